From an optimization exercise on the open Yosys and OpenROAD flow, aimed at small area; shortcuts taken in it are not production practice.
Where RTL was checked, it was by simulation tests only, not by an equivalence proof against the original.
Runs are listed by start time; runs that overlapped did not see each other's results, and the first one shown may already differ from the original design.
Some runs may be left out. An edit can pass the tests and still lose a function that they never use.
The RTL of run 8 was laid out without a check of its function.

===== design.v =====
module mode7_stepper #(
  parameter int HACT = 640,
  parameter int VACT = 480,
  parameter int VTOT = 525
) (
  input  logic        clk,
  input  logic        reset,
  input  logic        p_tick,
  input  logic        video_on,
  input  logic [9:0]  pixel_x,
  input  logic [9:0]  pixel_y,
  input  logic [15:0] originx,
  input  logic [15:0] originy,
  input  logic [15:0] offsetx,
  input  logic [15:0] offsety,
  input  logic [23:0] scalex,
  input  logic [23:0] scaley,
  input  logic [8:0]  angle,
  input  logic [15:0] tex_mask,
  output logic [8:0]  rom_addr,
  input  logic [15:0] rom_cos,
  input  logic [15:0] rom_sin,
  output logic [15:0] tex_u,
  output logic [15:0] tex_v,
  output logic        tex_valid
);
  localparam logic [9:0] X_END  = 10'(HACT);
  localparam logic [9:0] Y_ACT  = 10'(VACT);
  localparam logic [9:0] Y_LAST = 10'(VTOT - 1);
  typedef enum logic [1:0] {IDLE, SETUP, WAIT, RUN} state_t;
  logic [15:0]        sh_orgx, sh_orgy, sh_offx, sh_offy, sh_mask;
  logic [23:0]        sh_sclx, sh_scly;
  logic [8:0]         sh_ang;
  logic [1:0]         ld_pipe;
  logic signed [15:0] cap_cos, cap_sin;
  logic               shadow_ld;
  assign shadow_ld = p_tick && (pixel_x == '0) && (pixel_y == Y_ACT);
  assign rom_addr  = sh_ang;
  always_ff @(posedge clk or negedge reset) begin
    if (!reset) begin
      sh_orgx <= '0;
      sh_orgy <= '0;
      sh_offx <= '0;
      sh_offy <= '0;
      sh_sclx <= 24'h000100;
      sh_scly <= 24'h000100;
      sh_ang  <= '0;
      sh_mask <= 16'hFFFF;
      ld_pipe <= '0;
      cap_cos <= 16'sd16384;
      cap_sin <= '0;
    end else begin
      ld_pipe <= {ld_pipe[0], shadow_ld};
      if (shadow_ld) begin
        sh_orgx <= originx;
        sh_orgy <= originy;
        sh_offx <= offsetx;
        sh_offy <= offsety;
        sh_sclx <= scalex;
        sh_scly <= scaley;
        sh_ang  <= angle;
        sh_mask <= tex_mask;
      end
      if (ld_pipe[1]) begin
        cap_cos <= rom_cos;
        cap_sin <= rom_sin;
      end
    end
  end
  state_t             state;
  logic [2:0]         step;
  logic signed [15:0] w_cos, w_sin;
  logic [23:0]        w_sclx, w_scly;
  logic [15:0]        w_offx, w_offy, w_mask;
  logic signed [16:0] dx0, dy;
  logic signed [39:0] du, su, dv, cv;
  logic signed [47:0] acc_u, acc_v;
  logic               line_end, present;
  logic [9:0]         ny;
  logic signed [39:0] mul_a;
  logic signed [24:0] mul_b;
  logic signed [47:0] mul_p;
  assign line_end = p_tick && (pixel_x == X_END);
  assign ny       = (pixel_y == Y_LAST) ? 10'd0 : pixel_y + 10'd1;
  assign present  = p_tick && video_on && !line_end &&
                    ((state == RUN) || ((state == WAIT) && (pixel_x == '0)));
  always_comb begin
    mul_a = '0;
    mul_b = '0;
    case (step)
      3'd0: begin mul_a = 40'(w_cos); mul_b = {1'b0, w_sclx}; end
      3'd1: begin mul_a = 40'(w_sin); mul_b = {1'b0, w_sclx}; end
      3'd2: begin mul_a = 40'(w_sin); mul_b = {1'b0, w_scly}; end
      3'd3: begin mul_a = 40'(w_cos); mul_b = {1'b0, w_scly}; end
      3'd4: begin mul_a = du;         mul_b = 25'(dx0);       end
      3'd5: begin mul_a = su;         mul_b = 25'(dy);        end
      3'd6: begin mul_a = dv;         mul_b = 25'(dx0);       end
      default: begin mul_a = cv;      mul_b = 25'(dy);        end
    endcase
    mul_p = 48'(mul_a) * 48'(mul_b);
  end
  always_ff @(posedge clk or negedge reset) begin
    if (!reset) begin
      state     <= IDLE;
      step      <= '0;
      w_cos     <= 16'sd16384;
      w_sin     <= '0;
      w_sclx    <= 24'h000100;
      w_scly    <= 24'h000100;
      w_offx    <= '0;
      w_offy    <= '0;
      w_mask    <= 16'hFFFF;
      dx0       <= '0;
      dy        <= '0;
      du        <= '0;
      su        <= '0;
      dv        <= '0;
      cv        <= '0;
      acc_u     <= '0;
      acc_v     <= '0;
      tex_u     <= '0;
      tex_v     <= '0;
      tex_valid <= 1'b0;
    end else begin
      tex_valid <= 1'b0;
      if (line_end) begin
        w_cos  <= cap_cos;
        w_sin  <= cap_sin;
        w_sclx <= sh_sclx;
        w_scly <= sh_scly;
        w_offx <= sh_offx;
        w_offy <= sh_offy;
        w_mask <= sh_mask;
        dx0    <= 17'd0 - {1'b0, sh_orgx};
        dy     <= {7'd0, ny} - {1'b0, sh_orgy};
        step   <= '0;
        state  <= (ny >= Y_ACT) ? WAIT : SETUP;
      end else if (present) begin
        tex_u     <= (acc_u[37:22] + w_offx) & w_mask;
        tex_v     <= (acc_v[37:22] + w_offy) & w_mask;
        tex_valid <= 1'b1;
        acc_u     <= acc_u + 48'(du);
        acc_v     <= acc_v + 48'(dv);
        state     <= RUN;
      end else begin
        case (state)
          SETUP: begin
            step <= step + 3'd1;
            case (step)
              3'd0: du    <= mul_p[39:0];
              3'd1: su    <= mul_p[39:0];
              3'd2: dv    <= mul_p[39:0];
              3'd3: cv    <= mul_p[39:0];
              3'd4: acc_u <= mul_p;
              3'd5: acc_u <= acc_u - mul_p;
              3'd6: acc_v <= mul_p;
              default: begin
                acc_v <= acc_v + mul_p;
                state <= WAIT;
              end
            endcase
          end
          RUN: if (p_tick && !video_on) state <= IDLE;
          default: ;
        endcase
      end
    end
  end
endmodule

===== run.sh =====
#!/bin/bash
# synth_recipe.tcl (not shown) runs the flow's synth.tcl, then flattens the netlist and writes it again
# the make line also repeats each setting of config.mk as NAME=value (left out here)
make -C /OpenROAD-flow-scripts/flow DESIGN_CONFIG=/design/flow/config.mk WORK_HOME=/design/flow/orfs CLKGATE_MAP_FILE= SYNTH_SCRIPT=/design/flow/synth_recipe.tcl finish

===== constraint.sdc =====
create_clock -name core_clock -period 14.0 [get_ports {clk}]
set_input_delay 2.8000 -clock core_clock [delete_from_list [all_inputs] [get_ports {clk}]]
set_output_delay 2.8000 -clock core_clock [all_outputs]
set_load 0.01 [all_outputs]

===== config.mk =====
export PLATFORM = sky130hd
export DESIGN_NAME = mode7_stepper
export DESIGN_NICKNAME = mode7_stepper
export VERILOG_FILES = /design/flow/design.v
export SDC_FILE = /design/flow/constraint.sdc
export NUM_CORES = 4
export LEC_CHECK = 0
export CAP_MARGIN = 20
export CORE_MARGIN = 2
export CORE_UTILIZATION = 40
export SLEW_MARGIN = 20

==> results of run 1 <==
==> path summary, 6_finish.rpt <==
check	slack [ns]	cells past startpoint	end
worst min-delay path	0.34	0	ld_pipe[1]
max in group asynchronous	9.46	3	dv[14]
worst max register to register	1.25	42	acc_u[36]
min in group asynchronous	2.16	1	w_scly[19]
worst max-delay path	1.25	42	acc_u[36]
worst min register to register	0.34	0	ld_pipe[1]
==> state kept, by name (all words and copies together), names as in the netlist, 38 cells and up <==
| name | count |
|---|---|
| acc_u | 38 |
| acc_v | 38 |
| cv | 38 |
| du | 38 |
| dv | 38 |
| su | 38 |
==> layer usage <==
layer | GRT usage (%) | part of all wire (%)
met1 | 36.0 | 45
met3 | 3.44 | 6.0
met5 | 0 | 0
met4 | 7.49 | 2.9
met2 | 41.1 | 46
==> placed cells by master (no fill, tap or decap), drive strengths merged, types with 11 or more instances in the layout <==
cell type / n
nand2: 1097
o211ai: 74
clkdlybuf4s50: 233
o31ai: 24
o21bai: 48
nor2b: 27
a211oi: 41
clkinv: 13
dfstp: 38
fa: 539
mux2: 161
a22oi: 57
and2: 21
or2: 27
a31oi: 22
inv: 755
clkbuf: 103
a21oi: 188
and3: 18
dfrtp: 561
o21ai: 397
a222oi: 16
nor2: 510
nor4: 11
ha: 322
nor3: 54
nand2b: 44
o21a: 69
a21o: 82
nand3: 97
or3: 31
nand4: 26
xnor2: 175
xor2: 78
buf: 126
o22ai: 22
==> per-stage QoR <==
step | worst slack, ns | area (um^2) | util, %
after global placement | 1.48 | 58200 | 43.7
after floorplan | 2.77 | 53600 | -
final | 1.25 | 60600 | 45.5
after global routing | 0.638 | 60600 | 45.5
after detailed placement | 1.26 | 58200 | 43.7
after CTS | 1.33 | 60600 | 45.4
==> area by class of cell <==
type	count	area share, %
antenna	2	0.00826
clock inverter	24	0.605
inverter	751	4.65
multi-input combinational	4427	57.5
clock buffer	103	3.31
sequential	599	24.8
tap	1768	3.65
timing repair buffer	359	5.46
==> logic make-up (layout without fill, tap and decap cells) <==
family / after synthesis / count (layout) / share of synthesized area (%)
and+or+nand+nor: 1993 / 1993 / 15.5
AOI/OAI and AO/OA: 1143 / 1143 / 13.8
buffers and inverters: 1030 / 1237 / 7.22
adders and majority gates: 867 / 867 / 27.7
DFF: 599 / 599 / 28.0
xor gates and xnor gates: 253 / 253 / 4.13
muxes: 171 / 171 / 3.57
other: 0 / 2 / 0
==> reports/qor.json, run 1 <==
{
  "initial_utilization_pct": 40.2,
  "worstPathMaxFanout": 42,
  "post-cts-setup-buffers": 0,
  "clock-skew-final_ns": 0.0501,
  "synth-seq-cells": 599,
  "synth-edff-count": 0,
  "ioPinCount": 235,
  "r2r-start": "step[2]",
  "post_drt_via_cell_ratio": 5.44,
  "clock_insertion_delay_worst_skew_ns": 0.68,
  "tritoncts.num_buffers": 70,
  "synth-seq-area-share_pct": 28.0,
  "grt_start_max_net_pins": 101,
  "dp.cells": 7904,
  "worst_setup_hold_path_clk_slew_ns": 0.06,
  "status": "timing/DRC/antenna clean",
  "cts_max_path_buffers": 3,
  "rsz0062_at_grt": "false",
  "globalRouteTotalUtil_pct": 25.6,
  "slew_headroom_pct": 17.4,
  "cts-htree-levels": 3,
  "antenna_left": 0,
  "global_route.overflow_total": 0,
  "cts_hold_buf": 0,
  "postSynthCellCount": 6056,
  "design.die.area_mm2": 0.137,
  "mean_syn_cell_area_um2": 8.86,
  "critPathLaunchType": "register",
  "critPathCaptureType": "register",
  "cp_top_family": "adder cells",
  "synth.most_common_cell": "nand2_1",
  "timing_hold_violations_final": 0,
  "critPathSlowestCell": "o21ai_2",
  "layout.area.seq_mm2": 0.0150,
  "hold_start": "ld_pipe[0]",
  "cts.repair.resized": 0,
  "gpl_wtd_cong": 0.944,
  "standard_cell_rows": 134,
  "synth_nets": 7110,
  "die-height_um": 370,
  "initial_antenna_violation_count": 2,
  "critical_path_class": "reg -> reg",
  "setup_viol": 0,
  "report.final.slew_viol_count": 0,
  "worst-slew-pin-transition_ns": 1.23,
  "wirelength_mm": 174,
  "synthDistinctLibCells": 92,
  "hpwl_mm": 135,
  "core_area_mm2": 0.133,
  "synth_async_sr_flop_share_pct": 100,
  "fin_nets": 7262,
  "max_freq_mhz": 78.5,
  "route.detailed.drc": 0,
  "firstDrtPassIters": 6,
  "yosysTopAreaCellShare_pct": 26.2,
  "startpoint": "step[2]",
  "drive_above_1_share_pct": 8.29,
  "routed-via-count": 43700,
  "ys.flop_type": "dfrtp_1",
  "clock_tree_from_tritoncts": "built",
  "io_buffer_count": 234,
  "fin_crit_sh_pct": 91.0,
  "synthDominantAreaCellType": "dfrtp_1",
  "timing.hold.worst.class": "reg -> reg",
  "hold_slack_ns": 0.343,
  "drt_iter0_drc": 3618,
  "grt_pass1_vias": 43800,
  "first_pass_grt_wire_length_mm": 269,
  "critPathMaxStageDelay_ns": 0.89,
  "critical_path_buf_inv_count": 8,
  "cts_sinks": 599,
  "synth_area_leaders": "dfrtp_1 (26%), fa_1 (20%), nand2_1 (7.7%), ha_1 (7.5%), inv_1 (5.2%)",
  "areaGrowthSynthToFinish_pct": 13.0,
  "combined_area_of_all_synthesized_cells_mm2": 0.0536,
  "most_numerous_cell_types_in_the_synthesized_netlist": "nand2_1 (1096), inv_1 (746), dfrtp_1 (561)",
  "multi_input_comb_area_mm2": 0.0348,
  "fill_cells": 13000,
  "critical_path_rt_ns": 14.51,
  "cap_violations": 0,
  "synthesis.yosys.warnings": 1,
  "timing.setup.tns_ns": 0,
  "cp.arrival_ns": 13.26,
  "finalWorstPathRequiredPeriod_ns": 12.75,
  "fin_cells": 8033,
  "floorplan.die.width_um": 370,
  "clockRootBuffer": "clkbuf_16",
  "avgRoutedWirePerCell_um": 21.7
}
Power of run 1 is left out: the tool's default activity adds up to more than one toggle a clock period on the data nets, which glitch-free logic cannot reach.
==> run 2, diff against run 1 <==
==> design.v (replaced) <==
module mode7_stepper #(
  parameter int HACT = 640,
  parameter int VACT = 480,
  parameter int VTOT = 525
) (
  input  logic        clk,
  input  logic        reset,
  input  logic        p_tick,
  input  logic        video_on,
  input  logic [9:0]  pixel_x,
  input  logic [9:0]  pixel_y,
  input  logic [15:0] originx,
  input  logic [15:0] originy,
  input  logic [15:0] offsetx,
  input  logic [15:0] offsety,
  input  logic [23:0] scalex,
  input  logic [23:0] scaley,
  input  logic [8:0]  angle,
  input  logic [15:0] tex_mask,
  output logic [8:0]  rom_addr,
  input  logic [15:0] rom_cos,
  input  logic [15:0] rom_sin,
  output logic [15:0] tex_u,
  output logic [15:0] tex_v,
  output logic        tex_valid
);
  localparam logic [9:0] X_END  = 10'(HACT);
  localparam logic [9:0] Y_ACT  = 10'(VACT);
  localparam logic [9:0] Y_LAST = 10'(VTOT - 1);
  typedef enum logic [1:0] {IDLE, FD, FS, LINE} mode_t;
  logic        ld, line_end, present;
  logic [9:0]  ny;
  assign ld       = p_tick && (pixel_x == '0) && (pixel_y == Y_ACT);
  assign line_end = p_tick && (pixel_x == X_END);
  assign ny       = (pixel_y == Y_LAST) ? 10'd0 : pixel_y + 10'd1;
  logic [8:0]  ra;
  logic [15:0] mask, ox, oy, offx, offy;
  assign rom_addr = ra;
  always_ff @(posedge clk or negedge reset) begin
    if (!reset) begin
      ra   <= '0;
      mask <= 16'hFFFF;
      ox   <= '0;
      oy   <= '0;
      offx <= '0;
      offy <= '0;
    end else if (ld) begin
      ra   <= angle;
      mask <= tex_mask;
      ox   <= originx;
      oy   <= originy;
      offx <= offsetx;
      offy <= offsety;
    end
  end
  mode_t      mode;
  logic [5:0] k;
  logic [1:0] ph;
  logic       fin, armed;
  logic [9:0] yl;
  assign present = p_tick && video_on && armed;
  always_ff @(posedge clk or negedge reset) begin
    if (!reset) begin
      mode  <= IDLE;
      k     <= '0;
      ph    <= '0;
      fin   <= 1'b0;
      armed <= 1'b0;
    end else begin
      if (line_end) armed <= (ny < Y_ACT);
      if (ld) begin
        mode <= FD;
        k    <= 6'd37;
        ph   <= '0;
        fin  <= 1'b0;
      end else if (line_end && (ny < Y_ACT)) begin
        mode <= LINE;
        k    <= 6'd37;
        ph   <= '0;
        fin  <= 1'b0;
      end else if (mode != IDLE) begin
        if (!fin) begin
          if (ph == 2'd3 || (ph == 2'd2 && k >= 6'd10)) begin
            ph <= '0;
            if (k == '0) begin
              fin <= 1'b1;
              ph  <= 2'd1;
            end
            k <= k - 6'd1;
          end else begin
            ph <= ph + 2'd1;
          end
        end else begin
          ph <= ph + 2'd1;
          if (ph == 2'd3) begin
            fin  <= 1'b0;
            k    <= 6'd37;
            mode <= (mode == FD) ? FS : IDLE;
          end
        end
      end
    end
  end
  always_ff @(posedge clk) begin
    if (line_end) yl <= ny;
  end
  logic [3:0] kc;
  logic [3:0] ko;
  logic       cosb, sinb, oxb, oyb, ylb, offxb, offyb;
  assign kc    = (k >= 6'd15) ? 4'd15 : k[3:0];
  assign ko    = 4'(k - 6'd22);
  assign cosb  = rom_cos[kc];
  assign sinb  = rom_sin[kc];
  assign oxb   = (k < 6'd16) && ox[k[3:0]];
  assign oyb   = (k < 6'd16) && oy[k[3:0]];
  assign ylb   = (k < 6'd10) && yl[k[3:0]];
  assign offxb = (k >= 6'd22) && offx[ko];
  assign offyb = (k >= 6'd22) && offy[ko];
  logic       line, run;
  logic       selA, cinu, cinv;
  logic       selDu, selDv, selSu, selSv;
  assign line = (mode == LINE);
  assign run  = (mode != IDLE);
  always_comb begin
    selA  = 1'b0;
    cinu  = 1'b0;
    cinv  = 1'b0;
    selDu = present;
    selDv = present;
    selSu = 1'b0;
    selSv = 1'b0;
    if (run && !fin) begin
      case (ph)
        2'd0: begin
          selA = 1'b1;
          cinu = line && offxb;
          cinv = line && offyb;
        end
        2'd1: begin
          selDu = line && !oxb;
          selDv = line && !oxb;
        end
        2'd2: begin
          selSu = line ? !oyb : (mode == FD) ? cosb : !sinb;
          selSv = line ? !oyb : (mode == FD) ? sinb : cosb;
        end
        default: begin
          selSu = line && ylb;
          selSv = line && ylb;
        end
      endcase
    end else if (run && fin) begin
      case (ph)
        2'd1: begin
          selDu = line;
          selDv = line;
        end
        2'd2: begin
          selSu = line || (mode == FS);
          selSv = line;
        end
        default: ;
      endcase
    end
  end
  logic [37:0] A, B, Du, Dv, Su, Sv;
  logic [37:0] xu, xv;
  assign xu = ({38{selA}} & A) | ({38{selDu}} & Du) | ({38{selSu}} & Su);
  assign xv = ({38{selA}} & B) | ({38{selDv}} & Dv) | ({38{selSv}} & Sv);
  always_ff @(posedge clk) begin
    A <= A + xu + 38'(cinu);
    B <= B + xv + 38'(cinv);
  end
  logic wb;
  assign wb = run && fin && (ph == 2'd3);
  always_ff @(posedge clk or negedge reset) begin
    if (!reset) begin
      Du <= 38'd1 << 22;
      Su <= '0;
      Dv <= '0;
      Sv <= 38'd1 << 22;
    end else begin
      if (ld) begin
        Su <= 38'(scalex);
        Sv <= 38'(scaley);
      end else if (wb && mode == FS) begin
        Su <= A;
        Sv <= B;
      end
      if (wb && mode == FD) begin
        Du <= A;
        Dv <= B;
      end
    end
  end
  always_ff @(posedge clk or negedge reset) begin
    if (!reset) begin
      tex_u     <= '0;
      tex_v     <= '0;
      tex_valid <= 1'b0;
    end else begin
      tex_valid <= present;
      if (present) begin
        tex_u <= A[37:22] & mask;
        tex_v <= B[37:22] & mask;
      end
    end
  end
endmodule
==> run 2 against run 1 <==
  * Still clean
  * Synthesized cell count decreased by 69%
  * Sequential share of layout area increased by 13 points
  * First-iteration DRC count decreased by 76%
  * Cell area decreased by 61%
  * Synthesized area decreased by 64%
  * Setup slack improved by 4.5 ns
  * Global-route usage decreased by 6.3 points
  * Core utilization increased by 4.1 points
  * Hold slack improved by 0.14 ns
  * Routed wire length decreased by 72%
  * Fmax increased by 56%
  * Largest cell class unchanged
  * Highest routed layer is now met5
==> reports/qor.json, run 2 <==
{
  "status": {"value": "timing/DRC/antenna clean", "change": "unchanged"},
  "timing.rr.end": {"value": "A[36]", "change": "was acc_u[36]"},
  "critPathCaptureType": {"value": "register", "change": "unchanged"},
  "grt_pass1_vias": {"value": 15200, "change": "was 43800"},
  "startpoint": {"value": "p_tick", "change": "was step[2]"},
  "drt_iter0_drc": {"value": 860, "change": "was 3618"},
  "cp.arrival": {"value": 8.69, "unit": "ns", "change": "was 13.26 ns"},
  "synthDistinctLibCells": {"value": 80, "change": "was 92"},
  "critPathMaxStageDelay": {"value": 0.50, "unit": "ns", "change": "was 0.89 ns"},
  "cts_max_path_buffers": {"value": 3, "change": "unchanged"},
  "post-cts-setup-buffers": {"value": 0, "change": "unchanged"},
  "ys.flop_type": {"value": "dfrtp_1", "change": "unchanged"},
  "crit_top_cell": "buf_4",
  "rsz0062_at_grt": {"value": "false", "change": "unchanged"},
  "gpl_wtd_cong": {"value": 0.852, "change": "was 0.944"},
  "clock_insertion_delay_worst_skew": {"value": 0.57, "unit": "ns", "change": "was 0.68 ns"},
  "fin_crit_sh": {"value": 58.6, "unit": "%", "change": "was 91.0%"},
  "post_drt_via_cell_ratio": {"value": 5.41, "change": "was 5.44"},
  "antenna_left": {"value": 0, "change": "unchanged"},
  "mean_syn_cell_area": {"value": 10.5, "unit": "um^2", "change": "was 8.86 um^2"},
  "r2r-start": {"value": "k[0]", "change": "was step[2]"},
  "worst_r2r_path_depth": {"value": 22, "change": "was 42"},
  "worst-slew-pin-transition": {"value": 0.991, "unit": "ns", "change": "was 1.23 ns"},
  "fin_ws": {"value": 5.80, "unit": "ns", "change": "was 1.25 ns"},
  "synthesis.yosys.warnings": {"value": 1, "change": "unchanged"},
  "hpwl": {"value": 33.0, "unit": "mm", "change": "was 135 mm"},
  "route.detailed.drc": {"value": 0, "change": "unchanged"},
  "synth_nets": {"value": 2137, "change": "was 7110"},
  "floorplan.die.width": {"value": 225, "unit": "um", "change": "was 370 um"},
  "firstDrtPassIters": {"value": 8, "change": "was 6"},
  "yosysTopAreaCellShare": {"value": 34.4, "unit": "%", "change": "was 26.2%"},
  "globalRouteTotalUtil": {"value": 19.3, "unit": "%", "change": "was 25.6%"},
  "areaGrowthSynthToFinish": {"value": 21.9, "unit": "%", "change": "was 13.0%"},
  "cap_violations": {"value": 0, "change": "unchanged"},
  "core_area": {"value": 0.0478, "unit": "mm^2", "change": "was 0.133 mm^2"},
  "cts_sinks": {"value": 372, "change": "was 599"},
  "ioPinCount": {"value": 235, "change": "unchanged"},
  "max_freq": {"value": 122, "unit": "MHz", "change": "was 78.5 MHz"},
  "timing.hold.worst.class": {"value": "reg -> reg", "change": "unchanged"},
  "grt_start_max_net_pins": {"value": 161, "change": "was 101"},
  "design.die.area": {"value": 0.0505, "unit": "mm^2", "change": "was 0.137 mm^2"},
  "synth_async_sr_flop_share": {"value": 76.9, "unit": "%", "change": "was 100%"},
  "placed_instance_area": {"value": 0.0224, "unit": "mm^2", "change": "was 0.0582 mm^2"},
  "clock-skew-final": {"value": 0.0127, "unit": "ns", "change": "was 0.0501 ns"},
  "finalWorstPathRequiredPeriod": {"value": 8.20, "unit": "ns", "change": "was 12.75 ns"},
  "critPathLaunchType": {"value": "primary input", "change": "was register"},
  "most_common_cell_after_layout_fill_and_taps_aside": {"value": "dfrtp_1", "change": "was nand2_1"},
  "die-height": {"value": 225, "unit": "um", "change": "was 370 um"},
  "synth-seq-area-share": {"value": 46.2, "unit": "%", "change": "was 28.0%"},
  "clockRootBuffer": {"value": "clkbuf_16", "change": "unchanged"},
  "worstPathMaxFanout": {"value": 66, "change": "was 42"},
  "initial_antenna_violation_count": {"value": 4, "change": "was 2"},
  "setup_viol": {"value": 0, "change": "unchanged"},
  "fin_area": {"value": 0.0237, "unit": "mm^2", "change": "was 0.0606 mm^2"},
  "worst-r2r-setup-slack": {"value": 7.36, "unit": "ns", "change": "was 1.25 ns"},
  "routed-via-count": {"value": 14600, "change": "was 43700"},
  "wirelength": {"value": 48.2, "unit": "mm", "change": "was 174 mm"},
  "combined_area_of_all_synthesized_cells": {"value": 0.0195, "unit": "mm^2", "change": "was 0.0536 mm^2"},
  "global_route.overflow_total": {"value": 0, "change": "unchanged"},
  "fin_cells": {"value": 2702, "change": "was 8033"},
  "initial_utilization": {"value": 40.7, "unit": "%", "change": "was 40.2%"},
  "first_pass_grt_wire_length": {"value": 78.7, "unit": "mm", "change": "was 269 mm"},
  "avgRoutedWirePerCell": {"value": 17.8, "unit": "um", "change": "was 21.7 um"},
  "slew_headroom": {"value": 34.0, "unit": "%", "change": "was 17.4%"},
  "fin_nets": {"value": 2334, "change": "was 7262"},
  "cts-htree-levels": {"value": 2, "change": "was 3"},
  "critical_path.cell_chain": "clkdlybuf4s50_1 > nand3_2 > buf_4 > a21oi_1 > a31oi_1 > a41oi_4 > buf_4 > buf_4 > a222oi_1 > inv_1 > fa_1 > fa_1 > a211oi_1 > nor2_1 > o41ai_2 > o21ai_1 > a21boi_1 > o21a_1 > o2111ai_1 > a21o_1 > a21oi_1 > xnor2_1",
  "crit_path_end": {"value": "A[36]", "change": "was acc_u[36]"},
  "worst_setup_hold_path_clk_slew": {"value": 0.06, "unit": "ns", "change": "about the same"},
  "critical_path_rt": {"value": 14.50, "unit": "ns", "change": "was 14.51 ns"},
  "timing_hold_violations_final": {"value": 0, "change": "unchanged"},
  "synth_area_leaders": {"value": "dfrtp_1 (34%), mux2_2 (9.7%), dfxtp_1 (7.8%), ha_1 (5.5%), nand2_1 (4.3%)", "change": "was dfrtp_1 (26%), fa_1 (20%), nand2_1 (7.7%), ha_1 (7.5%), inv_1 (5.2%)"},
  "report.final.slew_viol_count": {"value": 0, "change": "unchanged"},
  "drive_above_1_share": {"value": 15.3, "unit": "%", "change": "was 8.29%"},
  "synth-seq-cells": {"value": 372, "change": "was 599"},
  "layout.cells.most_common_list": {"value": "dfrtp_1 (267), clkdlybuf4s50_1 (233), nand2_1 (224)", "change": "was nand2_1 (1092), inv_1 (745), dfrtp_1 (561)"},
  "io_buffer_count": {"value": 234, "change": "unchanged"},
  "clock_tree_from_tritoncts": {"value": "built", "change": "unchanged"},
  "timing.setup.tns": {"value": 0, "unit": "ns", "change": "unchanged"},
  "synthDominantAreaCellType": {"value": "dfrtp_1", "change": "unchanged"},
  "dp.cells": {"value": 2622, "change": "was 7904"},
  "synth-edff-count": {"value": 10, "change": "was 0"},
  "cts_hold_buf": {"value": 0, "change": "unchanged"},
  "cts.repair.resized": {"value": 0, "change": "unchanged"},
  "synth.most_common_cell": {"value": "dfrtp_1", "change": "was nand2_1"},
  "standard_cell_rows": {"value": 80, "change": "was 134"},
  "critPathSlowestCell": {"value": "o41ai_2", "change": "was o21ai_2"},
  "critical_path_class": {"value": "in -> reg", "change": "was reg -> reg"},
  "most_numerous_cell_types_in_the_synthesized_netlist": {"value": "dfrtp_1 (268), nand2_1 (224), mux2_2 (167)", "change": "was nand2_1 (1096), inv_1 (746), dfrtp_1 (561)"},
  "preCtsSetupSlack": {"value": 5.21, "unit": "ns", "change": "was 1.26 ns"},
  "tritoncts.num_buffers": {"value": 42, "change": "was 70"},
  "postSynthCellCount": {"value": 1855, "change": "was 6056"}
}
[run 2: cell count changes after synthesis, moves of 257 or more]
cell / before / now
inv_1: 746 / 104
o21ai_0: 369 / 112
nand2_1: 1096 / 224
dfrtp_1: 561 / 268
nor2_1: 510 / 58
fa_1: 539 / 4
[run 2: worst max-delay path, delay by kind of cell]
family	cells	cell delay, ns
simple gates	2	0.23
xor+xnor	1	0.13
buf+inv	5	1.73
compound gates	12	2.84
fa+ha+maj	2	0.89
[run 2: final cells by class]
class                           count  area (um^2)
Timing Repair Buffer              249         2490
Tap cell                          615          769
Clock buffer                       63         1230
Inverter                          106          398
Clock inverter                     14          116
Sequential cell                   372         9000
Fill cell                        4416        24100
Antenna cell                        2         5.00
Multi-Input combinational cell   1281         9720
[run 2: logic make-up after synthesis]
family,after synthesis,share of synthesized area (%)
AOI/OAI and AO/OA,468,15.7
muxes,252,15.5
and+or+nand+nor,400,9.29
buffers and inverters,202,4.15
xor gates and xnor gates,72,3.24
DFF,372,46.2
adders and majority gates,89,5.87
[run 2: how the worst min path moves through the flow]
| stage | from | end | slack (ns) | cells past startpoint |
|---|---|---|---|---|
| 3_5_place_dp | tex_v[15] | tex_v[15] | 0.47 | 2 |
| 5_1_grt | tex_v[15] | tex_v[15] | 0.51 | 2 |
| 4_1_cts | tex_v[15] | tex_v[15] | 0.49 | 2 |
| 2_1_floorplan | armed | armed | 0.46 | 1 |
| 6_report | tex_v[12] | tex_v[12] | 0.48 | 2 |
| 3_3_place_gp | tex_u[15] | tex_u[15] | 0.46 | 2 |
[run 2: through the flow]
stage | hold WS, ns | util, %
global placement | 0.464 | 46.7
floorplan | 0.457 | -
global route | 0.507 | 49.6
detailed placement | 0.472 | 46.7
finish | 0.480 | 49.6
CTS | 0.485 | 49.5
[run 2: routing by layer]
| metal | vias to the layer above | routed length, um | part of all wire (%) | GRT usage (%) |
|---|---|---|---|---|
| met1 | 7159 | 21600 | 45 | 24.5 |
| met3 | 64 | 3090 | 6.4 | 4.78 |
| met5 | - | 31 | 0.064 | 0 |
| met4 | 4 | 801 | 1.7 | 4.74 |
| met2 | 322 | 22700 | 47 | 32.8 |
| li1 | 7077 | - | - | - |
Power of run 2 is not shown: the default activity estimate is doubtful for this run.
==> run 3, diff against run 2 <==
==> design.v (replaced) <==
module mode7_stepper #(
  parameter int HACT = 640,
  parameter int VACT = 480,
  parameter int VTOT = 525
) (
  input  logic        clk,
  input  logic        reset,
  input  logic        p_tick,
  input  logic        video_on,
  input  logic [9:0]  pixel_x,
  input  logic [9:0]  pixel_y,
  input  logic [15:0] originx,
  input  logic [15:0] originy,
  input  logic [15:0] offsetx,
  input  logic [15:0] offsety,
  input  logic [23:0] scalex,
  input  logic [23:0] scaley,
  input  logic [8:0]  angle,
  input  logic [15:0] tex_mask,
  output logic [8:0]  rom_addr,
  input  logic [15:0] rom_cos,
  input  logic [15:0] rom_sin,
  output logic [15:0] tex_u,
  output logic [15:0] tex_v,
  output logic        tex_valid
);
  localparam logic [9:0] X_END  = 10'(HACT);
  localparam logic [9:0] Y_ACT  = 10'(VACT);
  localparam logic [9:0] Y_LAST = 10'(VTOT - 1);
  localparam int W  = 38;    
  localparam int WL = 19;    
  localparam int WH = W - WL;
  typedef enum logic [1:0] {IDLE, FD, FS, LINE} mode_t;
  logic        ld, line_end, arm, present;
  logic [9:0]  ny;
  assign ld       = p_tick && (pixel_x == '0) && (pixel_y == Y_ACT);
  assign line_end = p_tick && (pixel_x == X_END);
  assign ny       = (pixel_y == Y_LAST) ? 10'd0 : pixel_y + 10'd1;
  assign arm      = line_end && (ny < Y_ACT);
  logic [8:0]  ra;
  logic        dflt;
  logic [15:0] mask, ox, oy, offx, offy;
  assign rom_addr = ra;
  always_ff @(posedge clk or negedge reset) begin
    if (!reset) begin
      ra   <= '0;
      dflt <= 1'b1;
    end else if (ld) begin
      ra   <= angle;
      dflt <= 1'b0;
    end
  end
  always_ff @(posedge clk) begin
    if (ld) begin
      mask <= tex_mask;
      ox   <= originx;
      oy   <= originy;
      offx <= offsetx;
      offy <= offsety;
    end
  end
  mode_t      mode;
  logic [5:0] k;
  logic [1:0] ph;
  logic       fin, armed;
  logic [9:0] yl;
  assign present = p_tick && video_on && armed;
  always_ff @(posedge clk or negedge reset) begin
    if (!reset) begin
      mode  <= IDLE;
      k     <= '0;
      ph    <= '0;
      fin   <= 1'b0;
      armed <= 1'b0;
    end else begin
      if (line_end) armed <= (ny < Y_ACT);
      if (ld || arm) begin
        mode <= ld ? FD : LINE;
        k    <= 6'd37;
        ph   <= '0;
        fin  <= 1'b0;
      end else if (mode != IDLE) begin
        ph <= ph + 2'd1;
        if (!fin) begin
          if (ph == 2'd3 || (ph == 2'd2 && k >= 6'd10)) begin
            ph <= (k == '0) ? 2'd1 : 2'd0;
            fin <= (k == '0);
            k   <= k - 6'd1;
          end
        end else if (ph == 2'd0) begin
          ph   <= 2'd0;
          fin  <= 1'b0;
          k    <= 6'd37;
          mode <= (mode == FD) ? FS : IDLE;
        end
      end
    end
  end
  always_ff @(posedge clk) begin
    if (line_end) yl <= ny;
  end
  logic [3:0] kc, ko;
  logic       cosb, sinb, oxb, oyb, ylb, offxb, offyb;
  assign kc    = (k >= 6'd15) ? 4'd15 : k[3:0];
  assign ko    = 4'(k - 6'd22);
  assign cosb  = rom_cos[kc];
  assign sinb  = rom_sin[kc];
  assign oxb   = (k < 6'd16) && ox[k[3:0]];
  assign oyb   = (k < 6'd16) && oy[k[3:0]];
  assign ylb   = (k < 6'd10) && yl[k[3:0]];
  assign offxb = (k >= 6'd22) && offx[ko];
  assign offyb = (k >= 6'd22) && offy[ko];
  logic line, run, hd;
  logic selA, selD, selSu, selSv, inju, injv, cinu, cinv;
  assign line = (mode == LINE);
  assign run  = (mode != IDLE);
  assign hd   = line && !dflt;
  always_comb begin
    selA  = 1'b0;
    cinu  = 1'b0;
    cinv  = 1'b0;
    selD  = present && !dflt;
    selSu = 1'b0;
    selSv = 1'b0;
    if (run && !fin) begin
      case (ph)
        2'd0: begin
          selA = 1'b1;
          cinu = hd && offxb;
          cinv = hd && offyb;
        end
        2'd1: selD = hd && !oxb;
        2'd2: begin
          selSu = line ? hd && !oyb : (mode == FD) ? cosb : !sinb;
          selSv = line ? hd && !oyb : (mode == FD) ? sinb : cosb;
        end
        default: begin
          selSu = hd && ylb;
          selSv = hd && ylb;
        end
      endcase
    end else if (run) begin
      case (ph)
        2'd1: selD = hd;
        2'd2: begin
          selSu = hd || (mode == FS);
          selSv = hd;
        end
        default: ;
      endcase
    end
  end
  assign inju = dflt && present;
  assign injv = dflt && line && !fin && (ph == 2'd3) && ylb;
  logic [WL-1:0] Al, Bl;
  logic [WH-1:0] Ah, Bh;
  logic [W-1:0]  Du, Dv, Su, Sv;
  logic          cu, cv;                  
  logic          hA, hD, hSu, hSv, hiu, hiv;   
  function automatic logic [WL:0] add_lo(input logic [WL-1:0] a, input logic [WL-1:0] b,
                                         input logic ci);
    logic [WL:0]   c;
    logic [WL-1:0] s;
    c[0] = ci;
    for (int i = 0; i < WL; i++) begin
      s[i]   = a[i] ^ b[i] ^ c[i];
      c[i+1] = (a[i] & b[i]) | (a[i] & c[i]) | (b[i] & c[i]);
    end
    add_lo = {c[WL], s};
  endfunction
  function automatic logic [WH-1:0] add_hi(input logic [WH-1:0] a, input logic [WH-1:0] b,
                                           input logic ci);
    logic [WH:0]   c;
    logic [WH-1:0] s;
    c[0] = ci;
    for (int i = 0; i < WH; i++) begin
      s[i]   = a[i] ^ b[i] ^ c[i];
      c[i+1] = (a[i] & b[i]) | (a[i] & c[i]) | (b[i] & c[i]);
    end
    add_hi = s;
  endfunction
  logic [WL-1:0] xul, xvl;
  logic [WH-1:0] xuh, xvh;
  logic [WL:0]   sul, svl;
  logic [WH-1:0] suh, svh;
  assign xul = ({WL{selA}} & Al) | ({WL{selD}} & Du[WL-1:0]) | ({WL{selSu}} & Su[WL-1:0]);
  assign xvl = ({WL{selA}} & Bl) | ({WL{selD}} & Dv[WL-1:0]) | ({WL{selSv}} & Sv[WL-1:0]);
  assign xuh = ({WH{hA}} & Ah) | ({WH{hD}} & Du[W-1:WL]) | ({WH{hSu}} & Su[W-1:WL]) |
               (WH'(hiu) << (22 - WL));
  assign xvh = ({WH{hA}} & Bh) | ({WH{hD}} & Dv[W-1:WL]) | ({WH{hSv}} & Sv[W-1:WL]) |
               (WH'(hiv) << (22 - WL));
  assign sul = add_lo(Al, xul, cinu);
  assign svl = add_lo(Bl, xvl, cinv);
  assign suh = add_hi(Ah, xuh, cu);
  assign svh = add_hi(Bh, xvh, cv);
  always_ff @(posedge clk) begin
    Al  <= sul[WL-1:0];
    Bl  <= svl[WL-1:0];
    cu  <= sul[WL];
    cv  <= svl[WL];
    Ah  <= suh;
    Bh  <= svh;
  end
  always_ff @(posedge clk or negedge reset) begin
    if (!reset) begin
      hA  <= 1'b0;
      hD  <= 1'b0;
      hSu <= 1'b0;
      hSv <= 1'b0;
      hiu <= 1'b0;
      hiv <= 1'b0;
    end else begin
      hA  <= selA;
      hD  <= selD;
      hSu <= selSu;
      hSv <= selSv;
      hiu <= inju;
      hiv <= injv;
    end
  end
  logic wb;
  assign wb = run && fin && (ph == 2'd0);
  always_ff @(posedge clk) begin
    if (ld) begin
      Su <= W'(scalex);
      Sv <= W'(scaley);
    end else if (wb && mode == FS) begin
      Su <= {Ah, Al};
      Sv <= {Bh, Bl};
    end
    if (wb && mode == FD) begin
      Du <= {Ah, Al};
      Dv <= {Bh, Bl};
    end
  end
  always_ff @(posedge clk or negedge reset) begin
    if (!reset) begin
      tex_u     <= '0;
      tex_v     <= '0;
      tex_valid <= 1'b0;
    end else begin
      tex_valid <= present;
      if (present) begin
        tex_u <= suh[WH-1:WH-16] & (mask | {16{dflt}});
        tex_v <= svh[WH-1:WH-16] & (mask | {16{dflt}});
      end
    end
  end
endmodule
==> run 3 against run 2 <==
  * Still clean on timing, DRC and antenna
  * Hold slack got worse by 0.032 ns
  * Critical path depth rose by 6
  * First-iteration DRC count rose by 7.0%
  * Clock skew rose by 0.0095 ns
  * Non-clock buffer count rose by 2
  * Fmax fell by 34%
  * Clock-buffer cell count fell by 7
  * Flip-flop and latch count rose by 9
  * Largest cell class is now flip-flops and latches
==> reports/qor.json, run 3 <==
{
  "synthDominantAreaCellType": {"value": "edfxtp_1", "change": "was dfrtp_1"},
  "timing.setup.tns": {"value": 0, "unit": "ns", "change": "unchanged"},
  "antenna_left": {"value": 0, "change": "unchanged"},
  "synthesis.yosys.warnings": {"value": 1, "change": "unchanged"},
  "layout.area.seq": {"value": 0.0101, "unit": "mm^2", "change": "was 0.00900 mm^2"},
  "report.final.slew_viol_count": {"value": 0, "change": "unchanged"},
  "critical_path_buf_inv_count": {"value": 2, "change": "was 5"},
  "ioPinCount": {"value": 235, "change": "unchanged"},
  "worstPathMaxFanout": {"value": 2, "change": "was 66"},
  "critPathLaunchType": {"value": "primary input", "change": "unchanged"},
  "synth_async_sr_flop_share": {"value": 16.0, "unit": "%", "change": "was 76.9%"},
  "crit_top_cell": {"value": "fa_1", "change": "was buf_4"},
  "tritoncts.num_buffers": {"value": 42, "change": "unchanged"},
  "mean_syn_cell_area": {"value": 13.1, "unit": "um^2", "change": "was 10.5 um^2"},
  "multi_input_comb_area": {"value": 0.00568, "unit": "mm^2", "change": "was 0.00972 mm^2"},
  "fin_area": {"value": 0.0208, "unit": "mm^2", "change": "was 0.0237 mm^2"},
  "clock_tree_from_tritoncts": {"value": "built", "change": "unchanged"},
  "route.detailed.drc": {"value": 0, "change": "unchanged"},
  "global_route.overflow_total": {"value": 0, "change": "unchanged"},
  "fin_cells": {"value": 2056, "change": "was 2702"},
  "drive_above_1_share": {"value": 9.65, "unit": "%", "change": "was 15.3%"},
  "critPathMaxStageDelay": {"value": 0.47, "unit": "ns", "change": "was 0.50 ns"},
  "worst-slew-pin-transition": {"value": 1.09, "unit": "ns", "change": "was 0.991 ns"},
  "cp_top_family": {"value": "adder cells", "change": "was compound AO/OA/AOI/OAI gates"},
  "synthDistinctLibCells": {"value": 72, "change": "was 80"},
  "cts-htree-levels": {"value": 2, "change": "unchanged"},
  "cts_hold_buf": {"value": 0, "change": "unchanged"},
  "cts_max_path_buffers": {"value": 3, "change": "unchanged"},
  "synth-edff-count": {"value": 214, "change": "was 10"},
  "slew_headroom": {"value": 27.5, "unit": "%", "change": "was 34.0%"},
  "dp.cells": {"value": 1978, "change": "was 2622"},
  "post-cts-setup-buffers": {"value": 0, "change": "unchanged"},
  "areaGrowthSynthToFinish": {"value": 25.0, "unit": "%", "change": "was 21.9%"},
  "synth.most_common_cell": {"value": "edfxtp_1", "change": "was dfrtp_1"},
  "most_numerous_cell_types_in_the_synthesized_netlist": {"value": "edfxtp_1 (214), inv_1 (142), dfxtp_1 (106)", "change": "was dfrtp_1 (268), nand2_1 (224), mux2_2 (167)"},
  "io_buffer_count": {"value": 234, "change": "unchanged"},
  "fill_cells": {"value": 3554, "change": "was 4416"},
  "critPathSlowestCell": {"value": "fa_1", "change": "was o41ai_2"},
  "grt_start_max_net_pins": {"value": 81, "change": "was 161"},
  "design.die.area": {"value": 0.0433, "unit": "mm^2", "change": "was 0.0505 mm^2"},
  "cts.repair.resized": {"value": 0, "change": "unchanged"},
  "firstDrtPassIters": {"value": 8, "change": "unchanged"},
  "clock_insertion_delay_worst_skew": {"value": 0.55, "unit": "ns", "change": "was 0.57 ns"},
  "layout.cells.most_common_list": {"value": "clkdlybuf4s50_1 (233), edfxtp_1 (214), inv_1 (142)", "change": "was dfrtp_1 (267), clkdlybuf4s50_1 (233), nand2_1 (224)"},
  "first_pass_grt_wire_length": {"value": 61.9, "unit": "mm", "change": "was 78.7 mm"},
  "rsz0062_at_grt": {"value": "false", "change": "unchanged"},
  "fin_nets": {"value": 1771, "change": "was 2334"},
  "cp.arrival": {"value": 12.75, "unit": "ns", "change": "was 8.69 ns"},
  "standard_cell_rows": {"value": 74, "change": "was 80"},
  "status": {"value": "timing/DRC/antenna clean", "change": "unchanged"},
  "timing_hold_violations_final": {"value": 0, "change": "unchanged"},
  "setup_viol": {"value": 0, "change": "unchanged"},
  "combined_area_of_all_synthesized_cells": {"value": 0.0167, "unit": "mm^2", "change": "was 0.0195 mm^2"},
  "synth_area_leaders": {"value": "edfxtp_1 (39%), dfxtp_1 (13%), dfrtp_1 (9.0%), fa_1 (8.9%), a222oi_1 (4.2%)", "change": "was dfrtp_1 (34%), mux2_2 (9.7%), dfxtp_1 (7.8%), ha_1 (5.5%), nand2_1 (4.3%)"},
  "cap_violations": {"value": 0, "change": "unchanged"},
  "clockRootBuffer": {"value": "clkbuf_16", "change": "unchanged"},
  "synth_nets": {"value": 1551, "change": "was 2137"},
  "grt_pass1_vias": {"value": 11200, "change": "was 15200"},
  "floorplan.die.width": {"value": 208, "unit": "um", "change": "was 225 um"},
  "timing.hold.worst.class": {"value": "reg -> reg", "change": "unchanged"},
  "cts_sinks": {"value": 381, "change": "was 372"},
  "initial_utilization": {"value": 40.6, "unit": "%", "change": "was 40.7%"},
  "avgRoutedWirePerCell": {"value": 18.9, "unit": "um", "change": "was 17.8 um"},
  "initial_antenna_violation_count": {"value": 1, "change": "was 4"},
  "postSynthCellCount": {"value": 1270, "change": "was 1855"},
  "hpwl": {"value": 25.9, "unit": "mm", "change": "was 33.0 mm"},
  "gpl_wtd_cong": {"value": 0.814, "change": "was 0.852"},
  "core_area": {"value": 0.0410, "unit": "mm^2", "change": "was 0.0478 mm^2"},
  "critical_path_rt": {"value": 14.41, "unit": "ns", "change": "was 14.50 ns"},
  "critical_path_class": {"value": "in -> reg", "change": "unchanged"},
  "clock-skew-final": {"value": 0.0222, "unit": "ns", "change": "was 0.0127 ns"},
  "globalRouteTotalUtil": {"value": 18.1, "unit": "%", "change": "was 19.3%"},
  "drt_iter0_drc": {"value": 920, "change": "was 860"},
  "routed-via-count": {"value": 10800, "change": "was 14600"},
  "post_drt_via_cell_ratio": {"value": 5.24, "change": "was 5.41"},
  "fin_crit_sh": {"value": 88.2, "unit": "%", "change": "was 58.6%"},
  "most_common_cell_after_layout_fill_and_taps_aside": {"value": "clkdlybuf4s50_1", "change": "was dfrtp_1"},
  "synth-seq-cells": {"value": 381, "change": "was 372"},
  "ys.flop_type": {"value": "edfxtp_1", "change": "was dfrtp_1"},
  "synth-seq-area-share": {"value": 60.5, "unit": "%", "change": "was 46.2%"},
  "max_freq": {"value": 81.0, "unit": "MHz", "change": "was 122 MHz"},
  "die-height": {"value": 208, "unit": "um", "change": "was 225 um"},
  "finalWorstPathRequiredPeriod": {"value": 12.35, "unit": "ns", "change": "was 8.20 ns"},
  "yosysTopAreaCellShare": {"value": 38.6, "unit": "%", "change": "was 34.4%"},
  "wirelength": {"value": 38.8, "unit": "mm", "change": "was 48.2 mm"},
  "placed_instance_area": {"value": 0.0194, "unit": "mm^2", "change": "was 0.0224 mm^2"},
  "worst_setup_hold_path_clk_slew": {"value": 0.07, "unit": "ns", "change": "was 0.06 ns"},
  "critPathCaptureType": {"value": "register", "change": "unchanged"}
}
## run 3: cell types whose count changed in the layout (fill, tap and decap cells not counted), sizes merged, moves of 121 or more
cell	previous run	this run
dfrtp	268	60
edfxtp	10	214
mux2	170	20
nand2	224	103
## run 3: stage by stage
stage          util [%]  hold WS [ns]  worst slack (ns)
2_1_floorplan         -         0.429              1.90
3_3_place_gp       47.4         0.437              1.13
3_5_place_dp       47.4         0.441              1.15
4_1_cts            50.8         0.452              1.65
5_1_grt            50.8         0.466              1.22
6_report           50.8         0.448              1.65
## run 3: final cells by class
| class | count | share of cell area, % |
|---|---|---|
| multi-input cells | 671 | 27.3 |
| inverters | 143 | 2.58 |
| well taps | 532 | 3.20 |
| clock inverters | 21 | 0.769 |
| repair buffers | 251 | 11.8 |
| flip-flops and latches | 381 | 48.4 |
| diodes | 1 | 0.0120 |
| clock buffers | 56 | 5.95 |
## run 3: final timing paths
kind / from / endpoint / slack, ns / depth (start not counted)
max: rom_cos[13] / Al[18] / 1.65 / 28
min: Bh[7] / Dv[26] / 0.45 / 0
max reg2reg: k[0] / Al[18] / 2.66 / 29
min reg2reg: Bh[7] / Dv[26] / 0.45 / 0
max in group asynchronous: reset / k[0] / 10.97 / 1
min in group asynchronous: reset / tex_valid / 2.39 / 1
## run 3: cells by family (layout without fill, tap and decap cells)
group | count (synthesis) | in the layout | share of synthesized area, %
flip-flops | 381 | 381 | 60.5
AND/OR/NAND/NOR | 258 | 258 | 6.92
AO/OA/AOI/OAI | 250 | 250 | 11.0
buffers and inverters | 218 | 471 | 5.63
adder cells (fa/ha/maj) | 88 | 88 | 9.94
multiplexers | 61 | 61 | 5.31
XOR/XNOR | 14 | 14 | 0.736
other | 0 | 1 | 0
## run 3: routing by layer
| layer | vias to the layer above | GRT usage (%) | share of wire [%] |
|---|---|---|---|
| met1 | 5354 | 25.4 | 46 |
| met4 | 0 | 5.78 | 2.5 |
| li1 | 5043 | - | - |
| met3 | 64 | 3.23 | 5.6 |
| met5 | - | 0 | 0 |
| met2 | 316 | 28.6 | 46 |
Power of run 3 is not shown: the default activity estimate is doubtful for this run.
==> run 4, diff against run 3 <==
--- a/config.mk
+++ b/config.mk
@@ -8,4 +8,7 @@
 export CAP_MARGIN = 20
 export CORE_MARGIN = 2
 export CORE_UTILIZATION = 40
+export CTS_BUF_LIST = sky130_fd_sc_hd__clkbuf_8
+export CTS_CLUSTER_DIAMETER = 60
+export CTS_CLUSTER_SIZE = 16
 export SLEW_MARGIN = 20
==> run 4 against run 3 <==
  * Still clean
  * Cell area is 3.9% lower
  * Synthesized cell count stayed put
  * Routed wire length is 1.7% lower
  * Core utilization is 2.0 points lower
  * Sequential share of layout area is 2.0 points higher
  * Register-to-register slack hardly changed
  * Cell count is 0.97% lower
  * Die area stayed put
==> reports/qor.json, run 4 <==
{
  "fill_cells": {"value": 3619, "change": "was 3554"},
  "fin_crit_sh": {"value": 87.6, "unit": "%", "change": "was 88.2%"},
  "grt_pass1_vias": {"value": 11100, "change": "was 11200"},
  "worstPathMaxFanout": {"value": 2, "change": "unchanged"},
  "fin_nets": {"value": 1760, "change": "was 1771"},
  "setup_viol": {"value": 0, "change": "unchanged"},
  "tritoncts.num_buffers": {"value": 31, "change": "was 42"},
  "slew_headroom": {"value": 27.4, "unit": "%", "change": "was 27.5%"},
  "rsz0062_at_grt": {"value": "false", "change": "unchanged"},
  "initial_antenna_violation_count": {"value": 1, "change": "unchanged"},
  "synth.most_common_cell": {"value": "edfxtp_1", "change": "unchanged"},
  "cts.repair.resized": {"value": 0, "change": "unchanged"},
  "cap_violations": {"value": 0, "change": "unchanged"},
  "fin_ws": {"value": 1.73, "unit": "ns", "change": "was 1.65 ns"},
  "ioPinCount": {"value": 235, "change": "unchanged"},
  "critPathMaxStageDelay": {"value": 0.46, "unit": "ns", "change": "was 0.47 ns"},
  "wirelength": {"value": 38.1, "unit": "mm", "change": "was 38.8 mm"},
  "hpwl": {"value": 25.9, "unit": "mm", "change": "unchanged"},
  "most_common_cell_after_layout_fill_and_taps_aside": {"value": "clkdlybuf4s50_1", "change": "unchanged"},
  "avgRoutedWirePerCell": {"value": 18.7, "unit": "um", "change": "was 18.9 um"},
  "combined_area_of_all_synthesized_cells": {"value": 0.0167, "unit": "mm^2", "change": "unchanged"},
  "critical_path_buf_inv_count": {"value": 2, "change": "unchanged"},
  "grt_start_max_net_pins": {"value": 81, "change": "unchanged"},
  "mean_syn_cell_area": {"value": 13.1, "unit": "um^2", "change": "unchanged"},
  "cp.arrival": {"value": 12.77, "unit": "ns", "change": "was 12.75 ns"},
  "status": {"value": "timing/DRC/antenna clean", "change": "unchanged"},
  "yosysTopAreaCellShare": {"value": 38.6, "unit": "%", "change": "unchanged"},
  "timing.setup.tns": {"value": 0, "unit": "ns", "change": "unchanged"},
  "synth-seq-cells": {"value": 381, "change": "unchanged"},
  "critPathSlowestCell": {"value": "clkdlybuf4s50_1", "change": "was fa_1"},
  "post-cts-setup-buffers": {"value": 0, "change": "unchanged"},
  "globalRouteTotalUtil": {"value": 17.7, "unit": "%", "change": "was 18.1%"},
  "synth-edff-count": {"value": 214, "change": "unchanged"},
  "standard_cell_rows": {"value": 74, "change": "unchanged"},
  "finalWorstPathRequiredPeriod": {"value": 12.27, "unit": "ns", "change": "was 12.35 ns"},
  "synth-seq-area-share": {"value": 60.5, "unit": "%", "change": "unchanged"},
  "postSynthCellCount": {"value": 1270, "change": "unchanged"},
  "initial_utilization": {"value": 40.6, "unit": "%", "change": "unchanged"},
  "clock_tree_from_tritoncts": {"value": "built", "change": "unchanged"},
  "areaGrowthSynthToFinish": {"value": 20.1, "unit": "%", "change": "was 25.0%"},
  "cts_hold_buf": {"value": 0, "change": "unchanged"},
  "synthesis.yosys.warnings": {"value": 1, "change": "unchanged"},
  "max_freq": {"value": 81.5, "unit": "MHz", "change": "was 81.0 MHz"},
  "report.final.slew_viol_count": {"value": 0, "change": "unchanged"},
  "worst_setup_hold_path_clk_slew": {"value": 0.10, "unit": "ns", "change": "was 0.07 ns"},
  "route.detailed.drc": {"value": 0, "change": "unchanged"},
  "fin_area": {"value": 0.0200, "unit": "mm^2", "change": "was 0.0208 mm^2"},
  "clockRootBuffer": {"value": "clkbuf_8", "change": "was clkbuf_16"},
  "routed-via-count": {"value": 10700, "change": "was 10800"},
  "synthDistinctLibCells": {"value": 72, "change": "unchanged"},
  "post_drt_via_cell_ratio": {"value": 5.24, "change": "about the same"},
  "crit_top_cell": {"value": "fa_1", "change": "unchanged"},
  "critical_path_class": {"value": "in -> reg", "change": "unchanged"},
  "die-height": {"value": 208, "unit": "um", "change": "unchanged"},
  "worst-slew-pin-transition": {"value": 1.09, "unit": "ns", "change": "about the same"},
  "core_area": {"value": 0.0410, "unit": "mm^2", "change": "unchanged"},
  "synth_async_sr_flop_share": {"value": 16.0, "unit": "%", "change": "unchanged"},
  "synth_nets": {"value": 1551, "change": "unchanged"},
  "clock_insertion_delay_worst_skew": {"value": 0.63, "unit": "ns", "change": "was 0.55 ns"},
  "gpl_wtd_cong": {"value": 0.814, "change": "unchanged"},
  "synthDominantAreaCellType": {"value": "edfxtp_1", "change": "unchanged"},
  "ys.flop_type": {"value": "edfxtp_1", "change": "unchanged"},
  "first_pass_grt_wire_length": {"value": 61.2, "unit": "mm", "change": "was 61.9 mm"},
  "firstDrtPassIters": {"value": 7, "change": "was 8"},
  "synth_area_leaders": {"value": "edfxtp_1 (39%), dfxtp_1 (13%), dfrtp_1 (9.0%), fa_1 (8.9%), a222oi_1 (4.2%)", "change": "unchanged"},
  "io_buffer_count": {"value": 234, "change": "unchanged"},
  "critical_path_rt": {"value": 14.51, "unit": "ns", "change": "was 14.41 ns"},
  "antenna_left": {"value": 0, "change": "unchanged"},
  "global_route.overflow_total": {"value": 0, "change": "unchanged"},
  "most_numerous_cell_types_in_the_synthesized_netlist": {"value": "edfxtp_1 (214), inv_1 (142), dfxtp_1 (106)", "change": "unchanged"},
  "critPathLaunchType": {"value": "primary input", "change": "unchanged"},
  "cp_top_family": {"value": "adder cells", "change": "unchanged"},
  "design.die.area": {"value": 0.0433, "unit": "mm^2", "change": "unchanged"},
  "clock-skew-final": {"value": 0.0191, "unit": "ns", "change": "was 0.0222 ns"},
  "cts-htree-levels": {"value": 1, "change": "was 2"},
  "floorplan.die.width": {"value": 208, "unit": "um", "change": "unchanged"},
  "layout.cells.most_common_list": {"value": "clkdlybuf4s50_1 (233), edfxtp_1 (214), inv_1 (155)", "change": "was clkdlybuf4s50_1 (233), edfxtp_1 (214), inv_1 (142)"},
  "timing_hold_violations_final": {"value": 0, "change": "unchanged"},
  "preCtsSetupSlack": {"value": 1.15, "unit": "ns", "change": "unchanged"},
  "drt_iter0_drc": {"value": 886, "change": "was 920"},
  "placed_instance_area": {"value": 0.0194, "unit": "mm^2", "change": "unchanged"},
  "critPathCaptureType": {"value": "register", "change": "unchanged"},
  "timing.hold.worst.class": {"value": "reg -> reg", "change": "unchanged"},
  "cts_max_path_buffers": {"value": 3, "change": "unchanged"},
  "drive_above_1_share": {"value": 8.32, "unit": "%", "change": "was 9.65%"},
  "cts_sinks": {"value": 381, "change": "unchanged"},
  "hold_slack": {"value": 0.458, "unit": "ns", "change": "was 0.448 ns"}
}
-- run 4: cell counts after synthesis --
Identical to the previous run, type by type.
-- run 4: layout make-up --
type | count | area (um^2) | area share [%]
Timing Repair Buffer | 251 | 2470 | 12.3
Sequential cell | 381 | 10100 | 50.3
Clock buffer | 34 | 468 | 2.34
Inverter | 143 | 537 | 2.68
Clock inverter | 23 | 123 | 0.612
Multi-Input combinational cell | 671 | 5680 | 28.4
Tap cell | 532 | 666 | 3.32
Antenna cell | 1 | 2.50 | 0.0125
-- run 4: cells by family (layout without fill, tap and decap cells) --
| kind of cell | after synthesis | after routing | share of synthesized area (%) |
|---|---|---|---|
| compound gates | 250 | 250 | 11.0 |
| xor+xnor | 14 | 14 | 0.736 |
| fa+ha+maj | 88 | 88 | 9.94 |
| buf+inv | 218 | 451 | 5.63 |
| flops | 381 | 381 | 60.5 |
| mux | 61 | 61 | 5.31 |
| other cells | 0 | 1 | 0 |
| simple gates | 258 | 258 | 6.92 |
-- run 4: metrics by stage --
stage / utilization, % / instances
global placement: 47.4 / 1978
detailed placement: 47.4 / 1978
global route: 48.8 / 2035
finish: 48.8 / 2036
floorplan: - / 1270
CTS: 48.8 / 2035
-- run 4: routing by layer --
| layer | GRT usage, % | routed length (um) | vias to the layer above |
|---|---|---|---|
| met5 | 0 | 0 | - |
| met2 | 27.9 | 17600 | 296 |
| met4 | 4.42 | 883 | 0 |
| met1 | 25.5 | 17500 | 5318 |
| li1 | - | - | 4998 |
| met3 | 3.08 | 2140 | 57 |
-- run 4: worst paths after layout --
path | from | to | slack (ns) | cells past startpoint
hold reg to reg | Bl[8] | Dv[8] | 0.46 | 0
min in group asynchronous | reset | tex_valid | 2.29 | 1
setup / recovery | rom_cos[13] | Al[18] | 1.73 | 28
hold / removal | Bl[8] | Dv[8] | 0.46 | 0
setup reg to reg | k[0] | Al[18] | 2.67 | 29
max in group asynchronous | reset | k[0] | 11.06 | 1
-- run 4: worst reg2reg max path, delay by kind of cell (launching register included) --
kind                     cells  cell delay (ns)
adder cells (fa/ha/maj)     20             8.49
AO/OA/AOI/OAI                6             1.33
AND/OR/NAND/NOR              1             0.09
flip-flops                   1             0.79
buffers and inverters        2             0.51
Power of run 4 is not shown: the default activity estimate is doubtful for this run.
==> run 5, diff against run 4 <==
--- a/config.mk
+++ b/config.mk
@@ -8,7 +8,7 @@
 export CAP_MARGIN = 20
 export CORE_MARGIN = 2
 export CORE_UTILIZATION = 40
-export CTS_BUF_LIST = sky130_fd_sc_hd__clkbuf_8
-export CTS_CLUSTER_DIAMETER = 60
-export CTS_CLUSTER_SIZE = 16
+export CTS_BUF_LIST = sky130_fd_sc_hd__clkbuf_4 sky130_fd_sc_hd__clkbuf_8
+export CTS_CLUSTER_DIAMETER = 50
+export CTS_CLUSTER_SIZE = 10
 export SLEW_MARGIN = 20
==> run 5 against run 4 <==
  * Non-clock buffer count unchanged
  * Critical path depth unchanged
  * Die area unchanged
  * Synthesized cell count unchanged
  * Clock skew up 0.014 ns
==> reports/qor.json, run 5 <==
{
  "drt_iter0_drc": {"value": 967, "change": "was 886"},
  "cts_sinks": {"value": 381, "change": "unchanged"},
  "global_route.overflow_total": {"value": 0, "change": "unchanged"},
  "ys.flop_type": {"value": "edfxtp_1", "change": "unchanged"},
  "most_common_cell_after_layout_fill_and_taps_aside": {"value": "clkdlybuf4s50_1", "change": "unchanged"},
  "route.detailed.drc": {"value": 0, "change": "unchanged"},
  "rsz0062_at_grt": {"value": "false", "change": "unchanged"},
  "cts.repair.resized": {"value": 0, "change": "unchanged"},
  "startpoint": {"value": "rom_cos[13]", "change": "unchanged"},
  "worstPathMaxFanout": {"value": 2, "change": "unchanged"},
  "first_pass_grt_wire_length": {"value": 62.3, "unit": "mm", "change": "was 61.2 mm"},
  "synth-seq-area-share": {"value": 60.5, "unit": "%", "change": "unchanged"},
  "synthesis.yosys.warnings": {"value": 1, "change": "unchanged"},
  "design.die.area": {"value": 0.0433, "unit": "mm^2", "change": "unchanged"},
  "grt_pass1_vias": {"value": 11300, "change": "was 11100"},
  "firstDrtPassIters": {"value": 6, "change": "was 7"},
  "core_area": {"value": 0.0410, "unit": "mm^2", "change": "unchanged"},
  "tritoncts.num_buffers": {"value": 47, "change": "was 31"},
  "cts_hold_buf": {"value": 0, "change": "unchanged"},
  "clockRootBuffer": {"value": "clkbuf_8", "change": "unchanged"},
  "clock-skew-final": {"value": 0.0327, "unit": "ns", "change": "was 0.0191 ns"},
  "r2r-start": {"value": "k[0]", "change": "unchanged"},
  "postSynthCellCount": {"value": 1270, "change": "unchanged"},
  "synth-edff-count": {"value": 214, "change": "unchanged"},
  "gpl_wtd_cong": {"value": 0.814, "change": "unchanged"},
  "slew_headroom": {"value": 27.0, "unit": "%", "change": "was 27.4%"},
  "critical_path_rt": {"value": 14.49, "unit": "ns", "change": "was 14.51 ns"},
  "combinational_family_with_the_most_area_after_synthesis": {"value": "compound AO/OA/AOI/OAI gates", "change": "unchanged"},
  "fin_nets": {"value": 1776, "change": "was 1760"},
  "clock_insertion_delay_worst_skew": {"value": 0.62, "unit": "ns", "change": "was 0.63 ns"},
  "grt_start_max_net_pins": {"value": 81, "change": "unchanged"},
  "combined_area_of_all_synthesized_cells": {"value": 0.0167, "unit": "mm^2", "change": "unchanged"},
  "drive_above_1_share": {"value": 11.0, "unit": "%", "change": "was 8.32%"},
  "areaGrowthSynthToFinish": {"value": 22.8, "unit": "%", "change": "was 20.1%"},
  "critPathCaptureType": {"value": "register", "change": "unchanged"},
  "critical_path_class": {"value": "in -> reg", "change": "unchanged"},
  "die-height": {"value": 208, "unit": "um", "change": "unchanged"},
  "yosys.area_share.simple": {"value": 6.92, "unit": "%", "change": "unchanged"},
  "hold_start": {"value": "Al[2]", "change": "was Bl[8]"},
  "synthDominantAreaCellType": {"value": "edfxtp_1", "change": "unchanged"},
  "io_buffer_count": {"value": 234, "change": "unchanged"},
  "yosysTopAreaCellShare": {"value": 38.6, "unit": "%", "change": "unchanged"},
  "status": {"value": "timing/DRC/antenna clean", "change": "unchanged"},
  "synth_nets": {"value": 1551, "change": "unchanged"},
  "initial_antenna_violation_count": {"value": 1, "change": "unchanged"},
  "cts_max_path_buffers": {"value": 3, "change": "unchanged"},
  "cts-htree-levels": {"value": 2, "change": "was 1"},
  "post-cts-setup-buffers": {"value": 0, "change": "unchanged"},
  "timing.hold.worst.class": {"value": "reg -> reg", "change": "unchanged"},
  "cap_violations": {"value": 0, "change": "unchanged"},
  "antenna_left": {"value": 0, "change": "unchanged"},
  "max_freq": {"value": 81.6, "unit": "MHz", "change": "was 81.5 MHz"},
  "synth_compound_area_share": {"value": 11.0, "unit": "%", "change": "unchanged"},
  "synthDistinctLibCells": {"value": 72, "change": "unchanged"},
  "worst_setup_hold_path_clk_slew": {"value": 0.08, "unit": "ns", "change": "was 0.10 ns"},
  "synth_fa_ha_area_share": {"value": 9.94, "unit": "%", "change": "unchanged"},
  "cp.arrival": {"value": 12.75, "unit": "ns", "change": "was 12.77 ns"},
  "standard_cell_rows": {"value": 74, "change": "unchanged"},
  "wirelength": {"value": 38.8, "unit": "mm", "change": "was 38.1 mm"},
  "synth_async_sr_flop_share": {"value": 16.0, "unit": "%", "change": "unchanged"},
  "worst-slew-pin-transition": {"value": 1.09, "unit": "ns", "change": "about the same"},
  "yosys-mux-area-fraction": {"value": 5.31, "unit": "%", "change": "unchanged"},
  "floorplan.die.width": {"value": 208, "unit": "um", "change": "unchanged"},
  "post_drt_via_cell_ratio": {"value": 5.23, "change": "was 5.24"},
  "most_numerous_cell_types_in_the_synthesized_netlist": {"value": "edfxtp_1 (214), inv_1 (142), dfxtp_1 (106)", "change": "unchanged"},
  "routed-via-count": {"value": 10800, "change": "was 10700"},
  "avgRoutedWirePerCell": {"value": 18.8, "unit": "um", "change": "was 18.7 um"},
  "globalRouteTotalUtil": {"value": 18.2, "unit": "%", "change": "was 17.7%"},
  "timing_hold_violations_final": {"value": 0, "change": "unchanged"},
  "finalWorstPathRequiredPeriod": {"value": 12.26, "unit": "ns", "change": "was 12.27 ns"},
  "synth_area_leaders": {"value": "edfxtp_1 (39%), dfxtp_1 (13%), dfrtp_1 (9.0%), fa_1 (8.9%), a222oi_1 (4.2%)", "change": "unchanged"},
  "hpwl": {"value": 25.9, "unit": "mm", "change": "unchanged"},
  "report.final.slew_viol_count": {"value": 0, "change": "unchanged"},
  "critPathLaunchType": {"value": "primary input", "change": "unchanged"},
  "yosys.area_share.xor_xnor": {"value": 0.736, "unit": "%", "change": "unchanged"},
  "synth-seq-cells": {"value": 381, "change": "unchanged"},
  "layout.cells.most_common_list": {"value": "clkdlybuf4s50_1 (233), edfxtp_1 (214), inv_1 (142)", "change": "was clkdlybuf4s50_1 (233), edfxtp_1 (214), inv_1 (155)"},
  "setup_viol": {"value": 0, "change": "unchanged"},
  "clock_tree_from_tritoncts": {"value": "built", "change": "unchanged"},
  "fin_crit_sh": {"value": 87.6, "unit": "%", "change": "about the same"},
  "ioPinCount": {"value": 235, "change": "unchanged"},
  "initial_utilization": {"value": 40.6, "unit": "%", "change": "unchanged"},
  "synth.most_common_cell": {"value": "edfxtp_1", "change": "unchanged"},
  "mean_syn_cell_area": {"value": 13.1, "unit": "um^2", "change": "unchanged"},
  "timing.setup.tns": {"value": 0, "unit": "ns", "change": "unchanged"}
}
[run 5: cell count changes in the layout (fill, tap and decap cells not counted)]
cell       delta
clkbuf_4     +26
clkbuf_8     +17
inv_1        -13
inv_6         -4
bufinv_16     +3
clkinv_2      +1
[run 5: kinds of logic after synthesis]
group	after synthesis
compound gates	250
mux	61
simple gates	258
xor+xnor	14
fa+ha+maj	88
buf+inv	218
flops	381
[run 5: worst max-delay path, stage by stage]
cell and delay (ns):
clkdlybuf4s50_1 0.46, a22oi_1 0.08, and4_1 0.23, a221oi_1 0.31, o32a_1 0.23, or2_0 0.12
a31o_2 0.22, a222oi_1 0.12, fa_1 0.46, fa_1 0.41, fa_1 0.41, fa_1 0.43
fa_1 0.42, fa_1 0.44, fa_1 0.44, fa_1 0.43, fa_1 0.44, fa_1 0.43
fa_1 0.43, fa_1 0.43, fa_1 0.43, fa_1 0.42, fa_1 0.42, fa_1 0.42
fa_1 0.43, fa_1 0.39, inv_1 0.08, fa_1 0.42
[run 5: final timing paths]
| kind | endpoint | slack [ns] | cells past startpoint |
|---|---|---|---|
| worst max-delay path | Al[18] | 1.74 | 28 |
| worst min-delay path | Du[2] | 0.45 | 0 |
| worst max register to register | Al[18] | 2.67 | 29 |
| worst min register to register | Du[2] | 0.45 | 0 |
| max in group asynchronous | k[0] | 11.06 | 1 |
| min in group asynchronous | tex_u[8] | 2.33 | 1 |
[run 5: through the flow]
step | std cells | util, % | hold WS, ns | setup slack (ns) | cell area, um^2
floorplan | 1270 | - | 0.429 | 1.90 | 16700
global placement | 1978 | 47.4 | 0.437 | 1.13 | 19400
detailed placement | 1978 | 47.4 | 0.441 | 1.15 | 19400
CTS | 2065 | 49.9 | 0.444 | 1.73 | 20500
global route | 2065 | 49.9 | 0.469 | 1.31 | 20500
finish | 2066 | 49.9 | 0.451 | 1.74 | 20500
[run 5: final cells by class]
| cell class | instances | area (um^2) |
|---|---|---|
| clock buffers | 77 | 897 |
| diodes | 1 | 2.50 |
| inverters | 143 | 537 |
| clock inverters | 10 | 134 |
| repair buffers | 251 | 2470 |
| well taps | 532 | 666 |
| fillers | 3589 | 20600 |
| multi-input cells | 671 | 5680 |
| flip-flops and latches | 381 | 10100 |
[run 5: layer usage]
layer / up-vias / track usage [%] / part of all wire, %
li1: 5042 / - / -
met1: 5361 / 25.4 / 45
met2: 341 / 28.4 / 46
met3: 61 / 4.20 / 6.2
met4: 0 / 5.46 / 2.5
met5: - / 0 / 0
Power of run 5 is not shown: the default activity estimate is doubtful for this run.
==> run 6, diff against run 5 <==
==> flow/run.sh (new file) <==
#!/bin/bash
set -e
cd "$(dirname "$0")/.."
echo "export BUFFER_PORTS_ARGS = -buffer_cell sky130_fd_sc_hd__buf_1" >> "$FLOW_CONFIG"
bash standard.sh > standard.log 2>&1
==> standard.sh (new file) <==
#!/bin/bash
# synth_recipe.tcl (not shown) runs the flow's synth.tcl, then flattens the netlist and writes it again
# the make line also repeats each setting of config.mk as NAME=value (left out here)
make -C /OpenROAD-flow-scripts/flow DESIGN_CONFIG=/design/flow/config.mk WORK_HOME=/design/flow/orfs CLKGATE_MAP_FILE= SYNTH_SCRIPT=/design/flow/synth_recipe.tcl "${@:-finish}"
--- a/config.mk
+++ b/config.mk
@@ -8,7 +8,5 @@
 export CAP_MARGIN = 20
 export CORE_MARGIN = 2
 export CORE_UTILIZATION = 40
-export CTS_BUF_LIST = sky130_fd_sc_hd__clkbuf_4 sky130_fd_sc_hd__clkbuf_8
-export CTS_CLUSTER_DIAMETER = 50
-export CTS_CLUSTER_SIZE = 10
 export SLEW_MARGIN = 20
+export BUFFER_PORTS_ARGS = -buffer_cell sky130_fd_sc_hd__buf_1
removed: run.sh
==> run 6 against run 5 <==
  * Synthesized cell count stayed put
  * Cell count is 0.58% lower
  * Register-to-register slack worse by 0.44 ns
  * First-iteration DRC count is 9.3% higher
  * Largest cell class unchanged
==> reports/qor.json, run 6 <==
{
  "die-height": {"value": 208, "unit": "um", "change": "unchanged"},
  "design.die.area": {"value": 0.0433, "unit": "mm^2", "change": "unchanged"},
  "rsz0062_at_grt": {"value": "false", "change": "unchanged"},
  "globalRouteTotalUtil": {"value": 17.9, "unit": "%", "change": "was 18.2%"},
  "worst_setup_hold_path_clk_slew": {"value": 0.06, "unit": "ns", "change": "was 0.08 ns"},
  "fin_area": {"value": 0.0194, "unit": "mm^2", "change": "was 0.0205 mm^2"},
  "yosys.area_share.simple": {"value": 6.92, "unit": "%", "change": "unchanged"},
  "core_area": {"value": 0.0410, "unit": "mm^2", "change": "unchanged"},
  "tritoncts.num_buffers": {"value": 42, "change": "was 47"},
  "hpwl": {"value": 24.9, "unit": "mm", "change": "was 25.9 mm"},
  "critical_path_rt": {"value": 14.43, "unit": "ns", "change": "was 14.49 ns"},
  "first_pass_grt_wire_length": {"value": 61.1, "unit": "mm", "change": "was 62.3 mm"},
  "synthDominantAreaCellType": {"value": "edfxtp_1", "change": "unchanged"},
  "grt_start_max_net_pins": {"value": 81, "change": "unchanged"},
  "cp.arrival": {"value": 12.82, "unit": "ns", "change": "was 12.75 ns"},
  "cts_hold_buf": {"value": 0, "change": "unchanged"},
  "synth_fa_ha_area_share": {"value": 9.94, "unit": "%", "change": "unchanged"},
  "fin_nets": {"value": 1769, "change": "was 1776"},
  "synth-edff-count": {"value": 214, "change": "unchanged"},
  "synthDistinctLibCells": {"value": 72, "change": "unchanged"},
  "cts_sinks": {"value": 381, "change": "unchanged"},
  "clock-skew-final": {"value": 0.0152, "unit": "ns", "change": "was 0.0327 ns"},
  "slew_headroom": {"value": 33.4, "unit": "%", "change": "was 27.0%"},
  "layout.cells.most_common_list": {"value": "buf_1 (233), edfxtp_1 (214), inv_1 (142)", "change": "was clkdlybuf4s50_1 (233), edfxtp_1 (214), inv_1 (142)"},
  "firstDrtPassIters": {"value": 8, "change": "was 6"},
  "post-cts-setup-buffers": {"value": 0, "change": "unchanged"},
  "cap_violations": {"value": 0, "change": "unchanged"},
  "timing.hold.worst.class": {"value": "reg -> reg", "change": "unchanged"},
  "yosysTopAreaCellShare": {"value": 38.6, "unit": "%", "change": "unchanged"},
  "synth-seq-cells": {"value": 381, "change": "unchanged"},
  "synth-seq-area-share": {"value": 60.5, "unit": "%", "change": "unchanged"},
  "timing_hold_violations_final": {"value": 0, "change": "unchanged"},
  "ioPinCount": {"value": 235, "change": "unchanged"},
  "synth_compound_area_share": {"value": 11.0, "unit": "%", "change": "unchanged"},
  "clockRootBuffer": {"value": "clkbuf_16", "change": "was clkbuf_8"},
  "global_route.overflow_total": {"value": 0, "change": "unchanged"},
  "synth_nets": {"value": 1551, "change": "unchanged"},
  "ys.flop_type": {"value": "edfxtp_1", "change": "unchanged"},
  "io_buffer_count": {"value": 234, "change": "unchanged"},
  "fin_crit_sh": {"value": 88.5, "unit": "%", "change": "was 87.6%"},
  "mean_syn_cell_area": {"value": 13.1, "unit": "um^2", "change": "unchanged"},
  "most_common_cell_after_layout_fill_and_taps_aside": {"value": "buf_1", "change": "was clkdlybuf4s50_1"},
  "critical_path_class": {"value": "in -> reg", "change": "unchanged"},
  "setup_viol": {"value": 0, "change": "unchanged"},
  "clock_tree_from_tritoncts": {"value": "built", "change": "unchanged"},
  "wirelength": {"value": 38.2, "unit": "mm", "change": "was 38.8 mm"},
  "utilization": {"value": 47.4, "unit": "%", "change": "was 49.9%"},
  "postSynthCellCount": {"value": 1270, "change": "unchanged"},
  "worst-slew-pin-transition": {"value": 0.999, "unit": "ns", "change": "was 1.09 ns"},
  "yosys.area_share.xor_xnor": {"value": 0.736, "unit": "%", "change": "unchanged"},
  "placed_instance_area": {"value": 0.0180, "unit": "mm^2", "change": "was 0.0194 mm^2"},
  "cts.repair.resized": {"value": 0, "change": "unchanged"},
  "route.detailed.drc": {"value": 0, "change": "unchanged"},
  "most_numerous_cell_types_in_the_synthesized_netlist": {"value": "edfxtp_1 (214), inv_1 (142), dfxtp_1 (106)", "change": "unchanged"},
  "fill_cells": {"value": 3712, "change": "was 3589"},
  "antenna_left": {"value": 0, "change": "unchanged"},
  "post_drt_via_cell_ratio": {"value": 5.27, "change": "was 5.23"},
  "critPathLaunchType": {"value": "primary input", "change": "unchanged"},
  "critPathCaptureType": {"value": "register", "change": "unchanged"},
  "synth_area_leaders": {"value": "edfxtp_1 (39%), dfxtp_1 (13%), dfrtp_1 (9.0%), fa_1 (8.9%), a222oi_1 (4.2%)", "change": "unchanged"},
  "max_freq": {"value": 80.7, "unit": "MHz", "change": "was 81.6 MHz"},
  "areaGrowthSynthToFinish": {"value": 16.5, "unit": "%", "change": "was 22.8%"},
  "avgRoutedWirePerCell": {"value": 18.6, "unit": "um", "change": "was 18.8 um"},
  "cts-htree-levels": {"value": 2, "change": "unchanged"},
  "gpl_wtd_cong": {"value": 0.845, "change": "was 0.814"},
  "drive_above_1_share": {"value": 9.26, "unit": "%", "change": "was 11.0%"},
  "drt_iter0_drc": {"value": 1057, "change": "was 967"},
  "worst-r2r-setup-slack": {"value": 2.23, "unit": "ns", "change": "was 2.67 ns"},
  "clock_insertion_delay_worst_skew": {"value": 0.55, "unit": "ns", "change": "was 0.62 ns"},
  "synthesis.yosys.warnings": {"value": 1, "change": "unchanged"},
  "combinational_family_with_the_most_area_after_synthesis": {"value": "compound AO/OA/AOI/OAI gates", "change": "unchanged"},
  "report.final.slew_viol_count": {"value": 0, "change": "unchanged"},
  "initial_utilization": {"value": 40.6, "unit": "%", "change": "unchanged"},
  "standard_cell_rows": {"value": 74, "change": "unchanged"},
  "initial_antenna_violation_count": {"value": 0, "change": "was 1"},
  "grt_pass1_vias": {"value": 11200, "change": "was 11300"},
  "floorplan.die.width": {"value": 208, "unit": "um", "change": "unchanged"},
  "cts_max_path_buffers": {"value": 3, "change": "unchanged"},
  "synth.most_common_cell": {"value": "edfxtp_1", "change": "unchanged"},
  "status": {"value": "timing/DRC/antenna clean", "change": "unchanged"},
  "antenna_cells": {"value": 0, "change": "was 1"},
  "routed-via-count": {"value": 10800, "change": "about the same"},
  "timing.setup.tns": {"value": 0, "unit": "ns", "change": "unchanged"},
  "worstPathMaxFanout": {"value": 20, "change": "was 2"},
  "combined_area_of_all_synthesized_cells": {"value": 0.0167, "unit": "mm^2", "change": "unchanged"},
  "finalWorstPathRequiredPeriod": {"value": 12.39, "unit": "ns", "change": "was 12.26 ns"},
  "synth_async_sr_flop_share": {"value": 16.0, "unit": "%", "change": "unchanged"},
  "yosys-mux-area-fraction": {"value": 5.31, "unit": "%", "change": "unchanged"}
}
run 6: stage by stage:
step	setup WS [ns]	cells	hold slack (ns)
floorplan	1.90	1270	0.429
global placement	1.12	1975	0.435
global route	1.16	2054	0.472
detailed placement	1.02	1975	0.442
CTS	1.54	2053	0.458
finish	1.61	2054	0.455
run 6: cell families after synthesis:
kind of cell	after synthesis
adder cells (fa/ha/maj)	88
buffers and inverters	218
flip-flops	381
AO/OA/AOI/OAI	250
multiplexers	61
AND/OR/NAND/NOR	258
XOR/XNOR	14
run 6: final timing paths:
check,cells past startpoint,from,end
worst max register to register,29,k[0],Al[18]
max in group asynchronous,1,reset,k[0]
worst max-delay path,28,rom_cos[13],Al[18]
worst min register to register,0,Al[7],Du[7]
worst min-delay path,0,Al[7],Du[7]
min in group asynchronous,1,reset,tex_v[10]
run 6: area by class of cell:
class,instances,area (um^2),share of cell area (%)
Timing Repair Buffer,249,1010,5.22
Tap cell,532,666,3.43
Sequential cell,381,10100,51.9
Clock inverter,8,92.6,0.477
Clock buffer,70,1350,6.96
Multi-Input combinational cell,671,5680,29.3
Inverter,143,537,2.76
run 6: metal layers:
metal  GRT usage [%]  vias to the layer above  routed length [um]  share of wire, %
li1                -                     5041                   -                 -
met1            24.9                     5350               17300                45
met2            27.8                      367               17300                45
met3            3.68                       75                2420               6.3
met4            6.47                        0                1150               3.0
met5               0                        -                   0                 0
run 6: worst max-delay path: stages:
cell      delay [ns]
buf_1           0.07
a22oi_1         0.07
and4_1          0.23
a221oi_1        0.30
o32a_1          0.22
or2_0           0.12
a31o_2          0.54
a222oi_1        0.22
fa_1            0.46
fa_1            0.40
fa_1            0.40
fa_1            0.43
fa_1            0.44
fa_1            0.44
fa_1            0.45
fa_1            0.44
fa_1            0.45
fa_1            0.43
fa_1            0.43
fa_1            0.43
fa_1            0.42
fa_1            0.43
fa_1            0.43
fa_1            0.43
fa_1            0.43
fa_1            0.40
inv_1           0.08
fa_1            0.40
Power of run 6 is not shown: the default activity estimate is doubtful for this run.
==> run 7, diff against run 6 <==
==> run.sh (new file) <==
#!/bin/bash
# synth_recipe.tcl (not shown) runs the flow's synth.tcl, then flattens the netlist and writes it again
# the make line also repeats each setting of config.mk as NAME=value (left out here)
make -C /OpenROAD-flow-scripts/flow DESIGN_CONFIG=/design/flow/config.mk WORK_HOME=/design/flow/orfs CLKGATE_MAP_FILE= SYNTH_SCRIPT=/design/flow/synth_recipe.tcl finish
--- a/config.mk
+++ b/config.mk
@@ -8,5 +8,7 @@
 export CAP_MARGIN = 20
 export CORE_MARGIN = 2
 export CORE_UTILIZATION = 40
+export CTS_BUF_LIST = sky130_fd_sc_hd__clkbuf_16
+export CTS_CLUSTER_DIAMETER = 120
+export CTS_CLUSTER_SIZE = 32
 export SLEW_MARGIN = 20
-export BUFFER_PORTS_ARGS = -buffer_cell sky130_fd_sc_hd__buf_1
removed: flow/run.sh
removed: standard.sh
==> run 7 against run 6 <==
  * Highest routed layer unchanged
  * Sequential share of layout area decreased by 1.3 points
  * Largest cell class unchanged
  * Still clean
  * Hold slack improved by 0.0053 ns
  * Synthesized area stayed put
  * Non-clock buffer count increased by 2
==> reports/qor.json, run 7 <==
{
  "wirelength": {"value": 38.0, "unit": "mm", "change": "was 38.2 mm"},
  "layout.cells.most_common_list": {"value": "clkdlybuf4s50_1 (233), edfxtp_1 (214), inv_1 (151)", "change": "was buf_1 (233), edfxtp_1 (214), inv_1 (142)"},
  "standard_cell_rows": {"value": 74, "change": "unchanged"},
  "finalWorstPathRequiredPeriod": {"value": 12.33, "unit": "ns", "change": "was 12.39 ns"},
  "synth-seq-cells": {"value": 381, "change": "unchanged"},
  "timing.setup.tns": {"value": 0, "unit": "ns", "change": "unchanged"},
  "cts-htree-levels": {"value": 1, "change": "was 2"},
  "timing.hold.worst.class": {"value": "reg -> reg", "change": "unchanged"},
  "die-height": {"value": 208, "unit": "um", "change": "unchanged"},
  "firstDrtPassIters": {"value": 9, "change": "was 8"},
  "initial_antenna_violation_count": {"value": 1, "change": "was 0"},
  "globalRouteTotalUtil": {"value": 17.5, "unit": "%", "change": "was 17.9%"},
  "fin_crit_sh": {"value": 88.1, "unit": "%", "change": "was 88.5%"},
  "synth-seq-area-share": {"value": 60.5, "unit": "%", "change": "unchanged"},
  "fin_ws": {"value": 1.67, "unit": "ns", "change": "was 1.61 ns"},
  "cp.arrival": {"value": 12.75, "unit": "ns", "change": "was 12.82 ns"},
  "synthDistinctLibCells": {"value": 72, "change": "unchanged"},
  "most_numerous_cell_types_in_the_synthesized_netlist": {"value": "edfxtp_1 (214), inv_1 (142), dfxtp_1 (106)", "change": "unchanged"},
  "layout.area.seq": {"value": 0.0101, "unit": "mm^2", "change": "unchanged"},
  "timing_hold_violations_final": {"value": 0, "change": "unchanged"},
  "clock_insertion_delay_worst_skew": {"value": 0.54, "unit": "ns", "change": "was 0.55 ns"},
  "setup_viol": {"value": 0, "change": "unchanged"},
  "worst-slew-pin-transition": {"value": 1.08, "unit": "ns", "change": "was 0.999 ns"},
  "cts_hold_buf": {"value": 0, "change": "unchanged"},
  "clock_tree_from_tritoncts": {"value": "built", "change": "unchanged"},
  "clock-skew-final": {"value": 0.0328, "unit": "ns", "change": "was 0.0152 ns"},
  "floorplan.die.width": {"value": 208, "unit": "um", "change": "unchanged"},
  "rsz0062_at_grt": {"value": "false", "change": "unchanged"},
  "synth_async_sr_flop_share": {"value": 16.0, "unit": "%", "change": "unchanged"},
  "post-cts-setup-buffers": {"value": 0, "change": "unchanged"},
  "status": {"value": "timing/DRC/antenna clean", "change": "unchanged"},
  "ys.flop_type": {"value": "edfxtp_1", "change": "unchanged"},
  "max_freq": {"value": 81.1, "unit": "MHz", "change": "was 80.7 MHz"},
  "postSynthCellCount": {"value": 1270, "change": "unchanged"},
  "mean_syn_cell_area": {"value": 13.1, "unit": "um^2", "change": "unchanged"},
  "drt_iter0_drc": {"value": 952, "change": "was 1057"},
  "post_drt_via_cell_ratio": {"value": 5.28, "change": "was 5.27"},
  "gpl_wtd_cong": {"value": 0.814, "change": "was 0.845"},
  "synthDominantAreaCellType": {"value": "edfxtp_1", "change": "unchanged"},
  "cts.repair.resized": {"value": 0, "change": "unchanged"},
  "most_common_cell_after_layout_fill_and_taps_aside": {"value": "clkdlybuf4s50_1", "change": "was buf_1"},
  "initial_utilization": {"value": 40.6, "unit": "%", "change": "unchanged"},
  "cts_sinks": {"value": 381, "change": "unchanged"},
  "cts_max_path_buffers": {"value": 3, "change": "unchanged"},
  "critPathCaptureType": {"value": "register", "change": "unchanged"},
  "combined_area_of_all_synthesized_cells": {"value": 0.0167, "unit": "mm^2", "change": "unchanged"},
  "preCtsSetupSlack": {"value": 1.15, "unit": "ns", "change": "was 1.02 ns"},
  "fill_cells": {"value": 3628, "change": "was 3712"},
  "synth.most_common_cell": {"value": "edfxtp_1", "change": "unchanged"},
  "synthesis.yosys.warnings": {"value": 1, "change": "unchanged"},
  "core_area": {"value": 0.0410, "unit": "mm^2", "change": "unchanged"},
  "synth_area_leaders": {"value": "edfxtp_1 (39%), dfxtp_1 (13%), dfrtp_1 (9.0%), fa_1 (8.9%), a222oi_1 (4.2%)", "change": "unchanged"},
  "slew_headroom": {"value": 27.6, "unit": "%", "change": "was 33.4%"},
  "io_buffer_count": {"value": 234, "change": "unchanged"},
  "route.detailed.drc": {"value": 0, "change": "unchanged"},
  "design.die.area": {"value": 0.0433, "unit": "mm^2", "change": "unchanged"},
  "critical_path_class": {"value": "in -> reg", "change": "unchanged"},
  "multi_input_comb_area": {"value": 0.00568, "unit": "mm^2", "change": "unchanged"},
  "drive_above_1_share": {"value": 6.85, "unit": "%", "change": "was 9.26%"},
  "critical_path_rt": {"value": 14.42, "unit": "ns", "change": "was 14.43 ns"},
  "antenna_left": {"value": 0, "change": "unchanged"},
  "avgRoutedWirePerCell": {"value": 19.0, "unit": "um", "change": "was 18.6 um"},
  "clockRootBuffer": {"value": "clkbuf_16", "change": "unchanged"},
  "fin_nets": {"value": 1745, "change": "was 1769"},
  "report.final.slew_viol_count": {"value": 0, "change": "unchanged"},
  "critPathLaunchType": {"value": "primary input", "change": "unchanged"},
  "areaGrowthSynthToFinish": {"value": 19.6, "unit": "%", "change": "was 16.5%"},
  "global_route.overflow_total": {"value": 0, "change": "unchanged"},
  "hpwl": {"value": 25.9, "unit": "mm", "change": "was 24.9 mm"},
  "first_pass_grt_wire_length": {"value": 60.6, "unit": "mm", "change": "was 61.1 mm"},
  "routed-via-count": {"value": 10600, "change": "was 10800"},
  "grt_pass1_vias": {"value": 10900, "change": "was 11200"},
  "yosysTopAreaCellShare": {"value": 38.6, "unit": "%", "change": "unchanged"},
  "synth_nets": {"value": 1551, "change": "unchanged"},
  "cap_violations": {"value": 0, "change": "unchanged"},
  "tritoncts.num_buffers": {"value": 16, "change": "was 42"},
  "synth-edff-count": {"value": 214, "change": "unchanged"},
  "worstPathMaxFanout": {"value": 2, "change": "was 20"},
  "ioPinCount": {"value": 235, "change": "unchanged"},
  "worst_setup_hold_path_clk_slew": {"value": 0.12, "unit": "ns", "change": "was 0.06 ns"},
  "grt_start_max_net_pins": {"value": 81, "change": "unchanged"}
}
run 7: cell counts after synthesis:
Identical to the previous run, type by type.
run 7: worst paths after layout:
check | from | to | slack, ns | depth (start not counted)
min | Bl[8] | Dv[8] | 0.46 | 0
min in group asynchronous | reset | tex_valid | 2.39 | 1
max reg2reg | k[0] | Al[18] | 2.63 | 29
max | rom_cos[13] | Al[18] | 1.67 | 28
max in group asynchronous | reset | k[0] | 11.00 | 1
min reg2reg | Bl[8] | Dv[8] | 0.46 | 0
run 7: cells by family after synthesis:
family                     Yosys count  share of synthesized area (%)
muxes                               61                           5.31
DFF                                381                           60.5
buffers and inverters              218                           5.63
AOI/OAI and AO/OA                  250                           11.0
and+or+nand+nor                    258                           6.92
adders and majority gates           88                           9.94
xor gates and xnor gates            14                          0.736
run 7: area by class of cell:
type / count / area share, %
clock buffer: 17 / 2.13
sequential: 381 / 50.6
inverter: 143 / 2.69
timing repair buffer: 251 / 12.4
clock inverter: 11 / 0.352
multi-input combinational: 671 / 28.5
antenna: 1 / 0.0126
tap: 532 / 3.34
run 7: worst max-delay path, stage by stage:
cell and delay (ns):
clkdlybuf4s50_1 0.46, a22oi_1 0.08, and4_1 0.23, a221oi_1 0.31, o32a_1 0.22, or2_0 0.12
a31o_2 0.22, a222oi_1 0.12, fa_1 0.47, fa_1 0.41, fa_1 0.41, fa_1 0.43
fa_1 0.43, fa_1 0.44, fa_1 0.44, fa_1 0.43, fa_1 0.44, fa_1 0.43
fa_1 0.43, fa_1 0.43, fa_1 0.43, fa_1 0.42, fa_1 0.43, fa_1 0.42
fa_1 0.43, fa_1 0.39, inv_1 0.08, fa_1 0.42
run 7: layer usage:
metal / vias to the layer above / routed length [um] / GRT usage, %
met5: - / 0 / 0
met4: 0 / 712 / 3.80
met3: 36 / 2020 / 2.66
met2: 313 / 17700 / 28.0
met1: 5290 / 17600 / 25.4
li1: 4958 / - / -
run 7: stage by stage:
stage / area (um^2) / hold WS, ns / instances / util [%]
2_1_floorplan: 16700 / 0.429 / 1270 / -
3_3_place_gp: 19400 / 0.437 / 1978 / 47.4
3_5_place_dp: 19400 / 0.441 / 1978 / 47.4
4_1_cts: 19900 / 0.465 / 2006 / 48.6
5_1_grt: 19900 / 0.473 / 2006 / 48.6
6_report: 19900 / 0.460 / 2007 / 48.6
Power of run 7 is not shown: the default activity estimate is doubtful for this run.
==> run 8, diff against run 7 <==
--- a/design.v
+++ b/design.v
@@ -63,7 +63,7 @@
   logic [5:0] k;
   logic [1:0] ph;
   logic       fin, armed;
-  logic [9:0] yl;
+  logic [8:0] yl;    
   assign present = p_tick && video_on && armed;
   always_ff @(posedge clk or negedge reset) begin
     if (!reset) begin
@@ -82,7 +82,7 @@
       end else if (mode != IDLE) begin
         ph <= ph + 2'd1;
         if (!fin) begin
-          if (ph == 2'd3 || (ph == 2'd2 && k >= 6'd10)) begin
+          if (ph == 2'd3 || (ph == 2'd2 && k >= 6'd9)) begin
             ph <= (k == '0) ? 2'd1 : 2'd0;
             fin <= (k == '0);
             k   <= k - 6'd1;
@@ -97,7 +97,7 @@
     end
   end
   always_ff @(posedge clk) begin
-    if (line_end) yl <= ny;
+    if (line_end) yl <= ny[8:0];
   end
   logic [3:0] kc, ko;
   logic       cosb, sinb, oxb, oyb, ylb, offxb, offyb;
@@ -107,7 +107,7 @@
   assign sinb  = rom_sin[kc];
   assign oxb   = (k < 6'd16) && ox[k[3:0]];
   assign oyb   = (k < 6'd16) && oy[k[3:0]];
-  assign ylb   = (k < 6'd10) && yl[k[3:0]];
+  assign ylb   = (k < 6'd9) && yl[k[3:0]];
   assign offxb = (k >= 6'd22) && offx[ko];
   assign offyb = (k >= 6'd22) && offy[ko];
   logic line, run, hd;
@@ -201,22 +201,13 @@
     Ah  <= suh;
     Bh  <= svh;
   end
-  always_ff @(posedge clk or negedge reset) begin
-    if (!reset) begin
-      hA  <= 1'b0;
-      hD  <= 1'b0;
-      hSu <= 1'b0;
-      hSv <= 1'b0;
-      hiu <= 1'b0;
-      hiv <= 1'b0;
-    end else begin
-      hA  <= selA;
-      hD  <= selD;
-      hSu <= selSu;
-      hSv <= selSv;
-      hiu <= inju;
-      hiv <= injv;
-    end
+  always_ff @(posedge clk) begin
+    hA  <= selA;
+    hD  <= selD;
+    hSu <= selSu;
+    hSv <= selSv;
+    hiu <= inju;
+    hiv <= injv;
   end
   logic wb;
   assign wb = run && fin && (ph == 2'd0);
==> flow/run.sh (new file) <==
#!/bin/bash
set -e
cd "$(dirname "$0")/.."
cat >> "$FLOW_CONFIG" <<'EOC'
export BUFFER_PORTS_ARGS = -buffer_cell sky130_fd_sc_hd__buf_1
export CTS_ARGS = -sink_clustering_enable -repair_clock_nets -sink_clustering_size 16 -sink_clustering_max_diameter 60 -buf_list sky130_fd_sc_hd__clkbuf_8 -dont_use_dummy_load
EOC
bash standard.sh > standard.log 2>&1
==> standard.sh (new file) <==
#!/bin/bash
# synth_recipe.tcl (not shown) runs the flow's synth.tcl, then flattens the netlist and writes it again
# the make line also repeats each setting of config.mk as NAME=value (left out here)
make -C /OpenROAD-flow-scripts/flow DESIGN_CONFIG=/design/flow/config.mk WORK_HOME=/design/flow/orfs CLKGATE_MAP_FILE= SYNTH_SCRIPT=/design/flow/synth_recipe.tcl "${@:-finish}"
--- a/config.mk
+++ b/config.mk
@@ -8,7 +8,9 @@
 export CAP_MARGIN = 20
 export CORE_MARGIN = 2
 export CORE_UTILIZATION = 40
-export CTS_BUF_LIST = sky130_fd_sc_hd__clkbuf_16
-export CTS_CLUSTER_DIAMETER = 120
-export CTS_CLUSTER_SIZE = 32
+export CTS_BUF_LIST = sky130_fd_sc_hd__clkbuf_8
+export CTS_CLUSTER_DIAMETER = 60
+export CTS_CLUSTER_SIZE = 16
 export SLEW_MARGIN = 20
+export BUFFER_PORTS_ARGS = -buffer_cell sky130_fd_sc_hd__buf_1
+export CTS_ARGS = -sink_clustering_enable -repair_clock_nets -sink_clustering_size 16 -sink_clustering_max_diameter 60 -buf_list sky130_fd_sc_hd__clkbuf_8 -dont_use_dummy_load
removed: run.sh
==> run 8 against run 7 <==
  * Die area fell by 0.82%
  * Sequential share of layout area rose by 3.7 points
  * Critical path type unchanged
  * Routed wire length fell by 0.73%
  * Clock-buffer cell count rose by 20
  * Hold slack got worse by 0.046 ns
  * Cell count rose by 2.0%
==> reports/qor.json, run 8 <==
{
  "gpl_wtd_cong": {"value": 0.800, "change": "was 0.814"},
  "slew_headroom": {"value": 40.7, "unit": "%", "change": "was 27.6%"},
  "global_route.overflow_total": {"value": 0, "change": "unchanged"},
  "synth.most_common_cell": {"value": "edfxtp_1", "change": "unchanged"},
  "antenna_cells": {"value": 0, "change": "was 1"},
  "clock-skew-final": {"value": 0.0785, "unit": "ns", "change": "was 0.0328 ns"},
  "ioPinCount": {"value": 235, "change": "unchanged"},
  "globalRouteTotalUtil": {"value": 17.5, "unit": "%", "change": "about the same"},
  "critical_path_buf_inv_count": {"value": 2, "change": "unchanged"},
  "cts_hold_buf": {"value": 0, "change": "unchanged"},
  "synth_area_leaders": {"value": "edfxtp_1 (39%), dfxtp_1 (14%), fa_1 (9.0%), dfrtp_1 (8.2%), a222oi_1 (4.2%)", "change": "was edfxtp_1 (39%), dfxtp_1 (13%), dfrtp_1 (9.0%), fa_1 (8.9%), a222oi_1 (4.2%)"},
  "ys.flop_type": {"value": "edfxtp_1", "change": "unchanged"},
  "areaGrowthSynthToFinish": {"value": 11.6, "unit": "%", "change": "was 19.6%"},
  "mean_syn_cell_area": {"value": 12.7, "unit": "um^2", "change": "was 13.1 um^2"},
  "clock_insertion_delay_worst_skew": {"value": 0.62, "unit": "ns", "change": "was 0.54 ns"},
  "synth-seq-cells": {"value": 380, "change": "was 381"},
  "most_common_cell_after_layout_fill_and_taps_aside": {"value": "buf_1", "change": "was clkdlybuf4s50_1"},
  "io_buffer_count": {"value": 234, "change": "unchanged"},
  "rsz0062_at_grt": {"value": "false", "change": "unchanged"},
  "initial_utilization": {"value": 40.5, "unit": "%", "change": "was 40.6%"},
  "critPathMaxStageDelay": {"value": 0.48, "unit": "ns", "change": "was 0.47 ns"},
  "worst-slew-pin-transition": {"value": 0.889, "unit": "ns", "change": "was 1.08 ns"},
  "core_area": {"value": 0.0408, "unit": "mm^2", "change": "was 0.0410 mm^2"},
  "route.detailed.drc": {"value": 0, "change": "unchanged"},
  "critical_path_class": {"value": "in -> reg", "change": "unchanged"},
  "cap_violations": {"value": 0, "change": "unchanged"},
  "most_numerous_cell_types_in_the_synthesized_netlist": {"value": "edfxtp_1 (213), nand2_1 (176), inv_1 (146)", "change": "was edfxtp_1 (214), inv_1 (142), dfxtp_1 (106)"},
  "cts.repair.resized": {"value": 0, "change": "unchanged"},
  "critical_path_rt": {"value": 14.49, "unit": "ns", "change": "was 14.42 ns"},
  "die-height": {"value": 207, "unit": "um", "change": "was 208 um"},
  "cts_sinks": {"value": 380, "change": "was 381"},
  "initial_antenna_violation_count": {"value": 3, "change": "was 1"},
  "critPathLaunchType": {"value": "primary input", "change": "unchanged"},
  "combined_area_of_all_synthesized_cells": {"value": 0.0165, "unit": "mm^2", "change": "was 0.0167 mm^2"},
  "worstPathMaxFanout": {"value": 2, "change": "unchanged"},
  "routed-via-count": {"value": 10800, "change": "was 10600"},
  "grt_pass1_vias": {"value": 10900, "change": "about the same"},
  "synthDistinctLibCells": {"value": 68, "change": "was 72"},
  "clockRootBuffer": {"value": "clkbuf_8", "change": "was clkbuf_16"},
  "setup_viol": {"value": 0, "change": "unchanged"},
  "post_drt_via_cell_ratio": {"value": 5.26, "change": "was 5.28"},
  "report.final.slew_viol_count": {"value": 0, "change": "unchanged"},
  "layout.area.seq": {"value": 0.0100, "unit": "mm^2", "change": "was 0.0101 mm^2"},
  "fill_cells": {"value": 3805, "change": "was 3628"},
  "grt_start_max_net_pins": {"value": 136, "change": "was 81"},
  "fin_crit_sh": {"value": 86.5, "unit": "%", "change": "was 88.1%"},
  "status": {"value": "timing/DRC/antenna clean", "change": "unchanged"},
  "standard_cell_rows": {"value": 74, "change": "unchanged"},
  "multi_input_comb_area": {"value": 0.00568, "unit": "mm^2", "change": "about the same"},
  "critPathSlowestCell": {"value": "fa_1", "change": "unchanged"},
  "finalWorstPathRequiredPeriod": {"value": 12.11, "unit": "ns", "change": "was 12.33 ns"},
  "layout.cells.most_common_list": {"value": "buf_1 (233), edfxtp_1 (213), nand2_1 (175)", "change": "was clkdlybuf4s50_1 (233), edfxtp_1 (214), inv_1 (151)"},
  "cp.arrival": {"value": 12.60, "unit": "ns", "change": "was 12.75 ns"},
  "yosysTopAreaCellShare": {"value": 38.7, "unit": "%", "change": "was 38.6%"},
  "synth-edff-count": {"value": 213, "change": "was 214"},
  "postSynthCellCount": {"value": 1300, "change": "was 1270"},
  "synth_nets": {"value": 1581, "change": "was 1551"},
  "post-cts-setup-buffers": {"value": 0, "change": "unchanged"},
  "synthDominantAreaCellType": {"value": "edfxtp_1", "change": "unchanged"},
  "synth-seq-area-share": {"value": 60.6, "unit": "%", "change": "was 60.5%"},
  "firstDrtPassIters": {"value": 7, "change": "was 9"},
  "timing.hold.worst.class": {"value": "reg -> reg", "change": "unchanged"},
  "drive_above_1_share": {"value": 7.39, "unit": "%", "change": "was 6.85%"},
  "avgRoutedWirePerCell": {"value": 18.4, "unit": "um", "change": "was 19.0 um"},
  "timing_hold_violations_final": {"value": 0, "change": "unchanged"},
  "fin_nets": {"value": 1798, "change": "was 1745"},
  "timing.setup.tns": {"value": 0, "unit": "ns", "change": "unchanged"},
  "synthesis.yosys.warnings": {"value": 1, "change": "unchanged"},
  "antenna_left": {"value": 0, "change": "unchanged"},
  "wirelength": {"value": 37.8, "unit": "mm", "change": "was 38.0 mm"},
  "hpwl": {"value": 25.1, "unit": "mm", "change": "was 25.9 mm"},
  "cts_max_path_buffers": {"value": 3, "change": "unchanged"},
  "synth_async_sr_flop_share": {"value": 14.5, "unit": "%", "change": "was 16.0%"},
  "first_pass_grt_wire_length": {"value": 59.9, "unit": "mm", "change": "was 60.6 mm"},
  "tritoncts.num_buffers": {"value": 37, "change": "was 16"},
  "design.die.area": {"value": 0.0430, "unit": "mm^2", "change": "was 0.0433 mm^2"},
  "cp_top_family": {"value": "adder cells", "change": "unchanged"},
  "cts-htree-levels": {"value": 2, "change": "was 1"},
  "max_freq": {"value": 82.6, "unit": "MHz", "change": "was 81.1 MHz"},
  "crit_top_cell": {"value": "fa_1", "change": "unchanged"},
  "clock_tree_from_tritoncts": {"value": "built", "change": "unchanged"},
  "drt_iter0_drc": {"value": 865, "change": "was 952"},
  "critPathCaptureType": {"value": "register", "change": "unchanged"},
  "worst_setup_hold_path_clk_slew": {"value": 0.10, "unit": "ns", "change": "was 0.12 ns"},
  "floorplan.die.width": {"value": 207, "unit": "um", "change": "was 208 um"}
}
run 8: cell count changes after synthesis, sizes merged, moves of 6 or more:
cell,previous run,this run
a21oi,27,41
dfrtp,60,54
dfxtp,106,112
mux2,20,14
mux2i,21,11
nand2,103,176
nor2,84,42
nor4,10,2
run 8: logic make-up (layout without fill, tap and decap cells):
logic type | count (synthesis) | in the layout | synth area share, %
DFF | 380 | 380 | 60.6
and+or+nand+nor | 293 | 293 | 7.93
adders and majority gates | 88 | 88 | 10.0
buffers and inverters | 221 | 436 | 5.39
AOI/OAI and AO/OA | 264 | 264 | 11.5
muxes | 42 | 42 | 3.96
xor gates and xnor gates | 12 | 12 | 0.636
run 8: worst reg2reg max path: cells and delay by family (launching register included):
family          cells  cell delay [ns]
simple gates        2             0.54
flops               1             0.42
fa+ha+maj          20             8.48
buf+inv             2             0.51
compound gates      5             1.15
run 8: through the flow:
step | instance area [um^2] | setup slack [ns] | hold WS (ns) | util [%] | instances
2_1_floorplan | 16500 | 1.73 | 0.429 | - | 1300
3_3_place_gp | 17900 | 1.30 | 0.434 | 43.9 | 2010
3_5_place_dp | 17900 | 1.20 | 0.440 | 43.9 | 2010
4_1_cts | 18400 | 1.85 | 0.424 | 45.2 | 2047
5_1_grt | 18400 | 1.54 | 0.428 | 45.2 | 2047
6_report | 18400 | 1.89 | 0.415 | 45.2 | 2047
run 8: per-layer routing:
layer	GRT usage, %	share of wire, %
met3	4.27	6.0
met4	3.92	1.7
met5	0	0.11
met1	23.8	44
met2	28.5	48
run 8: cell type report:
type	count	area share, %
flip-flops and latches	380	54.3
inverters	146	3.01
repair buffers	253	5.54
clock buffers	37	2.76
multi-input cells	699	30.8
well taps	532	3.61
run 8: path summary, 6_finish.rpt:
path | end | depth (start not counted) | startpoint | slack, ns
setup / recovery | Al[18] | 28 | rom_sin[11] | 1.89
hold / removal | Dv[2] | 0 | Bl[2] | 0.41
setup reg to reg | Al[18] | 29 | k[0] | 2.84
hold reg to reg | Dv[2] | 0 | Bl[2] | 0.41
max in group asynchronous | k[0] | 2 | reset | 10.97
min in group asynchronous | tex_v[12] | 2 | reset | 2.37
Power of run 8 is not shown: the default activity estimate is doubtful for this run.
==> run 9, diff against run 8 <==
--- a/design.v
+++ b/design.v
@@ -152,10 +152,14 @@
   end
   assign inju = dflt && present;
   assign injv = dflt && line && !fin && (ph == 2'd3) && ylb;
-  logic [WL-1:0] Al, Bl;
-  logic [WH-1:0] Ah, Bh;
+  logic [WL-1:0] Aln, Bln, Al, Bl;
+  logic [WH-1:0] Ahn, Bhn, Ah, Bh;
+  assign Al = ~Aln;
+  assign Bl = ~Bln;
+  assign Ah = ~Ahn;
+  assign Bh = ~Bhn;
   logic [W-1:0]  Du, Dv, Su, Sv;
-  logic          cu, cv;                  
+  logic          cun, cvn;                
   logic          hA, hD, hSu, hSv, hiu, hiv;   
   function automatic logic [WL:0] add_lo(input logic [WL-1:0] a, input logic [WL-1:0] b,
                                          input logic ci);
@@ -181,7 +185,7 @@
   endfunction
   logic [WL-1:0] xul, xvl;
   logic [WH-1:0] xuh, xvh;
-  logic [WL:0]   sul, svl;
+  logic [WL:0]   sul, svl;    
   logic [WH-1:0] suh, svh;
   assign xul = ({WL{selA}} & Al) | ({WL{selD}} & Du[WL-1:0]) | ({WL{selSu}} & Su[WL-1:0]);
   assign xvl = ({WL{selA}} & Bl) | ({WL{selD}} & Dv[WL-1:0]) | ({WL{selSv}} & Sv[WL-1:0]);
@@ -189,17 +193,17 @@
                (WH'(hiu) << (22 - WL));
   assign xvh = ({WH{hA}} & Bh) | ({WH{hD}} & Dv[W-1:WL]) | ({WH{hSv}} & Sv[W-1:WL]) |
                (WH'(hiv) << (22 - WL));
-  assign sul = add_lo(Al, xul, cinu);
-  assign svl = add_lo(Bl, xvl, cinv);
-  assign suh = add_hi(Ah, xuh, cu);
-  assign svh = add_hi(Bh, xvh, cv);
-  always_ff @(posedge clk) begin
-    Al  <= sul[WL-1:0];
-    Bl  <= svl[WL-1:0];
-    cu  <= sul[WL];
-    cv  <= svl[WL];
-    Ah  <= suh;
-    Bh  <= svh;
+  assign sul = add_lo(Aln, ~xul, !cinu);
+  assign svl = add_lo(Bln, ~xvl, !cinv);
+  assign suh = add_hi(Ahn, ~xuh, cun);
+  assign svh = add_hi(Bhn, ~xvh, cvn);
+  always_ff @(posedge clk) begin
+    Aln <= sul[WL-1:0];
+    Bln <= svl[WL-1:0];
+    cun <= sul[WL];
+    cvn <= svl[WL];
+    Ahn <= suh;
+    Bhn <= svh;
   end
   always_ff @(posedge clk) begin
     hA  <= selA;
@@ -232,8 +236,8 @@
     end else begin
       tex_valid <= present;
       if (present) begin
-        tex_u <= suh[WH-1:WH-16] & (mask | {16{dflt}});
-        tex_v <= svh[WH-1:WH-16] & (mask | {16{dflt}});
+        tex_u <= ~suh[WH-1:WH-16] & (mask | {16{dflt}});
+        tex_v <= ~svh[WH-1:WH-16] & (mask | {16{dflt}});
       end
     end
   end
--- a/config.mk
+++ b/config.mk
@@ -8,9 +8,6 @@
 export CAP_MARGIN = 20
 export CORE_MARGIN = 2
 export CORE_UTILIZATION = 40
-export CTS_BUF_LIST = sky130_fd_sc_hd__clkbuf_8
-export CTS_CLUSTER_DIAMETER = 60
-export CTS_CLUSTER_SIZE = 16
 export SLEW_MARGIN = 20
 export BUFFER_PORTS_ARGS = -buffer_cell sky130_fd_sc_hd__buf_1
 export CTS_ARGS = -sink_clustering_enable -repair_clock_nets -sink_clustering_size 16 -sink_clustering_max_diameter 60 -buf_list sky130_fd_sc_hd__clkbuf_8 -dont_use_dummy_load
==> run 9 against run 8 <==
  * Still clean on timing, DRC and antenna
  * Fmax up 1.8%
  * Hold slack better by 0.044 ns
  * Clock-buffer cell count unchanged
  * Die area down 1.1%
  * Cell count down 1.4%
  * Routed wire length down 0.86%
  * Critical path type unchanged
  * Highest routed layer is now met4
==> reports/qor.json, run 9 <==
{
  "status": {"value": "timing/DRC/antenna clean", "change": "unchanged"},
  "fin_nets": {"value": 1769, "change": "was 1798"},
  "drive_above_1_share": {"value": 5.99, "unit": "%", "change": "was 7.39%"},
  "most_common_cell_after_layout_fill_and_taps_aside": {"value": "buf_1", "change": "unchanged"},
  "mean_syn_cell_area": {"value": 12.9, "unit": "um^2", "change": "was 12.7 um^2"},
  "initial_utilization": {"value": 40.3, "unit": "%", "change": "was 40.5%"},
  "cts_max_path_buffers": {"value": 3, "change": "unchanged"},
  "antenna_cells": {"value": 0, "change": "unchanged"},
  "cp_top_family": {"value": "adder cells", "change": "unchanged"},
  "global_route.overflow_total": {"value": 0, "change": "unchanged"},
  "clock-skew-final": {"value": 0.0666, "unit": "ns", "change": "was 0.0785 ns"},
  "gr-usage-met2": {"value": 29.0, "unit": "%", "change": "was 28.5%"},
  "post-cts-setup-buffers": {"value": 0, "change": "unchanged"},
  "globalRoute.busiestLayer": {"value": "met2", "change": "unchanged"},
  "critical_path_class": {"value": "in -> reg", "change": "unchanged"},
  "synth-edff-count": {"value": 213, "change": "unchanged"},
  "firstDrtPassIters": {"value": 8, "change": "was 7"},
  "layout.cells.most_common_list": {"value": "buf_1 (233), edfxtp_1 (213), inv_1 (122)", "change": "was buf_1 (233), edfxtp_1 (213), nand2_1 (175)"},
  "cp.arrival": {"value": 12.44, "unit": "ns", "change": "was 12.60 ns"},
  "ys.flop_type": {"value": "edfxtp_1", "change": "unchanged"},
  "die-height": {"value": 206, "unit": "um", "change": "was 207 um"},
  "timing.setup.tns": {"value": 0, "unit": "ns", "change": "unchanged"},
  "synth_async_sr_flop_share": {"value": 14.5, "unit": "%", "change": "unchanged"},
  "postSynthCellCount": {"value": 1270, "change": "was 1300"},
  "worst-path-stages": {"value": 29, "change": "was 28"},
  "finalWorstPathRequiredPeriod": {"value": 11.89, "unit": "ns", "change": "was 12.11 ns"},
  "avgRoutedWirePerCell": {"value": 18.5, "unit": "um", "change": "was 18.4 um"},
  "antenna_left": {"value": 0, "change": "unchanged"},
  "cts-htree-levels": {"value": 2, "change": "unchanged"},
  "floorplan.die.width": {"value": 206, "unit": "um", "change": "was 207 um"},
  "clock_insertion_delay_worst_skew": {"value": 0.61, "unit": "ns", "change": "was 0.62 ns"},
  "combined_area_of_all_synthesized_cells": {"value": 0.0163, "unit": "mm^2", "change": "was 0.0165 mm^2"},
  "cap_violations": {"value": 0, "change": "unchanged"},
  "drt_iter0_drc": {"value": 803, "change": "was 865"},
  "synth.most_common_cell": {"value": "edfxtp_1", "change": "unchanged"},
  "cts.repair.resized": {"value": 0, "change": "unchanged"},
  "fin_crit_sh": {"value": 85.0, "unit": "%", "change": "was 86.5%"},
  "standard_cell_rows": {"value": 74, "change": "unchanged"},
  "synth_area_leaders": {"value": "edfxtp_1 (39%), dfxtp_1 (14%), fa_1 (9.1%), dfrtp_1 (8.3%), a222oi_1 (3.3%)", "change": "was edfxtp_1 (39%), dfxtp_1 (14%), fa_1 (9.0%), dfrtp_1 (8.2%), a222oi_1 (4.2%)"},
  "min_delay_path_depth": {"value": 1, "change": "was 0"},
  "synthDominantAreaCellType": {"value": "edfxtp_1", "change": "unchanged"},
  "hpwl": {"value": 24.7, "unit": "mm", "change": "was 25.1 mm"},
  "max_freq": {"value": 84.1, "unit": "MHz", "change": "was 82.6 MHz"},
  "critPathMaxStageDelay": {"value": 0.47, "unit": "ns", "change": "was 0.48 ns"},
  "fill_cells": {"value": 3834, "change": "was 3805"},
  "crit_top_cell": {"value": "fa_1", "change": "unchanged"},
  "routed-via-count": {"value": 10600, "change": "was 10800"},
  "synth-seq-cells": {"value": 380, "change": "unchanged"},
  "synthesis.yosys.warnings": {"value": 1, "change": "unchanged"},
  "wirelength": {"value": 37.4, "unit": "mm", "change": "was 37.8 mm"},
  "first_pass_grt_wire_length": {"value": 59.9, "unit": "mm", "change": "about the same"},
  "ioPinCount": {"value": 235, "change": "unchanged"},
  "post_drt_via_cell_ratio": {"value": 5.25, "change": "was 5.26"},
  "clock_tree_from_tritoncts": {"value": "built", "change": "unchanged"},
  "grt_start_max_net_pins": {"value": 97, "change": "was 136"},
  "critPathLaunchType": {"value": "primary input", "change": "unchanged"},
  "synth_nets": {"value": 1551, "change": "was 1581"},
  "cts_sinks": {"value": 380, "change": "unchanged"},
  "gpl_wtd_cong": {"value": 0.812, "change": "was 0.800"},
  "most_numerous_cell_types_in_the_synthesized_netlist": {"value": "edfxtp_1 (213), inv_1 (123), nor2_1 (117)", "change": "was edfxtp_1 (213), nand2_1 (176), inv_1 (146)"},
  "timing.hold.worst.class": {"value": "reg -> reg", "change": "unchanged"},
  "globalRouteTotalUtil": {"value": 18.2, "unit": "%", "change": "was 17.5%"},
  "route.detailed.drc": {"value": 0, "change": "unchanged"},
  "timing_hold_violations_final": {"value": 0, "change": "unchanged"},
  "grt.met3_usage": {"value": 3.86, "unit": "%", "change": "was 4.27%"},
  "slew_headroom": {"value": 29.1, "unit": "%", "change": "was 40.7%"},
  "grt_pass1_vias": {"value": 10800, "change": "was 10900"},
  "placed_instance_area": {"value": 0.0177, "unit": "mm^2", "change": "was 0.0179 mm^2"},
  "cts_hold_buf": {"value": 0, "change": "unchanged"},
  "synthDistinctLibCells": {"value": 60, "change": "was 68"},
  "synth-seq-area-share": {"value": 61.3, "unit": "%", "change": "was 60.6%"},
  "worst_setup_hold_path_clk_slew": {"value": 0.08, "unit": "ns", "change": "was 0.10 ns"},
  "worst_r2r_path_depth": {"value": 28, "change": "was 29"},
  "clockRootBuffer": {"value": "clkbuf_8", "change": "unchanged"},
  "rsz0062_at_grt": {"value": "false", "change": "unchanged"},
  "io_buffer_count": {"value": 234, "change": "unchanged"},
  "use_met1": {"value": 25.3, "unit": "%", "change": "was 23.8%"},
  "critical_path_buf_inv_count": {"value": 3, "change": "was 2"},
  "worst-slew-pin-transition": {"value": 1.06, "unit": "ns", "change": "was 0.889 ns"},
  "report.final.slew_viol_count": {"value": 0, "change": "unchanged"},
  "critPathCaptureType": {"value": "register", "change": "unchanged"},
  "areaGrowthSynthToFinish": {"value": 11.5, "unit": "%", "change": "was 11.6%"},
  "setup_viol": {"value": 0, "change": "unchanged"},
  "yosysTopAreaCellShare": {"value": 39.1, "unit": "%", "change": "was 38.7%"},
  "initial_antenna_violation_count": {"value": 0, "change": "was 3"},
  "tritoncts.num_buffers": {"value": 37, "change": "unchanged"},
  "design.die.area": {"value": 0.0425, "unit": "mm^2", "change": "was 0.0430 mm^2"},
  "core_area": {"value": 0.0406, "unit": "mm^2", "change": "was 0.0408 mm^2"},
  "fin_area": {"value": 0.0182, "unit": "mm^2", "change": "was 0.0184 mm^2"},
  "worstPathMaxFanout": {"value": 2, "change": "unchanged"},
  "critical_path_rt": {"value": 14.55, "unit": "ns", "change": "was 14.49 ns"},
  "critPathSlowestCell": {"value": "fa_1", "change": "unchanged"}
}
## run 9: cells by family (layout without fill, tap and decap cells)
logic type                 Yosys count  count (layout)  share of synthesized area, %
muxes                               34              34                          3.19
and+or+nand+nor                    288             288                          7.63
buffers and inverters              197             413                          4.88
xor gates and xnor gates            14              14                         0.750
DFF                                380             380                          61.3
AOI/OAI and AO/OA                  269             269                          12.1
adders and majority gates           88              88                          10.1
## run 9: worst paths after layout
kind / to / from / slack (ns)
setup / recovery: Aln[18] / rom_sin[11] / 2.11
hold / removal: Sv[30] / Bhn[11] / 0.46
setup reg to reg: Aln[18] / k[3] / 2.88
hold reg to reg: Sv[30] / Bhn[11] / 0.46
max in group asynchronous: k[0] / reset / 11.01
min in group asynchronous: tex_u[15] / reset / 2.38
## run 9: per-layer routing
| metal | share of wire, % | wire (um) |
|---|---|---|
| met1 | 45 | 16700 |
| met2 | 48 | 17800 |
| met3 | 5.6 | 2110 |
| met4 | 1.9 | 728 |
| met5 | 0 | 0 |
## run 9: metrics by stage
stage	std cells	hold slack (ns)	utilization [%]	setup WS (ns)
final	2018	0.459	44.9	2.11
after global routing	2018	0.484	44.9	1.75
after CTS	2018	0.462	44.9	2.07
after detailed placement	1981	0.454	43.7	1.44
after global placement	1981	0.443	43.7	1.49
after floorplan	1270	0.430	-	2.08
## run 9: final cells by class
class / instances / area [um^2] / area share, %
clock buffer: 37 / 509 / 2.79
inverter: 125 / 472 / 2.59
tap: 532 / 666 / 3.65
multi-input combinational: 693 / 5550 / 30.5
sequential: 380 / 10000 / 55.0
timing repair buffer: 251 / 1010 / 5.53
## run 9: worst register-to-register path: cells and delay by family (launching register included)
kind	cells	cell delay, ns
AO/OA/AOI/OAI	5	1.62
adder cells (fa/ha/maj)	19	8.14
AND/OR/NAND/NOR	2	0.29
flip-flops	1	0.89
buffers and inverters	2	0.14
Power of run 9 is not shown: the default activity estimate is doubtful for this run.
==> run 10, diff against run 9 <==
==> flow/run.sh (replaced) <==
#!/bin/bash
set -e
cd "$(dirname "$0")/.."
cat >> "$FLOW_CONFIG" <<'EOC'
export BUFFER_PORTS_ARGS = -buffer_cell sky130_fd_sc_hd__buf_1
export CTS_ARGS = -sink_clustering_enable -repair_clock_nets -sink_clustering_size 10 -sink_clustering_max_diameter 40 -buf_list sky130_fd_sc_hd__clkbuf_4 -dont_use_dummy_load
EOC
bash standard.sh > standard.log 2>&1
--- a/config.mk
+++ b/config.mk
@@ -10,4 +10,4 @@
 export CORE_UTILIZATION = 40
 export SLEW_MARGIN = 20
 export BUFFER_PORTS_ARGS = -buffer_cell sky130_fd_sc_hd__buf_1
-export CTS_ARGS = -sink_clustering_enable -repair_clock_nets -sink_clustering_size 16 -sink_clustering_max_diameter 60 -buf_list sky130_fd_sc_hd__clkbuf_8 -dont_use_dummy_load
+export CTS_ARGS = -sink_clustering_enable -repair_clock_nets -sink_clustering_size 10 -sink_clustering_max_diameter 40 -buf_list sky130_fd_sc_hd__clkbuf_4 -dont_use_dummy_load
==> run 10 against run 9 <==
  * Fmax up 0.88%
  * Hold slack got worse by 0.0054 ns
  * Sequential share of layout area barely moved
  * Largest cell class unchanged
  * Clock skew increased by 0.024 ns
  * Register-to-register slack about the same
  * Highest routed layer unchanged
==> reports/qor.json, run 10 <==
{
  "status": {"value": "timing/DRC/antenna clean", "change": "unchanged"},
  "cap_violations": {"value": 0, "change": "unchanged"},
  "synth-edff-count": {"value": 213, "change": "unchanged"},
  "synth.most_common_cell": {"value": "edfxtp_1", "change": "unchanged"},
  "worst-r2r-setup-slack": {"value": 2.87, "unit": "ns", "change": "was 2.88 ns"},
  "clock_insertion_delay_worst_skew": {"value": 0.75, "unit": "ns", "change": "was 0.61 ns"},
  "antenna_left": {"value": 0, "change": "unchanged"},
  "firstDrtPassIters": {"value": 9, "change": "was 8"},
  "r2r-start": {"value": "k[1]", "change": "was k[3]"},
  "die-height": {"value": 206, "unit": "um", "change": "unchanged"},
  "hpwl": {"value": 24.7, "unit": "mm", "change": "unchanged"},
  "floorplan.die.width": {"value": 206, "unit": "um", "change": "unchanged"},
  "gpl_wtd_cong": {"value": 0.812, "change": "unchanged"},
  "post_drt_via_cell_ratio": {"value": 5.28, "change": "was 5.25"},
  "timing.setup.tns": {"value": 0, "unit": "ns", "change": "unchanged"},
  "cts_max_path_buffers": {"value": 3, "change": "unchanged"},
  "grt_start_max_net_pins": {"value": 97, "change": "unchanged"},
  "critPathSlowestCell": {"value": "fa_1", "change": "unchanged"},
  "critPathLaunchType": {"value": "primary input", "change": "unchanged"},
  "cts-htree-levels": {"value": 3, "change": "was 2"},
  "avgRoutedWirePerCell": {"value": 18.4, "unit": "um", "change": "was 18.5 um"},
  "worstPathMaxFanout": {"value": 2, "change": "unchanged"},
  "hold_start": {"value": "Bhn[15]", "change": "was Bhn[11]"},
  "cts_hold_buf": {"value": 0, "change": "unchanged"},
  "cts.repair.resized": {"value": 0, "change": "unchanged"},
  "timing.rr.end": {"value": "Aln[18]", "change": "unchanged"},
  "critical_path_rt": {"value": 14.67, "unit": "ns", "change": "was 14.55 ns"},
  "synthDistinctLibCells": {"value": 60, "change": "unchanged"},
  "tritoncts.num_buffers": {"value": 67, "change": "was 37"},
  "slew_headroom": {"value": 29.6, "unit": "%", "change": "was 29.1%"},
  "routed-via-count": {"value": 10800, "change": "was 10600"},
  "crit_top_cell": {"value": "fa_1", "change": "unchanged"},
  "fin_crit_sh": {"value": 84.2, "unit": "%", "change": "was 85.0%"},
  "synth_nets": {"value": 1551, "change": "unchanged"},
  "fin_cells": {"value": 2050, "change": "was 2018"},
  "synthesis.yosys.warnings": {"value": 1, "change": "unchanged"},
  "wirelength": {"value": 37.7, "unit": "mm", "change": "was 37.4 mm"},
  "worst-slew-pin-transition": {"value": 1.06, "unit": "ns", "change": "about the same"},
  "clock_tree_from_tritoncts": {"value": "built", "change": "unchanged"},
  "most_common_cell_after_layout_fill_and_taps_aside": {"value": "buf_1", "change": "unchanged"},
  "synth-seq-area-share": {"value": 61.3, "unit": "%", "change": "unchanged"},
  "first_pass_grt_wire_length": {"value": 60.5, "unit": "mm", "change": "was 59.9 mm"},
  "layout.cells.most_common_list": {"value": "buf_1 (233), edfxtp_1 (213), inv_1 (122)", "change": "unchanged"},
  "cp_top_family": {"value": "adder cells", "change": "unchanged"},
  "hold_slack": {"value": 0.454, "unit": "ns", "change": "was 0.459 ns"},
  "cts_sinks": {"value": 380, "change": "unchanged"},
  "report.final.slew_viol_count": {"value": 0, "change": "unchanged"},
  "max_freq": {"value": 84.8, "unit": "MHz", "change": "was 84.1 MHz"},
  "min_delay_path_depth": {"value": 1, "change": "unchanged"},
  "worst_hold_path.endpoint": {"value": "Sv[34]", "change": "was Sv[30]"},
  "grt_pass1_vias": {"value": 11100, "change": "was 10800"},
  "clockRootBuffer": {"value": "clkbuf_4", "change": "was clkbuf_8"},
  "combined_area_of_all_synthesized_cells": {"value": 0.0163, "unit": "mm^2", "change": "unchanged"},
  "route.detailed.drc": {"value": 0, "change": "unchanged"},
  "initial_antenna_violation_count": {"value": 2, "change": "was 0"},
  "ioPinCount": {"value": 235, "change": "unchanged"},
  "fin_area": {"value": 0.0182, "unit": "mm^2", "change": "about the same"},
  "critical_path_buf_inv_count": {"value": 3, "change": "unchanged"},
  "most_numerous_cell_types_in_the_synthesized_netlist": {"value": "edfxtp_1 (213), inv_1 (123), nor2_1 (117)", "change": "unchanged"},
  "fill_cells": {"value": 3839, "change": "was 3834"},
  "critical_path_class": {"value": "in -> reg", "change": "unchanged"},
  "drive_above_1_share": {"value": 7.85, "unit": "%", "change": "was 5.99%"},
  "core_area": {"value": 0.0406, "unit": "mm^2", "change": "unchanged"},
  "io_buffer_count": {"value": 234, "change": "unchanged"},
  "clock-skew-final": {"value": 0.0909, "unit": "ns", "change": "was 0.0666 ns"},
  "cp.arrival": {"value": 12.46, "unit": "ns", "change": "was 12.44 ns"},
  "synth_async_sr_flop_share": {"value": 14.5, "unit": "%", "change": "unchanged"},
  "areaGrowthSynthToFinish": {"value": 11.5, "unit": "%", "change": "about the same"},
  "yosysTopAreaCellShare": {"value": 39.1, "unit": "%", "change": "unchanged"},
  "synthDominantAreaCellType": {"value": "edfxtp_1", "change": "unchanged"},
  "critPathMaxStageDelay": {"value": 0.47, "unit": "ns", "change": "about the same"},
  "mean_syn_cell_area": {"value": 12.9, "unit": "um^2", "change": "unchanged"},
  "timing.hold.worst.class": {"value": "reg -> reg", "change": "unchanged"},
  "synth-seq-cells": {"value": 380, "change": "unchanged"},
  "design.die.area": {"value": 0.0425, "unit": "mm^2", "change": "unchanged"},
  "postSynthCellCount": {"value": 1270, "change": "unchanged"},
  "critPathCaptureType": {"value": "register", "change": "unchanged"},
  "finalWorstPathRequiredPeriod": {"value": 11.79, "unit": "ns", "change": "was 11.89 ns"},
  "timing_hold_violations_final": {"value": 0, "change": "unchanged"},
  "global_route.overflow_total": {"value": 0, "change": "unchanged"},
  "worst_setup_hold_path_clk_slew": {"value": 0.09, "unit": "ns", "change": "was 0.08 ns"},
  "ys.flop_type": {"value": "edfxtp_1", "change": "unchanged"},
  "startpoint": {"value": "rom_sin[11]", "change": "unchanged"},
  "setup_viol": {"value": 0, "change": "unchanged"},
  "placed_instance_area": {"value": 0.0177, "unit": "mm^2", "change": "unchanged"},
  "worst-path-stages": {"value": 29, "change": "unchanged"},
  "post-cts-setup-buffers": {"value": 0, "change": "unchanged"},
  "rsz0062_at_grt": {"value": "false", "change": "unchanged"},
  "dp.cells": {"value": 1981, "change": "unchanged"},
  "initial_utilization": {"value": 40.3, "unit": "%", "change": "unchanged"},
  "fin_nets": {"value": 1799, "change": "was 1769"},
  "standard_cell_rows": {"value": 74, "change": "unchanged"},
  "drt_iter0_drc": {"value": 811, "change": "was 803"},
  "globalRouteTotalUtil": {"value": 18.3, "unit": "%", "change": "was 18.2%"},
  "synth_area_leaders": {"value": "edfxtp_1 (39%), dfxtp_1 (14%), fa_1 (9.1%), dfrtp_1 (8.3%), a222oi_1 (3.3%)", "change": "unchanged"},
  "worst_r2r_path_depth": {"value": 30, "change": "was 28"}
}
[run 10: cell counts after synthesis]
No cell type changed its count.
[run 10: routing by layer]
| metal | vias to the layer above | part of all wire [%] | global-route usage, % |
|---|---|---|---|
| li1 | 5086 | - | - |
| met1 | 5281 | 44 | 25.2 |
| met2 | 370 | 47 | 28.8 |
| met3 | 84 | 5.9 | 3.99 |
| met4 | 0 | 2.9 | 6.48 |
| met5 | - | 0 | 0 |
[run 10: area by class of cell]
class	count	area, um^2	area share (%)
Sequential cell	380	10000	55.0
Multi-Input combinational cell	693	5550	30.5
Timing Repair Buffer	251	1010	5.53
Tap cell	532	666	3.65
Clock buffer	67	503	2.76
Inverter	125	472	2.59
Antenna cell	2	5.00	0.0275
[run 10: cells by family (layout without fill, tap and decap cells)]
| family | count (synthesis) | count (layout) | synth area share [%] |
|---|---|---|---|
| buffers and inverters | 197 | 443 | 4.88 |
| and+or+nand+nor | 288 | 288 | 7.63 |
| DFF | 380 | 380 | 61.3 |
| xor gates and xnor gates | 14 | 14 | 0.750 |
| muxes | 34 | 34 | 3.19 |
| AOI/OAI and AO/OA | 269 | 269 | 12.1 |
| other | 0 | 2 | 0 |
| adders and majority gates | 88 | 88 | 10.1 |
[run 10: per-stage QoR]
step	setup slack, ns	utilization, %
after floorplan	2.08	-
after global placement	1.49	43.7
after detailed placement	1.44	43.7
after CTS	2.22	44.9
after global routing	1.91	44.9
final	2.21	44.9
[run 10: worst max path at each step]
stage,to,slack (ns)
final,Aln[18],2.21
after global routing,Aln[18],1.91
after CTS,Aln[18],2.22
after detailed placement,Aln[18],1.44
after global placement,Aln[18],1.49
after floorplan,Aln[18],2.08
Power of run 10 is not shown: the default activity estimate is doubtful for this run.
==> run 11, diff against run 10 <==
==> flow/run.sh (replaced) <==
#!/bin/bash
set -e
cd "$(dirname "$0")/.."
cat >> "$FLOW_CONFIG" <<'EOC'
export BUFFER_PORTS_ARGS = -buffer_cell sky130_fd_sc_hd__buf_1
export CTS_ARGS = -sink_clustering_enable -repair_clock_nets -sink_clustering_size 26 -sink_clustering_max_diameter 80 -buf_list sky130_fd_sc_hd__clkbuf_16 -dont_use_dummy_load
EOC
bash standard.sh > standard.log 2>&1
--- a/config.mk
+++ b/config.mk
@@ -10,4 +10,4 @@
 export CORE_UTILIZATION = 40
 export SLEW_MARGIN = 20
 export BUFFER_PORTS_ARGS = -buffer_cell sky130_fd_sc_hd__buf_1
-export CTS_ARGS = -sink_clustering_enable -repair_clock_nets -sink_clustering_size 10 -sink_clustering_max_diameter 40 -buf_list sky130_fd_sc_hd__clkbuf_4 -dont_use_dummy_load
+export CTS_ARGS = -sink_clustering_enable -repair_clock_nets -sink_clustering_size 26 -sink_clustering_max_diameter 80 -buf_list sky130_fd_sc_hd__clkbuf_16 -dont_use_dummy_load
==> run 11 against run 10 <==
  * Critical path depth unchanged
  * Highest routed layer unchanged
  * Cell area grew 0.51%
  * Still clean
  * Register-to-register slack got worse by 0.04 ns
==> reports/qor.json, run 11 <==
{
  "status": {"value": "timing/DRC/antenna clean", "change": "unchanged"},
  "route.detailed.drc": {"value": 0, "change": "unchanged"},
  "slew_headroom": {"value": 29.1, "unit": "%", "change": "was 29.6%"},
  "antenna_cells": {"value": 0, "change": "was 2"},
  "synth-seq-cells": {"value": 380, "change": "unchanged"},
  "r2r-start": {"value": "k[1]", "change": "unchanged"},
  "routed-via-count": {"value": 10600, "change": "was 10800"},
  "setup_viol": {"value": 0, "change": "unchanged"},
  "critPathSlowestCell": {"value": "fa_1", "change": "unchanged"},
  "cts.repair.resized": {"value": 0, "change": "unchanged"},
  "cts_sinks": {"value": 380, "change": "unchanged"},
  "utilization": {"value": 45.2, "unit": "%", "change": "was 44.9%"},
  "drt_iter0_drc": {"value": 867, "change": "was 811"},
  "clock_insertion_delay_worst_skew": {"value": 0.57, "unit": "ns", "change": "was 0.75 ns"},
  "first_pass_grt_wire_length": {"value": 59.7, "unit": "mm", "change": "was 60.5 mm"},
  "fin_crit_sh": {"value": 85.3, "unit": "%", "change": "was 84.2%"},
  "most_common_cell_after_layout_fill_and_taps_aside": {"value": "buf_1", "change": "unchanged"},
  "layout.cells.most_common_list": {"value": "buf_1 (233), edfxtp_1 (213), inv_1 (122)", "change": "unchanged"},
  "cts_hold_buf": {"value": 0, "change": "unchanged"},
  "post-cts-setup-buffers": {"value": 0, "change": "unchanged"},
  "hold_slack": {"value": 0.463, "unit": "ns", "change": "was 0.454 ns"},
  "critPathMaxStageDelay": {"value": 0.47, "unit": "ns", "change": "about the same"},
  "cts-htree-levels": {"value": 1, "change": "was 3"},
  "fin_nets": {"value": 1756, "change": "was 1799"},
  "core_area": {"value": 0.0406, "unit": "mm^2", "change": "unchanged"},
  "mean_syn_cell_area": {"value": 12.9, "unit": "um^2", "change": "unchanged"},
  "report.final.slew_viol_count": {"value": 0, "change": "unchanged"},
  "clock_tree_from_tritoncts": {"value": "built", "change": "unchanged"},
  "gpl_wtd_cong": {"value": 0.812, "change": "unchanged"},
  "design.die.area": {"value": 0.0425, "unit": "mm^2", "change": "unchanged"},
  "combined_area_of_all_synthesized_cells": {"value": 0.0163, "unit": "mm^2", "change": "unchanged"},
  "grt_pass1_vias": {"value": 10700, "change": "was 11100"},
  "most_numerous_cell_types_in_the_synthesized_netlist": {"value": "edfxtp_1 (213), inv_1 (123), nor2_1 (117)", "change": "unchanged"},
  "worstPathMaxFanout": {"value": 2, "change": "unchanged"},
  "worst-r2r-setup-slack": {"value": 2.83, "unit": "ns", "change": "was 2.87 ns"},
  "io_buffer_count": {"value": 234, "change": "unchanged"},
  "tritoncts.num_buffers": {"value": 24, "change": "was 67"},
  "drive_above_1_share": {"value": 5.16, "unit": "%", "change": "was 7.85%"},
  "clockRootBuffer": {"value": "clkbuf_16", "change": "was clkbuf_4"},
  "initial_antenna_violation_count": {"value": 0, "change": "was 2"},
  "worst_setup_hold_path_clk_slew": {"value": 0.10, "unit": "ns", "change": "was 0.09 ns"},
  "synthDistinctLibCells": {"value": 60, "change": "unchanged"},
  "finalWorstPathRequiredPeriod": {"value": 11.94, "unit": "ns", "change": "was 11.79 ns"},
  "ioPinCount": {"value": 235, "change": "unchanged"},
  "worst_hold_path.endpoint": {"value": "Sv[36]", "change": "was Sv[34]"},
  "avgRoutedWirePerCell": {"value": 18.6, "unit": "um", "change": "was 18.4 um"},
  "fill_cells": {"value": 3820, "change": "was 3839"},
  "global_route.overflow_total": {"value": 0, "change": "unchanged"},
  "fin_area": {"value": 0.0183, "unit": "mm^2", "change": "was 0.0182 mm^2"},
  "standard_cell_rows": {"value": 74, "change": "unchanged"},
  "areaGrowthSynthToFinish": {"value": 12.1, "unit": "%", "change": "was 11.5%"},
  "cap_violations": {"value": 0, "change": "unchanged"},
  "min_delay_path_depth": {"value": 1, "change": "unchanged"},
  "worst_r2r_path_depth": {"value": 30, "change": "unchanged"},
  "synth.most_common_cell": {"value": "edfxtp_1", "change": "unchanged"},
  "cp.arrival": {"value": 12.46, "unit": "ns", "change": "about the same"},
  "synth-edff-count": {"value": 213, "change": "unchanged"},
  "synthesis.yosys.warnings": {"value": 1, "change": "unchanged"},
  "timing.rr.end": {"value": "Aln[18]", "change": "unchanged"},
  "timing.setup.tns": {"value": 0, "unit": "ns", "change": "unchanged"},
  "timing.hold.worst.class": {"value": "reg -> reg", "change": "unchanged"},
  "firstDrtPassIters": {"value": 8, "change": "was 9"},
  "max_freq": {"value": 83.7, "unit": "MHz", "change": "was 84.8 MHz"},
  "wirelength": {"value": 37.3, "unit": "mm", "change": "was 37.7 mm"},
  "synth-seq-area-share": {"value": 61.3, "unit": "%", "change": "unchanged"},
  "critical_path_rt": {"value": 14.51, "unit": "ns", "change": "was 14.67 ns"},
  "rsz0062_at_grt": {"value": "false", "change": "unchanged"},
  "post_drt_via_cell_ratio": {"value": 5.27, "change": "was 5.28"},
  "critPathLaunchType": {"value": "primary input", "change": "unchanged"},
  "synth_area_leaders": {"value": "edfxtp_1 (39%), dfxtp_1 (14%), fa_1 (9.1%), dfrtp_1 (8.3%), a222oi_1 (3.3%)", "change": "unchanged"},
  "ys.flop_type": {"value": "edfxtp_1", "change": "unchanged"},
  "globalRouteTotalUtil": {"value": 17.9, "unit": "%", "change": "was 18.3%"},
  "initial_utilization": {"value": 40.3, "unit": "%", "change": "unchanged"},
  "grt_start_max_net_pins": {"value": 97, "change": "unchanged"},
  "synth_async_sr_flop_share": {"value": 14.5, "unit": "%", "change": "unchanged"},
  "antenna_left": {"value": 0, "change": "unchanged"},
  "hold_start": {"value": "Bhn[17]", "change": "was Bhn[15]"},
  "floorplan.die.width": {"value": 206, "unit": "um", "change": "unchanged"},
  "clock-skew-final": {"value": 0.0519, "unit": "ns", "change": "was 0.0909 ns"},
  "synth_nets": {"value": 1551, "change": "unchanged"},
  "yosysTopAreaCellShare": {"value": 39.1, "unit": "%", "change": "unchanged"},
  "critical_path_class": {"value": "in -> reg", "change": "unchanged"},
  "hpwl": {"value": 24.7, "unit": "mm", "change": "unchanged"},
  "critPathCaptureType": {"value": "register", "change": "unchanged"},
  "die-height": {"value": 206, "unit": "um", "change": "unchanged"},
  "postSynthCellCount": {"value": 1270, "change": "unchanged"},
  "synthDominantAreaCellType": {"value": "edfxtp_1", "change": "unchanged"},
  "crit_top_cell": {"value": "fa_1", "change": "unchanged"},
  "cts_max_path_buffers": {"value": 3, "change": "unchanged"},
  "worst-slew-pin-transition": {"value": 1.06, "unit": "ns", "change": "about the same"},
  "timing_hold_violations_final": {"value": 0, "change": "unchanged"},
  "placed_instance_area": {"value": 0.0177, "unit": "mm^2", "change": "unchanged"}
}
==> run 11: worst max-delay path: cells and delay by family <==
kind                       cells  cell delay, ns
adders and majority gates     19            8.15
and+or+nand+nor                1            0.10
buffers and inverters          3            0.22
AOI/OAI and AO/OA              6            1.17
==> run 11: how the worst max path moves through the flow <==
| stage | from | to | slack [ns] | depth (start not counted) |
|---|---|---|---|---|
| 2_1_floorplan | p_tick | Aln[18] | 2.08 | 28 |
| 3_3_place_gp | rom_sin[11] | Aln[18] | 1.49 | 29 |
| 3_5_place_dp | rom_sin[11] | Aln[18] | 1.44 | 29 |
| 4_1_cts | rom_sin[11] | Aln[18] | 2.02 | 29 |
| 5_1_grt | rom_sin[11] | Aln[18] | 1.69 | 29 |
| 6_report | rom_sin[11] | Aln[18] | 2.06 | 29 |
==> run 11: kinds of logic (layout without fill, tap and decap cells) <==
group	after synthesis	in the layout	share of synthesized area [%]
buffers and inverters	197	400	4.88
xor gates and xnor gates	14	14	0.750
DFF	380	380	61.3
and+or+nand+nor	288	288	7.63
muxes	34	34	3.19
AOI/OAI and AO/OA	269	269	12.1
adders and majority gates	88	88	10.1
==> run 11: area by class of cell <==
| type | instances | area [um^2] | area share (%) |
|---|---|---|---|
| Clock buffer | 24 | 601 | 3.28 |
| Multi-Input combinational cell | 693 | 5550 | 30.3 |
| Timing Repair Buffer | 251 | 1010 | 5.50 |
| Inverter | 125 | 472 | 2.58 |
| Sequential cell | 380 | 10000 | 54.7 |
| Tap cell | 532 | 666 | 3.63 |
==> run 11: per-stage QoR <==
stage / instances / worst slack [ns]
after floorplan: 1270 / 2.08
after global placement: 1981 / 1.49
final: 2005 / 2.06
after detailed placement: 1981 / 1.44
after CTS: 2005 / 2.02
after global routing: 2005 / 1.69
==> run 11: per-layer routing <==
layer | share of wire [%] | vias to the layer above | global-route usage [%]
met3 | 5.0 | 42 | 2.68
met1 | 45 | 5244 | 25.3
met5 | 0 | - | 0
li1 | - | 4983 | -
met2 | 48 | 300 | 29.0
met4 | 1.9 | 0 | 4.52
Power of run 11 is not shown: the default activity estimate is doubtful for this run.
==> run 12, diff against run 11 <==
==> flow/run.sh (replaced) <==
#!/bin/bash
set -e
cd "$(dirname "$0")/.."
cat >> "$FLOW_CONFIG" <<'EOC'
export BUFFER_PORTS_ARGS = -buffer_cell sky130_fd_sc_hd__buf_1
export CTS_ARGS = -sink_clustering_enable -repair_clock_nets -sink_clustering_size 20 -sink_clustering_max_diameter 70 -buf_list sky130_fd_sc_hd__clkbuf_8 -dont_use_dummy_load
EOC
bash standard.sh > standard.log 2>&1
--- a/config.mk
+++ b/config.mk
@@ -10,4 +10,4 @@
 export CORE_UTILIZATION = 40
 export SLEW_MARGIN = 20
 export BUFFER_PORTS_ARGS = -buffer_cell sky130_fd_sc_hd__buf_1
-export CTS_ARGS = -sink_clustering_enable -repair_clock_nets -sink_clustering_size 26 -sink_clustering_max_diameter 80 -buf_list sky130_fd_sc_hd__clkbuf_16 -dont_use_dummy_load
+export CTS_ARGS = -sink_clustering_enable -repair_clock_nets -sink_clustering_size 20 -sink_clustering_max_diameter 70 -buf_list sky130_fd_sc_hd__clkbuf_8 -dont_use_dummy_load
==> run 12 against run 11 <==
  * Fmax rose by 0.47%
  * Clock-buffer cell count rose by 7
  * Hold slack barely moved
  * Cell count rose by 0.35%
  * Sequential share of layout area rose by 0.52 points
  * Routed wire length barely moved
  * Largest cell class unchanged
==> reports/qor.json, run 12 <==
{
  "status": {"value": "timing/DRC/antenna clean", "change": "unchanged"},
  "gpl_wtd_cong": {"value": 0.812, "change": "unchanged"},
  "standard_cell_rows": {"value": 74, "change": "unchanged"},
  "critPathLaunchType": {"value": "primary input", "change": "unchanged"},
  "cts-htree-levels": {"value": 1, "change": "unchanged"},
  "antenna_left": {"value": 0, "change": "unchanged"},
  "synth_area_leaders": {"value": "edfxtp_1 (39%), dfxtp_1 (14%), fa_1 (9.1%), dfrtp_1 (8.3%), a222oi_1 (3.3%)", "change": "unchanged"},
  "worst_setup_hold_path_clk_slew": {"value": 0.09, "unit": "ns", "change": "was 0.10 ns"},
  "synth-seq-area-share": {"value": 61.3, "unit": "%", "change": "unchanged"},
  "critical_path_rt": {"value": 14.57, "unit": "ns", "change": "was 14.51 ns"},
  "worst_r2r_path_depth": {"value": 30, "change": "unchanged"},
  "grt_start_max_net_pins": {"value": 97, "change": "unchanged"},
  "firstDrtPassIters": {"value": 8, "change": "unchanged"},
  "initial_utilization": {"value": 40.3, "unit": "%", "change": "unchanged"},
  "clockRootBuffer": {"value": "clkbuf_8", "change": "was clkbuf_16"},
  "synth-edff-count": {"value": 213, "change": "unchanged"},
  "synthDistinctLibCells": {"value": 60, "change": "unchanged"},
  "clock-skew-final": {"value": 0.0575, "unit": "ns", "change": "was 0.0519 ns"},
  "core_area": {"value": 0.0406, "unit": "mm^2", "change": "unchanged"},
  "timing.setup.tns": {"value": 0, "unit": "ns", "change": "unchanged"},
  "cap_violations": {"value": 0, "change": "unchanged"},
  "design.die.area": {"value": 0.0425, "unit": "mm^2", "change": "unchanged"},
  "cp.arrival": {"value": 12.45, "unit": "ns", "change": "was 12.46 ns"},
  "tritoncts.num_buffers": {"value": 31, "change": "was 24"},
  "drive_above_1_share": {"value": 5.61, "unit": "%", "change": "was 5.16%"},
  "timing.hold.worst.class": {"value": "reg -> reg", "change": "unchanged"},
  "initial_antenna_violation_count": {"value": 0, "change": "unchanged"},
  "crit_top_cell": {"value": "fa_1", "change": "unchanged"},
  "routed-via-count": {"value": 10500, "change": "was 10600"},
  "route.detailed.drc": {"value": 0, "change": "unchanged"},
  "report.final.slew_viol_count": {"value": 0, "change": "unchanged"},
  "layout.area.seq": {"value": 0.0100, "unit": "mm^2", "change": "unchanged"},
  "worst-slew-pin-transition": {"value": 1.05, "unit": "ns", "change": "was 1.06 ns"},
  "worst_hold_path.endpoint": {"value": "Sv[30]", "change": "was Sv[36]"},
  "combined_area_of_all_synthesized_cells": {"value": 0.0163, "unit": "mm^2", "change": "unchanged"},
  "global_route.overflow_total": {"value": 0, "change": "unchanged"},
  "fill_cells": {"value": 3839, "change": "was 3820"},
  "hold_start": {"value": "Bhn[11]", "change": "was Bhn[17]"},
  "slew_headroom": {"value": 29.7, "unit": "%", "change": "was 29.1%"},
  "layout.cells.most_common_list": {"value": "buf_1 (233), edfxtp_1 (213), inv_1 (122)", "change": "unchanged"},
  "cts_max_path_buffers": {"value": 3, "change": "unchanged"},
  "critPathCaptureType": {"value": "register", "change": "unchanged"},
  "io_buffer_count": {"value": 234, "change": "unchanged"},
  "worstPathMaxFanout": {"value": 2, "change": "unchanged"},
  "finalWorstPathRequiredPeriod": {"value": 11.89, "unit": "ns", "change": "was 11.94 ns"},
  "r2r-start": {"value": "k[1]", "change": "unchanged"},
  "synth_nets": {"value": 1551, "change": "unchanged"},
  "synthesis.yosys.warnings": {"value": 1, "change": "unchanged"},
  "fin_crit_sh": {"value": 84.9, "unit": "%", "change": "was 85.3%"},
  "setup_viol": {"value": 0, "change": "unchanged"},
  "antenna_cells": {"value": 0, "change": "unchanged"},
  "rsz0062_at_grt": {"value": "false", "change": "unchanged"},
  "critPathMaxStageDelay": {"value": 0.47, "unit": "ns", "change": "about the same"},
  "multi_input_comb_area": {"value": 0.00555, "unit": "mm^2", "change": "unchanged"},
  "grt.met3_usage": {"value": 2.89, "unit": "%", "change": "was 2.68%"},
  "drt_iter0_drc": {"value": 765, "change": "was 867"},
  "worst-r2r-setup-slack": {"value": 2.80, "unit": "ns", "change": "was 2.83 ns"},
  "clock_insertion_delay_worst_skew": {"value": 0.64, "unit": "ns", "change": "was 0.57 ns"},
  "clock_tree_from_tritoncts": {"value": "built", "change": "unchanged"},
  "most_numerous_cell_types_in_the_synthesized_netlist": {"value": "edfxtp_1 (213), inv_1 (123), nor2_1 (117)", "change": "unchanged"},
  "yosysTopAreaCellShare": {"value": 39.1, "unit": "%", "change": "unchanged"},
  "critPathSlowestCell": {"value": "fa_1", "change": "unchanged"},
  "first_pass_grt_wire_length": {"value": 59.6, "unit": "mm", "change": "was 59.7 mm"},
  "post_drt_via_cell_ratio": {"value": 5.24, "change": "was 5.27"},
  "max_freq": {"value": 84.1, "unit": "MHz", "change": "was 83.7 MHz"},
  "avgRoutedWirePerCell": {"value": 18.5, "unit": "um", "change": "was 18.6 um"},
  "synth-seq-cells": {"value": 380, "change": "unchanged"},
  "die-height": {"value": 206, "unit": "um", "change": "unchanged"},
  "ys.flop_type": {"value": "edfxtp_1", "change": "unchanged"},
  "critical_path_class": {"value": "in -> reg", "change": "unchanged"},
  "wirelength": {"value": 37.3, "unit": "mm", "change": "about the same"},
  "timing.rr.end": {"value": "Aln[18]", "change": "unchanged"},
  "floorplan.die.width": {"value": 206, "unit": "um", "change": "unchanged"},
  "cts.repair.resized": {"value": 0, "change": "unchanged"},
  "use_met1": {"value": 25.3, "unit": "%", "change": "about the same"},
  "ioPinCount": {"value": 235, "change": "unchanged"},
  "globalRouteTotalUtil": {"value": 17.8, "unit": "%", "change": "was 17.9%"},
  "areaGrowthSynthToFinish": {"value": 11.0, "unit": "%", "change": "was 12.1%"},
  "synthDominantAreaCellType": {"value": "edfxtp_1", "change": "unchanged"},
  "min_delay_path_depth": {"value": 1, "change": "unchanged"},
  "synth.most_common_cell": {"value": "edfxtp_1", "change": "unchanged"},
  "grt_pass1_vias": {"value": 10800, "change": "was 10700"},
  "gr-usage-met2": {"value": 28.7, "unit": "%", "change": "was 29.0%"},
  "timing_hold_violations_final": {"value": 0, "change": "unchanged"},
  "mean_syn_cell_area": {"value": 12.9, "unit": "um^2", "change": "unchanged"},
  "cts_hold_buf": {"value": 0, "change": "unchanged"},
  "cts_sinks": {"value": 380, "change": "unchanged"},
  "synth_async_sr_flop_share": {"value": 14.5, "unit": "%", "change": "unchanged"},
  "post-cts-setup-buffers": {"value": 0, "change": "unchanged"},
  "fin_nets": {"value": 1763, "change": "was 1756"},
  "most_common_cell_after_layout_fill_and_taps_aside": {"value": "buf_1", "change": "unchanged"},
  "postSynthCellCount": {"value": 1270, "change": "unchanged"},
  "globalRoute.busiestLayer": {"value": "met2", "change": "unchanged"},
  "hpwl": {"value": 24.7, "unit": "mm", "change": "unchanged"}
}
## run 12: kinds of logic (layout without fill, tap and decap cells)
logic type	after synthesis	after routing	synth area share (%)
buffers and inverters	197	407	4.88
adder cells (fa/ha/maj)	88	88	10.1
flip-flops	380	380	61.3
AO/OA/AOI/OAI	269	269	12.1
multiplexers	34	34	3.19
XOR/XNOR	14	14	0.750
AND/OR/NAND/NOR	288	288	7.63
## run 12: worst max-delay path, delay by kind of cell
kind | cells | cell delay [ns]
compound gates | 6 | 1.17
fa+ha+maj | 19 | 8.16
buf+inv | 3 | 0.22
simple gates | 1 | 0.10
## run 12: worst max path at each step
stage	start	end	slack, ns	cells after the start
floorplan	p_tick	Aln[18]	2.08	28
global placement	rom_sin[11]	Aln[18]	1.49	29
detailed placement	rom_sin[11]	Aln[18]	1.44	29
CTS	rom_sin[11]	Aln[18]	2.10	29
global route	rom_sin[11]	Aln[18]	1.77	29
finish	rom_sin[11]	Aln[18]	2.11	29
## run 12: area by class of cell
class                      instances  share of cell area (%)
tap                              532                    3.67
inverter                         125                    2.60
multi-input combinational        693                    30.6
timing repair buffer             251                    5.55
clock buffer                      31                    2.35
sequential                       380                    55.2
## run 12: per-stage QoR
step / hold slack [ns] / area (um^2) / cells / setup slack, ns / utilization, %
3_3_place_gp: 0.443 / 17700 / 1981 / 1.49 / 43.7
2_1_floorplan: 0.430 / 16300 / 1270 / 2.08 / -
4_1_cts: 0.465 / 18100 / 2012 / 2.10 / 44.7
6_report: 0.463 / 18100 / 2012 / 2.11 / 44.7
3_5_place_dp: 0.454 / 17700 / 1981 / 1.44 / 43.7
5_1_grt: 0.493 / 18100 / 2012 / 1.77 / 44.7
## run 12: metal layers
| layer | share of wire [%] | wire [um] |
|---|---|---|
| met1 | 45 | 16900 |
| met2 | 47 | 17700 |
| met3 | 5.2 | 1950 |
| met4 | 2.3 | 843 |
| met5 | 0 | 0 |
Power of run 12 is not shown: the default activity estimate is doubtful for this run.
==> run 13, diff against run 12 <==
==> flow/run.sh (replaced) <==
#!/bin/bash
set -e
cd "$(dirname "$0")/.."
cat >> "$FLOW_CONFIG" <<'EOC'
export BUFFER_PORTS_ARGS = -buffer_cell sky130_fd_sc_hd__buf_1
export CTS_ARGS = -sink_clustering_enable -repair_clock_nets -sink_clustering_size 16 -sink_clustering_max_diameter 60 -buf_list sky130_fd_sc_hd__clkbuf_8 -dont_use_dummy_load
EOC
bash standard.sh > standard.log 2>&1
==> config.mk (replaced) <==
export PLATFORM = sky130hd
export DESIGN_NAME = mode7_stepper
export DESIGN_NICKNAME = mode7_stepper
export VERILOG_FILES = /design/flow/design.v
export SDC_FILE = /design/flow/constraint.sdc
export NUM_CORES = 4
export LEC_CHECK = 0
export CAP_MARGIN = 20
export CORE_MARGIN = 2
export CORE_UTILIZATION = 60
export SLEW_MARGIN = 20
export BUFFER_PORTS_ARGS = -buffer_cell sky130_fd_sc_hd__buf_1
export CTS_ARGS = -sink_clustering_enable -repair_clock_nets -sink_clustering_size 16 -sink_clustering_max_diameter 60 -buf_list sky130_fd_sc_hd__clkbuf_8 -dont_use_dummy_load
==> run 13 against run 12 <==
  * Still clean
  * Core utilization is 22 points higher
  * Cell count is 9.4% lower
  * Flip-flop and latch count stayed put
  * Sequential share of layout area is 0.72 points higher
  * Synthesized cell count stayed put
  * Critical endpoint unchanged
  * Clock skew is 0.025 ns lower
  * Synthesized area stayed put
  * Critical path depth is 1 higher
==> reports/qor.json, run 13 <==
{
  "critPathCaptureType": {"value": "register", "change": "unchanged"},
  "most_numerous_cell_types_in_the_synthesized_netlist": {"value": "edfxtp_1 (213), inv_1 (123), nor2_1 (117)", "change": "unchanged"},
  "yosys.area_share.xor_xnor": {"value": 0.750, "unit": "%", "change": "unchanged"},
  "most_common_cell_after_layout_fill_and_taps_aside": {"value": "buf_1", "change": "unchanged"},
  "cts.repair.resized": {"value": 0, "change": "unchanged"},
  "timing_hold_violations_final": {"value": 0, "change": "unchanged"},
  "tritoncts.num_buffers": {"value": 31, "change": "unchanged"},
  "ys.flop_type": {"value": "edfxtp_1", "change": "unchanged"},
  "yosys-mux-area-fraction": {"value": 3.19, "unit": "%", "change": "unchanged"},
  "worst-slew-pin-transition": {"value": 0.971, "unit": "ns", "change": "was 1.05 ns"},
  "floorplan.die.width": {"value": 169, "unit": "um", "change": "was 206 um"},
  "post_drt_via_cell_ratio": {"value": 5.74, "change": "was 5.24"},
  "gpl_wtd_cong": {"value": 0.858, "change": "was 0.812"},
  "die-height": {"value": 169, "unit": "um", "change": "was 206 um"},
  "synth_async_sr_flop_share": {"value": 14.5, "unit": "%", "change": "unchanged"},
  "synth_area_leaders": {"value": "edfxtp_1 (39%), dfxtp_1 (14%), fa_1 (9.1%), dfrtp_1 (8.3%), a222oi_1 (3.3%)", "change": "unchanged"},
  "first_pass_grt_wire_length": {"value": 55.1, "unit": "mm", "change": "was 59.6 mm"},
  "areaGrowthSynthToFinish": {"value": 9.60, "unit": "%", "change": "was 11.0%"},
  "status": {"value": "timing/DRC/antenna clean", "change": "unchanged"},
  "initial_utilization": {"value": 60.8, "unit": "%", "change": "was 40.3%"},
  "hpwl": {"value": 22.4, "unit": "mm", "change": "was 24.7 mm"},
  "cts-htree-levels": {"value": 1, "change": "unchanged"},
  "standard_cell_rows": {"value": 60, "change": "was 74"},
  "worst_r2r_path_depth": {"value": 30, "change": "unchanged"},
  "setup_viol": {"value": 0, "change": "unchanged"},
  "critPathSlowestCell": {"value": "fa_1", "change": "unchanged"},
  "synthDistinctLibCells": {"value": 60, "change": "unchanged"},
  "layout.cells.most_common_list": {"value": "buf_1 (233), edfxtp_1 (213), inv_1 (122)", "change": "unchanged"},
  "globalRouteTotalUtil": {"value": 24.4, "unit": "%", "change": "was 17.8%"},
  "min_delay_path_depth": {"value": 1, "change": "unchanged"},
  "combined_area_of_all_synthesized_cells": {"value": 0.0163, "unit": "mm^2", "change": "unchanged"},
  "cts_hold_buf": {"value": 0, "change": "unchanged"},
  "global_route.overflow_total": {"value": 0, "change": "unchanged"},
  "drt_iter0_drc": {"value": 917, "change": "was 765"},
  "route.detailed.drc": {"value": 0, "change": "unchanged"},
  "slew_headroom": {"value": 35.3, "unit": "%", "change": "was 29.7%"},
  "grt_pass1_vias": {"value": 10500, "change": "was 10800"},
  "antenna_left": {"value": 0, "change": "unchanged"},
  "mean_syn_cell_area": {"value": 12.9, "unit": "um^2", "change": "unchanged"},
  "timing.hold.worst.class": {"value": "reg -> reg", "change": "unchanged"},
  "clock_insertion_delay_worst_skew": {"value": 0.61, "unit": "ns", "change": "was 0.64 ns"},
  "crit_top_cell": {"value": "fa_1", "change": "unchanged"},
  "rsz0062_at_grt": {"value": "false", "change": "unchanged"},
  "drive_above_1_share": {"value": 5.61, "unit": "%", "change": "unchanged"},
  "post-cts-setup-buffers": {"value": 0, "change": "unchanged"},
  "yosysTopAreaCellShare": {"value": 39.1, "unit": "%", "change": "unchanged"},
  "fill_cells": {"value": 2095, "change": "was 3839"},
  "critical_path_rt": {"value": 14.54, "unit": "ns", "change": "was 14.57 ns"},
  "critPathMaxStageDelay": {"value": 0.46, "unit": "ns", "change": "was 0.47 ns"},
  "synth-seq-cells": {"value": 380, "change": "unchanged"},
  "synth_compound_area_share": {"value": 12.1, "unit": "%", "change": "unchanged"},
  "clock-skew-final": {"value": 0.0324, "unit": "ns", "change": "was 0.0575 ns"},
  "design.die.area": {"value": 0.0286, "unit": "mm^2", "change": "was 0.0425 mm^2"},
  "synth-edff-count": {"value": 213, "change": "unchanged"},
  "synth_fa_ha_area_share": {"value": 10.1, "unit": "%", "change": "unchanged"},
  "utilization": {"value": 66.6, "unit": "%", "change": "was 44.7%"},
  "worstPathMaxFanout": {"value": 20, "change": "was 2"},
  "io_buffer_count": {"value": 234, "change": "unchanged"},
  "initial_antenna_violation_count": {"value": 2, "change": "was 0"},
  "worst_setup_hold_path_clk_slew": {"value": 0.09, "unit": "ns", "change": "about the same"},
  "ioPinCount": {"value": 235, "change": "unchanged"},
  "clockRootBuffer": {"value": "clkbuf_8", "change": "unchanged"},
  "avgRoutedWirePerCell": {"value": 18.6, "unit": "um", "change": "was 18.5 um"},
  "grt_start_max_net_pins": {"value": 67, "change": "was 97"},
  "multi_input_comb_area": {"value": 0.00555, "unit": "mm^2", "change": "unchanged"},
  "wirelength": {"value": 33.9, "unit": "mm", "change": "was 37.3 mm"},
  "timing.setup.tns": {"value": 0, "unit": "ns", "change": "unchanged"},
  "report.final.slew_viol_count": {"value": 0, "change": "unchanged"},
  "critPathLaunchType": {"value": "primary input", "change": "unchanged"},
  "synth.most_common_cell": {"value": "edfxtp_1", "change": "unchanged"},
  "routed-via-count": {"value": 10500, "change": "about the same"},
  "core_area": {"value": 0.0269, "unit": "mm^2", "change": "was 0.0406 mm^2"},
  "synth_nets": {"value": 1551, "change": "unchanged"},
  "fin_crit_sh": {"value": 85.6, "unit": "%", "change": "was 84.9%"},
  "fin_nets": {"value": 1763, "change": "unchanged"},
  "synthDominantAreaCellType": {"value": "edfxtp_1", "change": "unchanged"},
  "critical_path_class": {"value": "in -> reg", "change": "unchanged"},
  "cp.arrival": {"value": 12.52, "unit": "ns", "change": "was 12.45 ns"},
  "combinational_family_with_the_most_area_after_synthesis": {"value": "compound AO/OA/AOI/OAI gates", "change": "unchanged"},
  "finalWorstPathRequiredPeriod": {"value": 11.98, "unit": "ns", "change": "was 11.89 ns"},
  "clock_tree_from_tritoncts": {"value": "built", "change": "unchanged"},
  "cts_max_path_buffers": {"value": 3, "change": "unchanged"},
  "synthesis.yosys.warnings": {"value": 1, "change": "unchanged"},
  "yosys.area_share.simple": {"value": 7.63, "unit": "%", "change": "unchanged"},
  "synth-seq-area-share": {"value": 61.3, "unit": "%", "change": "unchanged"},
  "cts_sinks": {"value": 380, "change": "unchanged"},
  "firstDrtPassIters": {"value": 8, "change": "unchanged"},
  "layout.area.seq": {"value": 0.0100, "unit": "mm^2", "change": "unchanged"},
  "cap_violations": {"value": 0, "change": "unchanged"},
  "max_freq": {"value": 83.5, "unit": "MHz", "change": "was 84.1 MHz"},
  "postSynthCellCount": {"value": 1270, "change": "unchanged"}
}
[run 13: cell families after synthesis]
logic type / Yosys count
buf+inv: 197
mux: 34
fa+ha+maj: 88
simple gates: 288
xor+xnor: 14
flops: 380
compound gates: 269
[run 13: per-layer routing]
| metal | up-vias | share of wire (%) | GRT usage [%] |
|---|---|---|---|
| met2 | 333 | 48 | 40.7 |
| met1 | 5096 | 43 | 34.3 |
| met3 | 46 | 6.2 | 4.02 |
| li1 | 4990 | - | - |
| met4 | 0 | 2.0 | 5.09 |
| met5 | - | 0 | 0 |
[run 13: path summary, 6_finish.rpt]
check	to	startpoint	slack [ns]
min	Sv[32]	Bhn[13]	0.46
min reg2reg	Sv[32]	Bhn[13]	0.46
max reg2reg	Aln[18]	k[1]	2.66
max	Aln[18]	rom_cos[8]	2.02
min in group asynchronous	ra[4]	reset	2.33
max in group asynchronous	k[0]	reset	11.08
[run 13: layout make-up]
cell class	count	share of cell area [%]
Inverter	125	2.63
Multi-Input combinational cell	693	31.0
Tap cell	341	2.38
Sequential cell	380	55.9
Antenna cell	2	0.0279
Timing Repair Buffer	251	5.62
Clock buffer	31	2.38
[run 13: critical path, delay by kind of cell]
family	cells	cell delay, ns
buf+inv	4	0.48
fa+ha+maj	19	8.09
mux	1	0.14
compound gates	5	0.86
simple gates	1	0.12
[run 13: per-stage QoR]
step                      area, um^2  hold WS [ns]  std cells  setup WS, ns
final                          17900         0.457       1823          2.02
after global routing           17900         0.490       1821          1.48
after CTS                      17900         0.462       1821          1.95
after detailed placement       17500         0.449       1790          1.33
after global placement         17500         0.444       1790          1.45
after floorplan                16300         0.430       1270          2.08
Power of run 13 is not shown: the default activity estimate is doubtful for this run.
==> run 14, diff against run 13 <==
--- a/config.mk
+++ b/config.mk
@@ -7,7 +7,8 @@
 export LEC_CHECK = 0
 export CAP_MARGIN = 20
 export CORE_MARGIN = 2
-export CORE_UTILIZATION = 60
+export CORE_UTILIZATION = 75
+export PLACE_DENSITY = 0.85
 export SLEW_MARGIN = 20
 export BUFFER_PORTS_ARGS = -buffer_cell sky130_fd_sc_hd__buf_1
 export CTS_ARGS = -sink_clustering_enable -repair_clock_nets -sink_clustering_size 16 -sink_clustering_max_diameter 60 -buf_list sky130_fd_sc_hd__clkbuf_8 -dont_use_dummy_load
==> run 14 against run 13 <==
  * Critical path depth did not move
  * Hold slack improved by 0.0063 ns
  * Sequential share of layout area is 0.32 points higher
  * Flip-flop and latch count unchanged
  * Clock-buffer cell count is 1 lower
  * Synthesized area unchanged
  * Fmax grew 0.14%
  * Routed wire length is 0.30% higher
  * Cell count fell by 3.6%
  * Non-clock buffer count fell by 1
  * Core utilization up 16 points
  * Critical endpoint unchanged
==> reports/qor.json, run 14 <==
{
  "status": {"value": "timing/DRC/antenna clean", "change": "unchanged"},
  "timing.hold.worst.class": {"value": "reg -> reg", "change": "unchanged"},
  "first_pass_grt_wire_length": {"value": 53.8, "unit": "mm", "change": "was 55.1 mm"},
  "critical_path_class": {"value": "in -> reg", "change": "unchanged"},
  "grt_start_max_net_pins": {"value": 70, "change": "was 67"},
  "combined_area_of_all_synthesized_cells": {"value": 0.0163, "unit": "mm^2", "change": "unchanged"},
  "synth_nets": {"value": 1551, "change": "unchanged"},
  "clock_insertion_delay_worst_skew": {"value": 0.61, "unit": "ns", "change": "about the same"},
  "cts-htree-levels": {"value": 1, "change": "unchanged"},
  "cts.repair.resized": {"value": 0, "change": "unchanged"},
  "wirelength": {"value": 34.0, "unit": "mm", "change": "was 33.9 mm"},
  "synth-seq-area-share": {"value": 61.3, "unit": "%", "change": "unchanged"},
  "startpoint": {"value": "rom_sin[15]", "change": "was rom_cos[8]"},
  "cts_hold_buf": {"value": 0, "change": "unchanged"},
  "areaGrowthSynthToFinish": {"value": 8.97, "unit": "%", "change": "was 9.60%"},
  "cp.arrival": {"value": 12.50, "unit": "ns", "change": "was 12.52 ns"},
  "synth_async_sr_flop_share": {"value": 14.5, "unit": "%", "change": "unchanged"},
  "worst_setup_hold_path_clk_slew": {"value": 0.08, "unit": "ns", "change": "was 0.09 ns"},
  "cap_violations": {"value": 0, "change": "unchanged"},
  "drive_above_1_share": {"value": 5.48, "unit": "%", "change": "was 5.61%"},
  "max_freq": {"value": 83.6, "unit": "MHz", "change": "was 83.5 MHz"},
  "cts_max_path_buffers": {"value": 3, "change": "unchanged"},
  "cp_top_family": {"value": "adder cells", "change": "unchanged"},
  "most_common_cell_after_layout_fill_and_taps_aside": {"value": "buf_1", "change": "unchanged"},
  "route.detailed.drc": {"value": 0, "change": "unchanged"},
  "io_buffer_count": {"value": 234, "change": "unchanged"},
  "routed-via-count": {"value": 10800, "change": "was 10500"},
  "global_route.overflow_total": {"value": 0, "change": "unchanged"},
  "yosysTopAreaCellShare": {"value": 39.1, "unit": "%", "change": "unchanged"},
  "critical_path_buf_inv_count": {"value": 4, "change": "unchanged"},
  "fin_crit_sh": {"value": 85.4, "unit": "%", "change": "was 85.6%"},
  "grt.met3_usage": {"value": 4.94, "unit": "%", "change": "was 4.02%"},
  "crit_top_cell": {"value": "fa_1", "change": "unchanged"},
  "utilization": {"value": 82.3, "unit": "%", "change": "was 66.6%"},
  "core_area": {"value": 0.0216, "unit": "mm^2", "change": "was 0.0269 mm^2"},
  "clock-skew-final": {"value": 0.0881, "unit": "ns", "change": "was 0.0324 ns"},
  "standard_cell_rows": {"value": 54, "change": "was 60"},
  "use_met1": {"value": 41.6, "unit": "%", "change": "was 34.3%"},
  "postSynthCellCount": {"value": 1270, "change": "unchanged"},
  "rsz0062_at_grt": {"value": "false", "change": "unchanged"},
  "layout.cells.most_common_list": {"value": "buf_1 (233), edfxtp_1 (213), inv_1 (122)", "change": "unchanged"},
  "synth.most_common_cell": {"value": "edfxtp_1", "change": "unchanged"},
  "r2r-start": {"value": "k[0]", "change": "was k[1]"},
  "fin_nets": {"value": 1761, "change": "was 1763"},
  "post-cts-setup-buffers": {"value": 0, "change": "unchanged"},
  "design.die.area": {"value": 0.0230, "unit": "mm^2", "change": "was 0.0286 mm^2"},
  "most_numerous_cell_types_in_the_synthesized_netlist": {"value": "edfxtp_1 (213), inv_1 (123), nor2_1 (117)", "change": "unchanged"},
  "drt_iter0_drc": {"value": 1126, "change": "was 917"},
  "avgRoutedWirePerCell": {"value": 19.3, "unit": "um", "change": "was 18.6 um"},
  "die-height": {"value": 152, "unit": "um", "change": "was 169 um"},
  "synthDistinctLibCells": {"value": 60, "change": "unchanged"},
  "clock_tree_from_tritoncts": {"value": "built", "change": "unchanged"},
  "initial_antenna_violation_count": {"value": 0, "change": "was 2"},
  "antenna_left": {"value": 0, "change": "unchanged"},
  "grt_pass1_vias": {"value": 10800, "change": "was 10500"},
  "synth_area_leaders": {"value": "edfxtp_1 (39%), dfxtp_1 (14%), fa_1 (9.1%), dfrtp_1 (8.3%), a222oi_1 (3.3%)", "change": "unchanged"},
  "timing.setup.tns": {"value": 0, "unit": "ns", "change": "unchanged"},
  "critPathSlowestCell": {"value": "fa_1", "change": "unchanged"},
  "synth-seq-cells": {"value": 380, "change": "unchanged"},
  "antenna_cells": {"value": 0, "change": "was 2"},
  "initial_utilization": {"value": 75.6, "unit": "%", "change": "was 60.8%"},
  "ys.flop_type": {"value": "edfxtp_1", "change": "unchanged"},
  "slew_headroom": {"value": 45.4, "unit": "%", "change": "was 35.3%"},
  "post_drt_via_cell_ratio": {"value": 6.15, "change": "was 5.74"},
  "critPathLaunchType": {"value": "primary input", "change": "unchanged"},
  "ioPinCount": {"value": 235, "change": "unchanged"},
  "critPathCaptureType": {"value": "register", "change": "unchanged"},
  "floorplan.die.width": {"value": 152, "unit": "um", "change": "was 169 um"},
  "report.final.slew_viol_count": {"value": 0, "change": "unchanged"},
  "firstDrtPassIters": {"value": 9, "change": "was 8"},
  "worst-r2r-setup-slack": {"value": 2.90, "unit": "ns", "change": "was 2.66 ns"},
  "hpwl": {"value": 22.8, "unit": "mm", "change": "was 22.4 mm"},
  "mean_syn_cell_area": {"value": 12.9, "unit": "um^2", "change": "unchanged"},
  "critPathMaxStageDelay": {"value": 0.46, "unit": "ns", "change": "about the same"},
  "clockRootBuffer": {"value": "clkbuf_8", "change": "unchanged"},
  "globalRouteTotalUtil": {"value": 30.2, "unit": "%", "change": "was 24.4%"},
  "tritoncts.num_buffers": {"value": 30, "change": "was 31"},
  "synth-edff-count": {"value": 213, "change": "unchanged"},
  "worst-slew-pin-transition": {"value": 0.820, "unit": "ns", "change": "was 0.971 ns"},
  "fill_cells": {"value": 1241, "change": "was 2095"},
  "synthDominantAreaCellType": {"value": "edfxtp_1", "change": "unchanged"},
  "worstPathMaxFanout": {"value": 20, "change": "unchanged"},
  "gr-usage-met2": {"value": 50.0, "unit": "%", "change": "was 40.7%"},
  "setup_viol": {"value": 0, "change": "unchanged"},
  "globalRoute.busiestLayer": {"value": "met2", "change": "unchanged"},
  "timing_hold_violations_final": {"value": 0, "change": "unchanged"},
  "synthesis.yosys.warnings": {"value": 1, "change": "unchanged"},
  "cts_sinks": {"value": 380, "change": "unchanged"},
  "finalWorstPathRequiredPeriod": {"value": 11.96, "unit": "ns", "change": "was 11.98 ns"},
  "critical_path_rt": {"value": 14.54, "unit": "ns", "change": "about the same"},
  "gpl_wtd_cong": {"value": 0.861, "change": "was 0.858"},
  "hold_start": {"value": "Bhn[12]", "change": "was Bhn[13]"}
}
run 14: changes by cell type in the layout (fill, tap and decap cells not counted):
cell and delta:
clkbuf_8 -1, diode_2 -2, buf_4 -1
run 14: cell type report:
type | count | area (um^2) | area share (%)
multi-input cells | 693 | 5550 | 31.2
repair buffers | 250 | 1000 | 5.61
clock buffers | 30 | 413 | 2.32
inverters | 125 | 472 | 2.65
flip-flops and latches | 380 | 10000 | 56.3
well taps | 280 | 350 | 1.97
run 14: kinds of logic after synthesis:
kind of cell,synth area share (%)
mux,3.19
simple gates,7.63
fa+ha+maj,10.1
buf+inv,4.88
flops,61.3
xor+xnor,0.750
compound gates,12.1
run 14: worst paths after layout:
check | endpoint | depth (start not counted)
max in group asynchronous | k[0] | 2
min | Sv[31] | 1
max | Aln[18] | 30
min reg2reg | Sv[31] | 1
min in group asynchronous | ra[0] | 2
max reg2reg | Aln[18] | 30
run 14: stage by stage:
step	cells	hold WS [ns]	setup slack, ns	area [um^2]
floorplan	1270	0.430	2.08	16300
global placement	1728	0.437	1.50	17400
detailed placement	1728	0.446	1.43	17400
CTS	1758	0.458	2.02	17800
global route	1758	0.488	1.58	17800
finish	1758	0.463	2.04	17800
run 14: metal layers:
layer / wire length, um / part of all wire [%] / vias to the layer above
li1: - / - / 4989
met1: 13500 / 40 / 5170
met2: 16700 / 49 / 565
met3: 2750 / 8.1 / 83
met4: 1090 / 3.2 / 0
met5: 0 / 0 / -
Power of run 14 is not shown: the default activity estimate is doubtful for this run.
==> run 15, diff against run 14 <==
==> flow/run.sh (replaced) <==
#!/bin/bash
set -e
cd "$(dirname "$0")/.."
cat >> "$FLOW_CONFIG" <<'EOC'
export BUFFER_PORTS_ARGS = -buffer_cell sky130_fd_sc_hd__buf_1
export CTS_ARGS = -sink_clustering_enable -repair_clock_nets -sink_clustering_size 18 -sink_clustering_max_diameter 50 -buf_list sky130_fd_sc_hd__clkbuf_8 -dont_use_dummy_load
EOC
bash standard.sh > standard.log 2>&1
==> config.mk (replaced) <==
export PLATFORM = sky130hd
export DESIGN_NAME = mode7_stepper
export DESIGN_NICKNAME = mode7_stepper
export VERILOG_FILES = /design/flow/design.v
export SDC_FILE = /design/flow/constraint.sdc
export NUM_CORES = 4
export LEC_CHECK = 0
export CAP_MARGIN = 20
export CORE_MARGIN = 2
export CORE_UTILIZATION = 70
export SLEW_MARGIN = 20
export BUFFER_PORTS_ARGS = -buffer_cell sky130_fd_sc_hd__buf_1
export CTS_ARGS = -sink_clustering_enable -repair_clock_nets -sink_clustering_size 18 -sink_clustering_max_diameter 50 -buf_list sky130_fd_sc_hd__clkbuf_8 -dont_use_dummy_load
==> run 15 against run 14 <==
  * Flip-flop and latch count is the same
  * Critical path depth shrank 1
  * Cell count grew 2.2%
  * Clock skew shrank 0.0077 ns
  * Fmax grew 0.67%
  * Die area grew 7.0%
  * First-iteration DRC count shrank 5.8%
  * Sequential share of layout area shrank 0.33 points
  * Cell area grew 0.59%
  * Non-clock buffer count shrank 1
==> reports/qor.json, run 15 <==
{
  "fill_cells": {"value": 1408, "change": "was 1241"},
  "critical_path_rt": {"value": 14.51, "unit": "ns", "change": "was 14.54 ns"},
  "global_route.overflow_total": {"value": 0, "change": "unchanged"},
  "globalRouteTotalUtil": {"value": 28.9, "unit": "%", "change": "was 30.2%"},
  "clock_tree_from_tritoncts": {"value": "built", "change": "unchanged"},
  "met2_length": {"value": 16.9, "unit": "mm", "change": "was 16.7 mm"},
  "report.final.slew_viol_count": {"value": 0, "change": "unchanged"},
  "synth-seq-cells": {"value": 380, "change": "unchanged"},
  "ioPinCount": {"value": 235, "change": "unchanged"},
  "fin_crit_sh": {"value": 84.9, "unit": "%", "change": "was 85.4%"},
  "clock_insertion_delay_worst_skew": {"value": 0.56, "unit": "ns", "change": "was 0.61 ns"},
  "routed-via-count": {"value": 10800, "change": "about the same"},
  "hpwl": {"value": 22.6, "unit": "mm", "change": "was 22.8 mm"},
  "gpl_wtd_cong": {"value": 0.856, "change": "was 0.861"},
  "antenna_left": {"value": 0, "change": "unchanged"},
  "ys.flop_type": {"value": "edfxtp_1", "change": "unchanged"},
  "cts.repair.resized": {"value": 0, "change": "unchanged"},
  "cts_max_path_buffers": {"value": 3, "change": "unchanged"},
  "cts_sinks": {"value": 380, "change": "unchanged"},
  "cp_top_family": {"value": "adder cells", "change": "unchanged"},
  "cts_hold_buf": {"value": 0, "change": "unchanged"},
  "crit_top_cell": {"value": "fa_1", "change": "unchanged"},
  "critPathCaptureType": {"value": "register", "change": "unchanged"},
  "grt_pass1_vias": {"value": 11100, "change": "was 10800"},
  "most_numerous_cell_types_in_the_synthesized_netlist": {"value": "edfxtp_1 (213), inv_1 (123), nor2_1 (117)", "change": "unchanged"},
  "synth_async_sr_flop_share": {"value": 14.5, "unit": "%", "change": "unchanged"},
  "synth.most_common_cell": {"value": "edfxtp_1", "change": "unchanged"},
  "firstDrtPassIters": {"value": 9, "change": "unchanged"},
  "most_common_cell_after_layout_fill_and_taps_aside": {"value": "buf_1", "change": "unchanged"},
  "wl_met1": {"value": 13.7, "unit": "mm", "change": "was 13.5 mm"},
  "synthDistinctLibCells": {"value": 60, "change": "unchanged"},
  "timing.hold.worst.class": {"value": "reg -> reg", "change": "unchanged"},
  "layout.cells.most_common_list": {"value": "buf_1 (233), edfxtp_1 (213), inv_1 (122)", "change": "unchanged"},
  "critPathMaxStageDelay": {"value": 0.49, "unit": "ns", "change": "was 0.46 ns"},
  "fin_nets": {"value": 1765, "change": "was 1761"},
  "post_drt_via_cell_ratio": {"value": 6.01, "change": "was 6.15"},
  "worst_setup_hold_path_clk_slew": {"value": 0.10, "unit": "ns", "change": "was 0.08 ns"},
  "yosysTopAreaCellShare": {"value": 39.1, "unit": "%", "change": "unchanged"},
  "met3_length": {"value": 2.54, "unit": "mm", "change": "was 2.75 mm"},
  "first_pass_grt_wire_length": {"value": 55.3, "unit": "mm", "change": "was 53.8 mm"},
  "rsz0062_at_grt": {"value": "false", "change": "unchanged"},
  "cts-htree-levels": {"value": 2, "change": "was 1"},
  "synth-seq-area-share": {"value": 61.3, "unit": "%", "change": "unchanged"},
  "clockRootBuffer": {"value": "clkbuf_8", "change": "unchanged"},
  "slew_headroom": {"value": 24.6, "unit": "%", "change": "was 45.4%"},
  "floorplan.die.width": {"value": 157, "unit": "um", "change": "was 152 um"},
  "timing_hold_violations_final": {"value": 0, "change": "unchanged"},
  "mean_syn_cell_area": {"value": 12.9, "unit": "um^2", "change": "unchanged"},
  "critical_path_buf_inv_count": {"value": 3, "change": "was 4"},
  "die-height": {"value": 157, "unit": "um", "change": "was 152 um"},
  "worst-slew-pin-transition": {"value": 1.13, "unit": "ns", "change": "was 0.820 ns"},
  "synth-edff-count": {"value": 213, "change": "unchanged"},
  "timing.setup.tns": {"value": 0, "unit": "ns", "change": "unchanged"},
  "design.die.area": {"value": 0.0246, "unit": "mm^2", "change": "was 0.0230 mm^2"},
  "top_layer_used": {"value": "met4", "change": "unchanged"},
  "critPathSlowestCell": {"value": "fa_1", "change": "unchanged"},
  "grt_start_max_net_pins": {"value": 81, "change": "was 70"},
  "initial_antenna_violation_count": {"value": 1, "change": "was 0"},
  "status": {"value": "timing/DRC/antenna clean", "change": "unchanged"},
  "avgRoutedWirePerCell": {"value": 18.9, "unit": "um", "change": "was 19.3 um"},
  "tritoncts.num_buffers": {"value": 35, "change": "was 30"},
  "core_area": {"value": 0.0228, "unit": "mm^2", "change": "was 0.0216 mm^2"},
  "setup_viol": {"value": 0, "change": "unchanged"},
  "io_buffer_count": {"value": 234, "change": "unchanged"},
  "worstPathMaxFanout": {"value": 2, "change": "was 20"},
  "postSynthCellCount": {"value": 1270, "change": "unchanged"},
  "critical_path_class": {"value": "in -> reg", "change": "unchanged"},
  "critPathLaunchType": {"value": "primary input", "change": "unchanged"},
  "wirelength": {"value": 34.0, "unit": "mm", "change": "about the same"},
  "clock-skew-final": {"value": 0.0804, "unit": "ns", "change": "was 0.0881 ns"},
  "cp.arrival": {"value": 12.39, "unit": "ns", "change": "was 12.50 ns"},
  "areaGrowthSynthToFinish": {"value": 9.61, "unit": "%", "change": "was 8.97%"},
  "combined_area_of_all_synthesized_cells": {"value": 0.0163, "unit": "mm^2", "change": "unchanged"},
  "initial_utilization": {"value": 71.7, "unit": "%", "change": "was 75.6%"},
  "post-cts-setup-buffers": {"value": 0, "change": "unchanged"},
  "synth_nets": {"value": 1551, "change": "unchanged"},
  "synthDominantAreaCellType": {"value": "edfxtp_1", "change": "unchanged"},
  "cap_violations": {"value": 0, "change": "unchanged"},
  "synthesis.yosys.warnings": {"value": 1, "change": "unchanged"},
  "route.detailed.drc": {"value": 0, "change": "unchanged"},
  "drive_above_1_share": {"value": 5.74, "unit": "%", "change": "was 5.48%"},
  "max_freq": {"value": 84.2, "unit": "MHz", "change": "was 83.6 MHz"},
  "finalWorstPathRequiredPeriod": {"value": 11.88, "unit": "ns", "change": "was 11.96 ns"},
  "drt_iter0_drc": {"value": 1061, "change": "was 1126"},
  "synth_area_leaders": {"value": "edfxtp_1 (39%), dfxtp_1 (14%), fa_1 (9.1%), dfrtp_1 (8.3%), a222oi_1 (3.3%)", "change": "unchanged"},
  "standard_cell_rows": {"value": 55, "change": "was 54"}
}
-- run 15: cell types whose count changed in the layout (fill, tap and decap cells not counted) --
| cell | change |
|---|---|
| clkbuf_8 | +5 |
| buf_4 | -1 |
| diode_2 | +1 |
-- run 15: metrics by stage --
step / worst slack (ns) / cell area, um^2 / utilization [%] / instances / hold slack [ns]
6_report: 2.12 / 17900 / 78.6 / 1796 / 0.449
5_1_grt: 1.70 / 17900 / 78.6 / 1795 / 0.479
3_3_place_gp: 1.68 / 17400 / 76.5 / 1760 / 0.441
3_5_place_dp: 1.52 / 17400 / 76.5 / 1760 / 0.447
4_1_cts: 2.09 / 17900 / 78.6 / 1795 / 0.452
2_1_floorplan: 2.08 / 16300 / - / 1270 / 0.430
-- run 15: final timing paths --
| kind | depth (start not counted) | to | slack (ns) | startpoint |
|---|---|---|---|---|
| worst max-delay path | 29 | Aln[18] | 2.12 | rom_sin[11] |
| worst min-delay path | 1 | Sv[33] | 0.45 | Bhn[14] |
| worst max register to register | 29 | Aln[18] | 2.82 | k[0] |
| worst min register to register | 1 | Sv[33] | 0.45 | Bhn[14] |
| max in group asynchronous | 2 | k[5] | 10.97 | reset |
| min in group asynchronous | 2 | ra[4] | 2.44 | reset |
-- run 15: cells by family after synthesis --
group / share of synthesized area (%)
flip-flops: 61.3
AND/OR/NAND/NOR: 7.63
AO/OA/AOI/OAI: 12.1
buffers and inverters: 4.88
adder cells (fa/ha/maj): 10.1
multiplexers: 3.19
XOR/XNOR: 0.750
-- run 15: cell type report --
cell class | count | area, um^2 | share of cell area (%)
tap | 313 | 392 | 2.19
multi-input combinational | 693 | 5550 | 31.0
sequential | 380 | 10000 | 55.9
inverter | 125 | 472 | 2.63
timing repair buffer | 249 | 992 | 5.54
antenna | 1 | 2.50 | 0.0140
clock buffer | 35 | 482 | 2.69
-- run 15: layer usage --
metal  vias to the layer above  GRT usage, %
li1                       4990             -
met1                      5273          38.9
met2                       461          48.0
met3                        71          5.76
met4                         0          9.57
met5                         -             0
Power of run 15 is not shown: the default activity estimate is doubtful for this run.
==> run 16, diff against run 15 <==
==> flow/run.sh (replaced) <==
#!/bin/bash
set -e
cd "$(dirname "$0")/.."
cat >> "$FLOW_CONFIG" <<'EOC'
export BUFFER_PORTS_ARGS = -buffer_cell sky130_fd_sc_hd__buf_1
export CTS_ARGS = -sink_clustering_enable -repair_clock_nets -sink_clustering_size 16 -sink_clustering_max_diameter 60 -buf_list sky130_fd_sc_hd__clkbuf_8 -dont_use_dummy_load
EOC
bash standard.sh > standard.log 2>&1
--- a/config.mk
+++ b/config.mk
@@ -8,6 +8,7 @@
 export CAP_MARGIN = 20
 export CORE_MARGIN = 2
 export CORE_UTILIZATION = 70
+export GPL_TIMING_DRIVEN = 0
 export SLEW_MARGIN = 20
 export BUFFER_PORTS_ARGS = -buffer_cell sky130_fd_sc_hd__buf_1
-export CTS_ARGS = -sink_clustering_enable -repair_clock_nets -sink_clustering_size 18 -sink_clustering_max_diameter 50 -buf_list sky130_fd_sc_hd__clkbuf_8 -dont_use_dummy_load
+export CTS_ARGS = -sink_clustering_enable -repair_clock_nets -sink_clustering_size 16 -sink_clustering_max_diameter 60 -buf_list sky130_fd_sc_hd__clkbuf_8 -dont_use_dummy_load
==> run 16 against run 15 <==
  * Cell count is 3.4% higher
  * Synthesized cell count stayed put
  * Critical path type unchanged
  * Core utilization is 1.2 points higher
  * Routed wire length is 6.8% higher
  * Setup slack worse by 0.81 ns
  * Non-clock buffer count is 66 higher
  * Hold slack worse by 0.011 ns
  * Register-to-register slack worse by 0.27 ns
  * Clock skew is 0.012 ns lower
  * First-iteration DRC count is 2.8% lower
==> reports/qor.json, run 16 <==
{
  "status": {"value": "timing/DRC/antenna clean", "change": "unchanged"},
  "cp_top_family": {"value": "adder cells", "change": "unchanged"},
  "post-cts-setup-buffers": {"value": 0, "change": "unchanged"},
  "io_buffer_count": {"value": 231, "change": "was 234"},
  "report.final.slew_viol_count": {"value": 0, "change": "unchanged"},
  "cap_violations": {"value": 0, "change": "unchanged"},
  "finalWorstPathRequiredPeriod": {"value": 12.69, "unit": "ns", "change": "was 11.88 ns"},
  "critical_path_buf_inv_count": {"value": 6, "change": "was 3"},
  "wl_met1": {"value": 15.0, "unit": "mm", "change": "was 13.7 mm"},
  "gpl_wtd_cong": {"value": 0.890, "change": "was 0.856"},
  "fin_nets": {"value": 1826, "change": "was 1765"},
  "setup_viol": {"value": 0, "change": "unchanged"},
  "fin_area": {"value": 0.0182, "unit": "mm^2", "change": "was 0.0179 mm^2"},
  "clock-skew-final": {"value": 0.0679, "unit": "ns", "change": "was 0.0804 ns"},
  "yosysTopAreaCellShare": {"value": 39.1, "unit": "%", "change": "unchanged"},
  "grt_pass1_vias": {"value": 11200, "change": "was 11100"},
  "critPathCaptureType": {"value": "register", "change": "unchanged"},
  "worst_setup_hold_path_clk_slew": {"value": 0.10, "unit": "ns", "change": "about the same"},
  "cts_hold_buf": {"value": 0, "change": "unchanged"},
  "synth-seq-cells": {"value": 380, "change": "unchanged"},
  "routed-via-count": {"value": 11200, "change": "was 10800"},
  "combined_area_of_all_synthesized_cells": {"value": 0.0163, "unit": "mm^2", "change": "unchanged"},
  "synth-edff-count": {"value": 213, "change": "unchanged"},
  "synth.most_common_cell": {"value": "edfxtp_1", "change": "unchanged"},
  "synth_async_sr_flop_share": {"value": 14.5, "unit": "%", "change": "unchanged"},
  "drive_above_1_share": {"value": 5.90, "unit": "%", "change": "was 5.74%"},
  "standard_cell_rows": {"value": 55, "change": "unchanged"},
  "die-height": {"value": 157, "unit": "um", "change": "unchanged"},
  "critPathSlowestCell": {"value": "fa_1", "change": "unchanged"},
  "cts_sinks": {"value": 380, "change": "unchanged"},
  "firstDrtPassIters": {"value": 6, "change": "was 9"},
  "route.detailed.drc": {"value": 0, "change": "unchanged"},
  "r2r-start": {"value": "k[0]", "change": "unchanged"},
  "clock_tree_from_tritoncts": {"value": "built", "change": "unchanged"},
  "most_common_cell_after_layout_fill_and_taps_aside": {"value": "buf_1", "change": "unchanged"},
  "timing_hold_violations_final": {"value": 0, "change": "unchanged"},
  "placed_instance_area": {"value": 0.0178, "unit": "mm^2", "change": "was 0.0174 mm^2"},
  "top_layer_used": {"value": "met4", "change": "unchanged"},
  "critical_path_rt": {"value": 14.58, "unit": "ns", "change": "was 14.51 ns"},
  "antenna_left": {"value": 0, "change": "unchanged"},
  "initial_utilization": {"value": 71.7, "unit": "%", "change": "unchanged"},
  "critPathLaunchType": {"value": "primary input", "change": "unchanged"},
  "critical_path_class": {"value": "in -> reg", "change": "unchanged"},
  "synth-seq-area-share": {"value": 61.3, "unit": "%", "change": "unchanged"},
  "ioPinCount": {"value": 235, "change": "unchanged"},
  "synth_area_leaders": {"value": "edfxtp_1 (39%), dfxtp_1 (14%), fa_1 (9.1%), dfrtp_1 (8.3%), a222oi_1 (3.3%)", "change": "unchanged"},
  "synth_nets": {"value": 1551, "change": "unchanged"},
  "cts-htree-levels": {"value": 1, "change": "was 2"},
  "synthesis.yosys.warnings": {"value": 1, "change": "unchanged"},
  "first_pass_grt_wire_length": {"value": 57.3, "unit": "mm", "change": "was 55.3 mm"},
  "drt_iter0_drc": {"value": 1031, "change": "was 1061"},
  "global_route.overflow_total": {"value": 0, "change": "unchanged"},
  "avgRoutedWirePerCell": {"value": 19.6, "unit": "um", "change": "was 18.9 um"},
  "cts.repair.resized": {"value": 0, "change": "unchanged"},
  "rsz0062_at_grt": {"value": "false", "change": "unchanged"},
  "clockRootBuffer": {"value": "clkbuf_8", "change": "unchanged"},
  "post_drt_via_cell_ratio": {"value": 6.05, "change": "was 6.01"},
  "synthDominantAreaCellType": {"value": "edfxtp_1", "change": "unchanged"},
  "areaGrowthSynthToFinish": {"value": 11.2, "unit": "%", "change": "was 9.61%"},
  "postSynthCellCount": {"value": 1270, "change": "unchanged"},
  "layout.cells.most_common_list": {"value": "buf_1 (232), edfxtp_1 (213), inv_1 (123)", "change": "was buf_1 (233), edfxtp_1 (213), inv_1 (122)"},
  "hold_start": {"value": "Bhn[17]", "change": "was Bhn[14]"},
  "crit_top_cell": {"value": "fa_1", "change": "unchanged"},
  "critPathMaxStageDelay": {"value": 0.47, "unit": "ns", "change": "was 0.49 ns"},
  "most_numerous_cell_types_in_the_synthesized_netlist": {"value": "edfxtp_1 (213), inv_1 (123), nor2_1 (117)", "change": "unchanged"},
  "core_area": {"value": 0.0228, "unit": "mm^2", "change": "unchanged"},
  "worstPathMaxFanout": {"value": 10, "change": "was 2"},
  "cp.arrival": {"value": 13.27, "unit": "ns", "change": "was 12.39 ns"},
  "globalRouteTotalUtil": {"value": 30.2, "unit": "%", "change": "was 28.9%"},
  "synthDistinctLibCells": {"value": 60, "change": "unchanged"},
  "fin_crit_sh": {"value": 90.6, "unit": "%", "change": "was 84.9%"},
  "timing.setup.tns": {"value": 0, "unit": "ns", "change": "unchanged"},
  "grt_start_max_net_pins": {"value": 49, "change": "was 81"},
  "hpwl": {"value": 26.3, "unit": "mm", "change": "was 22.6 mm"},
  "met3_length": {"value": 2.60, "unit": "mm", "change": "was 2.54 mm"},
  "mean_syn_cell_area": {"value": 12.9, "unit": "um^2", "change": "unchanged"},
  "tritoncts.num_buffers": {"value": 30, "change": "was 35"},
  "cts_max_path_buffers": {"value": 3, "change": "unchanged"},
  "clock_insertion_delay_worst_skew": {"value": 0.63, "unit": "ns", "change": "was 0.56 ns"},
  "startpoint": {"value": "p_tick", "change": "was rom_sin[11]"},
  "met2_length": {"value": 17.6, "unit": "mm", "change": "was 16.9 mm"},
  "ys.flop_type": {"value": "edfxtp_1", "change": "unchanged"},
  "wirelength": {"value": 36.3, "unit": "mm", "change": "was 34.0 mm"},
  "floorplan.die.width": {"value": 157, "unit": "um", "change": "unchanged"},
  "initial_antenna_violation_count": {"value": 1, "change": "unchanged"},
  "worst-slew-pin-transition": {"value": 0.871, "unit": "ns", "change": "was 1.13 ns"},
  "design.die.area": {"value": 0.0246, "unit": "mm^2", "change": "unchanged"},
  "timing.hold.worst.class": {"value": "reg -> reg", "change": "unchanged"},
  "slew_headroom": {"value": 41.6, "unit": "%", "change": "was 24.6%"},
  "max_freq": {"value": 78.8, "unit": "MHz", "change": "was 84.2 MHz"}
}
-- run 16: layout make-up --
type | instances | area [um^2]
sequential | 380 | 10000
tap | 313 | 392
antenna | 1 | 2.50
inverter | 125 | 469
multi-input combinational | 693 | 5530
fill | 1429 | 4610
timing repair buffer | 243 | 1010
buffer | 72 | 332
clock buffer | 30 | 413
-- run 16: worst register-to-register path: cells and delay by family, from the launching register on --
kind | cells | cell delay (ns)
and+or+nand+nor | 2 | 0.32
adders and majority gates | 19 | 8.25
AOI/OAI and AO/OA | 2 | 0.46
buffers and inverters | 6 | 1.44
DFF | 1 | 0.47
muxes | 1 | 0.50
-- run 16: final timing paths --
check | cells past startpoint | to | slack [ns]
setup reg to reg | 30 | Aln[18] | 2.55
hold / removal | 1 | Sv[36] | 0.44
max in group asynchronous | 2 | dflt | 11.53
setup / recovery | 29 | Aln[18] | 1.31
min in group asynchronous | 1 | tex_u[11] | 2.03
hold reg to reg | 1 | Sv[36] | 0.44
-- run 16: through the flow --
step	util (%)	std cells	hold slack, ns	setup WS (ns)
after CTS	79.8	1856	0.441	1.32
after global placement	77.3	1814	0.442	0.777
after detailed placement	78.0	1826	0.451	0.750
after global routing	79.8	1856	0.478	0.867
after floorplan	-	1270	0.430	2.08
final	79.8	1857	0.437	1.31
-- run 16: kinds of logic after synthesis --
family | share of synthesized area (%)
multiplexers | 3.19
flip-flops | 61.3
buffers and inverters | 4.88
XOR/XNOR | 0.750
AO/OA/AOI/OAI | 12.1
adder cells (fa/ha/maj) | 10.1
AND/OR/NAND/NOR | 7.63
-- run 16: layer usage --
layer,GRT usage (%),up-vias
met5,0,-
met4,10.4,0
met3,5.34,90
met2,49.3,480
met1,41.7,5550
li1,-,5119
Power of run 16 is not shown: the default activity estimate is doubtful for this run.
==> run 17, diff against run 16 <==
--- a/design.v
+++ b/design.v
@@ -32,11 +32,9 @@
   localparam int WH = W - WL;
   typedef enum logic [1:0] {IDLE, FD, FS, LINE} mode_t;
   logic        ld, line_end, arm, present;
-  logic [9:0]  ny;
   assign ld       = p_tick && (pixel_x == '0) && (pixel_y == Y_ACT);
   assign line_end = p_tick && (pixel_x == X_END);
-  assign ny       = (pixel_y == Y_LAST) ? 10'd0 : pixel_y + 10'd1;
-  assign arm      = line_end && (ny < Y_ACT);
+  assign arm      = line_end && ((pixel_y < Y_ACT - 10'd1) || (pixel_y == Y_LAST));
   logic [8:0]  ra;
   logic        dflt;
   logic [15:0] mask, ox, oy, offx, offy;
@@ -63,7 +61,8 @@
   logic [5:0] k;
   logic [1:0] ph;
   logic       fin, armed;
-  logic [8:0] yl;    
+  logic [8:0] yl;
+  logic       yz;
   assign present = p_tick && video_on && armed;
   always_ff @(posedge clk or negedge reset) begin
     if (!reset) begin
@@ -73,7 +72,7 @@
       fin   <= 1'b0;
       armed <= 1'b0;
     end else begin
-      if (line_end) armed <= (ny < Y_ACT);
+      if (line_end) armed <= arm;
       if (ld || arm) begin
         mode <= ld ? FD : LINE;
         k    <= 6'd37;
@@ -97,7 +96,10 @@
     end
   end
   always_ff @(posedge clk) begin
-    if (line_end) yl <= ny[8:0];
+    if (line_end) begin
+      yl <= pixel_y[8:0];
+      yz <= (pixel_y == Y_LAST);
+    end
   end
   logic [3:0] kc, ko;
   logic       cosb, sinb, oxb, oyb, ylb, offxb, offyb;
@@ -107,7 +109,7 @@
   assign sinb  = rom_sin[kc];
   assign oxb   = (k < 6'd16) && ox[k[3:0]];
   assign oyb   = (k < 6'd16) && oy[k[3:0]];
-  assign ylb   = (k < 6'd9) && yl[k[3:0]];
+  assign ylb   = (k < 6'd9) && yl[k[3:0]] && !yz;
   assign offxb = (k >= 6'd22) && offx[ko];
   assign offyb = (k >= 6'd22) && offy[ko];
   logic line, run, hd;
@@ -146,12 +148,16 @@
           selSu = hd || (mode == FS);
           selSv = hd;
         end
+        2'd3: begin
+          selSu = hd && !yz;
+          selSv = hd && !yz;
+        end
         default: ;
       endcase
     end
   end
   assign inju = dflt && present;
-  assign injv = dflt && line && !fin && (ph == 2'd3) && ylb;
+  assign injv = dflt && line && (ph == 2'd3) && (fin ? !yz : ylb);
   logic [WL-1:0] Aln, Bln, Al, Bl;
   logic [WH-1:0] Ahn, Bhn, Ah, Bh;
   assign Al = ~Aln;
--- a/config.mk
+++ b/config.mk
@@ -7,8 +7,8 @@
 export LEC_CHECK = 0
 export CAP_MARGIN = 20
 export CORE_MARGIN = 2
-export CORE_UTILIZATION = 70
-export GPL_TIMING_DRIVEN = 0
+export CORE_UTILIZATION = 75
+export PLACE_DENSITY = 0.85
 export SLEW_MARGIN = 20
 export BUFFER_PORTS_ARGS = -buffer_cell sky130_fd_sc_hd__buf_1
 export CTS_ARGS = -sink_clustering_enable -repair_clock_nets -sink_clustering_size 16 -sink_clustering_max_diameter 60 -buf_list sky130_fd_sc_hd__clkbuf_8 -dont_use_dummy_load
==> run 17 against run 16 <==
  * Still clean
  * Critical path depth grew 1
  * Flip-flop and latch count grew 1
  * Non-clock buffer count shrank 65
  * Via count shrank 6.3%
  * Cell count shrank 8.7%
  * Register-to-register slack lost 0.28 ns
  * Global-route usage grew 0.84 points
  * Clock skew shrank 0.032 ns
  * Cell area shrank 3.6%
  * Critical path type unchanged
  * Critical endpoint unchanged
  * Largest cell class unchanged
==> reports/qor.json, run 17 <==
{
  "most_numerous_cell_types_in_the_synthesized_netlist": {"value": "edfxtp_1 (214), inv_1 (115), dfxtp_1 (112)", "change": "was edfxtp_1 (213), inv_1 (123), nor2_1 (117)"},
  "finalWorstPathRequiredPeriod": {"value": 12.22, "unit": "ns", "change": "was 12.69 ns"},
  "critPathCaptureType": {"value": "register", "change": "unchanged"},
  "worst_setup_hold_path_clk_slew": {"value": 0.10, "unit": "ns", "change": "about the same"},
  "synthDominantAreaCellType": {"value": "edfxtp_1", "change": "unchanged"},
  "areaGrowthSynthToFinish": {"value": 9.04, "unit": "%", "change": "was 11.2%"},
  "status": {"value": "timing/DRC/antenna clean", "change": "unchanged"},
  "worst-r2r-setup-slack": {"value": 2.27, "unit": "ns", "change": "was 2.55 ns"},
  "startpoint": {"value": "rom_cos[4]", "change": "was p_tick"},
  "combined_area_of_all_synthesized_cells": {"value": 0.0161, "unit": "mm^2", "change": "was 0.0163 mm^2"},
  "cts_hold_buf": {"value": 0, "change": "unchanged"},
  "standard_cell_rows": {"value": 53, "change": "was 55"},
  "ioPinCount": {"value": 235, "change": "unchanged"},
  "drive_above_1_share": {"value": 5.99, "unit": "%", "change": "was 5.90%"},
  "initial_antenna_violation_count": {"value": 1, "change": "unchanged"},
  "cts-htree-levels": {"value": 1, "change": "unchanged"},
  "design.die.area": {"value": 0.0226, "unit": "mm^2", "change": "was 0.0246 mm^2"},
  "drt_iter0_drc": {"value": 1012, "change": "was 1031"},
  "floorplan.die.width": {"value": 150, "unit": "um", "change": "was 157 um"},
  "critical_path_rt": {"value": 14.54, "unit": "ns", "change": "was 14.58 ns"},
  "route.detailed.drc": {"value": 0, "change": "unchanged"},
  "first_pass_grt_wire_length": {"value": 54.5, "unit": "mm", "change": "was 57.3 mm"},
  "wirelength": {"value": 34.1, "unit": "mm", "change": "was 36.3 mm"},
  "fin_cells": {"value": 1696, "change": "was 1857"},
  "global_route.overflow_total": {"value": 0, "change": "unchanged"},
  "cp.arrival": {"value": 12.76, "unit": "ns", "change": "was 13.27 ns"},
  "slew_headroom": {"value": 25.6, "unit": "%", "change": "was 41.6%"},
  "fin_crit_sh": {"value": 87.3, "unit": "%", "change": "was 90.6%"},
  "synthDistinctLibCells": {"value": 65, "change": "was 60"},
  "synth_async_sr_flop_share": {"value": 14.4, "unit": "%", "change": "was 14.5%"},
  "antenna_left": {"value": 0, "change": "unchanged"},
  "worst_r2r_path_depth": {"value": 32, "change": "was 30"},
  "io_buffer_count": {"value": 234, "change": "was 231"},
  "report.final.slew_viol_count": {"value": 0, "change": "unchanged"},
  "grt_pass1_vias": {"value": 11000, "change": "was 11200"},
  "worst-slew-pin-transition": {"value": 1.12, "unit": "ns", "change": "was 0.871 ns"},
  "grt_start_max_net_pins": {"value": 108, "change": "was 49"},
  "critical_path_class": {"value": "in -> reg", "change": "unchanged"},
  "clockRootBuffer": {"value": "clkbuf_8", "change": "unchanged"},
  "critPathLaunchType": {"value": "primary input", "change": "unchanged"},
  "synth.most_common_cell": {"value": "edfxtp_1", "change": "unchanged"},
  "timing.rr.end": {"value": "Aln[18]", "change": "unchanged"},
  "gpl_wtd_cong": {"value": 0.877, "change": "was 0.890"},
  "die-height": {"value": 150, "unit": "um", "change": "was 157 um"},
  "post_drt_via_cell_ratio": {"value": 6.21, "change": "was 6.05"},
  "dp.cells": {"value": 1666, "change": "was 1826"},
  "firstDrtPassIters": {"value": 9, "change": "was 6"},
  "clock_tree_from_tritoncts": {"value": "built", "change": "unchanged"},
  "critPathMaxStageDelay": {"value": 0.45, "unit": "ns", "change": "was 0.47 ns"},
  "setup_viol": {"value": 0, "change": "unchanged"},
  "crit_path_end": {"value": "Aln[18]", "change": "unchanged"},
  "clock_insertion_delay_worst_skew": {"value": 0.59, "unit": "ns", "change": "was 0.63 ns"},
  "avgRoutedWirePerCell": {"value": 20.1, "unit": "um", "change": "was 19.6 um"},
  "tritoncts.num_buffers": {"value": 29, "change": "was 30"},
  "synth-edff-count": {"value": 214, "change": "was 213"},
  "synth-seq-area-share": {"value": 62.5, "unit": "%", "change": "was 61.3%"},
  "critPathSlowestCell": {"value": "fa_1", "change": "unchanged"},
  "utilization": {"value": 83.4, "unit": "%", "change": "was 79.8%"},
  "crit_top_cell": {"value": "fa_1", "change": "unchanged"},
  "layout.cells.most_common_list": {"value": "buf_1 (233), edfxtp_1 (214), inv_1 (114)", "change": "was buf_1 (232), edfxtp_1 (213), inv_1 (123)"},
  "r2r-start": {"value": "k[1]", "change": "was k[0]"},
  "timing.setup.tns": {"value": 0, "unit": "ns", "change": "unchanged"},
  "initial_utilization": {"value": 76.4, "unit": "%", "change": "was 71.7%"},
  "core_area": {"value": 0.0210, "unit": "mm^2", "change": "was 0.0228 mm^2"},
  "cts_sinks": {"value": 381, "change": "was 380"},
  "synthesis.yosys.warnings": {"value": 1, "change": "unchanged"},
  "mean_syn_cell_area": {"value": 13.3, "unit": "um^2", "change": "was 12.9 um^2"},
  "max_freq": {"value": 81.8, "unit": "MHz", "change": "was 78.8 MHz"},
  "cap_violations": {"value": 0, "change": "unchanged"},
  "timing.hold.worst.class": {"value": "reg -> reg", "change": "unchanged"},
  "cts.repair.resized": {"value": 0, "change": "unchanged"},
  "synth_nets": {"value": 1489, "change": "was 1551"},
  "worstPathMaxFanout": {"value": 20, "change": "was 10"},
  "fin_nets": {"value": 1701, "change": "was 1826"},
  "yosysTopAreaCellShare": {"value": 40.0, "unit": "%", "change": "was 39.1%"},
  "postSynthCellCount": {"value": 1210, "change": "was 1270"},
  "rsz0062_at_grt": {"value": "false", "change": "unchanged"},
  "post-cts-setup-buffers": {"value": 0, "change": "unchanged"},
  "synth-seq-cells": {"value": 381, "change": "was 380"},
  "ys.flop_type": {"value": "edfxtp_1", "change": "unchanged"},
  "most_common_cell_after_layout_fill_and_taps_aside": {"value": "buf_1", "change": "unchanged"},
  "routed-via-count": {"value": 10500, "change": "was 11200"},
  "clock-skew-final": {"value": 0.0362, "unit": "ns", "change": "was 0.0679 ns"},
  "timing_hold_violations_final": {"value": 0, "change": "unchanged"},
  "cts_max_path_buffers": {"value": 3, "change": "unchanged"},
  "globalRouteTotalUtil": {"value": 31.0, "unit": "%", "change": "was 30.2%"},
  "synth_area_leaders": {"value": "edfxtp_1 (40%), dfxtp_1 (14%), fa_1 (9.2%), dfrtp_1 (8.4%), a222oi_1 (3.4%)", "change": "was edfxtp_1 (39%), dfxtp_1 (14%), fa_1 (9.1%), dfrtp_1 (8.3%), a222oi_1 (3.3%)"},
  "hpwl": {"value": 23.3, "unit": "mm", "change": "was 26.3 mm"}
}
[run 17: changes by cell type after synthesis, sizes merged, moves of 5 or more]
| cell | previous run | this run |
|---|---|---|
| a211oi | 38 | 32 |
| inv | 124 | 117 |
| mux2i | 15 | 9 |
| mux4 | 14 | 19 |
| nand3 | 17 | 5 |
| nand4 | 6 | 1 |
| nor2 | 117 | 111 |
| nor3 | 19 | 12 |
| o21ai | 26 | 33 |
[run 17: cell families (layout without fill, tap and decap cells)]
kind of cell / Yosys count / count (layout) / share of synthesized area, %
buf+inv: 187 / 397 / 4.80
fa+ha+maj: 86 / 86 / 10.2
other cells: 0 / 1 / 0
simple gates: 250 / 250 / 6.64
flops: 381 / 381 / 62.5
mux: 32 / 32 / 3.50
xor+xnor: 6 / 6 / 0.327
compound gates: 268 / 268 / 12.1
[run 17: worst min path at each step]
stage,cells past startpoint,end,start,slack (ns)
finish,1,Sv[34],Bhn[15],0.46
global route,1,Sv[29],Bhn[10],0.48
CTS,1,Sv[35],Bhn[16],0.46
detailed placement,1,Sv[35],Bhn[16],0.44
global placement,1,Sv[35],Bhn[16],0.44
floorplan,1,Sv[24],Bhn[5],0.43
[run 17: metal layers]
layer | track usage [%] | part of all wire [%] | vias to the layer above
li1 | - | - | 4784
met1 | 41.6 | 38 | 5140
met2 | 52.5 | 51 | 523
met3 | 5.15 | 7.6 | 84
met4 | 10.7 | 3.2 | 0
met5 | 0 | 0 | -
[run 17: layout make-up]
class                      count  area, um^2
clock buffer                  29         399
antenna                        1        2.50
sequential                   381       10000
multi-input combinational    642        5290
fill                        1129        3500
inverter                     118         445
timing repair buffer         250        1000
tap                          275         344
[run 17: metrics by stage]
| step | setup WS (ns) | cell area, um^2 | hold WS, ns |
|---|---|---|---|
| detailed placement | 1.18 | 17100 | 0.442 |
| global route | 1.36 | 17500 | 0.476 |
| finish | 1.78 | 17500 | 0.460 |
| CTS | 1.78 | 17500 | 0.461 |
| floorplan | 1.99 | 16100 | 0.430 |
| global placement | 1.35 | 17100 | 0.440 |
[run 17: critical path, delay by kind of cell]
| family | cells | cell delay (ns) |
|---|---|---|
| adder cells (fa/ha/maj) | 19 | 8.21 |
| AO/OA/AOI/OAI | 6 | 1.12 |
| buffers and inverters | 4 | 0.49 |
| AND/OR/NAND/NOR | 1 | 0.12 |
Power of run 17 is not shown: the default activity estimate is doubtful for this run.
==> run 18, diff against run 17 <==
--- a/design.v
+++ b/design.v
@@ -64,35 +64,32 @@
   logic [8:0] yl;
   logic       yz;
   assign present = p_tick && video_on && armed;
+  logic seq_start, seq_next;
+  assign seq_start = ld || arm;
+  assign seq_next  = !fin && (ph == 2'd3 || (ph == 2'd2 && k >= 6'd9));
   always_ff @(posedge clk or negedge reset) begin
     if (!reset) begin
       mode  <= IDLE;
-      k     <= '0;
-      ph    <= '0;
-      fin   <= 1'b0;
       armed <= 1'b0;
     end else begin
       if (line_end) armed <= arm;
-      if (ld || arm) begin
+      if (seq_start)
         mode <= ld ? FD : LINE;
-        k    <= 6'd37;
-        ph   <= '0;
-        fin  <= 1'b0;
-      end else if (mode != IDLE) begin
-        ph <= ph + 2'd1;
-        if (!fin) begin
-          if (ph == 2'd3 || (ph == 2'd2 && k >= 6'd9)) begin
-            ph <= (k == '0) ? 2'd1 : 2'd0;
-            fin <= (k == '0);
-            k   <= k - 6'd1;
-          end
-        end else if (ph == 2'd0) begin
-          ph   <= 2'd0;
-          fin  <= 1'b0;
-          k    <= 6'd37;
-          mode <= (mode == FD) ? FS : IDLE;
-        end
-      end
+      else if (mode != IDLE && fin && ph == 2'd0)
+        mode <= (mode == FD) ? FS : IDLE;
+    end
+  end
+  always_ff @(posedge clk) begin
+    if (seq_start || (fin && ph == 2'd0)) begin
+      k   <= 6'd37;
+      ph  <= '0;
+      fin <= 1'b0;
+    end else if (seq_next) begin
+      ph  <= (k == '0) ? 2'd1 : 2'd0;
+      fin <= (k == '0);
+      k   <= k - 6'd1;
+    end else begin
+      ph  <= ph + 2'd1;
     end
   end
   always_ff @(posedge clk) begin
==> run 18 against run 17 <==
  * Synthesized cell count about the same
  * Hold slack better by 0.0049 ns
  * Still clean
  * Flip-flop and latch count unchanged
  * Synthesized area down 0.37%
  * Register-to-register slack better by 0.54 ns
  * Clock-buffer cell count unchanged
  * Clock skew up 0.025 ns
  * Non-clock buffer count down 2
  * Via count down 0.74%
  * Global-route usage down 1.0 points
  * Sequential share of layout area about the same
  * Core utilization down 0.13 points
==> reports/qor.json, run 18 <==
{
  "crit_top_cell": {"value": "fa_1", "change": "unchanged"},
  "clock_tree_from_tritoncts": {"value": "built", "change": "unchanged"},
  "post_drt_via_cell_ratio": {"value": 6.17, "change": "was 6.21"},
  "placed_instance_area": {"value": 0.0170, "unit": "mm^2", "change": "was 0.0171 mm^2"},
  "fin_crit_sh": {"value": 87.1, "unit": "%", "change": "was 87.3%"},
  "cts_hold_buf": {"value": 0, "change": "unchanged"},
  "timing.hold.worst.class": {"value": "reg -> reg", "change": "unchanged"},
  "post-cts-setup-buffers": {"value": 0, "change": "unchanged"},
  "utilization": {"value": 83.2, "unit": "%", "change": "was 83.4%"},
  "most_numerous_cell_types_in_the_synthesized_netlist": {"value": "edfxtp_1 (214), dfxtp_1 (121), inv_1 (119)", "change": "was edfxtp_1 (214), inv_1 (115), dfxtp_1 (112)"},
  "worst-slew-pin-transition": {"value": 1.08, "unit": "ns", "change": "was 1.12 ns"},
  "initial_antenna_violation_count": {"value": 1, "change": "unchanged"},
  "drive_above_1_share": {"value": 5.22, "unit": "%", "change": "was 5.99%"},
  "finalWorstPathRequiredPeriod": {"value": 12.19, "unit": "ns", "change": "was 12.22 ns"},
  "timing.rr.end": {"value": "Aln[18]", "change": "unchanged"},
  "max_freq": {"value": 82.0, "unit": "MHz", "change": "was 81.8 MHz"},
  "drt_iter0_drc": {"value": 1145, "change": "was 1012"},
  "grt_pass1_vias": {"value": 10600, "change": "was 11000"},
  "wirelength": {"value": 33.5, "unit": "mm", "change": "was 34.1 mm"},
  "initial_utilization": {"value": 76.4, "unit": "%", "change": "about the same"},
  "io_buffer_count": {"value": 234, "change": "unchanged"},
  "worstPathMaxFanout": {"value": 20, "change": "unchanged"},
  "cts-htree-levels": {"value": 1, "change": "unchanged"},
  "synth-edff-count": {"value": 214, "change": "unchanged"},
  "firstDrtPassIters": {"value": 10, "change": "was 9"},
  "fill_cells": {"value": 1159, "change": "was 1129"},
  "critPathSlowestCell": {"value": "fa_1", "change": "unchanged"},
  "synthDistinctLibCells": {"value": 67, "change": "was 65"},
  "synth-seq-area-share": {"value": 62.5, "unit": "%", "change": "about the same"},
  "critPathCaptureType": {"value": "register", "change": "unchanged"},
  "synth_nets": {"value": 1487, "change": "was 1489"},
  "cap_violations": {"value": 0, "change": "unchanged"},
  "mean_syn_cell_area": {"value": 13.2, "unit": "um^2", "change": "was 13.3 um^2"},
  "status": {"value": "timing/DRC/antenna clean", "change": "unchanged"},
  "ioPinCount": {"value": 235, "change": "unchanged"},
  "timing_hold_violations_final": {"value": 0, "change": "unchanged"},
  "cts_max_path_buffers": {"value": 3, "change": "unchanged"},
  "fin_ws": {"value": 1.81, "unit": "ns", "change": "was 1.78 ns"},
  "critical_path_class": {"value": "in -> reg", "change": "unchanged"},
  "cts.repair.resized": {"value": 0, "change": "unchanged"},
  "synthesis.yosys.warnings": {"value": 1, "change": "unchanged"},
  "critical_path_rt": {"value": 14.56, "unit": "ns", "change": "was 14.54 ns"},
  "critPathLaunchType": {"value": "primary input", "change": "unchanged"},
  "clock_insertion_delay_worst_skew": {"value": 0.61, "unit": "ns", "change": "was 0.59 ns"},
  "synth_area_leaders": {"value": "edfxtp_1 (40%), dfxtp_1 (15%), fa_1 (9.3%), dfrtp_1 (7.0%), a222oi_1 (3.4%)", "change": "was edfxtp_1 (40%), dfxtp_1 (14%), fa_1 (9.2%), dfrtp_1 (8.4%), a222oi_1 (3.4%)"},
  "synth.most_common_cell": {"value": "edfxtp_1", "change": "unchanged"},
  "design.die.area": {"value": 0.0225, "unit": "mm^2", "change": "was 0.0226 mm^2"},
  "synth_async_sr_flop_share": {"value": 12.1, "unit": "%", "change": "was 14.4%"},
  "die-height": {"value": 150, "unit": "um", "change": "about the same"},
  "hold_start": {"value": "Bhn[10]", "change": "was Bhn[15]"},
  "combined_area_of_all_synthesized_cells": {"value": 0.0160, "unit": "mm^2", "change": "was 0.0161 mm^2"},
  "standard_cell_rows": {"value": 53, "change": "unchanged"},
  "floorplan.die.width": {"value": 150, "unit": "um", "change": "about the same"},
  "global_route.overflow_total": {"value": 0, "change": "unchanged"},
  "multi_input_comb_area": {"value": 0.00525, "unit": "mm^2", "change": "was 0.00529 mm^2"},
  "worst-r2r-setup-slack": {"value": 2.81, "unit": "ns", "change": "was 2.27 ns"},
  "synth-seq-cells": {"value": 381, "change": "unchanged"},
  "core_area": {"value": 0.0210, "unit": "mm^2", "change": "about the same"},
  "preCtsSetupSlack": {"value": 1.25, "unit": "ns", "change": "was 1.18 ns"},
  "timing.setup.tns": {"value": 0, "unit": "ns", "change": "unchanged"},
  "slew_headroom": {"value": 27.8, "unit": "%", "change": "was 25.6%"},
  "layout.area.seq": {"value": 0.0100, "unit": "mm^2", "change": "about the same"},
  "setup_viol": {"value": 0, "change": "unchanged"},
  "report.final.slew_viol_count": {"value": 0, "change": "unchanged"},
  "routed-via-count": {"value": 10500, "change": "about the same"},
  "avgRoutedWirePerCell": {"value": 19.8, "unit": "um", "change": "was 20.1 um"},
  "synthDominantAreaCellType": {"value": "edfxtp_1", "change": "unchanged"},
  "ys.flop_type": {"value": "edfxtp_1", "change": "unchanged"},
  "globalRouteTotalUtil": {"value": 30.0, "unit": "%", "change": "was 31.0%"},
  "most_common_cell_after_layout_fill_and_taps_aside": {"value": "buf_1", "change": "unchanged"},
  "antenna_left": {"value": 0, "change": "unchanged"},
  "worst_setup_hold_path_clk_slew": {"value": 0.10, "unit": "ns", "change": "about the same"},
  "gpl_wtd_cong": {"value": 0.836, "change": "was 0.877"},
  "route.detailed.drc": {"value": 0, "change": "unchanged"},
  "areaGrowthSynthToFinish": {"value": 8.93, "unit": "%", "change": "was 9.04%"},
  "yosysTopAreaCellShare": {"value": 40.1, "unit": "%", "change": "was 40.0%"},
  "fin_area": {"value": 0.0174, "unit": "mm^2", "change": "was 0.0175 mm^2"},
  "layout.cells.most_common_list": {"value": "buf_1 (233), edfxtp_1 (214), dfxtp_1 (119)", "change": "was buf_1 (233), edfxtp_1 (214), inv_1 (114)"},
  "clockRootBuffer": {"value": "clkbuf_8", "change": "unchanged"},
  "critPathMaxStageDelay": {"value": 0.45, "unit": "ns", "change": "about the same"},
  "grt_start_max_net_pins": {"value": 106, "change": "was 108"},
  "cp.arrival": {"value": 12.74, "unit": "ns", "change": "was 12.76 ns"},
  "hpwl": {"value": 22.7, "unit": "mm", "change": "was 23.3 mm"},
  "tritoncts.num_buffers": {"value": 29, "change": "unchanged"},
  "rsz0062_at_grt": {"value": "false", "change": "unchanged"},
  "first_pass_grt_wire_length": {"value": 52.9, "unit": "mm", "change": "was 54.5 mm"},
  "postSynthCellCount": {"value": 1209, "change": "was 1210"},
  "r2r-start": {"value": "k[1]", "change": "unchanged"},
  "fin_nets": {"value": 1698, "change": "was 1701"},
  "worst_r2r_path_depth": {"value": 30, "change": "was 32"},
  "min_delay_path_depth": {"value": 1, "change": "unchanged"},
  "cts_sinks": {"value": 381, "change": "unchanged"},
  "worst_hold_path.endpoint": {"value": "Sv[29]", "change": "was Sv[34]"},
  "clock-skew-final": {"value": 0.0607, "unit": "ns", "change": "was 0.0362 ns"}
}
## run 18: changes by cell type after synthesis, moves of 4 or more
cell,before,now
dfrtp_1,54,45
nand3_1,5,9
clkbuf_1,46,40
buf_1,4,8
nor3b_1,2,8
nor2_1,111,116
dfxtp_1,112,121
or3_1,5,1
mux2_2,4,0
nand2_1,88,80
inv_1,115,119
mux2i_1,9,18
## run 18: final cells by class
type | instances | share of cell area (%)
Sequential cell | 381 | 57.4
Multi-Input combinational cell | 639 | 30.1
Timing Repair Buffer | 248 | 5.65
Inverter | 121 | 2.62
Clock buffer | 29 | 2.29
Tap cell | 275 | 1.97
Antenna cell | 1 | 0.0143
## run 18: cells by family after synthesis
group,share of synthesized area [%]
compound gates,12.0
xor+xnor,0.383
fa+ha+maj,10.1
buf+inv,4.92
flops,62.5
mux,3.38
simple gates,6.73
## run 18: critical path: cells and delay by family
kind                       cells  cell delay [ns]
adders and majority gates     19             8.12
muxes                          1             0.08
buffers and inverters          4             0.52
AOI/OAI and AO/OA              6             1.21
## run 18: how the worst max path moves through the flow
stage / start / end / slack [ns] / cells after the start
after floorplan: rom_sin[14] / Aln[18] / 2.00 / 28
after detailed placement: rom_cos[6] / Aln[18] / 1.25 / 30
after global placement: rom_cos[6] / Aln[18] / 1.40 / 30
final: rom_cos[6] / Aln[18] / 1.81 / 30
after global routing: rom_cos[6] / Aln[18] / 1.47 / 30
after CTS: rom_cos[6] / Aln[18] / 1.81 / 30
## run 18: layer usage
layer | track usage (%) | share of wire, %
met5 | 0 | 0
met3 | 5.18 | 7.7
met4 | 10.0 | 3.2
met2 | 50.4 | 50
met1 | 40.7 | 39
## run 18: through the flow
step | std cells | hold slack [ns]
floorplan | 1209 | 0.430
global placement | 1664 | 0.439
detailed placement | 1664 | 0.452
CTS | 1693 | 0.465
global route | 1693 | 0.489
finish | 1694 | 0.465
Power of run 18 is not shown: the default activity estimate is doubtful for this run.
==> run 19, diff against run 18 <==
--- a/config.mk
+++ b/config.mk
@@ -5,10 +5,10 @@
 export SDC_FILE = /design/flow/constraint.sdc
 export NUM_CORES = 4
 export LEC_CHECK = 0
-export CAP_MARGIN = 20
+export CAP_MARGIN = 5
 export CORE_MARGIN = 2
 export CORE_UTILIZATION = 75
 export PLACE_DENSITY = 0.85
-export SLEW_MARGIN = 20
+export SLEW_MARGIN = 5
 export BUFFER_PORTS_ARGS = -buffer_cell sky130_fd_sc_hd__buf_1
 export CTS_ARGS = -sink_clustering_enable -repair_clock_nets -sink_clustering_size 16 -sink_clustering_max_diameter 60 -buf_list sky130_fd_sc_hd__clkbuf_8 -dont_use_dummy_load
==> run 19 against run 18 <==
  * Non-clock buffer count unchanged
  * Cell area stayed put
  * Fmax stayed put
  * Setup slack did not move
==> reports/qor.json, run 19 <==
{
  "status": {"value": "timing/DRC/antenna clean", "change": "unchanged"},
  "floorplan.die.width": {"value": 150, "unit": "um", "change": "unchanged"},
  "first_pass_grt_wire_length": {"value": 52.9, "unit": "mm", "change": "unchanged"},
  "synth_area_leaders": {"value": "edfxtp_1 (40%), dfxtp_1 (15%), fa_1 (9.3%), dfrtp_1 (7.0%), a222oi_1 (3.4%)", "change": "unchanged"},
  "critical_path_rt": {"value": 14.56, "unit": "ns", "change": "about the same"},
  "post-cts-setup-buffers": {"value": 0, "change": "unchanged"},
  "clock_tree_from_tritoncts": {"value": "built", "change": "unchanged"},
  "most_numerous_cell_types_in_the_synthesized_netlist": {"value": "edfxtp_1 (214), dfxtp_1 (121), inv_1 (119)", "change": "unchanged"},
  "initial_antenna_violation_count": {"value": 1, "change": "unchanged"},
  "wirelength": {"value": 33.5, "unit": "mm", "change": "unchanged"},
  "die-height": {"value": 150, "unit": "um", "change": "unchanged"},
  "global_route.overflow_total": {"value": 0, "change": "unchanged"},
  "critPathLaunchType": {"value": "primary input", "change": "unchanged"},
  "cts-htree-levels": {"value": 1, "change": "unchanged"},
  "fin_crit_sh": {"value": 87.1, "unit": "%", "change": "unchanged"},
  "cp.arrival": {"value": 12.74, "unit": "ns", "change": "about the same"},
  "critical_path_class": {"value": "in -> reg", "change": "unchanged"},
  "synthDominantAreaCellType": {"value": "edfxtp_1", "change": "unchanged"},
  "max_freq": {"value": 82.0, "unit": "MHz", "change": "unchanged"},
  "route.detailed.drc": {"value": 0, "change": "unchanged"},
  "post_drt_via_cell_ratio": {"value": 6.17, "change": "unchanged"},
  "globalRouteTotalUtil": {"value": 30.0, "unit": "%", "change": "unchanged"},
  "worstPathMaxFanout": {"value": 20, "change": "unchanged"},
  "io_buffer_count": {"value": 234, "change": "unchanged"},
  "avgRoutedWirePerCell": {"value": 19.8, "unit": "um", "change": "unchanged"},
  "synth-edff-count": {"value": 214, "change": "unchanged"},
  "yosysTopAreaCellShare": {"value": 40.1, "unit": "%", "change": "unchanged"},
  "routed-via-count": {"value": 10500, "change": "unchanged"},
  "cts_sinks": {"value": 381, "change": "unchanged"},
  "slew_headroom": {"value": 27.8, "unit": "%", "change": "unchanged"},
  "layout.cells.most_common_list": {"value": "buf_1 (233), edfxtp_1 (214), dfxtp_1 (119)", "change": "unchanged"},
  "report.final.slew_viol_count": {"value": 0, "change": "unchanged"},
  "firstDrtPassIters": {"value": 10, "change": "unchanged"},
  "ioPinCount": {"value": 235, "change": "unchanged"},
  "drive_above_1_share": {"value": 5.22, "unit": "%", "change": "unchanged"},
  "cap_violations": {"value": 0, "change": "unchanged"},
  "fin_cells": {"value": 1694, "change": "unchanged"},
  "clockRootBuffer": {"value": "clkbuf_8", "change": "unchanged"},
  "drt_iter0_drc": {"value": 1145, "change": "unchanged"},
  "hpwl": {"value": 22.7, "unit": "mm", "change": "unchanged"},
  "ys.flop_type": {"value": "edfxtp_1", "change": "unchanged"},
  "cts.repair.resized": {"value": 0, "change": "unchanged"},
  "cts_max_path_buffers": {"value": 3, "change": "unchanged"},
  "tritoncts.num_buffers": {"value": 29, "change": "unchanged"},
  "synthesis.yosys.warnings": {"value": 1, "change": "unchanged"},
  "antenna_left": {"value": 0, "change": "unchanged"},
  "design.die.area": {"value": 0.0225, "unit": "mm^2", "change": "unchanged"},
  "postSynthCellCount": {"value": 1209, "change": "unchanged"},
  "synth-seq-area-share": {"value": 62.5, "unit": "%", "change": "unchanged"},
  "critPathMaxStageDelay": {"value": 0.45, "unit": "ns", "change": "about the same"},
  "synth-seq-cells": {"value": 381, "change": "unchanged"},
  "synth.most_common_cell": {"value": "edfxtp_1", "change": "unchanged"},
  "initial_utilization": {"value": 76.4, "unit": "%", "change": "unchanged"},
  "dp.cells": {"value": 1664, "change": "unchanged"},
  "most_common_cell_after_layout_fill_and_taps_aside": {"value": "buf_1", "change": "unchanged"},
  "gpl_wtd_cong": {"value": 0.836, "change": "unchanged"},
  "setup_viol": {"value": 0, "change": "unchanged"},
  "standard_cell_rows": {"value": 53, "change": "unchanged"},
  "critPathCaptureType": {"value": "register", "change": "unchanged"},
  "synth_nets": {"value": 1487, "change": "unchanged"},
  "grt_start_max_net_pins": {"value": 106, "change": "unchanged"},
  "worst-slew-pin-transition": {"value": 1.08, "unit": "ns", "change": "unchanged"},
  "fin_nets": {"value": 1698, "change": "unchanged"},
  "timing.setup.tns": {"value": 0, "unit": "ns", "change": "unchanged"},
  "worst_setup_hold_path_clk_slew": {"value": 0.10, "unit": "ns", "change": "about the same"},
  "rsz0062_at_grt": {"value": "false", "change": "unchanged"},
  "synthDistinctLibCells": {"value": 67, "change": "unchanged"},
  "timing_hold_violations_final": {"value": 0, "change": "unchanged"},
  "combined_area_of_all_synthesized_cells": {"value": 0.0160, "unit": "mm^2", "change": "unchanged"},
  "clock_insertion_delay_worst_skew": {"value": 0.61, "unit": "ns", "change": "about the same"},
  "timing.hold.worst.class": {"value": "reg -> reg", "change": "unchanged"},
  "mean_syn_cell_area": {"value": 13.2, "unit": "um^2", "change": "unchanged"},
  "fill_cells": {"value": 1159, "change": "unchanged"},
  "areaGrowthSynthToFinish": {"value": 8.93, "unit": "%", "change": "unchanged"},
  "core_area": {"value": 0.0210, "unit": "mm^2", "change": "unchanged"},
  "crit_top_cell": {"value": "fa_1", "change": "unchanged"},
  "clock-skew-final": {"value": 0.0607, "unit": "ns", "change": "unchanged"},
  "synth_async_sr_flop_share": {"value": 12.1, "unit": "%", "change": "unchanged"},
  "grt_pass1_vias": {"value": 10600, "change": "unchanged"},
  "critPathSlowestCell": {"value": "fa_1", "change": "unchanged"},
  "cts_hold_buf": {"value": 0, "change": "unchanged"},
  "finalWorstPathRequiredPeriod": {"value": 12.19, "unit": "ns", "change": "unchanged"}
}
==> run 19: cell counts after synthesis <==
Identical to the previous run, type by type.
==> run 19: path summary, 6_finish.rpt <==
kind,start,end,slack [ns],cells after the start
hold / removal,Bhn[10],Sv[29],0.46,1
max in group asynchronous,reset,tex_u[4],11.18,2
min in group asynchronous,reset,ra[3],2.33,2
setup reg to reg,k[1],Aln[18],2.81,30
setup / recovery,rom_cos[6],Aln[18],1.81,30
hold reg to reg,Bhn[10],Sv[29],0.46,1
==> run 19: area by class of cell <==
cell class	instances	area [um^2]	area share, %
tap	275	344	1.97
inverter	121	457	2.62
clock buffer	29	399	2.29
timing repair buffer	248	985	5.65
multi-input combinational	639	5250	30.1
sequential	381	10000	57.4
antenna	1	2.50	0.0143
==> run 19: per-layer routing <==
metal	part of all wire [%]	track usage, %
met1	39	40.7
met2	50	50.4
met3	7.7	5.18
met4	3.2	10.0
met5	0	0
==> run 19: logic make-up (layout without fill, tap and decap cells) <==
group	count (synthesis)	after routing	synth area share, %
muxes	34	34	3.38
other	0	1	0
buffers and inverters	189	398	4.92
adders and majority gates	85	85	10.1
and+or+nand+nor	250	250	6.73
AOI/OAI and AO/OA	263	263	12.0
DFF	381	381	62.5
xor gates and xnor gates	7	7	0.383
==> run 19: critical path: cells and delay by family <==
family / cells / cell delay [ns]
compound gates: 6 / 1.21
mux: 1 / 0.08
fa+ha+maj: 19 / 8.12
buf+inv: 4 / 0.52
==> run 19: through the flow <==
step / cell area, um^2 / hold WS, ns / utilization, % / setup WS (ns)
floorplan: 16000 / 0.430 / - / 2.00
global placement: 17000 / 0.439 / 81.3 / 1.40
detailed placement: 17000 / 0.452 / 81.3 / 1.25
CTS: 17400 / 0.465 / 83.2 / 1.81
global route: 17400 / 0.489 / 83.2 / 1.47
finish: 17400 / 0.465 / 83.2 / 1.81
Power of run 19 is not shown: the default activity estimate is doubtful for this run.
==> run 20, diff against run 19 <==
--- a/design.v
+++ b/design.v
@@ -218,14 +218,12 @@
   end
   logic wb;
   assign wb = run && fin && (ph == 2'd0);
-  always_ff @(posedge clk) begin
-    if (ld) begin
-      Su <= W'(scalex);
-      Sv <= W'(scaley);
-    end else if (wb && mode == FS) begin
-      Su <= {Ah, Al};
-      Sv <= {Bh, Bl};
-    end
+  logic ws, hs;
+  assign ws = wb && (mode == FS);
+  assign hs = !ld && !ws;
+  always_ff @(posedge clk) begin
+    Su <= ({W{ld}} & W'(scalex)) | ({W{ws}} & {Ah, Al}) | ({W{hs}} & Su);
+    Sv <= ({W{ld}} & W'(scaley)) | ({W{ws}} & {Bh, Bl}) | ({W{hs}} & Sv);
     if (wb && mode == FD) begin
       Du <= {Ah, Al};
       Dv <= {Bh, Bl};
--- a/config.mk
+++ b/config.mk
@@ -5,10 +5,10 @@
 export SDC_FILE = /design/flow/constraint.sdc
 export NUM_CORES = 4
 export LEC_CHECK = 0
-export CAP_MARGIN = 5
+export CAP_MARGIN = 20
 export CORE_MARGIN = 2
 export CORE_UTILIZATION = 75
 export PLACE_DENSITY = 0.85
-export SLEW_MARGIN = 5
+export SLEW_MARGIN = 20
 export BUFFER_PORTS_ARGS = -buffer_cell sky130_fd_sc_hd__buf_1
 export CTS_ARGS = -sink_clustering_enable -repair_clock_nets -sink_clustering_size 16 -sink_clustering_max_diameter 60 -buf_list sky130_fd_sc_hd__clkbuf_8 -dont_use_dummy_load
==> run 20 against run 19 <==
  * Largest cell class unchanged
  * Critical path type unchanged
  * Still clean on timing, DRC and antenna
  * Via count increased by 2.5%
  * Critical endpoint is now Bln[18]
  * Non-clock buffer count increased by 1
  * Fmax decreased by 1.6%
==> reports/qor.json, run 20 <==
{
  "status": {"value": "timing/DRC/antenna clean", "change": "unchanged"},
  "synthesis.yosys.warnings": {"value": 1, "change": "unchanged"},
  "synth_area_leaders": {"value": "edfxtp_1 (31%), dfxtp_1 (21%), fa_1 (9.3%), dfrtp_1 (7.1%), a221o_1 (3.1%)", "change": "was edfxtp_1 (40%), dfxtp_1 (15%), fa_1 (9.3%), dfrtp_1 (7.0%), a222oi_1 (3.4%)"},
  "die-height": {"value": 150, "unit": "um", "change": "about the same"},
  "critPathMaxStageDelay": {"value": 0.56, "unit": "ns", "change": "was 0.45 ns"},
  "first_pass_grt_wire_length": {"value": 56.0, "unit": "mm", "change": "was 52.9 mm"},
  "synth-seq-cells": {"value": 381, "change": "unchanged"},
  "route.detailed.drc": {"value": 0, "change": "unchanged"},
  "ioPinCount": {"value": 235, "change": "unchanged"},
  "fin_crit_sh": {"value": 88.5, "unit": "%", "change": "was 87.1%"},
  "io_buffer_count": {"value": 234, "change": "unchanged"},
  "crit_top_cell": {"value": "fa_1", "change": "unchanged"},
  "synth-seq-area-share": {"value": 59.9, "unit": "%", "change": "was 62.5%"},
  "report.final.slew_viol_count": {"value": 0, "change": "unchanged"},
  "slew_headroom": {"value": 34.8, "unit": "%", "change": "was 27.8%"},
  "post_drt_via_cell_ratio": {"value": 6.33, "change": "was 6.17"},
  "cts.repair.resized": {"value": 0, "change": "unchanged"},
  "drt_iter0_drc": {"value": 1090, "change": "was 1145"},
  "critPathLaunchType": {"value": "primary input", "change": "unchanged"},
  "synth_async_sr_flop_share": {"value": 12.1, "unit": "%", "change": "unchanged"},
  "min_delay_path_depth": {"value": 1, "change": "unchanged"},
  "synthDominantAreaCellType": {"value": "edfxtp_1", "change": "unchanged"},
  "worst_r2r_path_depth": {"value": 29, "change": "was 30"},
  "most_common_cell_after_layout_fill_and_taps_aside": {"value": "buf_1", "change": "unchanged"},
  "avgRoutedWirePerCell": {"value": 20.6, "unit": "um", "change": "was 19.8 um"},
  "finalWorstPathRequiredPeriod": {"value": 12.39, "unit": "ns", "change": "was 12.19 ns"},
  "fin_nets": {"value": 1696, "change": "was 1698"},
  "globalRouteTotalUtil": {"value": 32.0, "unit": "%", "change": "was 30.0%"},
  "combined_area_of_all_synthesized_cells": {"value": 0.0159, "unit": "mm^2", "change": "was 0.0160 mm^2"},
  "yosysTopAreaCellShare": {"value": 31.3, "unit": "%", "change": "was 40.1%"},
  "hpwl": {"value": 24.1, "unit": "mm", "change": "was 22.7 mm"},
  "grt_pass1_vias": {"value": 10800, "change": "was 10600"},
  "gpl_wtd_cong": {"value": 0.823, "change": "was 0.836"},
  "core_area": {"value": 0.0209, "unit": "mm^2", "change": "was 0.0210 mm^2"},
  "clock_insertion_delay_worst_skew": {"value": 0.60, "unit": "ns", "change": "was 0.61 ns"},
  "wirelength": {"value": 34.9, "unit": "mm", "change": "was 33.5 mm"},
  "cap_violations": {"value": 0, "change": "unchanged"},
  "standard_cell_rows": {"value": 53, "change": "unchanged"},
  "clockRootBuffer": {"value": "clkbuf_8", "change": "unchanged"},
  "design.die.area": {"value": 0.0224, "unit": "mm^2", "change": "was 0.0225 mm^2"},
  "synth-edff-count": {"value": 166, "change": "was 214"},
  "drive_above_1_share": {"value": 6.50, "unit": "%", "change": "was 5.22%"},
  "synth_nets": {"value": 1494, "change": "was 1487"},
  "cts_max_path_buffers": {"value": 3, "change": "unchanged"},
  "critPathSlowestCell": {"value": "a21o_1", "change": "was fa_1"},
  "synth.most_common_cell": {"value": "dfxtp_1", "change": "was edfxtp_1"},
  "floorplan.die.width": {"value": 150, "unit": "um", "change": "about the same"},
  "setup_viol": {"value": 0, "change": "unchanged"},
  "timing.setup.tns": {"value": 0, "unit": "ns", "change": "unchanged"},
  "cp.arrival": {"value": 12.91, "unit": "ns", "change": "was 12.74 ns"},
  "clock_tree_from_tritoncts": {"value": "built", "change": "unchanged"},
  "timing_hold_violations_final": {"value": 0, "change": "unchanged"},
  "worst-slew-pin-transition": {"value": 0.977, "unit": "ns", "change": "was 1.08 ns"},
  "global_route.overflow_total": {"value": 0, "change": "unchanged"},
  "max_freq": {"value": 80.7, "unit": "MHz", "change": "was 82.0 MHz"},
  "cts_sinks": {"value": 381, "change": "unchanged"},
  "grt_start_max_net_pins": {"value": 105, "change": "was 106"},
  "multi_input_comb_area": {"value": 0.00563, "unit": "mm^2", "change": "was 0.00525 mm^2"},
  "critical_path_rt": {"value": 14.53, "unit": "ns", "change": "was 14.56 ns"},
  "clock-skew-final": {"value": 0.0462, "unit": "ns", "change": "was 0.0607 ns"},
  "initial_antenna_violation_count": {"value": 1, "change": "unchanged"},
  "antenna_left": {"value": 0, "change": "unchanged"},
  "worstPathMaxFanout": {"value": 20, "change": "unchanged"},
  "layout.cells.most_common_list": {"value": "buf_1 (233), dfxtp_1 (166), edfxtp_1 (166)", "change": "was buf_1 (233), edfxtp_1 (214), dfxtp_1 (119)"},
  "worst_setup_hold_path_clk_slew": {"value": 0.10, "unit": "ns", "change": "about the same"},
  "postSynthCellCount": {"value": 1216, "change": "was 1209"},
  "mean_syn_cell_area": {"value": 13.1, "unit": "um^2", "change": "was 13.2 um^2"},
  "most_numerous_cell_types_in_the_synthesized_netlist": {"value": "dfxtp_1 (169), edfxtp_1 (166), inv_1 (116)", "change": "was edfxtp_1 (214), dfxtp_1 (121), inv_1 (119)"},
  "layout.area.seq": {"value": 0.00952, "unit": "mm^2", "change": "was 0.0100 mm^2"},
  "critical_path_class": {"value": "in -> reg", "change": "unchanged"},
  "tritoncts.num_buffers": {"value": 29, "change": "unchanged"},
  "cts-htree-levels": {"value": 1, "change": "unchanged"},
  "firstDrtPassIters": {"value": 8, "change": "was 10"},
  "rsz0062_at_grt": {"value": "false", "change": "unchanged"},
  "fill_cells": {"value": 1168, "change": "was 1159"},
  "ys.flop_type": {"value": "dfxtp_1", "change": "was edfxtp_1"},
  "cts_hold_buf": {"value": 0, "change": "unchanged"},
  "post-cts-setup-buffers": {"value": 0, "change": "unchanged"},
  "areaGrowthSynthToFinish": {"value": 9.00, "unit": "%", "change": "was 8.93%"},
  "synthDistinctLibCells": {"value": 74, "change": "was 67"},
  "critPathCaptureType": {"value": "register", "change": "unchanged"},
  "routed-via-count": {"value": 10700, "change": "was 10500"},
  "initial_utilization": {"value": 76.1, "unit": "%", "change": "was 76.4%"},
  "timing.hold.worst.class": {"value": "reg -> reg", "change": "unchanged"}
}
==> run 20: critical path, delay by kind of cell <==
family                     cells  cell delay [ns]
AOI/OAI and AO/OA              6             1.60
adders and majority gates     19             8.12
buffers and inverters          3             0.22
muxes                          1             0.14
==> run 20: layout make-up <==
cell class | instances | share of cell area [%]
diodes | 1 | 0.0144
clock buffers | 29 | 2.30
inverters | 118 | 2.55
multi-input cells | 639 | 32.5
flip-flops and latches | 381 | 54.9
well taps | 275 | 1.98
repair buffers | 249 | 5.74
==> run 20: kinds of logic (layout without fill, tap and decap cells) <==
group | count (synthesis) | after routing | share of synthesized area [%]
XOR/XNOR | 7 | 7 | 0.385
flip-flops | 381 | 381 | 59.9
AND/OR/NAND/NOR | 225 | 225 | 6.28
buffers and inverters | 196 | 396 | 5.03
adder cells (fa/ha/maj) | 85 | 85 | 10.2
multiplexers | 42 | 42 | 4.26
other | 0 | 1 | 0
AO/OA/AOI/OAI | 280 | 280 | 14.0
==> run 20: per-layer routing <==
| layer | global-route usage, % | vias to the layer above | wire [um] |
|---|---|---|---|
| met5 | 0 | - | 13 |
| met4 | 7.81 | 2 | 906 |
| met3 | 5.34 | 83 | 2860 |
| met2 | 53.1 | 509 | 17300 |
| met1 | 45.3 | 5283 | 13900 |
| li1 | - | 4841 | - |
==> run 20: final timing paths <==
| kind | start | to | slack [ns] |
|---|---|---|---|
| worst max-delay path | rom_cos[13] | Bln[18] | 1.61 |
| worst min-delay path | Bhn[13] | Sv[32] | 0.47 |
| worst max register to register | k[1] | Bln[18] | 2.57 |
| worst min register to register | Bhn[13] | Sv[32] | 0.47 |
| max in group asynchronous | reset | armed | 11.25 |
| min in group asynchronous | reset | tex_u[10] | 2.31 |
==> run 20: through the flow <==
step / hold WS [ns] / std cells / util, % / worst slack [ns] / area, um^2
after CTS: 0.477 / 1691 / 83.0 / 1.59 / 17300
after global routing: 0.494 / 1691 / 83.0 / 1.18 / 17300
after global placement: 0.457 / 1662 / 81.1 / 1.18 / 16900
after detailed placement: 0.460 / 1662 / 81.1 / 1.04 / 16900
after floorplan: 0.447 / 1216 / - / 1.85 / 15900
final: 0.472 / 1692 / 83.0 / 1.61 / 17300
Power of run 20 is not shown: the default activity estimate is doubtful for this run.
==> run 21, diff against run 20 <==
--- a/design.v
+++ b/design.v
@@ -98,17 +98,19 @@
       yz <= (pixel_y == Y_LAST);
     end
   end
-  logic [3:0] kc, ko;
-  logic       cosb, sinb, oxb, oyb, ylb, offxb, offyb;
-  assign kc    = (k >= 6'd15) ? 4'd15 : k[3:0];
-  assign ko    = 4'(k - 6'd22);
-  assign cosb  = rom_cos[kc];
-  assign sinb  = rom_sin[kc];
-  assign oxb   = (k < 6'd16) && ox[k[3:0]];
-  assign oyb   = (k < 6'd16) && oy[k[3:0]];
-  assign ylb   = (k < 6'd9) && yl[k[3:0]] && !yz;
-  assign offxb = (k >= 6'd22) && offx[ko];
-  assign offyb = (k >= 6'd22) && offy[ko];
+  logic [15:0] oh, ohko;
+  logic        lo16;
+  logic        cosb, sinb, oxb, oyb, ylb, offxb, offyb;
+  assign oh    = 16'd1 << k[3:0];
+  assign ohko  = {oh[5:0], oh[15:6]};
+  assign lo16  = (k[5:4] == 2'd0);
+  assign cosb  = (k >= 6'd15) ? rom_cos[15] : |(rom_cos & oh);
+  assign sinb  = (k >= 6'd15) ? rom_sin[15] : |(rom_sin & oh);
+  assign oxb   = lo16 && |(ox & oh);
+  assign oyb   = lo16 && |(oy & oh);
+  assign ylb   = (k < 6'd9) && |(yl & oh[8:0]) && !yz;
+  assign offxb = (k >= 6'd22) && |(offx & ohko);
+  assign offyb = (k >= 6'd22) && |(offy & ohko);
   logic line, run, hd;
   logic selA, selD, selSu, selSv, inju, injv, cinu, cinv;
   assign line = (mode == LINE);
==> run 21 against run 20 <==
  * Clock skew shrank 0.0087 ns
  * Hold slack gained 0.0045 ns
  * Still clean on timing, DRC and antenna
  * Register-to-register slack lost 0.29 ns
  * Flip-flop and latch count is the same
  * Synthesized cell count shrank 1.1%
  * Cell count shrank 0.89%
  * Die area shrank 1.7%
  * Global-route usage shrank 0.11 points
==> reports/qor.json, run 21 <==
{
  "design.die.area": {"value": 0.0220, "unit": "mm^2", "change": "was 0.0224 mm^2"},
  "timing.hold.worst.class": {"value": "reg -> reg", "change": "unchanged"},
  "synth_area_leaders": {"value": "edfxtp_1 (32%), dfxtp_1 (22%), fa_1 (9.5%), dfrtp_1 (7.2%), a222oi_1 (3.8%)", "change": "was edfxtp_1 (31%), dfxtp_1 (21%), fa_1 (9.3%), dfrtp_1 (7.1%), a221o_1 (3.1%)"},
  "global_route.overflow_total": {"value": 0, "change": "unchanged"},
  "slew_headroom": {"value": 25.0, "unit": "%", "change": "was 34.8%"},
  "wirelength": {"value": 34.6, "unit": "mm", "change": "was 34.9 mm"},
  "critPathSlowestCell": {"value": "fa_1", "change": "was a21o_1"},
  "combined_area_of_all_synthesized_cells": {"value": 0.0156, "unit": "mm^2", "change": "was 0.0159 mm^2"},
  "tritoncts.num_buffers": {"value": 28, "change": "was 29"},
  "critPathMaxStageDelay": {"value": 0.45, "unit": "ns", "change": "was 0.56 ns"},
  "routed-via-count": {"value": 10800, "change": "was 10700"},
  "worst_hold_path.endpoint": {"value": "Sv[32]", "change": "unchanged"},
  "postSynthCellCount": {"value": 1203, "change": "was 1216"},
  "timing.setup.tns": {"value": 0, "unit": "ns", "change": "unchanged"},
  "post_drt_via_cell_ratio": {"value": 6.45, "change": "was 6.33"},
  "worstPathMaxFanout": {"value": 20, "change": "unchanged"},
  "multi_input_comb_area": {"value": 0.00536, "unit": "mm^2", "change": "was 0.00563 mm^2"},
  "avgRoutedWirePerCell": {"value": 20.6, "unit": "um", "change": "about the same"},
  "fin_ws": {"value": 1.76, "unit": "ns", "change": "was 1.61 ns"},
  "core_area": {"value": 0.0204, "unit": "mm^2", "change": "was 0.0209 mm^2"},
  "synthDistinctLibCells": {"value": 67, "change": "was 74"},
  "standard_cell_rows": {"value": 52, "change": "was 53"},
  "synth-seq-cells": {"value": 381, "change": "unchanged"},
  "clock_tree_from_tritoncts": {"value": "built", "change": "unchanged"},
  "dp.cells": {"value": 1649, "change": "was 1662"},
  "critPathCaptureType": {"value": "register", "change": "unchanged"},
  "combinational_family_with_the_most_area_after_synthesis": {"value": "compound AO/OA/AOI/OAI gates", "change": "unchanged"},
  "drt_iter0_drc": {"value": 1073, "change": "was 1090"},
  "cap_violations": {"value": 0, "change": "unchanged"},
  "worst_setup_hold_path_clk_slew": {"value": 0.10, "unit": "ns", "change": "about the same"},
  "worst-r2r-setup-slack": {"value": 2.28, "unit": "ns", "change": "was 2.57 ns"},
  "finalWorstPathRequiredPeriod": {"value": 12.24, "unit": "ns", "change": "was 12.39 ns"},
  "ioPinCount": {"value": 235, "change": "unchanged"},
  "cts.repair.resized": {"value": 0, "change": "unchanged"},
  "critPathLaunchType": {"value": "primary input", "change": "unchanged"},
  "ys.flop_type": {"value": "dfxtp_1", "change": "unchanged"},
  "fin_crit_sh": {"value": 87.4, "unit": "%", "change": "was 88.5%"},
  "hold_start": {"value": "Bhn[13]", "change": "unchanged"},
  "synth_nets": {"value": 1479, "change": "was 1494"},
  "preCtsSetupSlack": {"value": 1.15, "unit": "ns", "change": "was 1.04 ns"},
  "layout.cells.most_common_list": {"value": "buf_1 (233), dfxtp_1 (169), edfxtp_1 (166)", "change": "was buf_1 (233), dfxtp_1 (166), edfxtp_1 (166)"},
  "post-cts-setup-buffers": {"value": 0, "change": "unchanged"},
  "die-height": {"value": 148, "unit": "um", "change": "was 150 um"},
  "antenna_left": {"value": 0, "change": "unchanged"},
  "globalRouteTotalUtil": {"value": 31.9, "unit": "%", "change": "was 32.0%"},
  "synth_compound_area_share": {"value": 15.3, "unit": "%", "change": "was 14.0%"},
  "synth-edff-count": {"value": 166, "change": "unchanged"},
  "cts-htree-levels": {"value": 1, "change": "unchanged"},
  "hpwl": {"value": 23.1, "unit": "mm", "change": "was 24.1 mm"},
  "report.final.slew_viol_count": {"value": 0, "change": "unchanged"},
  "cts_max_path_buffers": {"value": 3, "change": "unchanged"},
  "most_numerous_cell_types_in_the_synthesized_netlist": {"value": "dfxtp_1 (169), edfxtp_1 (166), inv_1 (117)", "change": "was dfxtp_1 (169), edfxtp_1 (166), inv_1 (116)"},
  "synth_async_sr_flop_share": {"value": 12.1, "unit": "%", "change": "unchanged"},
  "fin_nets": {"value": 1685, "change": "was 1696"},
  "grt_start_max_net_pins": {"value": 106, "change": "was 105"},
  "floorplan.die.width": {"value": 148, "unit": "um", "change": "was 150 um"},
  "initial_antenna_violation_count": {"value": 0, "change": "was 1"},
  "clockRootBuffer": {"value": "clkbuf_8", "change": "unchanged"},
  "worst_r2r_path_depth": {"value": 30, "change": "was 29"},
  "route.detailed.drc": {"value": 0, "change": "unchanged"},
  "layout.area.seq": {"value": 0.00952, "unit": "mm^2", "change": "about the same"},
  "yosys.area_share.simple": {"value": 6.76, "unit": "%", "change": "was 6.28%"},
  "yosysTopAreaCellShare": {"value": 31.9, "unit": "%", "change": "was 31.3%"},
  "initial_utilization": {"value": 76.7, "unit": "%", "change": "was 76.1%"},
  "areaGrowthSynthToFinish": {"value": 9.16, "unit": "%", "change": "was 9.00%"},
  "synth-seq-area-share": {"value": 60.9, "unit": "%", "change": "was 59.9%"},
  "status": {"value": "timing/DRC/antenna clean", "change": "unchanged"},
  "worst-slew-pin-transition": {"value": 1.12, "unit": "ns", "change": "was 0.977 ns"},
  "grt_pass1_vias": {"value": 11300, "change": "was 10800"},
  "yosys-mux-area-fraction": {"value": 1.41, "unit": "%", "change": "was 4.26%"},
  "min_delay_path_depth": {"value": 1, "change": "unchanged"},
  "cts_sinks": {"value": 381, "change": "unchanged"},
  "synth_fa_ha_area_share": {"value": 10.2, "unit": "%", "change": "about the same"},
  "r2r-start": {"value": "k[0]", "change": "was k[1]"},
  "rsz0062_at_grt": {"value": "false", "change": "unchanged"},
  "mean_syn_cell_area": {"value": 13.0, "unit": "um^2", "change": "was 13.1 um^2"},
  "crit_top_cell": {"value": "fa_1", "change": "unchanged"},
  "timing_hold_violations_final": {"value": 0, "change": "unchanged"},
  "gpl_wtd_cong": {"value": 0.839, "change": "was 0.823"},
  "fin_cells": {"value": 1677, "change": "was 1692"},
  "critical_path_rt": {"value": 14.52, "unit": "ns", "change": "was 14.53 ns"},
  "synthDominantAreaCellType": {"value": "edfxtp_1", "change": "unchanged"},
  "synthesis.yosys.warnings": {"value": 1, "change": "unchanged"},
  "yosys.area_share.xor_xnor": {"value": 0.392, "unit": "%", "change": "was 0.385%"},
  "firstDrtPassIters": {"value": 9, "change": "was 8"},
  "drive_above_1_share": {"value": 5.26, "unit": "%", "change": "was 6.50%"},
  "clock-skew-final": {"value": 0.0375, "unit": "ns", "change": "was 0.0462 ns"},
  "io_buffer_count": {"value": 234, "change": "unchanged"},
  "max_freq": {"value": 81.7, "unit": "MHz", "change": "was 80.7 MHz"},
  "fill_cells": {"value": 1117, "change": "was 1168"},
  "synth.most_common_cell": {"value": "dfxtp_1", "change": "unchanged"},
  "critical_path_class": {"value": "in -> reg", "change": "unchanged"},
  "cts_hold_buf": {"value": 0, "change": "unchanged"},
  "timing.rr.end": {"value": "Bln[18]", "change": "unchanged"},
  "clock_insertion_delay_worst_skew": {"value": 0.59, "unit": "ns", "change": "was 0.60 ns"},
  "antenna_cells": {"value": 0, "change": "was 1"},
  "first_pass_grt_wire_length": {"value": 55.6, "unit": "mm", "change": "was 56.0 mm"},
  "setup_viol": {"value": 0, "change": "unchanged"},
  "cp.arrival": {"value": 12.76, "unit": "ns", "change": "was 12.91 ns"},
  "most_common_cell_after_layout_fill_and_taps_aside": {"value": "buf_1", "change": "unchanged"}
}
[run 21: cells by family (layout without fill, tap and decap cells)]
kind of cell | after synthesis | in the layout
XOR/XNOR | 7 | 7
buffers and inverters | 192 | 396
multiplexers | 17 | 17
AO/OA/AOI/OAI | 291 | 291
adder cells (fa/ha/maj) | 83 | 83
AND/OR/NAND/NOR | 232 | 232
flip-flops | 381 | 381
[run 21: area by class of cell]
cell class | count | area share [%]
Sequential cell | 381 | 55.8
Inverter | 118 | 2.60
Tap cell | 270 | 1.98
Multi-Input combinational cell | 630 | 31.4
Clock buffer | 28 | 2.26
Timing Repair Buffer | 250 | 5.88
[run 21: worst max-delay path: cells and delay by family]
| kind | cells | cell delay (ns) |
|---|---|---|
| compound gates | 5 | 1.06 |
| fa+ha+maj | 19 | 8.18 |
| buf+inv | 4 | 0.53 |
| simple gates | 1 | 0.15 |
[run 21: stage by stage]
step	hold slack (ns)	cell area, um^2	utilization [%]
after floorplan	0.449	15600	-
after global placement	0.457	16700	81.8
after detailed placement	0.463	16700	81.8
after CTS	0.476	17000	83.7
after global routing	0.501	17100	83.7
final	0.477	17100	83.7
[run 21: worst max path at each step]
stage	start	endpoint
CTS	rom_sin[6]	Aln[18]
detailed placement	rom_sin[6]	Aln[18]
floorplan	rom_sin[6]	Aln[18]
global route	rom_sin[6]	Aln[18]
finish	rom_sin[6]	Aln[18]
global placement	rom_sin[6]	Aln[18]
[run 21: per-layer routing]
metal | vias up | global-route usage, % | wire (um)
li1 | 4835 | - | -
met5 | - | 0 | 0
met3 | 70 | 4.39 | 2710
met4 | 0 | 9.14 | 869
met2 | 570 | 55.1 | 17400
met1 | 5336 | 43.2 | 13600
Power of run 21 is not shown: the default activity estimate is doubtful for this run.
==> run 22, diff against run 21 <==
--- a/design.v
+++ b/design.v
@@ -104,8 +104,10 @@
   assign oh    = 16'd1 << k[3:0];
   assign ohko  = {oh[5:0], oh[15:6]};
   assign lo16  = (k[5:4] == 2'd0);
-  assign cosb  = (k >= 6'd15) ? rom_cos[15] : |(rom_cos & oh);
-  assign sinb  = (k >= 6'd15) ? rom_sin[15] : |(rom_sin & oh);
+  always_ff @(posedge clk) begin
+    cosb <= (k >= 6'd15) ? rom_cos[15] : |(rom_cos & oh);
+    sinb <= (k >= 6'd15) ? rom_sin[15] : |(rom_sin & oh);
+  end
   assign oxb   = lo16 && |(ox & oh);
   assign oyb   = lo16 && |(oy & oh);
   assign ylb   = (k < 6'd9) && |(yl & oh[8:0]) && !yz;
==> run 22 against run 21 <==
  * First-iteration DRC count is 7.5% higher
  * Cell area decreased by 0.24%
  * Cell count fell by 0.36%
  * Routed wire length shrank 3.3%
  * Core utilization grew 0.065 points
  * Die area shrank 0.44%
  * Sequential share of layout area is 0.37 points higher
  * Flip-flop and latch count increased by 2
==> reports/qor.json, run 22 <==
{
  "cts-htree-levels": {"value": 1, "change": "unchanged"},
  "rsz0062_at_grt": {"value": "false", "change": "unchanged"},
  "initial_antenna_violation_count": {"value": 0, "change": "unchanged"},
  "most_common_cell_after_layout_fill_and_taps_aside": {"value": "buf_1", "change": "unchanged"},
  "critPathLaunchType": {"value": "primary input", "change": "unchanged"},
  "fin_nets": {"value": 1679, "change": "was 1685"},
  "most_numerous_cell_types_in_the_synthesized_netlist": {"value": "dfxtp_1 (171), edfxtp_1 (166), inv_1 (115)", "change": "was dfxtp_1 (169), edfxtp_1 (166), inv_1 (117)"},
  "drive_above_1_share": {"value": 5.00, "unit": "%", "change": "was 5.26%"},
  "routed-via-count": {"value": 10700, "change": "was 10800"},
  "synth_async_sr_flop_share": {"value": 12.0, "unit": "%", "change": "was 12.1%"},
  "setup_viol": {"value": 0, "change": "unchanged"},
  "timing.hold.worst.class": {"value": "reg -> reg", "change": "unchanged"},
  "critical_path_class": {"value": "in -> reg", "change": "unchanged"},
  "hpwl": {"value": 22.0, "unit": "mm", "change": "was 23.1 mm"},
  "worstPathMaxFanout": {"value": 14, "change": "was 20"},
  "synthDominantAreaCellType": {"value": "edfxtp_1", "change": "unchanged"},
  "slew_headroom": {"value": 26.3, "unit": "%", "change": "was 25.0%"},
  "drt_iter0_drc": {"value": 1154, "change": "was 1073"},
  "critical_path_rt": {"value": 14.55, "unit": "ns", "change": "was 14.52 ns"},
  "cts_hold_buf": {"value": 0, "change": "unchanged"},
  "post-cts-setup-buffers": {"value": 0, "change": "unchanged"},
  "global_route.overflow_total": {"value": 0, "change": "unchanged"},
  "clock_insertion_delay_worst_skew": {"value": 0.60, "unit": "ns", "change": "was 0.59 ns"},
  "postSynthCellCount": {"value": 1203, "change": "unchanged"},
  "cts_sinks": {"value": 383, "change": "was 381"},
  "post_drt_via_cell_ratio": {"value": 6.39, "change": "was 6.45"},
  "avgRoutedWirePerCell": {"value": 20.0, "unit": "um", "change": "was 20.6 um"},
  "clockRootBuffer": {"value": "clkbuf_8", "change": "unchanged"},
  "io_buffer_count": {"value": 234, "change": "unchanged"},
  "initial_utilization": {"value": 76.6, "unit": "%", "change": "was 76.7%"},
  "tritoncts.num_buffers": {"value": 28, "change": "unchanged"},
  "combined_area_of_all_synthesized_cells": {"value": 0.0155, "unit": "mm^2", "change": "was 0.0156 mm^2"},
  "critPathCaptureType": {"value": "register", "change": "unchanged"},
  "wirelength": {"value": 33.5, "unit": "mm", "change": "was 34.6 mm"},
  "worst-slew-pin-transition": {"value": 1.11, "unit": "ns", "change": "was 1.12 ns"},
  "cts_max_path_buffers": {"value": 3, "change": "unchanged"},
  "synthDistinctLibCells": {"value": 63, "change": "was 67"},
  "cts.repair.resized": {"value": 0, "change": "unchanged"},
  "synth_area_leaders": {"value": "edfxtp_1 (32%), dfxtp_1 (22%), fa_1 (9.5%), dfrtp_1 (7.2%), a222oi_1 (4.3%)", "change": "was edfxtp_1 (32%), dfxtp_1 (22%), fa_1 (9.5%), dfrtp_1 (7.2%), a222oi_1 (3.8%)"},
  "ys.flop_type": {"value": "dfxtp_1", "change": "unchanged"},
  "gpl_wtd_cong": {"value": 0.821, "change": "was 0.839"},
  "route.detailed.drc": {"value": 0, "change": "unchanged"},
  "fin_crit_sh": {"value": 83.4, "unit": "%", "change": "was 87.4%"},
  "synth-seq-cells": {"value": 383, "change": "was 381"},
  "antenna_cells": {"value": 0, "change": "unchanged"},
  "timing_hold_violations_final": {"value": 0, "change": "unchanged"},
  "synthesis.yosys.warnings": {"value": 1, "change": "unchanged"},
  "first_pass_grt_wire_length": {"value": 54.4, "unit": "mm", "change": "was 55.6 mm"},
  "floorplan.die.width": {"value": 148, "unit": "um", "change": "about the same"},
  "finalWorstPathRequiredPeriod": {"value": 11.68, "unit": "ns", "change": "was 12.24 ns"},
  "clock_tree_from_tritoncts": {"value": "built", "change": "unchanged"},
  "antenna_left": {"value": 0, "change": "unchanged"},
  "report.final.slew_viol_count": {"value": 0, "change": "unchanged"},
  "grt_start_max_net_pins": {"value": 105, "change": "was 106"},
  "synth-seq-area-share": {"value": 61.5, "unit": "%", "change": "was 60.9%"},
  "core_area": {"value": 0.0203, "unit": "mm^2", "change": "was 0.0204 mm^2"},
  "timing.setup.tns": {"value": 0, "unit": "ns", "change": "unchanged"},
  "areaGrowthSynthToFinish": {"value": 9.40, "unit": "%", "change": "was 9.16%"},
  "fill_cells": {"value": 1122, "change": "was 1117"},
  "max_freq": {"value": 85.6, "unit": "MHz", "change": "was 81.7 MHz"},
  "cap_violations": {"value": 0, "change": "unchanged"},
  "ioPinCount": {"value": 235, "change": "unchanged"},
  "grt_pass1_vias": {"value": 10900, "change": "was 11300"},
  "status": {"value": "timing/DRC/antenna clean", "change": "unchanged"},
  "cp.arrival": {"value": 12.22, "unit": "ns", "change": "was 12.76 ns"},
  "die-height": {"value": 148, "unit": "um", "change": "about the same"},
  "yosysTopAreaCellShare": {"value": 32.1, "unit": "%", "change": "was 31.9%"},
  "synth_nets": {"value": 1479, "change": "unchanged"},
  "standard_cell_rows": {"value": 52, "change": "unchanged"},
  "design.die.area": {"value": 0.0219, "unit": "mm^2", "change": "was 0.0220 mm^2"},
  "synth.most_common_cell": {"value": "dfxtp_1", "change": "unchanged"},
  "synth-edff-count": {"value": 166, "change": "unchanged"},
  "clock-skew-final": {"value": 0.0586, "unit": "ns", "change": "was 0.0375 ns"},
  "worst_setup_hold_path_clk_slew": {"value": 0.10, "unit": "ns", "change": "about the same"},
  "firstDrtPassIters": {"value": 10, "change": "was 9"},
  "globalRouteTotalUtil": {"value": 31.1, "unit": "%", "change": "was 31.9%"},
  "mean_syn_cell_area": {"value": 12.9, "unit": "um^2", "change": "was 13.0 um^2"},
  "layout.cells.most_common_list": {"value": "buf_1 (233), dfxtp_1 (171), edfxtp_1 (166)", "change": "was buf_1 (233), dfxtp_1 (169), edfxtp_1 (166)"}
}
-- run 22: area by class of cell --
class	instances	area [um^2]	area share (%)
Multi-Input combinational cell	626	5280	31.1
Inverter	116	435	2.56
Clock buffer	28	385	2.27
Timing Repair Buffer	248	1010	5.93
Tap cell	270	338	1.99
Sequential cell	383	9560	56.2
-- run 22: through the flow --
stage	area (um^2)	setup slack, ns	utilization, %	instances	hold WS, ns
finish	17000	2.32	83.8	1671	0.480
global route	17000	1.80	83.8	1671	0.501
CTS	17000	2.28	83.8	1671	0.478
detailed placement	16600	1.69	81.9	1643	0.461
global placement	16600	1.80	81.7	1642	0.456
floorplan	15500	2.26	-	1203	0.449
-- run 22: path summary, 6_finish.rpt --
| kind | start | endpoint | slack, ns | cells after the start |
|---|---|---|---|---|
| worst max-delay path | p_tick | Aln[18] | 2.32 | 27 |
| worst min-delay path | Sv[28] | Sv[28] | 0.48 | 2 |
| worst max register to register | k[0] | Aln[18] | 2.36 | 29 |
| worst min register to register | Sv[28] | Sv[28] | 0.48 | 2 |
| max in group asynchronous | reset | tex_u[7] | 11.20 | 2 |
| min in group asynchronous | reset | tex_u[8] | 2.33 | 2 |
-- run 22: worst max-delay path, cell delays in order --
cell and delay (ns):
buf_1 0.11, nand3_2 0.09, inv_1 0.11, a21oi_1 0.11
o32ai_4 0.43, a222oi_1 0.23, fa_1 0.47, fa_1 0.43
fa_1 0.44, fa_1 0.43, fa_1 0.43, fa_1 0.46
fa_1 0.44, fa_1 0.43, fa_1 0.43, fa_1 0.42
fa_1 0.42, fa_1 0.43, fa_1 0.42, fa_1 0.42
fa_1 0.42, fa_1 0.42, fa_1 0.44, fa_1 0.39
inv_1 0.08, fa_1 0.42, inv_1 0.06
-- run 22: routing by layer --
metal / track usage, % / routed length [um]
met5: 0 / 0
met4: 8.67 / 848
met3: 4.69 / 2770
met2: 50.6 / 16200
met1: 44.9 / 13600
-- run 22: kinds of logic (layout without fill, tap and decap cells) --
kind of cell | after synthesis | in the layout | share of synthesized area (%)
mux | 15 | 15 | 1.29
buf+inv | 194 | 392 | 4.83
xor+xnor | 7 | 7 | 0.394
flops | 383 | 383 | 61.5
simple gates | 223 | 223 | 6.20
fa+ha+maj | 83 | 83 | 10.3
compound gates | 298 | 298 | 15.6
Power of run 22 is not shown: the default activity estimate is doubtful for this run.
==> run 23, diff against run 22 <==
--- a/design.v
+++ b/design.v
@@ -61,12 +61,13 @@
   logic [5:0] k;
   logic [1:0] ph;
   logic       fin, armed;
-  logic [8:0] yl;
-  logic       yz;
+  logic       yz, ystall;
+  logic       ydig, yv;
   assign present = p_tick && video_on && armed;
   logic seq_start, seq_next;
   assign seq_start = ld || arm;
   assign seq_next  = !fin && (ph == 2'd3 || (ph == 2'd2 && k >= 6'd9));
+  assign ystall    = (mode == LINE) && !fin && (ph == 2'd3) && !yv;
   always_ff @(posedge clk or negedge reset) begin
     if (!reset) begin
       mode  <= IDLE;
@@ -84,6 +85,7 @@
       k   <= 6'd37;
       ph  <= '0;
       fin <= 1'b0;
+    end else if (ystall) begin
     end else if (seq_next) begin
       ph  <= (k == '0) ? 2'd1 : 2'd0;
       fin <= (k == '0);
@@ -93,9 +95,12 @@
     end
   end
   always_ff @(posedge clk) begin
-    if (line_end) begin
-      yl <= pixel_y[8:0];
-      yz <= (pixel_y == Y_LAST);
+    if (line_end) yz <= (pixel_y == Y_LAST);
+    if (seq_start || (seq_next && !ystall)) begin
+      yv <= 1'b0;
+    end else if (p_tick) begin
+      yv   <= 1'b1;
+      ydig <= |(pixel_y[8:0] & oh[8:0]);
     end
   end
   logic [15:0] oh, ohko;
@@ -110,7 +115,7 @@
   end
   assign oxb   = lo16 && |(ox & oh);
   assign oyb   = lo16 && |(oy & oh);
-  assign ylb   = (k < 6'd9) && |(yl & oh[8:0]) && !yz;
+  assign ylb   = (k < 6'd9) && ydig && yv && !yz;
   assign offxb = (k >= 6'd22) && |(offx & ohko);
   assign offyb = (k >= 6'd22) && |(offy & ohko);
   logic line, run, hd;
==> run 23 against run 22 <==
  * Still clean
  * First-iteration DRC count rose by 20%
  * Cell area fell by 0.66%
  * Global-route usage rose by 0.97 points
  * Die area rose by 0.11%
  * Cell count rose by 0.66%
==> reports/qor.json, run 23 <==
{
  "worst_setup_hold_path_clk_slew": {"value": 0.10, "unit": "ns", "change": "about the same"},
  "fill_cells": {"value": 1150, "change": "was 1122"},
  "critical_path_class": {"value": "in -> reg", "change": "unchanged"},
  "combined_area_of_all_synthesized_cells": {"value": 0.0156, "unit": "mm^2", "change": "was 0.0155 mm^2"},
  "io_buffer_count": {"value": 234, "change": "unchanged"},
  "synth-seq-cells": {"value": 376, "change": "was 383"},
  "timing.hold.worst.class": {"value": "reg -> reg", "change": "unchanged"},
  "cap_violations": {"value": 0, "change": "unchanged"},
  "synth_async_sr_flop_share": {"value": 12.2, "unit": "%", "change": "was 12.0%"},
  "cts_max_path_buffers": {"value": 3, "change": "unchanged"},
  "max_freq": {"value": 83.9, "unit": "MHz", "change": "was 85.6 MHz"},
  "areaGrowthSynthToFinish": {"value": 8.55, "unit": "%", "change": "was 9.40%"},
  "report.final.slew_viol_count": {"value": 0, "change": "unchanged"},
  "drt_iter0_drc": {"value": 1388, "change": "was 1154"},
  "route.detailed.drc": {"value": 0, "change": "unchanged"},
  "firstDrtPassIters": {"value": 9, "change": "was 10"},
  "global_route.overflow_total": {"value": 0, "change": "unchanged"},
  "rsz0062_at_grt": {"value": "false", "change": "unchanged"},
  "post_drt_via_cell_ratio": {"value": 6.35, "change": "was 6.39"},
  "drive_above_1_share": {"value": 4.89, "unit": "%", "change": "was 5.00%"},
  "synthDominantAreaCellType": {"value": "edfxtp_1", "change": "unchanged"},
  "initial_antenna_violation_count": {"value": 2, "change": "was 0"},
  "die-height": {"value": 148, "unit": "um", "change": "about the same"},
  "worst-slew-pin-transition": {"value": 1.09, "unit": "ns", "change": "was 1.11 ns"},
  "cts_sinks": {"value": 376, "change": "was 383"},
  "yosysTopAreaCellShare": {"value": 30.5, "unit": "%", "change": "was 32.1%"},
  "avgRoutedWirePerCell": {"value": 20.5, "unit": "um", "change": "was 20.0 um"},
  "critPathLaunchType": {"value": "primary input", "change": "unchanged"},
  "grt_start_max_net_pins": {"value": 106, "change": "was 105"},
  "clock_insertion_delay_worst_skew": {"value": 0.60, "unit": "ns", "change": "about the same"},
  "synthDistinctLibCells": {"value": 65, "change": "was 63"},
  "tritoncts.num_buffers": {"value": 28, "change": "unchanged"},
  "synth.most_common_cell": {"value": "dfxtp_1", "change": "unchanged"},
  "post-cts-setup-buffers": {"value": 0, "change": "unchanged"},
  "synthesis.yosys.warnings": {"value": 1, "change": "unchanged"},
  "globalRouteTotalUtil": {"value": 32.1, "unit": "%", "change": "was 31.1%"},
  "synth-edff-count": {"value": 158, "change": "was 166"},
  "grt_pass1_vias": {"value": 10900, "change": "about the same"},
  "first_pass_grt_wire_length": {"value": 55.4, "unit": "mm", "change": "was 54.4 mm"},
  "clockRootBuffer": {"value": "clkbuf_8", "change": "unchanged"},
  "ys.flop_type": {"value": "dfxtp_1", "change": "unchanged"},
  "timing_hold_violations_final": {"value": 0, "change": "unchanged"},
  "clock_tree_from_tritoncts": {"value": "built", "change": "unchanged"},
  "core_area": {"value": 0.0203, "unit": "mm^2", "change": "unchanged"},
  "critical_path_rt": {"value": 14.55, "unit": "ns", "change": "about the same"},
  "gpl_wtd_cong": {"value": 0.862, "change": "was 0.821"},
  "antenna_left": {"value": 0, "change": "unchanged"},
  "slew_headroom": {"value": 27.4, "unit": "%", "change": "was 26.3%"},
  "clock-skew-final": {"value": 0.0454, "unit": "ns", "change": "was 0.0586 ns"},
  "synth_nets": {"value": 1491, "change": "was 1479"},
  "cts-htree-levels": {"value": 1, "change": "unchanged"},
  "synth_area_leaders": {"value": "edfxtp_1 (30%), dfxtp_1 (22%), fa_1 (9.5%), dfrtp_1 (7.2%), a222oi_1 (4.2%)", "change": "was edfxtp_1 (32%), dfxtp_1 (22%), fa_1 (9.5%), dfrtp_1 (7.2%), a222oi_1 (4.3%)"},
  "critPathCaptureType": {"value": "register", "change": "unchanged"},
  "worstPathMaxFanout": {"value": 33, "change": "was 14"},
  "most_numerous_cell_types_in_the_synthesized_netlist": {"value": "dfxtp_1 (172), edfxtp_1 (158), inv_1 (116)", "change": "was dfxtp_1 (171), edfxtp_1 (166), inv_1 (115)"},
  "timing.setup.tns": {"value": 0, "unit": "ns", "change": "unchanged"},
  "cp.arrival": {"value": 12.46, "unit": "ns", "change": "was 12.22 ns"},
  "synth-seq-area-share": {"value": 60.0, "unit": "%", "change": "was 61.5%"},
  "postSynthCellCount": {"value": 1215, "change": "was 1203"},
  "most_common_cell_after_layout_fill_and_taps_aside": {"value": "buf_1", "change": "unchanged"},
  "status": {"value": "timing/DRC/antenna clean", "change": "unchanged"},
  "fin_crit_sh": {"value": 85.1, "unit": "%", "change": "was 83.4%"},
  "hpwl": {"value": 23.2, "unit": "mm", "change": "was 22.0 mm"},
  "finalWorstPathRequiredPeriod": {"value": 11.92, "unit": "ns", "change": "was 11.68 ns"},
  "cts_hold_buf": {"value": 0, "change": "unchanged"},
  "wirelength": {"value": 34.5, "unit": "mm", "change": "was 33.5 mm"},
  "setup_viol": {"value": 0, "change": "unchanged"},
  "design.die.area": {"value": 0.0219, "unit": "mm^2", "change": "about the same"},
  "floorplan.die.width": {"value": 148, "unit": "um", "change": "about the same"},
  "mean_syn_cell_area": {"value": 12.8, "unit": "um^2", "change": "was 12.9 um^2"},
  "cts.repair.resized": {"value": 0, "change": "unchanged"},
  "routed-via-count": {"value": 10700, "change": "about the same"},
  "layout.cells.most_common_list": {"value": "buf_1 (233), dfxtp_1 (172), edfxtp_1 (158)", "change": "was buf_1 (233), dfxtp_1 (171), edfxtp_1 (166)"},
  "standard_cell_rows": {"value": 52, "change": "unchanged"},
  "ioPinCount": {"value": 235, "change": "unchanged"},
  "initial_utilization": {"value": 76.7, "unit": "%", "change": "was 76.6%"},
  "fin_nets": {"value": 1688, "change": "was 1679"}
}
run 23: cell count changes after synthesis, moves of 7 or more:
cell / change
nor2_1: -10
nor3_1: +8
edfxtp_1: -8
clkbuf_1: -18
buf_6: +7
buf_4: +9
run 23: worst max-delay path, stage by stage:
cell      delay, ns
buf_1          0.17
nand3_2        0.15
inv_1          0.17
a21oi_1        0.10
a311oi_1       0.25
a21o_1         0.28
buf_4          0.41
a222oi_1       0.18
fa_1           0.45
fa_1           0.43
fa_1           0.42
fa_1           0.44
fa_1           0.44
fa_1           0.44
fa_1           0.44
fa_1           0.43
fa_1           0.42
fa_1           0.43
fa_1           0.45
fa_1           0.45
fa_1           0.43
fa_1           0.43
fa_1           0.43
fa_1           0.43
fa_1           0.39
inv_1          0.09
fa_1           0.42
inv_1          0.06
run 23: final timing paths:
path | start | to | slack, ns | cells past startpoint
worst max-delay path | p_tick | Aln[18] | 2.08 | 28
worst min-delay path | Bhn[18] | Dv[37] | 0.47 | 1
worst max register to register | k[1] | Aln[18] | 2.90 | 29
worst min register to register | Bhn[18] | Dv[37] | 0.47 | 1
max in group asynchronous | reset | tex_v[15] | 11.23 | 2
min in group asynchronous | reset | tex_u[10] | 2.30 | 2
run 23: through the flow:
stage | worst slack (ns) | std cells | hold slack (ns) | utilization, % | cell area (um^2)
after detailed placement | 1.50 | 1651 | 0.460 | 81.2 | 16500
after global routing | 1.62 | 1682 | 0.488 | 83.2 | 16900
after floorplan | 2.07 | 1215 | 0.447 | - | 15600
final | 2.08 | 1682 | 0.473 | 83.2 | 16900
after global placement | 1.68 | 1651 | 0.457 | 81.2 | 16500
after CTS | 2.07 | 1679 | 0.474 | 83.1 | 16900
run 23: logic make-up (layout without fill, tap and decap cells):
group / Yosys count / count (layout) / share of synthesized area (%)
mux: 16 / 16 / 1.29
xor+xnor: 7 / 7 / 0.394
buf+inv: 198 / 393 / 5.51
compound gates: 299 / 299 / 15.8
simple gates: 236 / 236 / 6.78
fa+ha+maj: 83 / 83 / 10.2
other cells: 0 / 2 / 0
flops: 376 / 376 / 60.0
run 23: per-layer routing:
metal | vias to the layer above | share of wire, % | wire (um) | global-route usage [%]
li1 | 4858 | - | - | -
met1 | 5177 | 39 | 13500 | 44.7
met2 | 561 | 49 | 16900 | 52.7
met3 | 79 | 8.7 | 3010 | 5.18
met4 | 0 | 3.4 | 1160 | 11.0
met5 | - | 0 | 0 | 0
run 23: area by class of cell:
type | instances | area (um^2) | share of cell area, %
diodes | 2 | 5.00 | 0.0296
clock buffers | 28 | 385 | 2.28
well taps | 270 | 338 | 2.00
multi-input cells | 641 | 5390 | 31.9
flip-flops and latches | 376 | 9340 | 55.3
inverters | 118 | 443 | 2.62
repair buffers | 247 | 1000 | 5.92
Power of run 23 is not shown: the default activity estimate is doubtful for this run.

-- afterwards: timing with drivers on the ports --
The results above use ideal ports. As a check the final layouts listed here were re-extracted and re-timed, cells and wires unchanged. Step 1: set_driving_cell puts a clkbuf_16 on clk and a buf_2 on each other input, an assumption about the parent block. Step 2, shift: input delay + t, output delay - t, t = (earliest + latest rising clock arrival at the registers) / 2. This alone moves slack from input paths to output paths. Slacks: no drivers / after step 1 / after step 2; pairs: no drivers / after step 1.
| run | t, ns | setup WS [ns] | worst hold slack (ns) | clock arrival spread, ns |
|---|---|---|---|---|
| run 1 | 0.724 | 1.253 / 1.253 / 1.253 | 0.343 / 0.343 / 0.343 | 0.051 / 0.050 |
| run 2 | 0.619 | 5.803 / 5.838 / 5.220 | 0.480 / 0.480 / 0.480 | 0.012 / 0.013 |
| run 3 | 0.589 | 1.653 / 1.679 / 1.090 | 0.448 / 0.448 / 0.448 | 0.026 / 0.026 |
| run 4 | 0.673 | 1.733 / 1.762 / 1.089 | 0.458 / 0.458 / 0.458 | 0.019 / 0.019 |
| run 5 | 0.653 | 1.738 / 1.763 / 1.110 | 0.451 / 0.451 / 0.451 | 0.032 / 0.032 |
| run 6 | 0.599 | 1.610 / 1.641 / 1.043 | 0.455 / 0.455 / 0.455 | 0.017 / 0.017 |
| run 7 | 0.575 | 1.671 / 1.702 / 1.128 | 0.460 / 0.460 / 0.460 | 0.033 / 0.033 |
| run 8 | 0.629 | 1.893 / 1.920 / 1.291 | 0.415 / 0.415 / 0.415 | 0.084 / 0.083 |
| run 9 | 0.623 | 2.105 / 2.132 / 1.509 | 0.459 / 0.459 / 0.459 | 0.067 / 0.067 |
| run 10 | 0.754 | 2.209 / 2.236 / 1.482 | 0.454 / 0.454 / 0.454 | 0.093 / 0.093 |
| run 11 | 0.595 | 2.058 / 2.089 / 1.494 | 0.463 / 0.463 / 0.463 | 0.053 / 0.052 |
| run 12 | 0.661 | 2.114 / 2.143 / 1.482 | 0.463 / 0.463 / 0.463 | 0.058 / 0.058 |
| run 13 | 0.645 | 2.021 / 2.048 / 1.403 | 0.457 / 0.457 / 0.457 | 0.033 / 0.032 |
| run 14 | 0.615 | 2.038 / 2.059 / 1.444 | 0.463 / 0.463 / 0.463 | 0.088 / 0.089 |
| run 15 | 0.567 | 2.118 / 2.141 / 1.575 | 0.449 / 0.449 / 0.449 | 0.080 / 0.081 |
| run 16 | 0.642 | 1.311 / 1.334 / 0.692 | 0.437 / 0.437 / 0.437 | 0.068 / 0.068 |
| run 17 | 0.617 | 1.779 / 1.785 / 1.168 | 0.460 / 0.460 / 0.460 | 0.037 / 0.038 |
| run 18 | 0.623 | 1.811 / 1.827 / 1.204 | 0.465 / 0.465 / 0.465 | 0.061 / 0.061 |
| run 19 | 0.623 | 1.811 / 1.827 / 1.204 | 0.465 / 0.465 / 0.465 | 0.061 / 0.061 |
| run 20 | 0.619 | 1.615 / 1.636 / 1.018 | 0.472 / 0.472 / 0.472 | 0.046 / 0.047 |
| run 21 | 0.611 | 1.764 / 1.784 / 1.173 | 0.477 / 0.477 / 0.477 | 0.038 / 0.038 |
| run 22 | 0.615 | 2.321 / 2.346 / 1.731 | 0.480 / 0.480 / 0.480 | 0.059 / 0.059 |
| run 23 | 0.622 | 2.081 / 2.106 / 1.484 | 0.473 / 0.473 / 0.473 | 0.045 / 0.046 |
After both steps every run listed still meets setup and hold. The setup slack of run 10, which loses most, moves by +0.027 ns with the drivers and by -0.727 ns with both steps.
